This design comes from an exercise in tuning for small area, a short achievable clock period and few clock cycles on the open sky130 flow, not from production work.
Where RTL was checked, it was by simulation tests only, not by an equivalence proof against the original.
Runs are listed by start time; runs that overlapped did not see each other's results, and the first one shown may already differ from the original design.
Not every run is shown, and edits may drop behaviour that the tests do not exercise.
Only the layout flow was run in runs 3 to 6, 9 and 11; the RTL was not checked for function there.
Power is estimated from default activity; no workload was simulated.

## flow/config.mk

```make
export PLATFORM = sky130hd
export DESIGN_NAME = pipeCpu
export DESIGN_NICKNAME = pipeCpu
export VERILOG_FILES = /design/flow/design.v
export SDC_FILE = /design/flow/constraint.sdc
export NUM_CORES = 4
export LEC_CHECK = 0
export CAP_MARGIN = 20
export CORE_MARGIN = 2
export CORE_UTILIZATION = 40
export SLEW_MARGIN = 20
```

## flow/constraint.sdc

```tcl
create_clock -name core_clock -period 9.0 [get_ports {clock}]
set_input_delay 1.8000 -clock core_clock [delete_from_list [all_inputs] [get_ports {clock}]]
set_output_delay 1.8000 -clock core_clock [all_outputs]
set_load 0.01 [all_outputs]
```

## flow/design.v

```verilog
`timescale 1ns/100ps
package isaPkg;
  typedef enum logic [6:0] {
    OP_R      = 7'b0110011,
    OP_IMM    = 7'b0010011,
    OP_LOAD   = 7'b0000011,
    OP_STORE  = 7'b0100011,
    OP_BRANCH = 7'b1100011,
    OP_JAL    = 7'b1101111
  } opcodeT;
  typedef logic [2:0] funct3T;
  localparam funct3T F3_ADD_SUB = 3'b000;
  localparam funct3T F3_SLL     = 3'b001;
  localparam funct3T F3_SLT     = 3'b010;
  localparam funct3T F3_SLTU    = 3'b011;
  localparam funct3T F3_XOR     = 3'b100;
  localparam funct3T F3_SRL_SRA = 3'b101;
  localparam funct3T F3_OR      = 3'b110;
  localparam funct3T F3_AND     = 3'b111;
  localparam funct3T F3_BEQ  = 3'b000;
  localparam funct3T F3_BNE  = 3'b001;
  localparam funct3T F3_BLT  = 3'b100;
  localparam funct3T F3_BGE  = 3'b101;
  localparam funct3T F3_BLTU = 3'b110;
  localparam funct3T F3_BGEU = 3'b111;
  localparam funct3T F3_MEM_B  = 3'b000;
  localparam funct3T F3_MEM_H  = 3'b001;
  localparam funct3T F3_MEM_W  = 3'b010;
  localparam funct3T F3_MEM_BU = 3'b100;
  localparam funct3T F3_MEM_HU = 3'b101;
  localparam logic [6:0] F7_ALT = 7'b0100000;  
  typedef enum logic [3:0] {
    ALU_ADD, ALU_SUB, ALU_XOR, ALU_OR, ALU_AND, ALU_SLL, ALU_SRL, ALU_SRA,
    ALU_SLT, ALU_SLTU, ALU_BLT, ALU_BLTU
  } aluOpT;
  typedef enum logic [1:0] {
    CLASS_REG_IMM = 2'b00,
    CLASS_ADDR    = 2'b01,
    CLASS_BRANCH  = 2'b10
  } aluClassT;
endpackage
`timescale 1ns/100ps
package pipePkg;
  typedef struct packed {
    logic regWrite;
    logic memRead;
    logic memWrite;
    logic memToReg;
    logic aluSrc;
    logic branch;
    logic jump;
    logic [1:0] aluClass;
  } ctrlT;
  typedef struct packed {
    logic [32-1:0] pc;
    logic [31:0] instr;
  } ifIdT;
  typedef struct packed {
    ctrlT ctrl;
    logic [32-1:0] pc;
    logic [32-1:0] rs1Data;
    logic [32-1:0] rs2Data;
    logic [32-1:0] imm;
    logic [5-1:0] rs1;
    logic [5-1:0] rs2;
    logic [5-1:0] rd;
    logic [2:0] funct3;
    logic [6:0] funct7;
  } idExT;
  typedef struct packed {
    ctrlT ctrl;
    logic [32-1:0] aluResult;
    logic [32-1:0] storeData;
    logic [32-1:0] branchTarget;
    logic branchTaken;
    logic [2:0] funct3;
    logic [5-1:0] rd;
  } exMemT;
  typedef struct packed {
    logic regWrite;
    logic [32-1:0] writeData;
    logic [5-1:0] rd;
  } memWbT;
  localparam int IFID_W  = 64;
  localparam int IDEX_W  = 162;
  localparam int EXMEM_W = 114;
  localparam int MEMWB_W = 38;
  localparam logic [1:0] BYP_RF  = 2'd0;
  localparam logic [1:0] BYP_WB  = 2'd1;
  localparam logic [1:0] BYP_MEM = 2'd2;
endpackage
`timescale 1ns/100ps
module pipeReg #(
  parameter int W = 1
) (
  input  logic         clock,
  input  logic         rstN,
  input  logic         write,
  input  logic         bubble,
  input  logic [W-1:0] d,
  output logic [W-1:0] q
);
  always_ff @(posedge clock)
  begin
    if (!rstN || bubble)
    begin
      q <= '0;  
    end
    else if (write)
    begin
      q <= d;
    end
  end
endmodule
`timescale 1ns/100ps
module controlUnit (
  input  isaPkg::opcodeT opcode,
  input  isaPkg::funct3T funct3,
  input  logic [6:0]     funct7,
  output pipePkg::ctrlT  ctrl,
  output isaPkg::aluOpT  aluOp,
  output logic           branchOnZero,
  output logic           branchOnNonZero
);
  always_comb
  begin
    ctrl = '0;
    case (opcode)
      isaPkg::OP_R:
      begin
        ctrl.regWrite = 1'b1;
        ctrl.aluClass = isaPkg::CLASS_REG_IMM;
      end
      isaPkg::OP_IMM:
      begin
        ctrl.regWrite = 1'b1;
        ctrl.aluSrc = 1'b1;
        ctrl.aluClass = isaPkg::CLASS_REG_IMM;
      end
      isaPkg::OP_LOAD:
      begin
        ctrl.regWrite = 1'b1;
        ctrl.memRead = 1'b1;
        ctrl.memToReg = 1'b1;
        ctrl.aluSrc = 1'b1;
        ctrl.aluClass = isaPkg::CLASS_ADDR;
      end
      isaPkg::OP_STORE:
      begin
        ctrl.memWrite = 1'b1;
        ctrl.aluSrc = 1'b1;
        ctrl.aluClass = isaPkg::CLASS_ADDR;
      end
      isaPkg::OP_BRANCH:
      begin
        ctrl.branch = 1'b1;
        ctrl.aluClass = isaPkg::CLASS_BRANCH;
      end
      isaPkg::OP_JAL: ctrl.jump = 1'b1;  
      default: ctrl = '0;
    endcase
  end
  always_comb
  begin
    aluOp = isaPkg::ALU_ADD;
    case (ctrl.aluClass)
      isaPkg::CLASS_REG_IMM:
        case (funct3)
          isaPkg::F3_ADD_SUB: aluOp = (opcode == isaPkg::OP_R && funct7 == isaPkg::F7_ALT) ?
                                      isaPkg::ALU_SUB : isaPkg::ALU_ADD;  
          isaPkg::F3_SLL:     aluOp = isaPkg::ALU_SLL;
          isaPkg::F3_SLT:     aluOp = isaPkg::ALU_SLT;
          isaPkg::F3_SLTU:    aluOp = isaPkg::ALU_SLTU;
          isaPkg::F3_XOR:     aluOp = isaPkg::ALU_XOR;
          isaPkg::F3_SRL_SRA: aluOp = (funct7 == isaPkg::F7_ALT) ? isaPkg::ALU_SRA : isaPkg::ALU_SRL;
          isaPkg::F3_OR:      aluOp = isaPkg::ALU_OR;
          default:            aluOp = isaPkg::ALU_AND;
        endcase
      isaPkg::CLASS_ADDR: aluOp = isaPkg::ALU_ADD;
      isaPkg::CLASS_BRANCH:
        case (funct3)
          isaPkg::F3_BLT, isaPkg::F3_BGE:   aluOp = isaPkg::ALU_BLT;
          isaPkg::F3_BLTU, isaPkg::F3_BGEU: aluOp = isaPkg::ALU_BLTU;
          default:                          aluOp = isaPkg::ALU_SUB;  
        endcase
      default: aluOp = isaPkg::ALU_ADD;
    endcase
  end
  always_comb
  begin
    branchOnZero = 1'b0;
    branchOnNonZero = 1'b0;
    if (ctrl.branch)
    begin
      case (funct3)
        isaPkg::F3_BEQ, isaPkg::F3_BLT, isaPkg::F3_BLTU:  branchOnZero = 1'b1;
        isaPkg::F3_BNE, isaPkg::F3_BGE, isaPkg::F3_BGEU: branchOnNonZero = 1'b1;
        default: branchOnZero = 1'b0;  
      endcase
    end
  end
endmodule
`timescale 1ns/100ps
module hazardUnit (
  input logic [5-1:0] ifIdRs1,
  input logic [5-1:0] ifIdRs2,
  input logic [5-1:0] idExRd,
  input logic               idExMemRead,
  input logic [5-1:0] idExRs1,
  input logic [5-1:0] idExRs2,
  input logic [5-1:0] exMemRd,
  input logic               exMemRegWrite,
  input logic [5-1:0] memWbRd,
  input logic               memWbRegWrite,
  input logic               jump,
  input logic               branchTaken,
  output logic              writePc,
  output logic              writeIfId,
  output logic              writeIdEx,
  output logic              bubbleIfId,
  output logic              bubbleIdEx,
  output logic              bubbleExMem,
  output logic [1:0]        bypassA,
  output logic [1:0]        bypassB
);
  logic loadUse;
  logic exMemFwd;
  logic memWbFwd;
  assign loadUse = idExMemRead && (idExRd != '0) && (idExRd == ifIdRs1 || idExRd == ifIdRs2);
  assign exMemFwd = exMemRegWrite && (exMemRd != '0);
  assign memWbFwd = memWbRegWrite && (memWbRd != '0);
  always_comb
  begin
    writePc = 1'b1;
    writeIfId = 1'b1;
    writeIdEx = 1'b1;
    bubbleIfId = 1'b0;
    bubbleIdEx = 1'b0;
    bubbleExMem = 1'b0;
    if (loadUse)
    begin
      writePc = 1'b0;  
      writeIfId = 1'b0;
      bubbleIdEx = 1'b1;
    end
    else if (jump)
      bubbleIfId = 1'b1;  
    if (branchTaken)
    begin
      writePc = 1'b1;  
      bubbleIfId = 1'b1;
      bubbleIdEx = 1'b1;
      bubbleExMem = 1'b1;
    end
  end
  always_comb
  begin
    bypassA = pipePkg::BYP_RF;
    bypassB = pipePkg::BYP_RF;
    if (memWbFwd && memWbRd == idExRs1)
      bypassA = pipePkg::BYP_WB;
    if (memWbFwd && memWbRd == idExRs2)
      bypassB = pipePkg::BYP_WB;
    if (exMemFwd && exMemRd == idExRs1)
      bypassA = pipePkg::BYP_MEM;
    if (exMemFwd && exMemRd == idExRs2)
      bypassB = pipePkg::BYP_MEM;
  end
endmodule
`timescale 1ns/100ps
module alu (
  input  isaPkg::aluOpT       op,
  input  logic [32-1:0]  a,
  input  logic [32-1:0]  b,
  output logic [32-1:0]  result,
  output logic                isZero
);
  logic sLess;
  logic uLess;
  assign sLess = $signed(a) < $signed(b);
  assign uLess = a < b;
  always_comb
  begin
    case (op)
      isaPkg::ALU_ADD:  result = a + b;
      isaPkg::ALU_SUB:  result = a - b;
      isaPkg::ALU_XOR:  result = a ^ b;
      isaPkg::ALU_OR:   result = a | b;
      isaPkg::ALU_AND:  result = a & b;
      isaPkg::ALU_SLL:  result = a << b[4:0];
      isaPkg::ALU_SRL:  result = a >> b[4:0];
      isaPkg::ALU_SRA:  result = $signed(a) >>> b[4:0];
      isaPkg::ALU_SLT:  result = {{(32-1){1'b0}}, sLess};
      isaPkg::ALU_SLTU: result = {{(32-1){1'b0}}, uLess};
      isaPkg::ALU_BLT:  result = {{(32-1){1'b0}}, ~sLess};  
      isaPkg::ALU_BLTU: result = {{(32-1){1'b0}}, ~uLess};
      default:          result = a + b;
    endcase
  end
  assign isZero = (result == '0);
endmodule
`timescale 1ns/100ps
module regFile (
  input  logic               clock,
  input  logic               rstN,
  input  logic [5-1:0] readAddrA,
  input  logic [5-1:0] readAddrB,
  input  logic               writeEn,
  input  logic [5-1:0] writeAddr,
  input  logic [32-1:0] writeData,
  output logic [32-1:0] readDataA,
  output logic [32-1:0] readDataB
);
  logic [32-1:0] regs [32];
  logic wrLive;
  assign wrLive = writeEn && (writeAddr != '0);  
  always_ff @(posedge clock)
  begin
    if (!rstN)
    begin
      for (int i = 0; i < 32; i++)
        regs[i] <= '0;
    end
    else if (wrLive)
      regs[writeAddr] <= writeData;
  end
  assign readDataA = (wrLive && writeAddr == readAddrA) ? writeData : regs[readAddrA];
  assign readDataB = (wrLive && writeAddr == readAddrB) ? writeData : regs[readAddrB];
endmodule
`timescale 1ns/100ps
module memAlign (
  input  isaPkg::funct3T      funct3,
  input  logic [1:0]          addrLow,
  input  logic [32-1:0]  storeData,
  input  logic [32-1:0]  memRdata,
  output logic [32-1:0]  loadData,
  output logic [32-1:0]  laneData,
  output logic [3:0]          byteEnables
);
  logic [32-1:0] rdataShift;
  assign rdataShift = memRdata >> {addrLow, 3'b000};  
  always_comb
  begin
    case (funct3)
      isaPkg::F3_MEM_B:  loadData = {{24{rdataShift[7]}}, rdataShift[7:0]};
      isaPkg::F3_MEM_H:  loadData = {{16{rdataShift[15]}}, rdataShift[15:0]};
      isaPkg::F3_MEM_BU: loadData = {24'b0, rdataShift[7:0]};
      isaPkg::F3_MEM_HU: loadData = {16'b0, rdataShift[15:0]};
      default:           loadData = memRdata;
    endcase
  end
  always_comb
  begin
    case (funct3)
      isaPkg::F3_MEM_B:
      begin
        laneData = {4{storeData[7:0]}};  
        byteEnables = 4'b0001 << addrLow;
      end
      isaPkg::F3_MEM_H:
      begin
        laneData = {2{storeData[15:0]}};
        byteEnables = addrLow[1] ? 4'b1100 : 4'b0011;
      end
      isaPkg::F3_MEM_W:
      begin
        laneData = storeData;
        byteEnables = 4'b1111;
      end
      default:
      begin
        laneData = storeData;
        byteEnables = 4'b1111;
      end
    endcase
  end
endmodule
`timescale 1ns/100ps
module pipeCpu (
  input  logic               clock,
  input  logic               rstN,
  output logic [32-1:0] imemAddr,
  input  logic [31:0]        imemData,
  output logic [32-1:0] dmemAddr,
  output logic [32-1:0] dmemWdata,
  output logic [3:0]         dmemBe,
  output logic               dmemWe,
  input  logic [32-1:0] dmemRdata
);
  logic hzWritePc;
  logic hzWriteIfId;
  logic hzWriteIdEx;
  logic hzBubbleIfId;
  logic hzBubbleIdEx;
  logic hzBubbleExMem;
  logic [1:0] hzBypassA;
  logic [1:0] hzBypassB;
  pipePkg::ifIdT  ifIdD, ifId;
  pipePkg::idExT  idExD, idEx;
  pipePkg::exMemT exMemD, exMem;
  pipePkg::memWbT memWbD, memWb;
  logic [32-1:0] pc;
  logic [32-1:0] pcNext;
  logic [31:0] idInstr;
  isaPkg::opcodeT idOpcode;
  pipePkg::ctrlT idCtrl;
  logic [32-1:0] idImm;
  logic [32-1:0] idRs1Data;
  logic [32-1:0] idRs2Data;
  isaPkg::opcodeT exOpcode;
  isaPkg::aluOpT exAluOp;
  logic exBrZ;
  logic exBrNz;
  logic [32-1:0] fwdA;
  logic [32-1:0] fwdB;
  logic [32-1:0] aluB;
  logic [32-1:0] aluResult;
  logic aluZero;
  logic [32-1:0] loadData;
  always_comb
  begin
    if (exMem.branchTaken)
      pcNext = exMem.branchTarget;
    else if (idCtrl.jump)
      pcNext = ifId.pc + idImm;  
    else
      pcNext = pc + 4;
  end
  always_ff @(posedge clock)
  begin
    if (!rstN)
      pc <= 32'h0000_0000;
    else if (hzWritePc)
      pc <= pcNext;
  end
  assign imemAddr = pc;
  always_comb
  begin
    ifIdD.pc = pc;
    ifIdD.instr = imemData;
  end
  pipeReg #(.W(pipePkg::IFID_W)) ifIdReg (
    .clock(clock), .rstN(rstN), .write(hzWriteIfId), .bubble(hzBubbleIfId),
    .d(ifIdD), .q(ifId)
  );
  assign idInstr = ifId.instr;
  assign idOpcode = isaPkg::opcodeT'(idInstr[6:0]);
  controlUnit idCtrlUnit (
    .opcode(idOpcode), .funct3(idInstr[14:12]), .funct7(idInstr[31:25]),
    .ctrl(idCtrl), .aluOp(), .branchOnZero(), .branchOnNonZero()
  );
  always_comb
  begin
    case (idOpcode)
      isaPkg::OP_STORE:  idImm = {{20{idInstr[31]}}, idInstr[31:25], idInstr[11:7]};
      isaPkg::OP_BRANCH: idImm = {{19{idInstr[31]}}, idInstr[31], idInstr[7], idInstr[30:25],
                                  idInstr[11:8], 1'b0};
      isaPkg::OP_JAL:    idImm = {{11{idInstr[31]}}, idInstr[31], idInstr[19:12], idInstr[20],
                                  idInstr[30:21], 1'b0};
      default:           idImm = {{20{idInstr[31]}}, idInstr[31:20]};  
    endcase
  end
  regFile regs (
    .clock(clock), .rstN(rstN),
    .readAddrA(idInstr[19:15]), .readAddrB(idInstr[24:20]),
    .writeEn(memWb.regWrite), .writeAddr(memWb.rd), .writeData(memWb.writeData),
    .readDataA(idRs1Data), .readDataB(idRs2Data)
  );
  hazardUnit hazards (
    .ifIdRs1(idInstr[19:15]), .ifIdRs2(idInstr[24:20]),
    .idExRd(idEx.rd), .idExMemRead(idEx.ctrl.memRead),
    .idExRs1(idEx.rs1), .idExRs2(idEx.rs2),
    .exMemRd(exMem.rd), .exMemRegWrite(exMem.ctrl.regWrite),
    .memWbRd(memWb.rd), .memWbRegWrite(memWb.regWrite),
    .jump(idCtrl.jump), .branchTaken(exMem.branchTaken),
    .writePc(hzWritePc), .writeIfId(hzWriteIfId), .writeIdEx(hzWriteIdEx),
    .bubbleIfId(hzBubbleIfId), .bubbleIdEx(hzBubbleIdEx), .bubbleExMem(hzBubbleExMem),
    .bypassA(hzBypassA), .bypassB(hzBypassB)
  );
  always_comb
  begin
    idExD.ctrl = idCtrl;
    idExD.pc = ifId.pc;
    idExD.rs1Data = idRs1Data;
    idExD.rs2Data = idRs2Data;
    idExD.imm = idImm;
    idExD.rs1 = idInstr[19:15];
    idExD.rs2 = idInstr[24:20];
    idExD.rd = idInstr[11:7];
    idExD.funct3 = idInstr[14:12];
    idExD.funct7 = idInstr[31:25];
  end
  pipeReg #(.W(pipePkg::IDEX_W)) idExReg (
    .clock(clock), .rstN(rstN), .write(hzWriteIdEx), .bubble(hzBubbleIdEx),
    .d(idExD), .q(idEx)
  );
  always_comb
  begin
    if (idEx.ctrl.branch)
      exOpcode = isaPkg::OP_BRANCH;
    else if (idEx.ctrl.aluClass == isaPkg::CLASS_ADDR)
      exOpcode = isaPkg::OP_LOAD;
    else if (idEx.ctrl.aluSrc)
      exOpcode = isaPkg::OP_IMM;
    else
      exOpcode = isaPkg::OP_R;
  end
  controlUnit exCtrlUnit (
    .opcode(exOpcode), .funct3(idEx.funct3), .funct7(idEx.funct7),
    .ctrl(), .aluOp(exAluOp), .branchOnZero(exBrZ), .branchOnNonZero(exBrNz)
  );
  always_comb
  begin
    case (hzBypassA)
      pipePkg::BYP_MEM: fwdA = exMem.aluResult;
      pipePkg::BYP_WB:  fwdA = memWb.writeData;
      default:          fwdA = idEx.rs1Data;
    endcase
    case (hzBypassB)
      pipePkg::BYP_MEM: fwdB = exMem.aluResult;
      pipePkg::BYP_WB:  fwdB = memWb.writeData;
      default:          fwdB = idEx.rs2Data;
    endcase
  end
  assign aluB = idEx.ctrl.aluSrc ? idEx.imm : fwdB;
  alu exAlu (
    .op(exAluOp), .a(fwdA), .b(aluB), .result(aluResult), .isZero(aluZero)
  );
  always_comb
  begin
    exMemD.ctrl = idEx.ctrl;
    exMemD.aluResult = aluResult;
    exMemD.storeData = fwdB;
    exMemD.branchTarget = idEx.pc + idEx.imm;
    exMemD.branchTaken = (exBrZ && aluZero) || (exBrNz && !aluZero);
    exMemD.funct3 = idEx.funct3;
    exMemD.rd = idEx.rd;
  end
  pipeReg #(.W(pipePkg::EXMEM_W)) exMemReg (
    .clock(clock), .rstN(rstN), .write(1'b1), .bubble(hzBubbleExMem),
    .d(exMemD), .q(exMem)
  );
  memAlign align (
    .funct3(exMem.funct3), .addrLow(exMem.aluResult[1:0]),
    .storeData(exMem.storeData), .memRdata(dmemRdata),
    .loadData(loadData), .laneData(dmemWdata), .byteEnables(dmemBe)
  );
  assign dmemAddr = {exMem.aluResult[32-1:2], 2'b00};  
  assign dmemWe = exMem.ctrl.memWrite;
  always_comb
  begin
    memWbD.regWrite = exMem.ctrl.regWrite;
    memWbD.writeData = exMem.ctrl.memToReg ? loadData : exMem.aluResult;
    memWbD.rd = exMem.rd;
  end
  pipeReg #(.W(pipePkg::MEMWB_W)) memWbReg (
    .clock(clock), .rstN(rstN), .write(1'b1), .bubble(1'b0),
    .d(memWbD), .q(memWb)
  );
endmodule
```

## flow/run.sh

```bash
#!/bin/bash
# synth_recipe.tcl (not shown) runs the flow's synth.tcl, then flattens the netlist and writes it again
# the make line also repeats each setting of config.mk as NAME=value (left out here)
make -C /OpenROAD-flow-scripts/flow DESIGN_CONFIG=/design/flow/config.mk WORK_HOME=/design/flow/orfs CLKGATE_MAP_FILE= SYNTH_SCRIPT=/design/flow/synth_recipe.tcl finish
```

==> impl_metrics.tcl, run 1 <==
set metrics [dict create \
    status "complete, no violations" \
    hold_start "exMemReg.q[34]$_SDFF_PP0_" \
    reg2reg_slack_ns 0.68 \
    drt_iter0_drc 7378 \
    cts_max_level 4 \
    finalSetupTns_ns 0 \
    coreArea_um2 200000 \
    cp_max_fo 19 \
    antenna_found_initial 13 \
    cts_buffer_depth 3 \
    rsz0062_at_grt "no" \
    routabilityCongestion 1.00 \
    power_density_nw_per_um2 186 \
    r2r_start "exMemReg.q[0]$_SDFF_PP0_" \
    dp_hpwl_um 203000 \
    slew_headroom_pct 17.2 \
    vias 59207 \
    cts_tree "built" \
    finalSetupViolCount 0 \
    dp.cells 9176 \
    grt_max_degree 118 \
    drive_above_1_share_pct 18.2 \
    n_fill_cell 18142 \
    post_cts_buffers 0 \
    crit_type "flop to flop" \
    worst_pin_slew_ns 1.24 \
    reg2regPathDepth 25 \
    gr-total-overflow 0 \
    arrival_ns 9.09 \
    path_clk_slew_ns 0.06 \
    routed_wl_um 308000 \
    drv_cap 0 \
    first_pass_iters 6 \
    syn_area_um2 80700 \
    cts_resized 0 \
    die_w_um 453 \
    gr-usage-all-layers_pct 29.5 \
    cts_hold_buf 0 \
    worst_setup_path_start_kind "flop" \
    hp-class "flop to flop" \
    numPortBuffers 164 \
    synth.distinct_cells 93 \
    cts_root_buf "clkbuf_16" \
    grt_first_pass_wirelength_um 435000 \
    io_pins 167 \
    worstSkewPairLatency_ns 0.86 \
    start_util_pct 40.3 \
    netlist_instances 6792 \
    min_to "pc[25]$_SDFFE_PN0P_" \
    fin_nets 6912 \
    crit_path_end_kind "flop" \
    power.leakage_nw 32.2 \
    finish.utilization_pct 45.2 \
    max_freq_mhz 120 \
    via_per_inst 6.25 \
    yosysWarningCount 10 \
    drc_errors 0 \
    die_y_um 453 \
    area.growth.synth_to_final_pct 12.1 \
    cts_buffers 159 \
    dieArea_um2 205000 \
    period_needed_ns 8.32 \
    rows 164 \
    yosysSeqAreaShare_pct 47.6 \
    r2r_end "exMemReg.q[8]$_SDFF_PP0_" \
    grt_pass1_vias 58724 \
    slew_viol_final 0 \
    period_share_pct 92.5 \
    synth.avg_cell_area_um2 11.9 \
    ys_seq_elements 1408 \
    cts.sink_count 1408 \
    crit_required_ns 9.77 \
    fin_cells 9468 \
    async_flop_share_pct 0 \
    hold_depth 2 \
    synth_edf_count 1024 \
    fin_skew_ns 0.0571 \
    wl_per_cell_um 32.5 \
    ant_nets 0 \
    hold_violations 0 \
    ir_worst_vdd_v 0.000242 \
    synth_flop_cell "edfxtp_1" \
]
-- placed cells by master, fill, tap and decap left out, types with 34 or more instances in the layout --
| master | n |
|---|---|
| o221ai_1 | 50 |
| mux4_2 | 641 |
| nor3_1 | 346 |
| nor2_1 | 423 |
| xnor2_1 | 73 |
| and2_1 | 738 |
| dfxtp_1 | 371 |
| o211ai_1 | 57 |
| clkbuf_16 | 161 |
| o21ai_0 | 217 |
| nand3_1 | 70 |
| nand2b_1 | 39 |
| o22ai_1 | 68 |
| clkbuf_1 | 40 |
| a211oi_1 | 109 |
| inv_1 | 130 |
| edfxtp_1 | 1024 |
| ha_1 | 160 |
| nand2_1 | 310 |
| a21o_1 | 34 |
| or3_1 | 40 |
| a31oi_1 | 39 |
| buf_4 | 208 |
| a21oi_1 | 340 |
| mux2i_1 | 216 |
| conb_1 | 34 |
| xor2_1 | 39 |
| and3_1 | 127 |
| clkdlybuf4s50_1 | 163 |
-- cells by family after synthesis --
family,synth area share (%)
other,0.00465
AOI/OAI and AO/OA,9.09
buffers and inverters,4.04
muxes,20.9
DFF,47.6
adders and majority gates,2.58
xor gates and xnor gates,1.22
and+or+nand+nor,14.5
-- worst max path at each step --
stage,start,end,slack (ns),cells past startpoint
after floorplan,exMemReg.q[0]$_SDFF_PP0_,exMemReg.q[8]$_SDFF_PP0_,1.88,28
after global placement,exMemReg.q[0]$_SDFF_PP0_,exMemReg.q[8]$_SDFF_PP0_,0.90,25
after detailed placement,exMemReg.q[0]$_SDFF_PP0_,exMemReg.q[8]$_SDFF_PP0_,0.92,25
after CTS,exMemReg.q[0]$_SDFF_PP0_,exMemReg.q[8]$_SDFF_PP0_,0.88,25
after global routing,memWbReg.q[2]$_SDFF_PN0_,exMemReg.q[8]$_SDFF_PP0_,0.28,25
final,exMemReg.q[0]$_SDFF_PP0_,exMemReg.q[8]$_SDFF_PP0_,0.68,25
-- critical path, cell delays in order (launching register included) --
cell       delay [ns]
dfxtp_1          0.35
or4_1            0.59
o211ai_2         0.40
nor2_1           0.11
buf_4            0.17
or2_1            0.44
o221ai_1         0.48
ha_1             0.26
inv_1            0.07
fa_1             0.47
a21o_1           0.21
and4_1           0.22
nor3_1           0.41
a211oi_1         0.24
nor4_1           0.53
nor2_1           0.14
a21oi_1          0.18
o22ai_1          0.09
a2111oi_0        0.76
nand2_1          0.13
o21ai_0          0.24
nand4_1          0.13
or4_1            0.51
or4_1            0.60
or3_1            0.37
a21oi_1          0.15
-- cells in the mapped netlist (39+ instances only) --
master | count | area, µm²
ha_1 | 160 | 2000
mux4_2 | 641 | 14400
dfxtp_1 | 384 | 7690
xor2_1 | 39 | 342
o221ai_1 | 50 | 438
buf_1 | 90 | 338
edfxtp_1 | 1024 | 30700
nand3_1 | 72 | 360
nand2b_1 | 40 | 250
a211oi_1 | 109 | 818
nor3_1 | 347 | 1740
o22ai_1 | 69 | 432
a31oi_1 | 39 | 244
a21oi_1 | 340 | 1700
inv_1 | 133 | 499
or3_1 | 42 | 263
clkbuf_1 | 532 | 2000
xnor2_1 | 73 | 639
o21ai_0 | 247 | 1240
and3_1 | 128 | 801
and2_1 | 738 | 4620
nand2_1 | 316 | 1190
nor2_1 | 460 | 1730
buf_4 | 40 | 300
mux2i_1 | 216 | 2160
o211ai_1 | 57 | 428
-- per-layer routing --
metal | part of all wire [%] | global-route usage, %
met5 | 0.015 | 0
met1 | 39 | 37.9
met4 | 4.6 | 12.6
met3 | 7.9 | 5.14
met2 | 49 | 49.1
-- stage by stage --
step	instance area (µm²)	setup slack (ns)	hold slack, ns	total power [mW]
finish	90500	0.677	0.451	16.9
global placement	85400	0.898	0.434	10.5
floorplan	80800	1.88	0.426	9.24
detailed placement	85400	0.919	0.440	10.5
global route	90500	0.284	0.467	17.3
CTS	90500	0.876	0.450	16.9
-- area by class of cell --
type                            count  area [µm²]  share of cell area (%)
Antenna cell                        3        7.51                 0.00829
Clock buffer                      212        4320                    4.78
Clock inverter                     76         764                   0.845
Inverter                          140         528                   0.583
Multi-Input combinational cell   4596       39800                    44.0
Sequential cell                  1408       38500                    42.5
Tap cell                         2656        3320                    3.67
Timing Repair Buffer              377        3300                    3.65
-- flip-flops by register name (all words and copies together), names as in the netlist --
signal      count
pc             32
ifIdReg.q      64
memWbReg.q     38
regs.regs    1024
exMemReg.q    108
idExReg.q     142
-- power by group --
| part | switching, mW | leakage, nW | internal, mW |
|---|---|---|---|
| registers | 0.267 | 13.7 | 7.21 |
| logic | 1.88 | 16.0 | 1.06 |
| clock network | 2.88 | 2.45 | 3.56 |
Testbench counts, summed over its fixed seeds: cycles 53,433.
==> inputs of run 2 (changes only) <==
==> flow/design.v (replaced) <==
`timescale 1ns/100ps
package isaPkg;
  typedef enum logic [6:0] {
    OP_R      = 7'b0110011,
    OP_IMM    = 7'b0010011,
    OP_LOAD   = 7'b0000011,
    OP_STORE  = 7'b0100011,
    OP_BRANCH = 7'b1100011,
    OP_JAL    = 7'b1101111
  } opcodeT;
  typedef logic [2:0] funct3T;
  localparam funct3T F3_ADD_SUB = 3'b000;
  localparam funct3T F3_SLL     = 3'b001;
  localparam funct3T F3_SLT     = 3'b010;
  localparam funct3T F3_SLTU    = 3'b011;
  localparam funct3T F3_XOR     = 3'b100;
  localparam funct3T F3_SRL_SRA = 3'b101;
  localparam funct3T F3_OR      = 3'b110;
  localparam funct3T F3_AND     = 3'b111;
  localparam funct3T F3_BEQ  = 3'b000;
  localparam funct3T F3_BNE  = 3'b001;
  localparam funct3T F3_BLT  = 3'b100;
  localparam funct3T F3_BGE  = 3'b101;
  localparam funct3T F3_BLTU = 3'b110;
  localparam funct3T F3_BGEU = 3'b111;
  localparam funct3T F3_MEM_B  = 3'b000;
  localparam funct3T F3_MEM_H  = 3'b001;
  localparam funct3T F3_MEM_W  = 3'b010;
  localparam funct3T F3_MEM_BU = 3'b100;
  localparam funct3T F3_MEM_HU = 3'b101;
  localparam logic [6:0] F7_ALT = 7'b0100000;  
  typedef enum logic [3:0] {
    ALU_ADD, ALU_SUB, ALU_XOR, ALU_OR, ALU_AND, ALU_SLL, ALU_SRL, ALU_SRA,
    ALU_SLT, ALU_SLTU, ALU_BLT, ALU_BLTU
  } aluOpT;
  typedef enum logic [1:0] {
    CLASS_REG_IMM = 2'b00,
    CLASS_ADDR    = 2'b01,
    CLASS_BRANCH  = 2'b10
  } aluClassT;
endpackage
`timescale 1ns/100ps
package pipePkg;
  typedef struct packed {
    logic regWrite;
    logic memRead;
    logic memWrite;
    logic memToReg;
    logic aluSrc;
    logic branch;
    logic jump;
    logic [1:0] aluClass;
  } ctrlT;
  typedef struct packed {
    logic [32-1:0] pc;
    logic [31:0] instr;
  } ifIdT;
  typedef struct packed {
    ctrlT ctrl;
    logic [32-1:0] pc;
    logic [32-1:0] rs1Data;
    logic [32-1:0] rs2Data;
    logic [32-1:0] imm;
    logic [5-1:0] rs1;
    logic [5-1:0] rs2;
    logic [5-1:0] rd;
    logic [2:0] funct3;
    logic [6:0] funct7;
  } idExT;
  typedef struct packed {
    ctrlT ctrl;
    logic [32-1:0] aluResult;
    logic [32-1:0] storeData;
    logic [32-1:0] branchTarget;
    logic branchTaken;
    logic [2:0] funct3;
    logic [5-1:0] rd;
  } exMemT;
  typedef struct packed {
    logic regWrite;
    logic [32-1:0] writeData;
    logic [5-1:0] rd;
  } memWbT;
  localparam int IFID_W  = 64;
  localparam int IDEX_W  = 162;
  localparam int EXMEM_W = 114;
  localparam int MEMWB_W = 38;
  localparam logic [1:0] BYP_RF  = 2'd0;
  localparam logic [1:0] BYP_WB  = 2'd1;
  localparam logic [1:0] BYP_MEM = 2'd2;
endpackage
`timescale 1ns/100ps
`timescale 1ns/100ps
`timescale 1ns/100ps
`timescale 1ns/100ps
module alu (
  input  logic [32-1:0] a,
  input  logic [32-1:0] b,
  input  logic               selAdd,
  input  logic               selSub,
  input  logic               selSll,
  input  logic               selSlt,
  input  logic               selSltu,
  input  logic               selXor,
  input  logic               selSr,
  input  logic               selOr,
  input  logic               selAnd,
  input  logic               arith,    
  output logic [32-1:0] sum,      
  output logic [32-1:0] result,
  output logic               eq,
  output logic               lt,
  output logic               ltu
);
  logic [32:0] diff;
  logic [32-1:0] shIn;
  logic [32-1:0] shOut;
  logic [32-1:0] shRev;
  assign sum = a + b;
  assign diff = {1'b0, a} - {1'b0, b};
  assign ltu = diff[32];
  assign lt = (a[32-1] ^ b[32-1]) ? a[32-1] : diff[32-1];
  assign eq = (a == b);
  always_comb
  begin
    for (int i = 0; i < 32; i++)
      shIn[i] = selSll ? a[32-1-i] : a[i];
  end
  assign shOut = 32'($signed({arith & a[32-1], shIn}) >>> b[4:0]);
  always_comb
  begin
    for (int i = 0; i < 32; i++)
      shRev[i] = shOut[32-1-i];
  end
  assign result = ({32{selAdd}} & sum)
                | ({32{selSub}} & diff[32-1:0])
                | ({32{selSll}} & shRev)
                | ({32{selSr}} & shOut)
                | ({32{selSlt}} & {{(32-1){1'b0}}, lt})
                | ({32{selSltu}} & {{(32-1){1'b0}}, ltu})
                | ({32{selXor}} & (a ^ b))
                | ({32{selOr}} & (a | b))
                | ({32{selAnd}} & (a & b));
endmodule
`timescale 1ns/100ps
module regFile (
  input  logic               clock,
  input  logic [5-1:0] readAddrA,
  input  logic [5-1:0] readAddrB,
  input  logic               writeEn,    
  input  logic [5-1:0] writeAddr,
  input  logic [32-1:0] writeData,
  output logic [32-1:0] readDataA,
  output logic [32-1:0] readDataB
);
  logic [32-1:0] regs [1:32-1];
  always_ff @(posedge clock)
  begin
    for (int i = 1; i < 32; i++)
      if (writeEn && writeAddr == 5'(i))
        regs[i] <= writeData;
  end
  always_comb
  begin
    readDataA = '0;
    readDataB = '0;
    for (int i = 1; i < 32; i++)
    begin
      readDataA = readDataA | ({32{readAddrA == 5'(i)}} & regs[i]);
      readDataB = readDataB | ({32{readAddrB == 5'(i)}} & regs[i]);
    end
    if (writeEn && writeAddr == readAddrA)
      readDataA = writeData;
    if (writeEn && writeAddr == readAddrB)
      readDataB = writeData;
  end
endmodule
`timescale 1ns/100ps
module memAlign (
  input  logic [2:0]          funct3,
  input  logic [1:0]          addrLow,
  input  logic [32-1:0]  storeData,
  input  logic [32-1:0]  memRdata,
  output logic [32-1:0]  loadData,
  output logic [32-1:0]  laneData,
  output logic [3:0]          byteEnables
);
  logic [32-1:0] rdataShift;
  logic signBit;
  assign rdataShift = memRdata >> {addrLow, 3'b000};  
  always_comb
  begin
    signBit = !funct3[2] && (funct3[0] ? rdataShift[15] : rdataShift[7]);
    loadData[7:0] = rdataShift[7:0];
    loadData[15:8] = (funct3[1:0] == 2'b00) ? {8{signBit}} : rdataShift[15:8];
    loadData[31:16] = funct3[1] ? rdataShift[31:16] : {16{signBit}};
  end
  always_comb
  begin
    laneData[7:0] = storeData[7:0];
    laneData[15:8] = (funct3[1:0] == 2'b00) ? storeData[7:0] : storeData[15:8];
    laneData[23:16] = funct3[1] ? storeData[23:16] : storeData[7:0];
    laneData[31:24] = funct3[1] ? storeData[31:24] :
                      funct3[0] ? storeData[15:8] : storeData[7:0];
    case (funct3[1:0])
      2'b00:   byteEnables = 4'b0001 << addrLow;
      2'b01:   byteEnables = addrLow[1] ? 4'b1100 : 4'b0011;
      default: byteEnables = 4'b1111;
    endcase
  end
endmodule
`timescale 1ns/100ps
module pipeCpu (
  input  logic               clock,
  input  logic               rstN,
  output logic [32-1:0] imemAddr,
  input  logic [31:0]        imemData,
  output logic [32-1:0] dmemAddr,
  output logic [32-1:0] dmemWdata,
  output logic [3:0]         dmemBe,
  output logic               dmemWe,
  input  logic [32-1:0] dmemRdata
);
  logic [9:0]         pc;         
  logic [9:0]         exTarget;   
  logic [32-1:0] exA;
  logic [32-1:0] exB;        
  logic [32-1:0] exStore;    
  logic [5-1:0] exRd;
  logic [2:0]         exF3;
  logic exWrite;                  
  logic exLoad;
  logic exStoreOp;
  logic exBranch;
  logic exAdd, exSub, exSll, exSlt, exSltu, exXor, exSr, exOr, exAnd, exArith;
  logic [32-1:0] sum;
  logic [32-1:0] aluResult;
  logic [32-1:0] loadData;
  logic [32-1:0] exResult;
  logic eq, lt, ltu;
  logic taken;
  alu exAlu (
    .a(exA), .b(exB),
    .selAdd(exAdd), .selSub(exSub), .selSll(exSll), .selSlt(exSlt), .selSltu(exSltu),
    .selXor(exXor), .selSr(exSr), .selOr(exOr), .selAnd(exAnd), .arith(exArith),
    .sum(sum), .result(aluResult), .eq(eq), .lt(lt), .ltu(ltu)
  );
  assign taken = exBranch && ((exF3[2] ? (exF3[1] ? ltu : lt) : eq) ^ exF3[0]);
  memAlign align (
    .funct3(exF3), .addrLow(sum[1:0]),
    .storeData(exStore), .memRdata(dmemRdata),
    .loadData(loadData), .laneData(dmemWdata), .byteEnables(dmemBe)
  );
  assign dmemAddr = {sum[32-1:2], 2'b00};
  assign dmemWe = exStoreOp;
  assign exResult = exLoad ? loadData : aluResult;
  logic [9:0] fetchPc;
  logic [31:0] instr;
  logic [32-1:0] rs1Data;
  logic [32-1:0] rs2Data;
  logic isR, isImm, isLoad, isStore, isBranch, isJal;
  logic [32-1:0] imm;
  logic [9:0] offset;
  logic [9:0] jumpPc;
  logic [2:0] f3;
  assign fetchPc = taken ? exTarget : pc;
  assign imemAddr = {{(32-12){1'b0}}, fetchPc, 2'b00};
  assign instr = imemData;
  assign f3 = instr[14:12];
  assign isLoad   = instr[6:4] == 3'b000;
  assign isImm    = instr[6:4] == 3'b001;
  assign isStore  = instr[6:4] == 3'b010;
  assign isR      = instr[6:4] == 3'b011;
  assign isBranch = instr[6:4] == 3'b110 && !instr[2];
  assign isJal    = instr[6:4] == 3'b110 && instr[2];
  assign imm = {{(32-11){instr[31]}}, instr[30:25],
                isStore ? instr[11:7] : instr[24:20]};
  assign offset = isJal ? {instr[20], instr[30:22]} : {instr[7], instr[30:25], instr[11:9]};
  assign jumpPc = fetchPc + offset;
  regFile regs (
    .clock(clock),
    .readAddrA(instr[19:15]), .readAddrB(instr[24:20]),
    .writeEn(exWrite), .writeAddr(exRd), .writeData(exResult),
    .readDataA(rs1Data), .readDataB(rs2Data)
  );
  always_ff @(posedge clock)
  begin
    if (!rstN)
      pc <= '0;
    else
      pc <= isJal ? jumpPc : fetchPc + 10'd1;
  end
  always_ff @(posedge clock)
  begin
    if (!rstN)
    begin
      exWrite <= 1'b0;
      exStoreOp <= 1'b0;
      exBranch <= 1'b0;
    end
    else
    begin
      exWrite <= (isR || isImm || isLoad) && instr[11:7] != '0;
      exStoreOp <= isStore;
      exBranch <= isBranch;
    end
  end
  always_ff @(posedge clock)
  begin
    exTarget <= jumpPc;
    exA <= rs1Data;
    exB <= (isR || isBranch) ? rs2Data : imm;
    exStore <= rs2Data;
    exRd <= instr[11:7];
    exF3 <= f3;
    exLoad <= isLoad;
    exAdd <= isImm && f3 == 3'b000 || isR && f3 == 3'b000 && !instr[30];
    exSub <= isR && f3 == 3'b000 && instr[30];
    exSll <= (isR || isImm) && f3 == 3'b001;
    exSlt <= (isR || isImm) && f3 == 3'b010;
    exSltu <= (isR || isImm) && f3 == 3'b011;
    exXor <= (isR || isImm) && f3 == 3'b100;
    exSr <= (isR || isImm) && f3 == 3'b101;
    exOr <= (isR || isImm) && f3 == 3'b110;
    exAnd <= (isR || isImm) && f3 == 3'b111;
    exArith <= instr[30];
  end
endmodule
==> run 2 against run 1 <==
Compared with the run above: still clean; core utilization is 1.5 points higher; cell count is 28% lower; critical path depth is 6 lower; first-iteration DRC count is 62% higher; power is 17% lower; non-clock buffer count is 31 lower; sequential share of layout area is 7.4 points higher; critical path type is now flop to output pin; critical endpoint is now imemAddr[3]; largest cell class is now flip-flops and latches.
==> impl_metrics.tcl, run 2 <==
set metrics [dict create \
    yosysWarningCount 5 \
    max_freq_mhz 116 \
    syn_area_um2 56400 \
    hold_depth 2 \
    reg2reg_slack_ns 0.96 \
    ir_worst_vdd_v 0.000162 \
    reg2regPathDepth 28 \
    status "complete, no violations" \
    worst_setup_path_start_kind "flop" \
    cts.sink_count 1130 \
    synth_top_area_share_pct 52.8 \
    path_depth 19 \
    synthMostInstantiatedCell "edfxtp_1" \
    routabilityCongestion 1.06 \
    fin_skew_ns 0.0352 \
    crit_type "flop to output pin" \
    final_common_cell "edfxtp_1" \
    dieArea_um2 144000 \
    async_flop_share_pct 0 \
    arrival_ns 6.85 \
    period_needed_ns 8.65 \
    synth.avg_cell_area_um2 12.0 \
    rsz0062_at_grt "no" \
    worst_pin_slew_ns 1.33 \
    crit_buf_inv 4 \
    yosys-top-cells-count "edfxtp_1, a22oi_1, nand2_1, nor2_1, clkbuf_1" \
    rows 137 \
    finalSetupViolCount 0 \
    cts_buffers 114 \
    numPortBuffers 139 \
    gr-total-overflow 0 \
    wl_per_cell_um 42.9 \
    die_w_um 380 \
    slew_viol_final 0 \
    worstSkewPairLatency_ns 0.77 \
    cts_hold_buf 0 \
    power_density_nw_per_um2 214 \
    cpMaxStageDelayCell "or4_1" \
    start_util_pct 40.4 \
    cts_buffer_depth 3 \
    hp-class "flop to flop" \
    drive_above_1_share_pct 13.1 \
    cp_max_fo 13 \
    fin_nets 4993 \
    die_y_um 380 \
    first_pass_iters 10 \
    regMostFlops "regs.regs" \
    drc_errors 0 \
    dp_hpwl_um 182000 \
    io_pins 167 \
    slew_headroom_pct 11.0 \
    cts_root_buf "clkbuf_16" \
    dp.cells 6573 \
    slowest_delay_ns 0.65 \
    finish.utilization_pct 46.7 \
    path_clk_slew_ns 0.07 \
    drv_cap 0 \
    ys_seq_elements 1130 \
    crit_path_end_kind "output pin" \
    gr-usage-all-layers_pct 39.0 \
    n_fill_cell 12440 \
    yosysSeqAreaShare_pct 57.7 \
    grt_first_pass_wirelength_um 391000 \
    coreArea_um2 140000 \
    netlist_instances 4696 \
    yosys-top-cells-area "edfxtp_1, a22oi_1, dfxtp_1" \
    crit_chain "inv_1, ha_1, or4_1, nor3_2, o311ai_2, a2111oi_2, o31ai_2, o211ai_1, a21oi_1, o21ba_2, fa_1, nand3b_1, o31ai_1, a21oi_1, mux2i_4, buf_4, mux2i_1, inv_1, clkdlybuf4s50_1" \
    mostFrequentLayoutCells "edfxtp_1, a22oi_1, nand2_1" \
    synth_flop_cell "edfxtp_1" \
    cts_tree "built" \
    routed_wl_um 292000 \
    drt_iter0_drc 11984 \
    grt_max_degree 42 \
    synth.distinct_cells 95 \
    largest_reg_flops 992 \
    synth_top_area_cell "edfxtp_1" \
    antenna_found_initial 22 \
    period_share_pct 96.1 \
    hold_violations 0 \
    cp_top_family "compound AO/OA/AOI/OAI gates" \
    area.growth.synth_to_final_pct 15.7 \
    grt_pass1_vias 46398 \
    synth_edf_count 992 \
    power.leakage_nw 22.3 \
    vias 50919 \
    ant_nets 0 \
    via_per_inst 7.48 \
    cts_max_level 3 \
    crit_required_ns 7.20 \
    fin_cells 6806 \
    finalSetupTns_ns 0 \
]
-- run 2: routing by layer --
layer / vias to the layer above / GRT usage [%] / wire [µm]
li1: 19159 / - / -
met5: - / 0 / 207
met4: 26 / 28.3 / 27900
met1: 24382 / 46.5 / 95700
met3: 1663 / 17.0 / 49400
met2: 5689 / 55.8 / 119000
-- run 2: logic make-up after synthesis --
logic type                 after synthesis  share of synthesized area (%)
buffers and inverters                  484                           3.50
xor gates and xnor gates                56                          0.870
muxes                                  189                           4.52
DFF                                   1130                           57.7
and+or+nand+nor                       1146                           9.70
other                                    1                        0.00665
AOI/OAI and AO/OA                     1580                           21.2
adders and majority gates              110                           2.49
-- run 2: worst min-delay path, cell delays in order, from the launching register on --
cell     delay (ns)
dfxtp_1        0.30
mux2i_1        0.12
xnor2_1        0.17
-- run 2: power breakdown --
group | leakage, nW | total (mW) | internal, mW | switching (mW)
sequential | 10.2 | 6.09 | 5.94 | 0.146
clock | 1.92 | 5.08 | 2.93 | 2.14
combinational | 10.2 | 2.82 | 0.912 | 1.91
-- run 2: final timing paths --
kind | startpoint | end
worst max-delay path | exA[6]$_DFF_P_ | imemAddr[3]
worst min-delay path | exTarget[9]$_DFF_P_ | exTarget[9]$_DFF_P_
worst max register to register | exA[6]$_DFF_P_ | pc[9]$_SDFF_PN0_
worst min register to register | exTarget[9]$_DFF_P_ | exTarget[9]$_DFF_P_
-- run 2: per-stage QoR --
step                      hold WS [ns]  worst slack, ns  cell area [µm²]  total power, mW
after floorplan                  0.558             1.59            56500             7.60
after global placement           0.609            0.828            61200             8.86
after detailed placement         0.615            0.797            61200             8.87
after CTS                        0.628          0.00588            65200             13.8
after global routing             0.676            0.118            65200             14.3
final                            0.624            0.350            65300             14.0
-- run 2: what timing repair did --
item                                    CTS  global route
resized for setup                         0             2
endpoints found under the setup margin    0            10
setup buffers                             0             3
-- run 2: final cells by class --
| cell class | instances | area [µm²] | area share, % |
|---|---|---|---|
| antenna | 15 | 37.5 | 0.0575 |
| clock buffer | 140 | 3060 | 4.68 |
| multi-input combinational | 3105 | 22800 | 35.0 |
| timing repair buffer | 346 | 3080 | 4.72 |
| tap | 1876 | 2350 | 3.60 |
| inverter | 120 | 450 | 0.690 |
| clock inverter | 74 | 900 | 1.38 |
| sequential | 1130 | 32600 | 49.9 |
Testbench counts for the RTL of run 2, summed over its fixed seeds: cycles 39,137.
==> inputs of run 3 (changes only) <==
--- a/flow/design.v
+++ b/flow/design.v
@@ -179,7 +179,9 @@
 module memAlign (
-  input  logic [2:0]          funct3,
-  input  logic [1:0]          addrLow,
-  input  logic [32-1:0]  storeData,
+  input  logic [2:0]          loadF3,
+  input  logic [1:0]          loadAddrLow,
   input  logic [32-1:0]  memRdata,
   output logic [32-1:0]  loadData,
+  input  logic [2:0]          storeF3,
+  input  logic [1:0]          storeAddrLow,
+  input  logic [32-1:0]  storeData,
   output logic [32-1:0]  laneData,
@@ -189,9 +191,9 @@
   logic signBit;
-  assign rdataShift = memRdata >> {addrLow, 3'b000};  
+  assign rdataShift = memRdata >> {loadAddrLow, 3'b000};  
   always_comb
   begin
-    signBit = !funct3[2] && (funct3[0] ? rdataShift[15] : rdataShift[7]);
+    signBit = !loadF3[2] && (loadF3[0] ? rdataShift[15] : rdataShift[7]);
     loadData[7:0] = rdataShift[7:0];
-    loadData[15:8] = (funct3[1:0] == 2'b00) ? {8{signBit}} : rdataShift[15:8];
-    loadData[31:16] = funct3[1] ? rdataShift[31:16] : {16{signBit}};
+    loadData[15:8] = (loadF3[1:0] == 2'b00) ? {8{signBit}} : rdataShift[15:8];
+    loadData[31:16] = loadF3[1] ? rdataShift[31:16] : {16{signBit}};
   end
@@ -200,9 +202,9 @@
     laneData[7:0] = storeData[7:0];
-    laneData[15:8] = (funct3[1:0] == 2'b00) ? storeData[7:0] : storeData[15:8];
-    laneData[23:16] = funct3[1] ? storeData[23:16] : storeData[7:0];
-    laneData[31:24] = funct3[1] ? storeData[31:24] :
-                      funct3[0] ? storeData[15:8] : storeData[7:0];
-    case (funct3[1:0])
-      2'b00:   byteEnables = 4'b0001 << addrLow;
-      2'b01:   byteEnables = addrLow[1] ? 4'b1100 : 4'b0011;
+    laneData[15:8] = (storeF3[1:0] == 2'b00) ? storeData[7:0] : storeData[15:8];
+    laneData[23:16] = storeF3[1] ? storeData[23:16] : storeData[7:0];
+    laneData[31:24] = storeF3[1] ? storeData[31:24] :
+                      storeF3[0] ? storeData[15:8] : storeData[7:0];
+    case (storeF3[1:0])
+      2'b00:   byteEnables = 4'b0001 << storeAddrLow;
+      2'b01:   byteEnables = storeAddrLow[1] ? 4'b1100 : 4'b0011;
       default: byteEnables = 4'b1111;
@@ -224,8 +226,9 @@
   logic [9:0]         pc;         
-  logic [9:0]         exTarget;   
   logic [32-1:0] exA;
   logic [32-1:0] exB;        
-  logic [32-1:0] exStore;    
+  logic [32-1:0] exS;        
   logic [5-1:0] exRd;
   logic [2:0]         exF3;
+  logic [9:0]         exAltPc;    
+  logic exFwdA, exFwdB, exFwdS;   
   logic exWrite;                  
@@ -234,11 +237,29 @@
   logic exBranch;
+  logic exPred;                   
   logic exAdd, exSub, exSll, exSlt, exSltu, exXor, exSr, exOr, exAnd, exArith;
+  logic [32-1:0] memRes;     
+  logic [32-1:0] memLanes;
+  logic [3:0]         memBe;
+  logic [5-1:0] memRd;
+  logic [2:0]         memF3;
+  logic memWrite;
+  logic memLoad;
+  logic memStore;
+  logic [32-1:0] loadData;
+  logic [32-1:0] wbData;
+  logic [32-1:0] laneData;
+  logic [3:0] byteEnables;
+  logic [32-1:0] a;
+  logic [32-1:0] b;
+  logic [32-1:0] s;
   logic [32-1:0] sum;
   logic [32-1:0] aluResult;
-  logic [32-1:0] loadData;
-  logic [32-1:0] exResult;
   logic eq, lt, ltu;
   logic taken;
+  logic mispredict;
+  assign a = exFwdA ? memRes : exA;
+  assign b = exFwdB ? memRes : exB;
+  assign s = exFwdS ? memRes : exS;
   alu exAlu (
-    .a(exA), .b(exB),
+    .a(a), .b(b),
     .selAdd(exAdd), .selSub(exSub), .selSll(exSll), .selSlt(exSlt), .selSltu(exSltu),
@@ -247,12 +268,36 @@
   );
-  assign taken = exBranch && ((exF3[2] ? (exF3[1] ? ltu : lt) : eq) ^ exF3[0]);
+  assign taken = (exF3[2] ? (exF3[1] ? ltu : lt) : eq) ^ exF3[0];
+  assign mispredict = exBranch && (taken != exPred);
   memAlign align (
-    .funct3(exF3), .addrLow(sum[1:0]),
-    .storeData(exStore), .memRdata(dmemRdata),
-    .loadData(loadData), .laneData(dmemWdata), .byteEnables(dmemBe)
+    .loadF3(memF3), .loadAddrLow(memRes[1:0]), .memRdata(dmemRdata), .loadData(loadData),
+    .storeF3(exF3), .storeAddrLow(sum[1:0]), .storeData(s),
+    .laneData(laneData), .byteEnables(byteEnables)
   );
-  assign dmemAddr = {sum[32-1:2], 2'b00};
-  assign dmemWe = exStoreOp;
-  assign exResult = exLoad ? loadData : aluResult;
-  logic [9:0] fetchPc;
+  assign dmemAddr = {memRes[32-1:2], 2'b00};
+  assign dmemWdata = memLanes;
+  assign dmemBe = memBe;
+  assign dmemWe = memStore;
+  assign wbData = memLoad ? loadData : memRes;
+  always_ff @(posedge clock)
+  begin
+    if (!rstN)
+    begin
+      memWrite <= 1'b0;
+      memStore <= 1'b0;
+    end
+    else
+    begin
+      memWrite <= exWrite;
+      memStore <= exStoreOp;
+    end
+  end
+  always_ff @(posedge clock)
+  begin
+    memRes <= (exLoad || exStoreOp) ? sum : aluResult;
+    memLanes <= laneData;
+    memBe <= byteEnables;
+    memRd <= exRd;
+    memF3 <= exF3;
+    memLoad <= exLoad;
+  end
   logic [31:0] instr;
@@ -261,2 +306,4 @@
   logic isR, isImm, isLoad, isStore, isBranch, isJal;
+  logic usesRs2;
+  logic [5-1:0] rs1, rs2, rd;
   logic [32-1:0] imm;
@@ -264,7 +311,14 @@
   logic [9:0] jumpPc;
+  logic [9:0] seqPc;
+  logic predTaken;
+  logic trivial;
+  logic loadUse;
+  logic issue;               
   logic [2:0] f3;
-  assign fetchPc = taken ? exTarget : pc;
-  assign imemAddr = {{(32-12){1'b0}}, fetchPc, 2'b00};
+  assign imemAddr = {{(32-12){1'b0}}, pc, 2'b00};
   assign instr = imemData;
   assign f3 = instr[14:12];
+  assign rs1 = instr[19:15];
+  assign rs2 = instr[24:20];
+  assign rd = instr[11:7];
   assign isLoad   = instr[6:4] == 3'b000;
@@ -275,2 +329,3 @@
   assign isJal    = instr[6:4] == 3'b110 && instr[2];
+  assign usesRs2  = isR || isBranch || isStore;
   assign imm = {{(32-11){instr[31]}}, instr[30:25],
@@ -278,7 +333,13 @@
   assign offset = isJal ? {instr[20], instr[30:22]} : {instr[7], instr[30:25], instr[11:9]};
-  assign jumpPc = fetchPc + offset;
+  assign jumpPc = pc + offset;
+  assign seqPc = pc + 10'd1;
+  assign predTaken = isBranch && instr[31];    
+  assign trivial = !instr[31] && !instr[7] && instr[30:25] == '0 && instr[11:8] == 4'b0010;
+  assign loadUse = exLoad && exWrite &&
+                   (exRd == rs1 && !isJal || exRd == rs2 && usesRs2);
+  assign issue = !loadUse && !mispredict;
   regFile regs (
     .clock(clock),
-    .readAddrA(instr[19:15]), .readAddrB(instr[24:20]),
-    .writeEn(exWrite), .writeAddr(exRd), .writeData(exResult),
+    .readAddrA(rs1), .readAddrB(rs2),
+    .writeEn(memWrite), .writeAddr(memRd), .writeData(wbData),
     .readDataA(rs1Data), .readDataB(rs2Data)
@@ -289,4 +350,10 @@
       pc <= '0;
+    else if (mispredict)
+      pc <= exAltPc;
+    else if (loadUse)
+      pc <= pc;
+    else if (isJal || predTaken)
+      pc <= jumpPc;
     else
-      pc <= isJal ? jumpPc : fetchPc + 10'd1;
+      pc <= seqPc;
   end
@@ -299,2 +366,3 @@
       exBranch <= 1'b0;
+      exLoad <= 1'b0;
     end
@@ -302,5 +370,6 @@
     begin
-      exWrite <= (isR || isImm || isLoad) && instr[11:7] != '0;
-      exStoreOp <= isStore;
-      exBranch <= isBranch;
+      exWrite <= issue && (isR || isImm || isLoad) && rd != '0;
+      exStoreOp <= issue && isStore;
+      exBranch <= issue && isBranch && !trivial;
+      exLoad <= issue && isLoad;
     end
@@ -309,9 +378,12 @@
   begin
-    exTarget <= jumpPc;
     exA <= rs1Data;
     exB <= (isR || isBranch) ? rs2Data : imm;
-    exStore <= rs2Data;
-    exRd <= instr[11:7];
+    exS <= rs2Data;
+    exRd <= rd;
     exF3 <= f3;
-    exLoad <= isLoad;
+    exPred <= predTaken;
+    exAltPc <= predTaken ? seqPc : jumpPc;
+    exFwdA <= exWrite && exRd == rs1;
+    exFwdB <= exWrite && exRd == rs2 && (isR || isBranch);
+    exFwdS <= exWrite && exRd == rs2 && isStore;
     exAdd <= isImm && f3 == 3'b000 || isR && f3 == 3'b000 && !instr[30];
--- a/flow/config.mk
+++ b/flow/config.mk
@@ -10,2 +10,3 @@
 export CORE_UTILIZATION = 40
+export SETUP_SLACK_MARGIN = 5
 export SLEW_MARGIN = 20
==> run 3 against run 2 <==
Compared with the run above: flip-flop and latch count grew 83; clock power grew 12%; maximum frequency grew 86%.
==> impl_metrics.tcl, run 3 <==
set metrics [dict create \
    status "complete, no violations" \
    wl_per_cell_um 42.4 \
    via_per_inst 7.45 \
    wl_met2_um 122000 \
    finalSetupTns_ns 0 \
    hold_start "exLoad$_SDFF_PN0_" \
    fin_nets 5228 \
    min_to "memLoad$_DFF_P_" \
    n_fill_cell 12610 \
    synth_edf_count 992 \
    total_power_mw 15.5 \
    seq_power_share_pct 43.6 \
    period_needed_ns 4.66 \
    slew_headroom_pct 14.1 \
    drv_cap 0 \
    synth.avg_cell_area_um2 12.2 \
    gr-total-overflow 0 \
    yosys-top-cells-count "edfxtp_1, a22oi_1, nor2_1, clkbuf_1, a221oi_1" \
    grt_max_degree 52 \
    max_freq_mhz 215 \
    final_common_cell "edfxtp_1" \
    p_comb_share_pct 19.7 \
    grt_first_pass_wirelength_um 400000 \
    mostFrequentLayoutCells "edfxtp_1, a22oi_1, buf_4" \
    ir_worst_vdd_v 0.000141 \
    p_int_mw 10.7 \
    reg2reg_slack_ns 4.34 \
    yosysWarningCount 5 \
    ys_seq_elements 1213 \
    path_clk_slew_ns 0.07 \
    power.leakage_nw 24.0 \
    die_w_um 386 \
    synth_top_area_cell "edfxtp_1" \
    rsz0062_at_grt "yes" \
    power_density_nw_per_um2 219 \
    drive_above_1_share_pct 19.1 \
    arrival_ns 5.32 \
    finalSetupViolCount 0 \
    worst_pin_slew_ns 1.25 \
    period_share_pct 51.8 \
    finish.utilization_pct 48.6 \
    cp_max_fo 33 \
    coreArea_um2 145000 \
    multi_input_area_um2 24400 \
    cts_hold_buf 0 \
    gr-usage-all-layers_pct 39.0 \
    dp_hpwl_um 174000 \
    antenna_found_initial 13 \
    routed_wl_um 301000 \
    hold_depth 0 \
    netlist_instances 4786 \
    dieArea_um2 149000 \
    drc_errors 0 \
    r2r_start "memRes[3]$_DFF_P_" \
    clkPwrFrac_pct 36.7 \
    synth_top_area_share_pct 51.2 \
    cts_tree "built" \
    crit_type "flop to flop" \
    synth_flop_cell "edfxtp_1" \
    cts_root_buf "clkbuf_16" \
    power.switching_mw 4.74 \
    hold_slack_ns 0.399 \
    crit_path_end_kind "flop" \
    crit_required_ns 9.66 \
    regArea_um2 34200 \
    wl_met3_um 49500 \
    io_pins 167 \
    switching_share_pct 30.6 \
    drt_iter0_drc 12419 \
    cts_buffer_depth 3 \
    start_util_pct 40.1 \
    worst_setup_path_start_kind "flop" \
    routedLengthMet1_um 97600 \
    fin_skew_ns 0.0516 \
    syn_area_um2 58200 \
    yosys-top-cells-area "edfxtp_1, dfxtp_1, a22oi_1" \
    synth.distinct_cells 86 \
    die_y_um 386 \
    synthMostInstantiatedCell "edfxtp_1" \
    worstSkewPairLatency_ns 0.82 \
    first_pass_iters 12 \
    cts.sink_count 1213 \
    top_layer_used "met5" \
    slew_viol_final 0 \
    numPortBuffers 139 \
    cts_max_level 4 \
    async_flop_share_pct 0 \
    startpoint "memRes[3]$_DFF_P_" \
    regMostFlops "regs.regs" \
    hold_violations 0 \
    ant_nets 0 \
    area.growth.synth_to_final_pct 21.2 \
    reg2regPathDepth 22 \
    rows 140 \
    yosysSeqAreaShare_pct 58.8 \
    routabilityCongestion 1.04 \
    grt_pass1_vias 48793 \
    r2r_end "memRes[0]$_DFF_P_" \
    largest_reg_flops 992 \
    cts_buffers 130 \
    hp-class "flop to flop" \
    vias 52753 \
]
==> run 3: cell types whose count changed after synthesis, moves of 75 or more <==
cell      previous run  this run
a21oi_1            161       236
mux2i_1             87       184
a22oi_1            607       427
dfxtp_1            138       221
nand2_1            345       208
a221oi_1           160       268
a22o_1             154       243
==> run 3: logic make-up after synthesis <==
kind of cell / synth area share, %
adder cells (fa/ha/maj): 2.42
other: 0.00644
multiplexers: 5.02
XOR/XNOR: 0.857
AND/OR/NAND/NOR: 8.30
AO/OA/AOI/OAI: 21.0
buffers and inverters: 3.65
flip-flops: 58.8
==> run 3: metal layers <==
metal / up-vias / GRT usage, %
li1: 19858 / -
met1: 25246 / 45.5
met2: 5770 / 56.2
met3: 1859 / 17.0
met4: 20 / 29.7
met5: - / 2.24
==> run 3: critical path, stage by stage (launching register included) <==
cell and delay (ns):
dfxtp_1 0.70, mux2i_4 0.16, buf_12 0.21, ha_4 0.30, inv_1 0.10, o221ai_4 0.13
a221oi_4 0.42, a211oi_4 0.10, a21oi_4 0.34, a31oi_4 0.15, a21oi_2 0.15, o21ai_1 0.08
a21oi_1 0.15, nor2_1 0.08, fa_2 0.36, nand2_2 0.08, o21ai_1 0.08, a211oi_2 0.25
o21ai_1 0.11, a21oi_1 0.12, o211ai_1 0.16, a21oi_2 0.18, a21oi_1 0.05
==> run 3: power by group through the flow <==
stage	registers (mW)	logic, mW	clock network (mW)
after floorplan	6.74	1.47	0
after global placement	6.83	2.53	0
after detailed placement	6.83	2.54	0
after CTS	6.74	2.78	5.64
after global routing	6.75	3.13	5.88
final	6.75	3.05	5.67
==> run 3: timing repair <==
item	CTS	global route
gates resized for setup	321	102
cloned	15	7
pin swaps	59	29
setup endpoints to repair	308	250
setup buffers	129	31
==> run 3: cell type report <==
class | instances | share of cell area, %
inverter | 128 | 0.766
antenna | 6 | 0.0213
timing repair buffer | 481 | 6.29
clock buffer | 155 | 4.95
sequential | 1213 | 48.5
multi-input combinational | 3088 | 34.6
clock inverter | 85 | 1.34
tap | 1917 | 3.40
timing repair inverter | 10 | 0.0975
==> run 3: how the worst max path moves through the flow <==
stage | to | slack [ns] | cells after the start
2_1_floorplan | pc[8]$_SDFFE_PN0P_ | 4.47 | 15
3_3_place_gp | exB[7]$_DFF_P_ | 2.76 | 11
3_5_place_dp | exB[29]$_DFF_P_ | 2.79 | 11
4_1_cts | memRes[0]$_DFF_P_ | 4.51 | 24
5_1_grt | memRes[0]$_DFF_P_ | 4.23 | 24
6_report | memRes[0]$_DFF_P_ | 4.34 | 22
==> run 3: through the flow <==
step / std cells / cell area, µm² / setup WS [ns]
after CTS: 7039 / 69900 / 4.51
after global placement: 6655 / 62700 / 2.76
final: 7083 / 70500 / 4.34
after detailed placement: 6655 / 62700 / 2.79
after floorplan: 4809 / 58500 / 4.47
after global routing: 7077 / 70500 / 4.23
==> inputs of run 4 (changes only) <==
--- a/flow/design.v
+++ b/flow/design.v
@@ -95,2 +95,62 @@
 `timescale 1ns/100ps
+module addFast #(
+  parameter int W = 32
+) (
+  input  logic [W-1:0] a,
+  input  logic [W-1:0] b,
+  input  logic         cin,
+  output logic [W-1:0] s
+);
+  localparam int L = $clog2(W);
+  logic [W-1:0] g [L+1];
+  logic [W-1:0] p [L+1];
+  logic [W-1:0] x;
+  assign x = a ^ b;
+  assign g[0] = {a[W-1:1] & b[W-1:1], a[0] & b[0] | x[0] & cin};
+  assign p[0] = x;
+  for (genvar l = 1; l <= L; l++) begin : level
+    for (genvar i = 0; i < W; i++) begin : bit_
+      if (((i >> (l - 1)) & 1) == 1) begin : merge
+        localparam int J = ((i >> (l - 1)) << (l - 1)) - 1;
+        assign g[l][i] = g[l-1][i] | p[l-1][i] & g[l-1][J];
+        assign p[l][i] = p[l-1][i] & p[l-1][J];
+      end else begin : pass
+        assign g[l][i] = g[l-1][i];
+        assign p[l][i] = p[l-1][i];
+      end
+    end
+  end
+  assign s = x ^ {g[L][W-2:0], cin};
+endmodule
+module cmpFast (
+  input  logic [32-1:0] a,
+  input  logic [32-1:0] b,
+  output logic               eq,
+  output logic               lt,
+  output logic               ltu
+);
+  localparam int W = 32 - 1;  
+  localparam int L = $clog2(W);
+  logic [W-1:0] e [L+1];
+  logic [W-1:0] l [L+1];
+  logic eTop;
+  assign e[0] = ~(a[W-1:0] ^ b[W-1:0]);
+  assign l[0] = ~a[W-1:0] & b[W-1:0];
+  for (genvar k = 1; k <= L; k++) begin : level
+    for (genvar i = 0; i < W; i++) begin : bit_
+      if (((i >> (k - 1)) & 1) == 1) begin : merge
+        localparam int J = ((i >> (k - 1)) << (k - 1)) - 1;
+        assign l[k][i] = l[k-1][i] | e[k-1][i] & l[k-1][J];
+        assign e[k][i] = e[k-1][i] & e[k-1][J];
+      end else begin : pass
+        assign l[k][i] = l[k-1][i];
+        assign e[k][i] = e[k-1][i];
+      end
+    end
+  end
+  assign eTop = ~(a[W] ^ b[W]);
+  assign eq = eTop & e[L][W-1];
+  assign ltu = ~a[W] & b[W] | eTop & l[L][W-1];
+  assign lt = a[W] & ~b[W] | eTop & l[L][W-1];
+endmodule
 module alu (
@@ -98,4 +158,4 @@
   input  logic [32-1:0] b,
-  input  logic               selAdd,
-  input  logic               selSub,
+  input  logic               cin,
+  input  logic               selSum,   
   input  logic               selSll,
@@ -108,3 +168,3 @@
   input  logic               arith,    
-  output logic [32-1:0] sum,      
+  output logic [32-1:0] sum,
   output logic [32-1:0] result,
@@ -114,3 +174,2 @@
 );
-  logic [32:0] diff;
   logic [32-1:0] shIn;
@@ -118,7 +177,4 @@
   logic [32-1:0] shRev;
-  assign sum = a + b;
-  assign diff = {1'b0, a} - {1'b0, b};
-  assign ltu = diff[32];
-  assign lt = (a[32-1] ^ b[32-1]) ? a[32-1] : diff[32-1];
-  assign eq = (a == b);
+  addFast #(.W(32)) adder (.a(a), .b(b), .cin(cin), .s(sum));
+  cmpFast cmp (.a(a), .b(b), .eq(eq), .lt(lt), .ltu(ltu));
   always_comb
@@ -134,4 +190,3 @@
   end
-  assign result = ({32{selAdd}} & sum)
-                | ({32{selSub}} & diff[32-1:0])
+  assign result = ({32{selSum}} & sum)
                 | ({32{selSll}} & shRev)
@@ -238,3 +293,3 @@
   logic exPred;                   
-  logic exAdd, exSub, exSll, exSlt, exSltu, exXor, exSr, exOr, exAnd, exArith;
+  logic exSum, exSub, exSll, exSlt, exSltu, exXor, exSr, exOr, exAnd, exArith;
   logic [32-1:0] memRes;     
@@ -260,7 +315,7 @@
   assign a = exFwdA ? memRes : exA;
-  assign b = exFwdB ? memRes : exB;
-  assign s = exFwdS ? memRes : exS;
+  assign b = exFwdB ? (memRes ^ {32{exSub}}) : exB;  
+  assign s = exFwdS ? wbData : exS;    
   alu exAlu (
-    .a(a), .b(b),
-    .selAdd(exAdd), .selSub(exSub), .selSll(exSll), .selSlt(exSlt), .selSltu(exSltu),
+    .a(a), .b(b), .cin(exSub),
+    .selSum(exSum), .selSll(exSll), .selSlt(exSlt), .selSltu(exSltu),
     .selXor(exXor), .selSr(exSr), .selOr(exOr), .selAnd(exAnd), .arith(exArith),
@@ -295,3 +350,3 @@
   begin
-    memRes <= (exLoad || exStoreOp) ? sum : aluResult;
+    memRes <= aluResult;
     memLanes <= laneData;
@@ -307,2 +362,3 @@
   logic usesRs2;
+  logic isSub;
   logic [5-1:0] rs1, rs2, rd;
@@ -330,2 +386,3 @@
   assign usesRs2  = isR || isBranch || isStore;
+  assign isSub    = isR && f3 == 3'b000 && instr[30];
   assign imm = {{(32-11){instr[31]}}, instr[30:25],
@@ -333,8 +390,9 @@
   assign offset = isJal ? {instr[20], instr[30:22]} : {instr[7], instr[30:25], instr[11:9]};
-  assign jumpPc = pc + offset;
-  assign seqPc = pc + 10'd1;
-  assign predTaken = isBranch && instr[31];    
+  addFast #(.W(10)) jumpAdd (.a(pc), .b(offset), .cin(1'b0), .s(jumpPc));
+  addFast #(.W(10)) seqAdd (.a(pc), .b(10'd0), .cin(1'b1), .s(seqPc));
+  assign predTaken = isBranch && ((rs1 == rs2) ? (f3 == 3'b000 || f3 == 3'b101 || f3 == 3'b111)
+                                               : (instr[31] || f3 == 3'b001));
   assign trivial = !instr[31] && !instr[7] && instr[30:25] == '0 && instr[11:8] == 4'b0010;
   assign loadUse = exLoad && exWrite &&
-                   (exRd == rs1 && !isJal || exRd == rs2 && usesRs2);
+                   (exRd == rs1 && !isJal || exRd == rs2 && (isR || isBranch));
   assign issue = !loadUse && !mispredict;
@@ -379,3 +437,3 @@
     exA <= rs1Data;
-    exB <= (isR || isBranch) ? rs2Data : imm;
+    exB <= (isR || isBranch) ? (isSub ? ~rs2Data : rs2Data) : imm;
     exS <= rs2Data;
@@ -388,4 +446,4 @@
     exFwdS <= exWrite && exRd == rs2 && isStore;
-    exAdd <= isImm && f3 == 3'b000 || isR && f3 == 3'b000 && !instr[30];
-    exSub <= isR && f3 == 3'b000 && instr[30];
+    exSum <= (isImm || isR) && f3 == 3'b000 || isLoad || isStore;
+    exSub <= isSub;
     exSll <= (isR || isImm) && f3 == 3'b001;
==> run 4 against run 3 <==
Compared with the run above: still clean; power shrank 1.7%; combinational power shrank 7.5%; register-to-register slack gained 0.55 ns; clock skew grew 0.0027 ns; core utilization grew 0.45 points; cell count shrank 1.3%; clock power is essentially flat; flip-flop and latch count is the same; synthesized cell count shrank 2.1%; worst setup slack gained 0.40 ns.
==> impl_metrics.tcl, run 4 <==
set metrics [dict create \
    path_clk_slew_ns 0.06 \
    via_per_inst 7.47 \
    drive_above_1_share_pct 18.9 \
    power.leakage_nw 23.5 \
    cpMaxStageDelayCell "fa_2" \
    crit_path_end_kind "flop" \
    die_w_um 382 \
    drt_iter0_drc 12212 \
    yosys-top-cells-count "edfxtp_1, a22oi_1, nor2_1, clkbuf_1, nand2_1" \
    grt_max_degree 45 \
    wl_per_cell_um 42.2 \
    crit_chain "buf_8, nor2b_4, and3_4, nand2_2, nand2_2, ha_2, fa_2, a21o_1, a21o_1, a21o_1, a21o_1, a21oi_2, o21bai_1, fa_2, xnor2_2, mux2_4, nand2_2, xor2_1, a21oi_1" \
    io_pins 167 \
    synthAdderAreaFrac_pct 2.71 \
    hold_slack_ns 0.358 \
    yosys.area_share.simple_pct 8.20 \
    synth_compound_area_share_pct 20.2 \
    synth_top_area_share_pct 52.1 \
    mostFrequentLayoutCells "edfxtp_1, a22oi_1, buf_4" \
    ys_seq_elements 1213 \
    async_flop_share_pct 0 \
    design_area_um2 69600 \
    numPortBuffers 139 \
    cp_common_cell "a21o_1" \
    ir_worst_vdd_v 0.000225 \
    area.growth.synth_to_final_pct 21.6 \
    first_pass_iters 15 \
    max_freq_mhz 235 \
    slowest_delay_ns 0.41 \
    finalSetupTns_ns 0 \
    slew_headroom_pct 16.0 \
    hp-class "flop to flop" \
    arrival_ns 4.94 \
    cp_max_fo 4 \
    largest_reg_flops 992 \
    synth_mux_area_share_pct 4.00 \
    yosysWarningCount 14 \
    status "complete, no violations" \
    die_y_um 382 \
    synth_flop_cell "edfxtp_1" \
    syn_area_um2 57200 \
    cts_root_buf "clkbuf_16" \
    worst_pin_slew_ns 1.26 \
    drc_errors 0 \
    final_common_cell "edfxtp_1" \
    grt_first_pass_wirelength_um 395000 \
    antenna_found_initial 11 \
    vias 52244 \
    hold_violations 0 \
    cts_hold_buf 0 \
    synth.avg_cell_area_um2 12.2 \
    gr-total-overflow 0 \
    cts_buffers 131 \
    reg2reg_slack_ns 4.89 \
    yosys-top-cells-area "edfxtp_1, a22oi_1, dfxtp_1" \
    synth_xor_xnor_area_share_pct 1.76 \
    worstSkewPairLatency_ns 0.81 \
    use_met3_pct 19.5 \
    cts_tree "built" \
    drv_cap 0 \
    busiest_layer "met2" \
    cts.sink_count 1213 \
    routed_wl_um 295000 \
    period_needed_ns 4.26 \
    routabilityCongestion 1.01 \
    crit_type "primary input to flop" \
    grt_pass1_vias 48096 \
    fin_skew_ns 0.0543 \
    worst_setup_path_start_kind "primary input" \
    use_met2_pct 54.4 \
    finalSetupViolCount 0 \
    synth_comb_area_leader "compound AO/OA/AOI/OAI gates" \
    period_share_pct 47.3 \
    dieArea_um2 146000 \
    crit_required_ns 9.68 \
    rows 138 \
    met1_usage_pct 45.8 \
    synthMostInstantiatedCell "edfxtp_1" \
    place_area_um2 61900 \
    coreArea_um2 142000 \
    synth_edf_count 992 \
    dp_hpwl_um 171000 \
    start_util_pct 40.4 \
    yosysSeqAreaShare_pct 59.8 \
    synth.distinct_cells 83 \
    synth_top_area_cell "edfxtp_1" \
    gr-usage-all-layers_pct 39.0 \
    netlist_instances 4687 \
    fin_nets 5172 \
    slew_viol_final 0 \
    total_power_mw 15.2 \
    regMostFlops "regs.regs" \
    rsz0062_at_grt "yes" \
    cts_buffer_depth 3 \
    ant_nets 0 \
    cts_max_level 4 \
    power_density_nw_per_um2 218 \
]
run 4: per-layer routing:
metal / vias to the layer above / share of wire (%) / wire (µm)
met1: 25107 / 32 / 95600
met4: 25 / 9.8 / 28800
met5: - / 0.23 / 671
li1: 19389 / - / -
met2: 5896 / 40 / 118000
met3: 1827 / 18 / 52200
run 4: worst paths after layout:
| path | endpoint | from | cells past startpoint |
|---|---|---|---|
| hold reg to reg | memLoad$_DFF_P_ | exLoad$_SDFF_PN0_ | 0 |
| setup / recovery | pc[9]$_SDFFE_PN0P_ | imemData[5] | 19 |
| hold / removal | memLoad$_DFF_P_ | exLoad$_SDFF_PN0_ | 0 |
| setup reg to reg | memRes[28]$_DFF_P_ | exSub$_DFF_P_ | 13 |
run 4: metrics by stage:
| step | util [%] | std cells | setup slack (ns) |
|---|---|---|---|
| CTS | 48.5 | 6943 | 4.66 |
| global placement | 43.7 | 6562 | 2.60 |
| detailed placement | 43.7 | 6563 | 2.73 |
| global route | 49.1 | 6982 | 4.63 |
| finish | 49.1 | 6994 | 4.74 |
| floorplan | - | 4710 | 4.16 |
run 4: power breakdown:
group | switching [mW] | internal, mW
registers | 0.214 | 6.51
logic | 1.87 | 0.943
clock network | 2.42 | 3.24
run 4: layout make-up:
cell class	count	area [µm²]
flip-flops and latches	1213	34200
clock inverters	80	980
diodes	12	30.0
well taps	1890	2360
fillers	12258	72200
clock buffers	157	3510
multi-input cells	3028	23300
repair inverters	1	6.26
inverters	111	424
repair buffers	502	4780
run 4: cells by family after synthesis:
family / Yosys count
and+or+nand+nor: 1014
other: 1
AOI/OAI and AO/OA: 1569
DFF: 1213
adders and majority gates: 118
buffers and inverters: 472
muxes: 186
xor gates and xnor gates: 114
run 4: what timing repair did:
| action | in CTS | in global routing |
|---|---|---|
| setup endpoints to repair | 151 | 92 |
| setup buffers | 135 | 36 |
| cloned | 8 | 2 |
| pin swaps | 70 | 44 |
| gates resized for setup | 229 | 121 |
run 4: worst max-delay path: cells and delay by family:
| family | cells | cell delay [ns] |
|---|---|---|
| adder cells (fa/ha/maj) | 3 | 0.93 |
| AND/OR/NAND/NOR | 5 | 0.47 |
| XOR/XNOR | 2 | 0.29 |
| multiplexers | 1 | 0.27 |
| buffers and inverters | 1 | 0.11 |
| AO/OA/AOI/OAI | 7 | 1.04 |
==> inputs of run 5 (changes only) <==
==> flow/flow/run.sh (new file) <==
#!/bin/bash
# The standard layout (standard.sh), with one change to synthesis: Yosys
# does not extract full/half-adder cells (ADDER_MAP_FILE empty), so ABC maps
# the design's parallel-prefix adders and comparator as plain gates.
# The whole output of the flow goes to flow_run.log in the work folder; ORFS
# keeps each tool's own log under orfs/logs/.
set -euo pipefail
export ADDER_MAP_FILE=
bash standard.sh finish > flow_run.log 2>&1
==> flow/standard.sh (new file) <==
#!/bin/bash
# synth_recipe.tcl (not shown) runs the flow's synth.tcl, then flattens the netlist and writes it again
# the make line also repeats each setting of config.mk as NAME=value (left out here)
make -C /OpenROAD-flow-scripts/flow DESIGN_CONFIG=/design/flow/config.mk WORK_HOME=/design/flow/orfs CLKGATE_MAP_FILE= SYNTH_SCRIPT=/design/flow/synth_recipe.tcl "${@:-finish}"
removed: flow/run.sh
==> run 5 against run 4 <==
Compared with the run above: maximum frequency increased by 5.9%; largest cell class unchanged; global-route usage fell by 2.2 points; clock power is 4.4% lower; flip-flop and latch count did not move; combinational power shrank 7.8%.
==> impl_metrics.tcl, run 5 <==
set metrics [dict create \
    rows 139 \
    yosys-top-cells-area "edfxtp_1, dfxtp_1, a22oi_1" \
    coreArea_um2 143000 \
    fin_skew_ns 0.0427 \
    status "complete, no violations" \
    via_per_inst 7.41 \
    final_common_cell "edfxtp_1" \
    power.leakage_nw 22.3 \
    max_freq_mhz 249 \
    die_y_um 384 \
    dp_hpwl_um 161000 \
    async_flop_share_pct 0 \
    die_w_um 384 \
    area.growth.synth_to_final_pct 18.1 \
    gr-usage-all-layers_pct 36.8 \
    mostFrequentLayoutCells "edfxtp_1, a22oi_1, a21oi_1" \
    arrival_ns 4.68 \
    seq_power_share_pct 45.7 \
    p_comb_share_pct 17.6 \
    synth.avg_cell_area_um2 12.3 \
    antenna_found_initial 12 \
    clkPwrFrac_pct 36.7 \
    drv_cap 0 \
    dp.cells 6540 \
    netlist_instances 4679 \
    largest_reg_flops 992 \
    yosys-top-cells-count "edfxtp_1, a22oi_1, nor2_1, clkbuf_1, a21oi_1" \
    crit_required_ns 9.66 \
    regMostFlops "regs.regs" \
    worstSkewPairLatency_ns 0.82 \
    slew_viol_final 0 \
    finalSetupTns_ns 0 \
    synth_top_area_cell "edfxtp_1" \
    pre_cts_ws_ns 2.82 \
    fin_cells 6868 \
    syn_area_um2 57600 \
    synth_top_area_share_pct 51.7 \
    switching_share_pct 29.4 \
    crit_type "primary input to flop" \
    power_density_nw_per_um2 217 \
    cp_max_fo 34 \
    worst_pin_slew_ns 1.18 \
    dieArea_um2 147000 \
    hold_violations 0 \
    grt_max_degree 88 \
    routed_wl_um 280000 \
    ir_worst_vdd_v 0.000226 \
    cts_buffer_depth 3 \
    period_needed_ns 4.02 \
    first_pass_iters 10 \
    cts_max_level 4 \
    path_clk_slew_ns 0.06 \
    worst_setup_path_start_kind "primary input" \
    numPortBuffers 139 \
    yosysWarningCount 14 \
    cp_common_cell "mux2i_1" \
    rsz0062_at_grt "yes" \
    routabilityCongestion 0.982 \
    hp-class "flop to flop" \
    yosysSeqAreaShare_pct 59.4 \
    drt_iter0_drc 11453 \
    grt_first_pass_wirelength_um 378000 \
    synth_flop_cell "edfxtp_1" \
    cts.sink_count 1213 \
    place_area_um2 62100 \
    cpMaxStageDelayCell "mux2i_1" \
    p_int_mw 10.4 \
    fin_nets 4926 \
    drive_above_1_share_pct 17.4 \
    worst_slack_ns 4.98 \
    vias 50900 \
    crit_chain "clkdlybuf4s50_1, mux2i_1, a22o_1, a21oi_2, buf_4, mux2i_1, inv_1, mux2_2" \
    ant_nets 0 \
    crit_buf_inv 3 \
    power.switching_mw 4.33 \
    synth_edf_count 992 \
    cts_hold_buf 0 \
    ys_seq_elements 1213 \
    period_share_pct 44.7 \
    synthMostInstantiatedCell "edfxtp_1" \
    finalSetupViolCount 0 \
    gr-total-overflow 0 \
    cp_top_family "multiplexers" \
    cts_root_buf "clkbuf_16" \
    synth.distinct_cells 95 \
    design_area_um2 68100 \
    start_util_pct 40.2 \
    crit_path_end_kind "flop" \
    wl_per_cell_um 40.7 \
    cts_buffers 130 \
    io_pins 167 \
    slew_headroom_pct 21.3 \
    drc_errors 0 \
    reg2reg_slack_ns 5.01 \
    grt_pass1_vias 46860 \
    slowest_delay_ns 0.73 \
    cts_tree "built" \
]
run 5: cell types whose count changed after synthesis, sizes merged, moves of 71 or more:
| cell | change |
|---|---|
| inv | -71 |
| a221oi | +118 |
| a22o | +106 |
| nand2 | -81 |
| ha | -108 |
| a22oi | -221 |
run 5: stage by stage:
step	util [%]	hold slack, ns	power, mW
2_1_floorplan	-	0.329	8.17
3_3_place_gp	43.3	0.357	9.19
3_5_place_dp	43.3	0.358	9.21
4_1_cts	47.1	0.385	14.6
5_1_grt	47.5	0.398	15.1
6_report	47.5	0.378	14.8
run 5: what timing repair did:
| action | CTS | global route |
|---|---|---|
| endpoints found under the hold margin | 0 | 0 |
| endpoints found under the setup margin | 157 | 103 |
| setup buffers | 66 | 22 |
| cloned | 1 | 2 |
| resized for setup | 151 | 83 |
| pin swaps | 30 | 15 |
run 5: path summary, 6_finish.rpt:
kind / startpoint / endpoint / cells past startpoint
max: dmemRdata[24] / memLanes[8]$_DFF_P_ / 8
max reg2reg: exFwdA$_DFF_P_ / memRes[27]$_DFF_P_ / 10
min reg2reg: exLoad$_SDFF_PN0_ / memLoad$_DFF_P_ / 0
min: exLoad$_SDFF_PN0_ / memLoad$_DFF_P_ / 0
run 5: logic make-up (layout without fill, tap and decap cells):
logic type	Yosys count	count (layout)	share of synthesized area, %
AO/OA/AOI/OAI	1644	1644	21.4
flip-flops	1213	1213	59.4
AND/OR/NAND/NOR	963	966	8.08
buffers and inverters	428	685	3.17
multiplexers	218	218	4.72
XOR/XNOR	189	189	2.89
adder cells (fa/ha/maj)	23	23	0.410
other	1	27	0.00651
run 5: final cells by class:
type	count	area [µm²]
diodes	3	7.51
clock buffers	169	3490
clock inverters	65	739
fillers	12556	75300
inverters	39	151
multi-input cells	3064	23300
flip-flops and latches	1213	34200
well taps	1903	2380
repair buffers	412	3790
run 5: per-layer routing:
| layer | vias up | wire length [µm] | track usage, % |
|---|---|---|---|
| met5 | - | 257 | 0.162 |
| met4 | 24 | 25500 | 25.2 |
| met3 | 1603 | 47600 | 16.1 |
| met2 | 5480 | 114000 | 52.3 |
| met1 | 24404 | 92500 | 44.7 |
| li1 | 19389 | - | - |
run 5: power by group through the flow:
stage | Combinational (mW) | Sequential (mW) | Clock (mW)
final | 2.60 | 6.74 | 5.41
after global routing | 2.71 | 6.75 | 5.64
after CTS | 2.43 | 6.73 | 5.42
after detailed placement | 2.36 | 6.85 | 0
after global placement | 2.34 | 6.85 | 0
after floorplan | 1.40 | 6.77 | 0
run 5: worst register-to-register path, cell delays in order, from the launching register on:
cell and delay [ns]:
dfxtp_4 0.44, buf_4 0.19, mux2i_2 0.60, xor2_1 0.14, o22ai_1 0.43, a31oi_2 0.22, a21oi_2 0.50, o31ai_4 0.21
a21boi_4 0.39, o211ai_1 0.29, o311ai_0 0.46
==> inputs of run 6 (changes only) <==
--- a/flow/design.v
+++ b/flow/design.v
@@ -158,3 +158,3 @@
   input  logic [32-1:0] b,
-  input  logic               cin,
+  input  logic               sub,
   input  logic               selSum,   
@@ -177,3 +177,3 @@
   logic [32-1:0] shRev;
-  addFast #(.W(32)) adder (.a(a), .b(b), .cin(cin), .s(sum));
+  addFast #(.W(32)) adder (.a(a), .b(b ^ {32{sub}}), .cin(sub), .s(sum));
   cmpFast cmp (.a(a), .b(b), .eq(eq), .lt(lt), .ltu(ltu));
@@ -282,4 +282,5 @@
   logic [32-1:0] exA;
-  logic [32-1:0] exB;        
   logic [32-1:0] exS;        
+  logic [11:0]        exImm;      
+  logic exUseImm;
   logic [5-1:0] exRd;
@@ -315,6 +316,6 @@
   assign a = exFwdA ? memRes : exA;
-  assign b = exFwdB ? (memRes ^ {32{exSub}}) : exB;  
+  assign b = exFwdB ? memRes : exUseImm ? {{(32-12){exImm[11]}}, exImm} : exS;
   assign s = exFwdS ? wbData : exS;    
   alu exAlu (
-    .a(a), .b(b), .cin(exSub),
+    .a(a), .b(b), .sub(exSub),
     .selSum(exSum), .selSll(exSll), .selSlt(exSlt), .selSltu(exSltu),
@@ -364,4 +365,4 @@
   logic [5-1:0] rs1, rs2, rd;
-  logic [32-1:0] imm;
-  logic [9:0] offset;
+  logic [9:0] jalPc;
+  logic [9:0] branchPc;
   logic [9:0] jumpPc;
@@ -387,6 +388,6 @@
   assign isSub    = isR && f3 == 3'b000 && instr[30];
-  assign imm = {{(32-11){instr[31]}}, instr[30:25],
-                isStore ? instr[11:7] : instr[24:20]};
-  assign offset = isJal ? {instr[20], instr[30:22]} : {instr[7], instr[30:25], instr[11:9]};
-  addFast #(.W(10)) jumpAdd (.a(pc), .b(offset), .cin(1'b0), .s(jumpPc));
+  addFast #(.W(10)) jalAdd (.a(pc), .b({instr[20], instr[30:22]}), .cin(1'b0), .s(jalPc));
+  addFast #(.W(10)) brAdd (.a(pc), .b({instr[7], instr[30:25], instr[11:9]}), .cin(1'b0),
+                           .s(branchPc));
+  assign jumpPc = isJal ? jalPc : branchPc;
   addFast #(.W(10)) seqAdd (.a(pc), .b(10'd0), .cin(1'b1), .s(seqPc));
@@ -437,3 +438,4 @@
     exA <= rs1Data;
-    exB <= (isR || isBranch) ? (isSub ? ~rs2Data : rs2Data) : imm;
+    exImm <= {instr[31:25], isStore ? instr[11:7] : instr[24:20]};
+    exUseImm <= !(isR || isBranch);
     exS <= rs2Data;
@@ -442,3 +444,3 @@
     exPred <= predTaken;
-    exAltPc <= predTaken ? seqPc : jumpPc;
+    exAltPc <= predTaken ? seqPc : branchPc;
     exFwdA <= exWrite && exRd == rs1;
==> flow/flow/run.sh (replaced) <==
#!/bin/bash
# The standard layout (standard.sh) with two changes:
#  - synthesis: Yosys does not extract full/half-adder cells (ADDER_MAP_FILE
#    empty), so ABC maps the design's parallel-prefix adders and comparator
#    as plain gates;
#  - every input and output port still gets its own buffer, but a buf_4
#    instead of the delay cell buffer_ports picks by default.
# The whole output of the flow goes to flow_run.log in the work folder; ORFS
# keeps each tool's own log under orfs/logs/.
set -euo pipefail
export ADDER_MAP_FILE=
export BUFFER_PORTS_ARGS="-buffer_cell sky130_fd_sc_hd__buf_4"
bash standard.sh finish > flow_run.log 2>&1
==> run 6 against run 5 <==
Compared with the run above: count of clock-buffer cells in the layout is 24 lower; register-to-register slack worse by 0.22 ns; synthesized cell count is 0.19% lower; critical path type is now flop to flop; still clean on timing, DRC and antenna; via count about the same; sequential share of layout area decreased by 0.47 points; maximum frequency is 4.4% lower; core utilization up 0.47 points.
==> impl_metrics.tcl, run 6 <==
set metrics [dict create \
    total_power_mw 14.5 \
    status "complete, no violations" \
    period_share_pct 46.8 \
    cpMaxStageDelayCell "or4b_4" \
    numPortBuffers 139 \
    hold_violations 0 \
    async_flop_share_pct 0 \
    cts_buffer_depth 3 \
    rows 138 \
    synth_edf_count 992 \
    worstSkewPairLatency_ns 0.80 \
    fin_skew_ns 0.0794 \
    finalSetupViolCount 0 \
    cp_max_fo 6 \
    crit_chain "buf_12, buf_16, mux2i_4, a211oi_2, maj3_2, o31ai_4, o211ai_1, maj3_2, a2bb2oi_2, or4b_4, a21o_1, a31oi_2, mux2i_2, buf_4, buf_12, nand3_2, o21ai_1" \
    synth_compound_area_share_pct 21.5 \
    yosys-top-cells-area "edfxtp_1, dfxtp_1, a22oi_1" \
    netlist_instances 4670 \
    synth_xor_xnor_area_share_pct 2.06 \
    crit_type "flop to flop" \
    mostFrequentLayoutCells "edfxtp_1, a22oi_1, buf_4" \
    coreArea_um2 142000 \
    slew_headroom_pct 16.5 \
    power_density_nw_per_um2 214 \
    start_util_pct 40.3 \
    r2r_start "exUseImm$_DFF_P_" \
    hp-class "flop to flop" \
    slowest_delay_ns 0.54 \
    drt_iter0_drc 10890 \
    hold_start "exLoad$_SDFF_PN0_" \
    synth_mux_area_share_pct 4.94 \
    path_clk_slew_ns 0.06 \
    rsz0062_at_grt "yes" \
    grt_first_pass_wirelength_um 375000 \
    power.leakage_nw 22.5 \
    worst_pin_slew_ns 1.25 \
    drive_above_1_share_pct 21.4 \
    yosysWarningCount 14 \
    ys_seq_elements 1193 \
    routed_wl_um 280000 \
    cts_buffers 121 \
    gr-total-overflow 0 \
    yosys.area_share.simple_pct 8.48 \
    regMostFlops "regs.regs" \
    reg2reg_slack_ns 4.79 \
    crit_required_ns 9.68 \
    wl_per_cell_um 40.7 \
    worst_setup_path_start_kind "flop" \
    dieArea_um2 146000 \
    ir_worst_vdd_v 0.000182 \
    cts.sink_count 1193 \
    routabilityCongestion 0.986 \
    io_pins 167 \
    synth_top_area_share_pct 52.2 \
    gr-usage-all-layers_pct 36.7 \
    largest_reg_flops 992 \
    first_pass_iters 10 \
    n_fill_cell 12395 \
    dp_hpwl_um 163000 \
    finalSetupTns_ns 0 \
    synthMostInstantiatedCell "edfxtp_1" \
    yosysSeqAreaShare_pct 59.3 \
    die_w_um 382 \
    cts_tree "built" \
    fin_nets 4948 \
    ant_nets 0 \
    via_per_inst 7.40 \
    reg2regPathDepth 17 \
    period_needed_ns 4.21 \
    hold_depth 0 \
    synthAdderAreaFrac_pct 0.638 \
    cts_root_buf "clkbuf_16" \
    arrival_ns 4.89 \
    slew_viol_final 0 \
    min_to "memLoad$_DFF_P_" \
    syn_area_um2 57100 \
    crit_path_end_kind "flop" \
    max_freq_mhz 238 \
    cts_hold_buf 0 \
    synth.avg_cell_area_um2 12.2 \
    synth_comb_area_leader "compound AO/OA/AOI/OAI gates" \
    antenna_found_initial 11 \
    grt_max_degree 65 \
    yosys-top-cells-count "edfxtp_1, a22oi_1, nor2_1, clkbuf_1, a221oi_1" \
    drv_cap 0 \
    area.growth.synth_to_final_pct 19.0 \
    final_common_cell "edfxtp_1" \
    cts_max_level 3 \
    synth_top_area_cell "edfxtp_1" \
    vias 50944 \
    hold_slack_ns 0.352 \
    r2r_end "pc[4]$_SDFFE_PN0P_" \
    die_y_um 382 \
    synth.distinct_cells 96 \
    drc_errors 0 \
    grt_pass1_vias 46918 \
    synth_flop_cell "edfxtp_1" \
]
run 6: per-layer routing:
layer  share of wire, %  up-vias  track usage [%]  wire (µm)
li1                   -    19430                -          -
met1                 33    24399             43.8      91300
met2                 41     5403             52.6     114000
met3                 17     1692             16.1      47300
met4                9.7       20             26.2      27300
met5               0.11        -            0.860        322
run 6: logic make-up after synthesis:
family | count (synthesis)
AOI/OAI and AO/OA | 1636
DFF | 1193
and+or+nand+nor | 1024
buffers and inverters | 418
muxes | 229
xor gates and xnor gates | 134
adders and majority gates | 35
other | 1
run 6: worst max-delay path by stage:
stage | from | to | slack, ns | cells after the start
after CTS | exUseImm$_DFF_P_ | pc[4]$_SDFFE_PN0P_ | 4.91 | 16
final | exUseImm$_DFF_P_ | pc[4]$_SDFFE_PN0P_ | 4.79 | 17
after global placement | exFwdA$_DFF_P_ | memRes[30]$_DFF_P_ | 3.64 | 14
after floorplan | imemData[23] | pc[8]$_SDFFE_PN0P_ | 4.29 | 14
after detailed placement | exFwdA$_DFF_P_ | memRes[30]$_DFF_P_ | 3.57 | 14
after global routing | exUseImm$_DFF_P_ | memRes[30]$_DFF_P_ | 4.70 | 17
run 6: power breakdown:
part           leakage, nW  internal, mW  switching (mW)
combinational         9.69         0.886            1.73
sequential            10.8          6.39           0.191
clock                 2.03          3.03            2.30
total                 22.5          10.3            4.22
run 6: timing repair:
action                     4_1_cts  5_1_grt
setup endpoints to repair      160       58
gates resized for setup        176       79
pin swaps                       52       34
gates cloned                    12        3
setup buffers                   78       36
run 6: layout make-up:
cell class	instances	area, µm²	share of cell area [%]
Sequential cell	1193	33800	49.8
Multi-Input combinational cell	3082	23400	34.4
Timing Repair Buffer	453	4080	6.01
Clock buffer	145	3210	4.73
Tap cell	1890	2360	3.48
Clock inverter	83	920	1.35
Inverter	31	125	0.184
Antenna cell	5	12.5	0.0184
run 6: worst max-delay path: cells and delay by family (launching register included):
family                   cells  cell delay, ns
AO/OA/AOI/OAI                7            1.21
adder cells (fa/ha/maj)      2            0.72
buffers and inverters        4            0.61
AND/OR/NAND/NOR              2            0.59
multiplexers                 2            0.55
flip-flops                   1            0.45
run 6: through the flow:
stage	util [%]	cells	worst slack, ns	cell area, µm²
after global placement	43.2	6516	3.64	61100
after floorplan	-	4693	4.29	57200
final	48.0	6882	4.79	67900
after detailed placement	43.2	6518	3.57	61100
after global routing	48.0	6877	4.70	67900
after CTS	47.4	6836	4.91	67200
==> inputs of run 7 (changes only) <==
--- a/flow/design.v
+++ b/flow/design.v
@@ -103,3 +103,3 @@
 );
-  localparam int L = $clog2(W);
+  localparam int L = (W <= 2) ? 1 : (W <= 4) ? 2 : (W <= 8) ? 3 : (W <= 16) ? 4 : (W <= 32) ? 5 : 6;
   logic [W-1:0] g [L+1];
@@ -132,3 +132,3 @@
   localparam int W = 32 - 1;  
-  localparam int L = $clog2(W);
+  localparam int L = (W <= 2) ? 1 : (W <= 4) ? 2 : (W <= 8) ? 3 : (W <= 16) ? 4 : (W <= 32) ? 5 : 6;
   logic [W-1:0] e [L+1];
@@ -158,3 +158,3 @@
   input  logic [32-1:0] b,
-  input  logic               sub,
+  input  logic               cin,
   input  logic               selSum,   
@@ -177,3 +177,3 @@
   logic [32-1:0] shRev;
-  addFast #(.W(32)) adder (.a(a), .b(b ^ {32{sub}}), .cin(sub), .s(sum));
+  addFast #(.W(32)) adder (.a(a), .b(b), .cin(cin), .s(sum));
   cmpFast cmp (.a(a), .b(b), .eq(eq), .lt(lt), .ltu(ltu));
@@ -282,5 +282,4 @@
   logic [32-1:0] exA;
+  logic [32-1:0] exB;        
   logic [32-1:0] exS;        
-  logic [11:0]        exImm;      
-  logic exUseImm;
   logic [5-1:0] exRd;
@@ -316,6 +315,6 @@
   assign a = exFwdA ? memRes : exA;
-  assign b = exFwdB ? memRes : exUseImm ? {{(32-12){exImm[11]}}, exImm} : exS;
+  assign b = exFwdB ? (memRes ^ {32{exSub}}) : exB;  
   assign s = exFwdS ? wbData : exS;    
   alu exAlu (
-    .a(a), .b(b), .sub(exSub),
+    .a(a), .b(b), .cin(exSub),
     .selSum(exSum), .selSll(exSll), .selSlt(exSlt), .selSltu(exSltu),
@@ -365,4 +364,4 @@
   logic [5-1:0] rs1, rs2, rd;
-  logic [9:0] jalPc;
-  logic [9:0] branchPc;
+  logic [32-1:0] imm;
+  logic [9:0] offset;
   logic [9:0] jumpPc;
@@ -388,6 +387,6 @@
   assign isSub    = isR && f3 == 3'b000 && instr[30];
-  addFast #(.W(10)) jalAdd (.a(pc), .b({instr[20], instr[30:22]}), .cin(1'b0), .s(jalPc));
-  addFast #(.W(10)) brAdd (.a(pc), .b({instr[7], instr[30:25], instr[11:9]}), .cin(1'b0),
-                           .s(branchPc));
-  assign jumpPc = isJal ? jalPc : branchPc;
+  assign imm = {{(32-11){instr[31]}}, instr[30:25],
+                isStore ? instr[11:7] : instr[24:20]};
+  assign offset = isJal ? {instr[20], instr[30:22]} : {instr[7], instr[30:25], instr[11:9]};
+  addFast #(.W(10)) jumpAdd (.a(pc), .b(offset), .cin(1'b0), .s(jumpPc));
   addFast #(.W(10)) seqAdd (.a(pc), .b(10'd0), .cin(1'b1), .s(seqPc));
@@ -438,4 +437,3 @@
     exA <= rs1Data;
-    exImm <= {instr[31:25], isStore ? instr[11:7] : instr[24:20]};
-    exUseImm <= !(isR || isBranch);
+    exB <= (isR || isBranch) ? (isSub ? ~rs2Data : rs2Data) : imm;
     exS <= rs2Data;
@@ -444,3 +442,3 @@
     exPred <= predTaken;
-    exAltPc <= predTaken ? seqPc : branchPc;
+    exAltPc <= predTaken ? seqPc : jumpPc;
     exFwdA <= exWrite && exRd == rs1;
==> flow/flow/run.sh (replaced) <==
#!/bin/bash
# The standard layout (standard.sh), with one change to synthesis: Yosys
# does not extract full/half-adder cells (ADDER_MAP_FILE empty), so ABC maps
# the design's parallel-prefix adders and comparator as plain gates.
# The whole output of the flow goes to flow_run.log in the work folder; ORFS
# keeps each tool's own log under orfs/logs/.
set -euo pipefail
export ADDER_MAP_FILE=
bash standard.sh finish > flow_run.log 2>&1
==> run 7 against run 6 <==
Compared with the run above: still clean; combinational power about the same; worst setup slack better by 0.19 ns; sequential share of layout area is 0.47 points higher; count of clock-buffer cells in the layout up 24; cell area grew 0.22%; clock skew decreased by 0.037 ns; register-to-register slack gained 0.22 ns; core utilization is 0.47 points lower; via count about the same; critical path depth decreased by 9; global-route usage hardly changed; largest power group unchanged.
==> impl_metrics.tcl, run 7 <==
set metrics [dict create \
    status "complete, no violations" \
    gr-total-overflow 0 \
    ant_nets 0 \
    vias 50900 \
    max_freq_mhz 249 \
    hp-class "flop to flop" \
    worst_slack_ns 4.98 \
    cpMaxStageDelayCell "mux2i_1" \
    synth.avg_cell_area_um2 12.3 \
    crit_path_end_kind "flop" \
    routabilityCongestion 0.982 \
    wl_per_cell_um 40.7 \
    finalSetupViolCount 0 \
    worstSkewPairLatency_ns 0.82 \
    yosys-top-cells-area "edfxtp_1, dfxtp_1, a22oi_1" \
    via_per_inst 7.41 \
    cts_buffer_depth 3 \
    arrival_ns 4.68 \
    synth.distinct_cells 95 \
    cts.sink_count 1213 \
    die_w_um 384 \
    finalSetupTns_ns 0 \
    cp_max_fo 34 \
    yosys-top-cells-count "edfxtp_1, a22oi_1, nor2_1, clkbuf_1, a21oi_1" \
    slowest_delay_ns 0.73 \
    drt_iter0_drc 11453 \
    numPortBuffers 139 \
    synth_flop_cell "edfxtp_1" \
    grt_pass1_vias 46860 \
    slew_headroom_pct 21.3 \
    regArea_um2 34200 \
    ys_seq_elements 1213 \
    slew_viol_final 0 \
    pre_cts_ws_ns 2.82 \
    reg2regPathDepth 10 \
    start_util_pct 40.2 \
    fin_skew_ns 0.0427 \
    dp.cells 6540 \
    rows 139 \
    worst_pin_slew_ns 1.18 \
    cp_common_cell "mux2i_1" \
    async_flop_share_pct 0 \
    synth_edf_count 992 \
    fin_nets 4926 \
    synth_top_area_cell "edfxtp_1" \
    power.leakage_nw 22.3 \
    path_depth 8 \
    worst_setup_path_start_kind "primary input" \
    hold_depth 0 \
    path_clk_slew_ns 0.06 \
    drv_cap 0 \
    reg2reg_slack_ns 5.01 \
    regMostFlops "regs.regs" \
    die_y_um 384 \
    hold_violations 0 \
    hold_start "exLoad$_SDFF_PN0_" \
    yosysWarningCount 14 \
    crit_buf_inv 3 \
    final_common_cell "edfxtp_1" \
    period_share_pct 44.7 \
    cts_hold_buf 0 \
    crit_chain "clkdlybuf4s50_1, mux2i_1, a22o_1, a21oi_2, buf_4, mux2i_1, inv_1, mux2_2" \
    multi_input_area_um2 23300 \
    drive_above_1_share_pct 17.4 \
    cts_root_buf "clkbuf_16" \
    dieArea_um2 147000 \
    period_needed_ns 4.02 \
    mostFrequentLayoutCells "edfxtp_1, a22oi_1, a21oi_1" \
    area.growth.synth_to_final_pct 18.1 \
    cts_max_level 4 \
    crit_type "primary input to flop" \
    drc_errors 0 \
    min_to "memLoad$_DFF_P_" \
    crit_required_ns 9.66 \
    first_pass_iters 10 \
    grt_max_degree 88 \
    gr-usage-all-layers_pct 36.8 \
    synthMostInstantiatedCell "edfxtp_1" \
    coreArea_um2 143000 \
    fin_cells 6868 \
    grt_first_pass_wirelength_um 378000 \
    rsz0062_at_grt "yes" \
    routed_wl_um 280000 \
    syn_area_um2 57600 \
    n_fill_cell 12556 \
    dp_hpwl_um 161000 \
    netlist_instances 4679 \
    largest_reg_flops 992 \
    cts_tree "built" \
    yosysSeqAreaShare_pct 59.4 \
    io_pins 167 \
    cp_top_family "multiplexers" \
    r2r_start "exFwdA$_DFF_P_" \
    cts_buffers 130 \
    synth_top_area_share_pct 51.7 \
    power_density_nw_per_um2 217 \
    r2r_end "memRes[27]$_DFF_P_" \
    antenna_found_initial 12 \
    ir_worst_vdd_v 0.000226 \
]
[run 7: worst max path at each step]
stage / startpoint / end / slack (ns)
global route: imemData[22] / exB[1]$_DFF_P_ / 4.89
CTS: imemData[23] / exB[5]$_DFF_P_ / 4.99
detailed placement: imemData[20] / exB[5]$_DFF_P_ / 2.82
floorplan: dmemRdata[15] / exB[29]$_DFF_P_ / 4.83
global placement: imemData[20] / exB[5]$_DFF_P_ / 2.84
finish: dmemRdata[24] / memLanes[8]$_DFF_P_ / 4.98
[run 7: power breakdown]
group | internal, mW | switching, mW | total (mW)
Clock | 3.04 | 2.37 | 5.41
Sequential | 6.52 | 0.223 | 6.74
Combinational | 0.864 | 1.74 | 2.60
Total | 10.4 | 4.33 | 14.8
[run 7: area by class of cell]
cell class	instances	area share [%]
Sequential cell	1213	50.3
Clock buffer	169	5.13
Tap cell	1903	3.50
Timing Repair Buffer	412	5.57
Antenna cell	3	0.0110
Clock inverter	65	1.09
Inverter	39	0.222
Multi-Input combinational cell	3064	34.2
[run 7: per-stage QoR]
stage	total power, mW	hold slack [ns]	util (%)	cell area [µm²]
floorplan	8.17	0.329	-	57800
global placement	9.19	0.357	43.3	62100
detailed placement	9.21	0.358	43.3	62100
CTS	14.6	0.385	47.1	67600
global route	15.1	0.398	47.5	68000
finish	14.8	0.378	47.5	68100
[run 7: kinds of logic after synthesis]
group                    share of synthesized area [%]
AO/OA/AOI/OAI                                     21.4
other                                          0.00651
buffers and inverters                             3.17
XOR/XNOR                                          2.89
flip-flops                                        59.4
AND/OR/NAND/NOR                                   8.08
multiplexers                                      4.72
adder cells (fa/ha/maj)                          0.410
[run 7: layer usage]
| layer | routed length (µm) | vias up | share of wire [%] | global-route usage, % |
|---|---|---|---|---|
| li1 | - | 19389 | - | - |
| met1 | 92500 | 24404 | 33 | 44.7 |
| met2 | 114000 | 5480 | 41 | 52.3 |
| met3 | 47600 | 1603 | 17 | 16.1 |
| met4 | 25500 | 24 | 9.1 | 25.2 |
| met5 | 257 | - | 0.092 | 0.162 |
[run 7: repair_timing]
item                       CTS  global route
cloned                       1             2
pin swaps                   30            15
setup buffers               66            22
resized for setup          151            83
setup endpoints to repair  157           103
Testbench counts for the RTL of run 7, summed over its fixed seeds: cycles 42,780.
==> inputs of run 8 (changes only) <==
--- a/flow/design.v
+++ b/flow/design.v
@@ -158,3 +158,3 @@
   input  logic [32-1:0] b,
-  input  logic               cin,
+  input  logic               sub,
   input  logic               selSum,   
@@ -177,3 +177,3 @@
   logic [32-1:0] shRev;
-  addFast #(.W(32)) adder (.a(a), .b(b), .cin(cin), .s(sum));
+  addFast #(.W(32)) adder (.a(a), .b(b ^ {32{sub}}), .cin(sub), .s(sum));
   cmpFast cmp (.a(a), .b(b), .eq(eq), .lt(lt), .ltu(ltu));
@@ -281,5 +281,8 @@
   logic [9:0]         pc;         
+  logic               squash;     
+  logic [9:0]         redirPc;    
   logic [32-1:0] exA;
-  logic [32-1:0] exB;        
   logic [32-1:0] exS;        
+  logic [11:0]        exImm;      
+  logic exUseImm;
   logic [5-1:0] exRd;
@@ -314,7 +317,8 @@
   logic mispredict;
+  logic exWriteV, exLoadV, exStoreV, exBranchV;   
   assign a = exFwdA ? memRes : exA;
-  assign b = exFwdB ? (memRes ^ {32{exSub}}) : exB;  
+  assign b = exFwdB ? memRes : exUseImm ? {{(32-12){exImm[11]}}, exImm} : exS;
   assign s = exFwdS ? wbData : exS;    
   alu exAlu (
-    .a(a), .b(b), .cin(exSub),
+    .a(a), .b(b), .sub(exSub),
     .selSum(exSum), .selSll(exSll), .selSlt(exSlt), .selSltu(exSltu),
@@ -323,4 +327,8 @@
   );
+  assign exWriteV = exWrite && !squash;
+  assign exLoadV = exLoad && !squash;
+  assign exStoreV = exStoreOp && !squash;
+  assign exBranchV = exBranch && !squash;
   assign taken = (exF3[2] ? (exF3[1] ? ltu : lt) : eq) ^ exF3[0];
-  assign mispredict = exBranch && (taken != exPred);
+  assign mispredict = exBranchV && (taken != exPred);
   memAlign align (
@@ -341,2 +349,3 @@
       memStore <= 1'b0;
+      squash <= 1'b0;
     end
@@ -344,4 +353,5 @@
     begin
-      memWrite <= exWrite;
-      memStore <= exStoreOp;
+      memWrite <= exWriteV;
+      memStore <= exStoreV;
+      squash <= mispredict;
     end
@@ -356,2 +366,3 @@
     memLoad <= exLoad;
+    redirPc <= exAltPc;
   end
@@ -364,4 +375,4 @@
   logic [5-1:0] rs1, rs2, rd;
-  logic [32-1:0] imm;
-  logic [9:0] offset;
+  logic [9:0] jalPc;
+  logic [9:0] branchPc;
   logic [9:0] jumpPc;
@@ -372,4 +383,6 @@
   logic issue;               
+  logic [9:0] fetchPc;
   logic [2:0] f3;
-  assign imemAddr = {{(32-12){1'b0}}, pc, 2'b00};
+  assign fetchPc = squash ? redirPc : pc;
+  assign imemAddr = {{(32-12){1'b0}}, fetchPc, 2'b00};
   assign instr = imemData;
@@ -387,7 +400,7 @@
   assign isSub    = isR && f3 == 3'b000 && instr[30];
-  assign imm = {{(32-11){instr[31]}}, instr[30:25],
-                isStore ? instr[11:7] : instr[24:20]};
-  assign offset = isJal ? {instr[20], instr[30:22]} : {instr[7], instr[30:25], instr[11:9]};
-  addFast #(.W(10)) jumpAdd (.a(pc), .b(offset), .cin(1'b0), .s(jumpPc));
-  addFast #(.W(10)) seqAdd (.a(pc), .b(10'd0), .cin(1'b1), .s(seqPc));
+  addFast #(.W(10)) jalAdd (.a(fetchPc), .b({instr[20], instr[30:22]}), .cin(1'b0), .s(jalPc));
+  addFast #(.W(10)) brAdd (.a(fetchPc), .b({instr[7], instr[30:25], instr[11:9]}), .cin(1'b0),
+                           .s(branchPc));
+  assign jumpPc = isJal ? jalPc : branchPc;
+  addFast #(.W(10)) seqAdd (.a(fetchPc), .b(10'd0), .cin(1'b1), .s(seqPc));
   assign predTaken = isBranch && ((rs1 == rs2) ? (f3 == 3'b000 || f3 == 3'b101 || f3 == 3'b111)
@@ -395,5 +408,5 @@
   assign trivial = !instr[31] && !instr[7] && instr[30:25] == '0 && instr[11:8] == 4'b0010;
-  assign loadUse = exLoad && exWrite &&
+  assign loadUse = exLoadV && exWriteV &&
                    (exRd == rs1 && !isJal || exRd == rs2 && (isR || isBranch));
-  assign issue = !loadUse && !mispredict;
+  assign issue = !loadUse;
   regFile regs (
@@ -408,6 +421,4 @@
       pc <= '0;
-    else if (mispredict)
-      pc <= exAltPc;
     else if (loadUse)
-      pc <= pc;
+      pc <= fetchPc;
     else if (isJal || predTaken)
@@ -437,3 +448,4 @@
     exA <= rs1Data;
-    exB <= (isR || isBranch) ? (isSub ? ~rs2Data : rs2Data) : imm;
+    exImm <= {instr[31:25], isStore ? instr[11:7] : instr[24:20]};
+    exUseImm <= !(isR || isBranch);
     exS <= rs2Data;
@@ -442,6 +454,6 @@
     exPred <= predTaken;
-    exAltPc <= predTaken ? seqPc : jumpPc;
-    exFwdA <= exWrite && exRd == rs1;
-    exFwdB <= exWrite && exRd == rs2 && (isR || isBranch);
-    exFwdS <= exWrite && exRd == rs2 && isStore;
+    exAltPc <= predTaken ? seqPc : branchPc;
+    exFwdA <= exWriteV && exRd == rs1;
+    exFwdB <= exWriteV && exRd == rs2 && (isR || isBranch);
+    exFwdS <= exWriteV && exRd == rs2 && isStore;
     exSum <= (isImm || isR) && f3 == 3'b000 || isLoad || isStore;
==> flow/flow/run.sh (replaced) <==
#!/bin/bash
# The standard layout (standard.sh) with two changes:
#  - synthesis: Yosys does not extract full/half-adder cells (ADDER_MAP_FILE
#    empty), so ABC maps the design's parallel-prefix adders and comparator
#    as plain gates;
#  - every input and output port still gets its own buffer, but a buf_4
#    instead of the delay cell buffer_ports picks by default.
# The whole output of the flow goes to flow_run.log in the work folder; ORFS
# keeps each tool's own log under orfs/logs/.
set -euo pipefail
export ADDER_MAP_FILE=
export BUFFER_PORTS_ARGS="-buffer_cell sky130_fd_sc_hd__buf_4"
bash standard.sh finish > flow_run.log 2>&1
--- a/flow/config.mk
+++ b/flow/config.mk
@@ -10,3 +10,7 @@
 export CORE_UTILIZATION = 40
+export CTS_BUF_LIST = sky130_fd_sc_hd__clkbuf_16
+export CTS_CLUSTER_DIAMETER = 100
+export CTS_CLUSTER_SIZE = 24
 export SETUP_SLACK_MARGIN = 5
-export SLEW_MARGIN = 20
+export SLEW_MARGIN = 60
+export TNS_END_PERCENT = 10
==> run 8 against run 7 <==
Compared with the run above: still clean on timing, DRC and antenna; first-iteration DRC count up 3.1%; largest power group unchanged; hold slack worse by 0.051 ns; core utilization down 1.7 points; sequential share of layout area up 2.2 points; critical path depth up 7; die area down 0.90%; power down 17%; register-to-register slack worse by 0.12 ns; count of clock-buffer cells in the layout down 110; critical path type is now flop to flop; critical endpoint is now memRes[15]$_DFF_P_; clock skew up 0.0054 ns; routed wire length down 1.4%; sequential power down 2%.
==> impl_metrics.tcl, run 8 <==
set metrics [dict create \
    synthAdderAreaFrac_pct 0.701 \
    synth_xor_xnor_area_share_pct 2.01 \
    largest_reg_flops 992 \
    finalSetupTns_ns 0 \
    yosysWarningCount 14 \
    slew_viol_final 0 \
    rsz0062_at_grt "yes" \
    drv_cap 0 \
    routabilityCongestion 0.960 \
    netlist_instances 4646 \
    r2r_start "exUseImm$_DFF_P_" \
    gr-usage-all-layers_pct 36.4 \
    rows 138 \
    startpoint "exUseImm$_DFF_P_" \
    ir_worst_vdd_v 0.000171 \
    cts_buffers 59 \
    grt_pass1_vias 45381 \
    power.leakage_nw 21.1 \
    cts_tree "built" \
    power.switching_mw 3.77 \
    drt_iter0_drc 11811 \
    period_needed_ns 4.11 \
    switching_share_pct 30.8 \
    numPortBuffers 139 \
    syn_area_um2 57100 \
    cts.sink_count 1204 \
    die_y_um 382 \
    worstSkewPairLatency_ns 0.77 \
    async_flop_share_pct 0 \
    synth_flop_cell "edfxtp_1" \
    cts_root_buf "clkbuf_16" \
    multi_input_area_um2 22900 \
    via_per_inst 7.44 \
    final_common_cell "edfxtp_1" \
    max_freq_mhz 243 \
    synthMostInstantiatedCell "edfxtp_1" \
    clkPwrFrac_pct 25.2 \
    power_density_nw_per_um2 189 \
    r2r_end "memRes[15]$_DFF_P_" \
    synth_top_area_cell "edfxtp_1" \
    p_int_mw 8.46 \
    p_comb_share_pct 20.7 \
    routed_wl_um 276000 \
    endpoint "memRes[15]$_DFF_P_" \
    drive_above_1_share_pct 17.6 \
    hp-class "flop to flop" \
    arrival_ns 4.78 \
    slowest_delay_ns 0.45 \
    synth.distinct_cells 92 \
    fin_skew_ns 0.0481 \
    seq_power_share_pct 54.1 \
    dieArea_um2 146000 \
    worst_setup_path_start_kind "flop" \
    wl_per_cell_um 41.4 \
    hold_violations 0 \
    die_w_um 382 \
    synth_top_area_share_pct 52.2 \
    hold_slack_ns 0.328 \
    regMostFlops "regs.regs" \
    cts_max_level 2 \
    reg2reg_slack_ns 4.89 \
    yosys-top-cells-area "edfxtp_1, dfxtp_1, a22oi_1" \
    worst_pin_slew_ns 0.714 \
    regArea_um2 34100 \
    drc_errors 0 \
    crit_type "flop to flop" \
    first_pass_iters 15 \
    cts_buffer_depth 3 \
    grt_max_degree 83 \
    dp_hpwl_um 163000 \
    n_fill_cell 12689 \
    synth_edf_count 992 \
    crit_required_ns 9.67 \
    crit_path_end_kind "flop" \
    yosysSeqAreaShare_pct 59.6 \
    synth_mux_area_share_pct 5.20 \
    crit_chain "buf_4, mux2_1, o21ai_2, buf_4, xnor2_1, mux2i_1, o32ai_2, a211oi_4, buf_12, o21ai_4, o2111ai_1, o41ai_4, o2bb2a_2, o22a_1, o211ai_1" \
    synth_comb_area_leader "compound AO/OA/AOI/OAI gates" \
    reg2regPathDepth 15 \
    grt_first_pass_wirelength_um 371000 \
    io_pins 167 \
    area.growth.synth_to_final_pct 13.5 \
    synth.avg_cell_area_um2 12.3 \
    fin_nets 4807 \
    cp_max_fo 30 \
    period_share_pct 45.6 \
    ys_seq_elements 1204 \
    start_util_pct 40.3 \
    cp_common_cell "buf_4" \
    mostFrequentLayoutCells "edfxtp_1, a22oi_1, buf_4" \
    antenna_found_initial 7 \
    yosys-top-cells-count "edfxtp_1, a22oi_1, nor2_1, clkbuf_1, a221oi_1" \
    gr-total-overflow 0 \
    finalSetupViolCount 0 \
    synth_compound_area_share_pct 20.9 \
    status "complete, no violations" \
    cpMaxStageDelayCell "dfxtp_4" \
    slew_headroom_pct 51.9 \
    yosys.area_share.simple_pct 8.48 \
    ant_nets 0 \
    coreArea_um2 142000 \
    path_clk_slew_ns 0.10 \
    vias 49601 \
]
[run 8: cell count changes in the layout (fill, tap and decap cells not counted), sizes merged, moves of 35 or more]
cell           previous run  this run
a21oi                   267       218
nand2                   155       217
clkdlybuf4s50           122         0
buf                     274       385
clkbuf                  178        62
o21ai                   112       152
xor2                     69        34
[run 8: worst min-delay path by stage]
stage,from,slack (ns),depth (start not counted),endpoint
3_5_place_dp,exAltPc[4]$_DFF_P_,0.31,0,redirPc[4]$_DFF_P_
2_1_floorplan,exAltPc[0]$_DFF_P_,0.31,0,redirPc[0]$_DFF_P_
3_3_place_gp,exAltPc[8]$_DFF_P_,0.31,0,redirPc[8]$_DFF_P_
4_1_cts,exAltPc[1]$_DFF_P_,0.33,0,redirPc[1]$_DFF_P_
6_report,exAltPc[1]$_DFF_P_,0.33,0,redirPc[1]$_DFF_P_
5_1_grt,exAltPc[5]$_DFF_P_,0.34,0,redirPc[5]$_DFF_P_
[run 8: critical path: cells and delay by family, from the launching register on]
family	cells	cell delay (ns)
AOI/OAI and AO/OA	9	1.89
xor gates and xnor gates	1	0.31
DFF	1	0.45
muxes	2	0.66
buffers and inverters	3	0.73
[run 8: cell families (layout without fill, tap and decap cells)]
logic type	count (synthesis)	in the layout
other	1	34
muxes	246	246
adders and majority gates	38	38
AOI/OAI and AO/OA	1580	1580
xor gates and xnor gates	131	131
DFF	1204	1204
and+or+nand+nor	1031	1031
buffers and inverters	415	511
[run 8: stage by stage]
step | worst slack [ns] | power (mW) | utilization (%) | instance area [µm²] | std cells
after floorplan | 4.74 | 8.01 | - | 57200 | 4669
after global placement | 3.70 | 9.01 | 43.2 | 61200 | 6497
after detailed placement | 4.39 | 9.11 | 44.2 | 62500 | 6549
after CTS | 4.95 | 12.1 | 45.4 | 64400 | 6642
after global routing | 4.79 | 12.5 | 45.8 | 64800 | 6656
final | 4.89 | 12.2 | 45.8 | 64800 | 6665
[run 8: cell type report]
type / count / area share (%)
multi-input cells: 3050 / 35.3
well taps: 1890 / 3.65
clock inverters: 26 / 0.317
clock buffers: 59 / 2.28
inverters: 38 / 0.224
repair buffers: 388 / 5.68
diodes: 10 / 0.0386
flip-flops and latches: 1204 / 52.6
[run 8: routing by layer]
layer	vias to the layer above	part of all wire, %	track usage (%)
met5	-	0.10	0.231
met4	12	8.6	23.2
met3	1394	16	14.4
met2	5360	41	52.9
met1	23863	33	44.9
li1	18972	-	-
[run 8: power groups by stage]
stage	sequential, mW	clock [mW]	combinational (mW)
after detailed placement	6.75	0	2.36
after global placement	6.75	0	2.26
after global routing	6.63	3.25	2.63
after floorplan	6.67	0	1.33
after CTS	6.62	3.07	2.38
final	6.62	3.09	2.53
[run 8: repair_timing]
item | in CTS | in global routing
endpoints found under the setup margin | 16 | 15
setup buffers | 8 | 2
pin swaps | 3 | 1
hold buffers | 0 | 0
gates resized for setup | 11 | 5
Testbench counts for the RTL of run 8, summed over its fixed seeds: cycles 42,780.
==> inputs of run 9 (changes only) <==
--- a/flow/design.v
+++ b/flow/design.v
@@ -177,3 +177,3 @@
   logic [32-1:0] shRev;
-  addFast #(.W(32)) adder (.a(a), .b(b ^ {32{sub}}), .cin(sub), .s(sum));
+  addFast #(.W(32)) adder (.a(a), .b(b), .cin(sub), .s(sum));  
   cmpFast cmp (.a(a), .b(b), .eq(eq), .lt(lt), .ltu(ltu));
@@ -319,3 +319,3 @@
   assign a = exFwdA ? memRes : exA;
-  assign b = exFwdB ? memRes : exUseImm ? {{(32-12){exImm[11]}}, exImm} : exS;
+  assign b = exFwdB ? (memRes ^ {32{exSub}}) : exUseImm ? {{(32-12){exImm[11]}}, exImm} : exS;
   assign s = exFwdS ? wbData : exS;    
@@ -450,3 +450,3 @@
     exUseImm <= !(isR || isBranch);
-    exS <= rs2Data;
+    exS <= isSub ? ~rs2Data : rs2Data;
     exRd <= rd;
==> run 9 against run 8 <==
Compared with the run above: via count fell by 1.8%; core utilization fell by 0.20 points; clock power rose by 4%; combinational power fell by 4%.
==> impl_metrics.tcl, run 9 <==
set metrics [dict create \
    worst_pin_slew_ns 0.697 \
    largest_reg_flops 992 \
    fin_nets 4699 \
    finish.utilization_pct 45.6 \
    period_needed_ns 4.25 \
    hold_depth 0 \
    die_w_um 381 \
    worst_setup_path_start_kind "primary input" \
    reg2regPathDepth 10 \
    synthMostInstantiatedCell "edfxtp_1" \
    netlist_instances 4548 \
    vias 48694 \
    path_clk_slew_ns 0.10 \
    clkPwrFrac_pct 26.1 \
    cts_max_level 2 \
    p_comb_share_pct 19.8 \
    dieArea_um2 145000 \
    drv_cap 0 \
    p_int_mw 8.53 \
    total_power_mw 12.3 \
    power.leakage_nw 20.9 \
    start_util_pct 40.2 \
    dp.cells 6450 \
    synth.avg_cell_area_um2 12.5 \
    mostFrequentLayoutCells "edfxtp_1, a22oi_1, buf_4" \
    yosys-top-cells-area "edfxtp_1, dfxtp_1, a22oi_1" \
    synth_mux_area_share_pct 5.80 \
    cts_tree "built" \
    hold_start "exAltPc[9]$_DFF_P_" \
    switching_share_pct 30.6 \
    die_y_um 381 \
    cts_root_buf "clkbuf_16" \
    dp_hpwl_um 164000 \
    arrival_ns 4.83 \
    rows 138 \
    yosys-top-cells-count "edfxtp_1, a22oi_1, nor2_1, clkbuf_1, a221oi_1" \
    hold_violations 0 \
    synthAdderAreaFrac_pct 0.553 \
    numPortBuffers 139 \
    ant_nets 0 \
    yosys.area_share.simple_pct 8.23 \
    syn_area_um2 56800 \
    ir_worst_vdd_v 0.000182 \
    cts_buffers 59 \
    n_fill_cell 12800 \
    cts_buffer_depth 3 \
    pre_cts_ws_ns 4.19 \
    fin_cells 6575 \
    slowest_delay_ns 0.53 \
    rsz0062_at_grt "yes" \
    grt_first_pass_wirelength_um 368000 \
    gr-total-overflow 0 \
    drive_above_1_share_pct 17.1 \
    routed_wl_um 274000 \
    cp_max_fo 18 \
    seq_power_share_pct 54.1 \
    worstSkewPairLatency_ns 0.78 \
    slew_headroom_pct 53.4 \
    r2r_end "squash$_SDFF_PN0_" \
    gr-usage-all-layers_pct 36.3 \
    synth_top_area_cell "edfxtp_1" \
    fin_skew_ns 0.0622 \
    power_density_nw_per_um2 191 \
    via_per_inst 7.41 \
    synth.distinct_cells 98 \
    cp_common_cell "buf_4" \
    regMostFlops "regs.regs" \
    reg2reg_slack_ns 4.97 \
    ys_seq_elements 1204 \
    max_freq_mhz 235 \
    wl_per_cell_um 41.7 \
    min_to "redirPc[9]$_DFF_P_" \
    async_flop_share_pct 0 \
    slew_viol_final 0 \
    period_share_pct 47.2 \
    synth_comb_area_leader "compound AO/OA/AOI/OAI gates" \
    hp-class "flop to flop" \
    crit_type "primary input to flop" \
    routabilityCongestion 0.977 \
    synth_flop_cell "edfxtp_1" \
    crit_chain "buf_4, or3_1, nor2_4, buf_6, buf_4, a22o_1, a221oi_1, nand3_1, nor2_1, nand4_1, o22ai_1, xnor2_1" \
    io_pins 167 \
    synth_xor_xnor_area_share_pct 2.67 \
    r2r_start "exFwdA$_DFF_P_" \
    grt_max_degree 50 \
    synth_top_area_share_pct 52.4 \
    multi_input_area_um2 22400 \
    crit_path_end_kind "flop" \
    area.growth.synth_to_final_pct 13.3 \
    cts.sink_count 1204 \
    yosysSeqAreaShare_pct 59.9 \
    power.switching_mw 3.76 \
    synth_compound_area_share_pct 19.5 \
    regArea_um2 34100 \
    grt_pass1_vias 44596 \
    finalSetupTns_ns 0 \
    drt_iter0_drc 10854 \
    finalSetupViolCount 0 \
    worst_slack_ns 4.75 \
    synth_edf_count 992 \
    drc_errors 0 \
    final_common_cell "edfxtp_1" \
    cpMaxStageDelayCell "or3_1" \
    crit_required_ns 9.58 \
    antenna_found_initial 11 \
    first_pass_iters 10 \
    yosysWarningCount 14 \
    status "complete, no violations" \
    coreArea_um2 141000 \
]
-- run 9: cell types whose count changed after synthesis, moves of 16 or more --
cell      change
a22oi_1      +58
a21oi_1      -52
nor3_1       -36
a221oi_1     -34
o22ai_1      +32
xnor2_1      +30
a22o_1       -29
mux2i_1      +27
nand2_1      -23
clkbuf_1     -22
o21ai_0      -17
inv_1        +16
-- run 9: cell families after synthesis --
kind of cell    Yosys count
compound gates         1465
flops                  1204
simple gates            987
buf+inv                 417
mux                     271
xor+xnor                173
fa+ha+maj                30
other cells               1
-- run 9: power by group through the flow --
| stage | sequential, mW | combinational, mW | clock [mW] |
|---|---|---|---|
| after global routing | 6.66 | 2.52 | 3.37 |
| after floorplan | 6.68 | 1.30 | 0 |
| after detailed placement | 6.77 | 2.28 | 0 |
| after global placement | 6.77 | 2.21 | 0 |
| final | 6.65 | 2.43 | 3.21 |
| after CTS | 6.65 | 2.29 | 3.19 |
-- run 9: area by class of cell --
cell class	count	area share [%]
inverters	51	0.301
flip-flops and latches	1204	52.9
clock buffers	60	2.33
well taps	1890	3.67
diodes	4	0.0155
multi-input cells	2950	34.7
clock inverters	49	0.548
repair buffers	367	5.48
-- run 9: critical path, delay by kind of cell --
family          cells  cell delay [ns]
compound gates      3             0.40
xor+xnor            1             0.46
buf+inv             3             0.92
simple gates        5             1.20
-- run 9: metal layers --
| metal | part of all wire [%] | track usage, % | routed length [µm] |
|---|---|---|---|
| met5 | 0.10 | 0.926 | 286 |
| met4 | 8.8 | 24.6 | 24100 |
| met3 | 17 | 14.5 | 45800 |
| met2 | 41 | 51.9 | 113000 |
| met1 | 33 | 44.7 | 91700 |
-- run 9: how the worst max path moves through the flow --
stage                        end  depth (start not counted)           start  slack (ns)
2_1_floorplan    exS[12]$_DFF_P_                         12    imemData[24]        5.01
3_3_place_gp      exA[2]$_DFF_P_                          9    imemData[15]        3.69
6_report         exS[31]$_DFF_P_                         12    imemData[22]        4.75
4_1_cts        squash$_SDFF_PN0_                         10  exFwdA$_DFF_P_        4.92
5_1_grt          exS[15]$_DFF_P_                         11    imemData[23]        4.86
3_5_place_dp     exS[22]$_DFF_P_                         12    imemData[22]        4.19
-- run 9: metrics by stage --
step	area (µm²)	hold slack [ns]
6_report	64400	0.335
3_5_place_dp	62100	0.312
2_1_floorplan	56900	0.310
5_1_grt	64400	0.343
3_3_place_gp	60700	0.310
4_1_cts	64000	0.335
-- run 9: repair_timing --
action / in CTS / in global routing
pin swaps: 0 / 0
setup buffers: 0 / 1
cloned: 0 / 0
gates resized for setup: 2 / 12
hold buffers: 0 / 0
endpoints found under the setup margin: 11 / 32
==> inputs of run 10 (changes only) <==
--- a/flow/design.v
+++ b/flow/design.v
@@ -177,3 +177,3 @@
   logic [32-1:0] shRev;
-  addFast #(.W(32)) adder (.a(a), .b(b), .cin(sub), .s(sum));  
+  addFast #(.W(32)) adder (.a(a), .b(b ^ {32{sub}}), .cin(sub), .s(sum));
   cmpFast cmp (.a(a), .b(b), .eq(eq), .lt(lt), .ltu(ltu));
@@ -291,2 +291,4 @@
   logic exFwdA, exFwdB, exFwdS;   
+  logic exSelA;                   
+  logic exLate;                   
   logic exWrite;                  
@@ -304,2 +306,3 @@
   logic memLoad;
+  logic memLate;
   logic memStore;
@@ -307,2 +310,4 @@
   logic [32-1:0] wbData;
+  logic [32-1:0] wbFwd;      
+  logic [32-1:0] lateSum;
   logic [32-1:0] laneData;
@@ -317,6 +322,6 @@
   logic mispredict;
-  logic exWriteV, exLoadV, exStoreV, exBranchV;   
-  assign a = exFwdA ? memRes : exA;
-  assign b = exFwdB ? (memRes ^ {32{exSub}}) : exUseImm ? {{(32-12){exImm[11]}}, exImm} : exS;
-  assign s = exFwdS ? wbData : exS;    
+  logic exWriteV, exLoadV, exStoreV, exBranchV, exLateV;   
+  assign a = ({32{exFwdA}} & memRes) | ({32{exSelA}} & exA);
+  assign b = exFwdB ? memRes : exUseImm ? {{(32-12){exImm[11]}}, exImm} : exS;
+  assign s = exFwdS ? wbFwd : exS;
   alu exAlu (
@@ -331,2 +336,3 @@
   assign exBranchV = exBranch && !squash;
+  assign exLateV = exLate && !squash;
   assign taken = (exF3[2] ? (exF3[1] ? ltu : lt) : eq) ^ exF3[0];
@@ -342,3 +348,5 @@
   assign dmemWe = memStore;
-  assign wbData = memLoad ? loadData : memRes;
+  addFast #(.W(32)) lateAdd (.a(memRes), .b(memLanes), .cin(1'b0), .s(lateSum));
+  assign wbFwd = memLoad ? loadData : memRes;
+  assign wbData = memLoad ? loadData : memLate ? lateSum : memRes;
   always_ff @(posedge clock)
@@ -367,2 +375,3 @@
     redirPc <= exAltPc;
+    memLate <= exLate;
   end
@@ -382,2 +391,3 @@
   logic loadUse;
+  logic lateOp;
   logic issue;               
@@ -408,4 +418,7 @@
   assign trivial = !instr[31] && !instr[7] && instr[30:25] == '0 && instr[11:8] == 4'b0010;
-  assign loadUse = exLoadV && exWriteV &&
-                   (exRd == rs1 && !isJal || exRd == rs2 && (isR || isBranch));
+  assign lateOp = exLoadV && exWriteV && exRd == rs1 && f3 == 3'b000 &&
+                  (isImm || isR && exRd != rs2);
+  assign loadUse = !lateOp && exWriteV &&
+                   (exLoadV && (exRd == rs1 && !isJal || exRd == rs2 && (isR || isBranch))
+                    || exLateV && (exRd == rs1 && !isJal || exRd == rs2 && usesRs2));
   assign issue = !loadUse;
@@ -436,2 +449,3 @@
       exLoad <= 1'b0;
+      exLate <= 1'b0;
     end
@@ -443,2 +457,3 @@
       exLoad <= issue && isLoad;
+      exLate <= issue && lateOp;
     end
@@ -450,10 +465,11 @@
     exUseImm <= !(isR || isBranch);
-    exS <= isSub ? ~rs2Data : rs2Data;
+    exS <= rs2Data;
     exRd <= rd;
-    exF3 <= f3;
+    exF3 <= lateOp ? 3'b010 : f3;    
     exPred <= predTaken;
     exAltPc <= predTaken ? seqPc : branchPc;
-    exFwdA <= exWriteV && exRd == rs1;
+    exFwdA <= exWriteV && exRd == rs1 && !lateOp;
+    exSelA <= !(exWriteV && exRd == rs1);
     exFwdB <= exWriteV && exRd == rs2 && (isR || isBranch);
-    exFwdS <= exWriteV && exRd == rs2 && isStore;
+    exFwdS <= exWriteV && exRd == rs2 && isStore || lateOp;
     exSum <= (isImm || isR) && f3 == 3'b000 || isLoad || isStore;
--- a/flow/config.mk
+++ b/flow/config.mk
@@ -12,3 +12,3 @@
 export CTS_CLUSTER_DIAMETER = 100
-export CTS_CLUSTER_SIZE = 24
+export CTS_CLUSTER_SIZE = 30
 export SETUP_SLACK_MARGIN = 5
==> run 10 against run 9 <==
Compared with the run above: still clean on timing, DRC and antenna; cell area rose by 5.3%; worst setup slack improved by 0.18 ns; sequential power rose by 1%; synthesized cell count rose by 9.3%; count of clock-buffer cells in the layout fell by 8; synthesized area rose by 4.4%; die area rose by 4.4%; maximum frequency rose by 4.3%; flip-flop and latch count rose by 3; power rose by 2.5%; global-route usage rose by 0.76 points; hold slack got worse by 0.00082 ns; highest routed layer unchanged.
==> impl_metrics.tcl, run 10 <==
set metrics [dict create \
    status "complete, no violations" \
    synth_top_area_cell "edfxtp_1" \
    routed_wl_um 292000 \
    worst_slack_ns 4.93 \
    worst_setup_path_start_kind "primary input" \
    cts_max_level 2 \
    finalSetupTns_ns 0 \
    max_freq_mhz 246 \
    hp-class "flop to flop" \
    crit_chain "buf_4, nand3b_1, nor2_4, buf_4, buf_4, a22o_1, a221oi_1, nand4_1, nor3_1, a21oi_1" \
    drive_above_1_share_pct 18.9 \
    synth_edf_count 992 \
    ir_worst_vdd_v 0.000170 \
    final_common_cell "edfxtp_1" \
    r2r_end "memRes[29]$_DFF_P_" \
    largest_reg_flops 992 \
    gr-usage-all-layers_pct 37.0 \
    slowest_delay_ns 0.53 \
    synth_comb_area_leader "compound AO/OA/AOI/OAI gates" \
    area.growth.synth_to_final_pct 14.3 \
    total_power_mw 12.6 \
    first_pass_iters 13 \
    rsz0062_at_grt "yes" \
    synth_mux_area_share_pct 3.67 \
    cp_common_cell "buf_4" \
    cts_buffer_depth 3 \
    hold_depth 0 \
    synth.avg_cell_area_um2 11.9 \
    finalSetupViolCount 0 \
    drc_errors 0 \
    slew_headroom_pct 52.4 \
    place_area_um2 64700 \
    coreArea_um2 147000 \
    syn_area_um2 59300 \
    slew_viol_final 0 \
    regMostFlops "regs.regs" \
    cts_root_buf "clkbuf_16" \
    arrival_ns 4.68 \
    dp.cells 6914 \
    synth_xor_xnor_area_share_pct 2.91 \
    worst_pin_slew_ns 0.714 \
    rows 141 \
    synth_flop_cell "edfxtp_1" \
    grt_first_pass_wirelength_um 394000 \
    cts_tree "built" \
    cts_buffers 52 \
    io_pins 167 \
    grt_pass1_vias 48504 \
    synthMostInstantiatedCell "edfxtp_1" \
    antenna_found_initial 14 \
    design_area_um2 67800 \
    cpMaxStageDelayCell "nor3_1" \
    crit_path_end_kind "flop" \
    hold_slack_ns 0.334 \
    yosys.area_share.simple_pct 8.98 \
    mostFrequentLayoutCells "edfxtp_1, a22o_1, a221oi_1" \
    dp_hpwl_um 183000 \
    ys_seq_elements 1207 \
    synth_compound_area_share_pct 22.8 \
    drt_iter0_drc 11914 \
    fin_nets 5158 \
    cts_hold_buf 0 \
    drv_cap 0 \
    cp_max_fo 17 \
    finish.utilization_pct 46.0 \
    ant_nets 0 \
    synthAdderAreaFrac_pct 0.774 \
    yosysSeqAreaShare_pct 57.5 \
    pre_cts_ws_ns 4.02 \
    min_to "redirPc[0]$_DFF_P_" \
    gr-total-overflow 0 \
    yosys-top-cells-count "edfxtp_1, a22o_1, a221oi_1, clkbuf_1, a22oi_1" \
    yosys-top-cells-area "edfxtp_1, dfxtp_1, a22o_1" \
    power_density_nw_per_um2 186 \
    cts.sink_count 1207 \
    fin_skew_ns 0.0764 \
    async_flop_share_pct 0 \
    hold_violations 0 \
    die_w_um 389 \
    netlist_instances 4972 \
    path_clk_slew_ns 0.12 \
    power.leakage_nw 22.3 \
    period_needed_ns 4.07 \
    r2r_start "exUseImm$_DFF_P_" \
    dieArea_um2 151000 \
    reg2reg_slack_ns 4.96 \
    hold_start "exAltPc[0]$_DFF_P_" \
    yosysWarningCount 14 \
    vias 53540 \
    period_share_pct 45.2 \
    via_per_inst 7.59 \
    crit_type "primary input to flop" \
    wl_per_cell_um 41.5 \
    start_util_pct 40.2 \
    synth_top_area_share_pct 50.2 \
    crit_required_ns 9.61 \
    synth.distinct_cells 99 \
    routabilityCongestion 1.01 \
    reg2regPathDepth 16 \
    die_y_um 389 \
    numPortBuffers 139 \
    fin_cells 7055 \
    grt_max_degree 63 \
    worstSkewPairLatency_ns 0.77 \
]
[run 10: logic make-up after synthesis]
group	count (synthesis)
compound gates	1777
flops	1207
simple gates	1118
buf+inv	456
xor+xnor	197
mux	171
fa+ha+maj	45
other cells	1
[run 10: cell type report]
cell class / instances / area (µm²)
diodes: 12 / 30.0
repair buffers: 469 / 4340
fillers: 13237 / 79700
clock buffers: 52 / 1300
clock inverters: 23 / 344
well taps: 1930 / 2410
inverters: 29 / 138
repair inverters: 1 / 6.26
flip-flops and latches: 1207 / 34100
multi-input cells: 3332 / 25100
[run 10: how the worst max path moves through the flow]
stage / from / end / slack [ns] / cells after the start
after global placement: imemData[24] / pc[4]$_SDFF_PN0_ / 3.44 / 12
final: imemData[23] / exS[12]$_DFF_P_ / 4.93 / 10
after CTS: exUseImm$_DFF_P_ / memRes[29]$_DFF_P_ / 4.90 / 16
after detailed placement: imemData[24] / pc[4]$_SDFF_PN0_ / 4.02 / 12
after global routing: exUseImm$_DFF_P_ / memRes[17]$_DFF_P_ / 4.81 / 13
after floorplan: imemData[22] / pc[9]$_SDFF_PN0_ / 4.64 / 10
[run 10: metal layers]
| metal | up-vias | share of wire [%] | global-route usage (%) |
|---|---|---|---|
| li1 | 20338 | - | - |
| met2 | 5656 | 41 | 54.3 |
| met3 | 1715 | 16 | 15.8 |
| met4 | 19 | 9.2 | 24.7 |
| met1 | 25812 | 33 | 44.1 |
| met5 | - | 0.092 | 1.08 |
[run 10: worst max-delay path: cells and delay by family]
kind                   cells  cell delay [ns]
AOI/OAI and AO/OA          3             0.74
and+or+nand+nor            4             1.26
buffers and inverters      3             0.83
[run 10: what timing repair did]
item	in CTS	in global routing
setup buffers	17	18
pin swaps	11	18
gates resized for setup	59	84
cloned	4	3
endpoints found under the setup margin	367	378
[run 10: power breakdown]
group / switching (mW) / internal [mW] / total, mW / leakage (nW)
logic: 1.84 / 0.957 / 2.80 / 10.6
registers: 0.290 / 6.44 / 6.73 / 10.9
clock network: 1.91 / 1.16 / 3.07 / 0.812
total: 4.04 / 8.56 / 12.6 / 22.3
Testbench counts for the RTL of run 10, summed over its fixed seeds: cycles 40,701.
==> inputs of run 11 (changes only) <==
--- a/flow/design.v
+++ b/flow/design.v
@@ -177,3 +177,3 @@
   logic [32-1:0] shRev;
-  addFast #(.W(32)) adder (.a(a), .b(b ^ {32{sub}}), .cin(sub), .s(sum));
+  addFast #(.W(32)) adder (.a(a), .b(b), .cin(sub), .s(sum));  
   cmpFast cmp (.a(a), .b(b), .eq(eq), .lt(lt), .ltu(ltu));
@@ -291,4 +291,2 @@
   logic exFwdA, exFwdB, exFwdS;   
-  logic exSelA;                   
-  logic exLate;                   
   logic exWrite;                  
@@ -306,3 +304,2 @@
   logic memLoad;
-  logic memLate;
   logic memStore;
@@ -310,4 +307,2 @@
   logic [32-1:0] wbData;
-  logic [32-1:0] wbFwd;      
-  logic [32-1:0] lateSum;
   logic [32-1:0] laneData;
@@ -322,6 +317,6 @@
   logic mispredict;
-  logic exWriteV, exLoadV, exStoreV, exBranchV, exLateV;   
-  assign a = ({32{exFwdA}} & memRes) | ({32{exSelA}} & exA);
-  assign b = exFwdB ? memRes : exUseImm ? {{(32-12){exImm[11]}}, exImm} : exS;
-  assign s = exFwdS ? wbFwd : exS;
+  logic exWriteV, exLoadV, exStoreV, exBranchV;   
+  assign a = exFwdA ? memRes : exA;
+  assign b = exFwdB ? (memRes ^ {32{exSub}}) : exUseImm ? {{(32-12){exImm[11]}}, exImm} : exS;
+  assign s = exFwdS ? wbData : exS;    
   alu exAlu (
@@ -336,3 +331,2 @@
   assign exBranchV = exBranch && !squash;
-  assign exLateV = exLate && !squash;
   assign taken = (exF3[2] ? (exF3[1] ? ltu : lt) : eq) ^ exF3[0];
@@ -348,5 +342,3 @@
   assign dmemWe = memStore;
-  addFast #(.W(32)) lateAdd (.a(memRes), .b(memLanes), .cin(1'b0), .s(lateSum));
-  assign wbFwd = memLoad ? loadData : memRes;
-  assign wbData = memLoad ? loadData : memLate ? lateSum : memRes;
+  assign wbData = memLoad ? loadData : memRes;
   always_ff @(posedge clock)
@@ -375,25 +367,70 @@
     redirPc <= exAltPc;
-    memLate <= exLate;
+  end
+  logic [9:0] fetchPc;
+  logic [31:0] fInstr;
+  logic fIsBranch, fIsJal, fPred, fTrivial;
+  logic [2:0] fF3;
+  logic [9:0] jalPc;
+  logic [9:0] branchPc;
+  logic [9:0] jumpPc;
+  logic [9:0] seqPc;
+  logic stall;               
+  assign fetchPc = squash ? redirPc : pc;
+  assign imemAddr = {{(32-12){1'b0}}, fetchPc, 2'b00};
+  assign fInstr = imemData;
+  assign fF3 = fInstr[14:12];
+  assign fIsBranch = fInstr[6:4] == 3'b110 && !fInstr[2];
+  assign fIsJal    = fInstr[6:4] == 3'b110 && fInstr[2];
+  addFast #(.W(10)) jalAdd (.a(fetchPc), .b({fInstr[20], fInstr[30:22]}), .cin(1'b0), .s(jalPc));
+  addFast #(.W(10)) brAdd (.a(fetchPc), .b({fInstr[7], fInstr[30:25], fInstr[11:9]}), .cin(1'b0),
+                           .s(branchPc));
+  assign jumpPc = fIsJal ? jalPc : branchPc;
+  addFast #(.W(10)) seqAdd (.a(fetchPc), .b(10'd0), .cin(1'b1), .s(seqPc));
+  assign fPred = fIsBranch && ((fInstr[19:15] == fInstr[24:20]) ?
+                               (fF3 == 3'b000 || fF3 == 3'b101 || fF3 == 3'b111) :
+                               (fInstr[31] || fF3 == 3'b001));
+  assign fTrivial = !fInstr[31] && !fInstr[7] && fInstr[30:25] == '0 && fInstr[11:8] == 4'b0010;
+  always_ff @(posedge clock)
+  begin
+    if (!rstN)
+      pc <= '0;
+    else if (stall)
+      pc <= fetchPc;
+    else if (fIsJal || fPred)
+      pc <= jumpPc;
+    else
+      pc <= seqPc;
   end
   logic [31:0] instr;
+  logic idValid;
+  logic idPred;
+  logic idTrivial;
+  logic [9:0] idAltPc;
+  always_ff @(posedge clock)
+  begin
+    if (!rstN)
+      idValid <= 1'b0;
+    else if (!stall)
+      idValid <= 1'b1;
+  end
+  always_ff @(posedge clock)
+  begin
+    if (!stall)
+    begin
+      instr <= fInstr;
+      idPred <= fPred;
+      idTrivial <= fTrivial;
+      idAltPc <= fPred ? seqPc : branchPc;
+    end
+  end
   logic [32-1:0] rs1Data;
   logic [32-1:0] rs2Data;
-  logic isR, isImm, isLoad, isStore, isBranch, isJal;
-  logic usesRs2;
+  logic isR, isImm, isLoad, isStore, isBranch;
   logic isSub;
   logic [5-1:0] rs1, rs2, rd;
-  logic [9:0] jalPc;
-  logic [9:0] branchPc;
-  logic [9:0] jumpPc;
-  logic [9:0] seqPc;
-  logic predTaken;
-  logic trivial;
-  logic loadUse;
-  logic lateOp;
+  logic valid;               
+  logic hazard;
   logic issue;               
-  logic [9:0] fetchPc;
   logic [2:0] f3;
-  assign fetchPc = squash ? redirPc : pc;
-  assign imemAddr = {{(32-12){1'b0}}, fetchPc, 2'b00};
-  assign instr = imemData;
+  assign valid = idValid && !squash;
   assign f3 = instr[14:12];
@@ -407,19 +444,8 @@
   assign isBranch = instr[6:4] == 3'b110 && !instr[2];
-  assign isJal    = instr[6:4] == 3'b110 && instr[2];
-  assign usesRs2  = isR || isBranch || isStore;
   assign isSub    = isR && f3 == 3'b000 && instr[30];
-  addFast #(.W(10)) jalAdd (.a(fetchPc), .b({instr[20], instr[30:22]}), .cin(1'b0), .s(jalPc));
-  addFast #(.W(10)) brAdd (.a(fetchPc), .b({instr[7], instr[30:25], instr[11:9]}), .cin(1'b0),
-                           .s(branchPc));
-  assign jumpPc = isJal ? jalPc : branchPc;
-  addFast #(.W(10)) seqAdd (.a(fetchPc), .b(10'd0), .cin(1'b1), .s(seqPc));
-  assign predTaken = isBranch && ((rs1 == rs2) ? (f3 == 3'b000 || f3 == 3'b101 || f3 == 3'b111)
-                                               : (instr[31] || f3 == 3'b001));
-  assign trivial = !instr[31] && !instr[7] && instr[30:25] == '0 && instr[11:8] == 4'b0010;
-  assign lateOp = exLoadV && exWriteV && exRd == rs1 && f3 == 3'b000 &&
-                  (isImm || isR && exRd != rs2);
-  assign loadUse = !lateOp && exWriteV &&
-                   (exLoadV && (exRd == rs1 && !isJal || exRd == rs2 && (isR || isBranch))
-                    || exLateV && (exRd == rs1 && !isJal || exRd == rs2 && usesRs2));
-  assign issue = !loadUse;
+  assign hazard = exLoadV && exWriteV &&
+                  (exRd == rs1 && (isR || isImm || isLoad || isStore || isBranch)
+                   || exRd == rs2 && (isR || isBranch));
+  assign stall = valid && hazard;
+  assign issue = valid && !hazard;
   regFile regs (
@@ -433,13 +459,2 @@
     if (!rstN)
-      pc <= '0;
-    else if (loadUse)
-      pc <= fetchPc;
-    else if (isJal || predTaken)
-      pc <= jumpPc;
-    else
-      pc <= seqPc;
-  end
-  always_ff @(posedge clock)
-  begin
-    if (!rstN)
     begin
@@ -449,3 +464,2 @@
       exLoad <= 1'b0;
-      exLate <= 1'b0;
     end
@@ -455,5 +469,4 @@
       exStoreOp <= issue && isStore;
-      exBranch <= issue && isBranch && !trivial;
+      exBranch <= issue && isBranch && !idTrivial;
       exLoad <= issue && isLoad;
-      exLate <= issue && lateOp;
     end
@@ -465,11 +478,10 @@
     exUseImm <= !(isR || isBranch);
-    exS <= rs2Data;
+    exS <= isSub ? ~rs2Data : rs2Data;
     exRd <= rd;
-    exF3 <= lateOp ? 3'b010 : f3;    
-    exPred <= predTaken;
-    exAltPc <= predTaken ? seqPc : branchPc;
-    exFwdA <= exWriteV && exRd == rs1 && !lateOp;
-    exSelA <= !(exWriteV && exRd == rs1);
+    exF3 <= f3;
+    exPred <= idPred;
+    exAltPc <= idAltPc;
+    exFwdA <= exWriteV && exRd == rs1;
     exFwdB <= exWriteV && exRd == rs2 && (isR || isBranch);
-    exFwdS <= exWriteV && exRd == rs2 && isStore || lateOp;
+    exFwdS <= exWriteV && exRd == rs2 && isStore;
     exSum <= (isImm || isR) && f3 == 3'b000 || isLoad || isStore;
--- a/flow/config.mk
+++ b/flow/config.mk
@@ -12,3 +12,3 @@
 export CTS_CLUSTER_DIAMETER = 100
-export CTS_CLUSTER_SIZE = 30
+export CTS_CLUSTER_SIZE = 24
 export SETUP_SLACK_MARGIN = 5
==> run 11 against run 10 <==
Compared with the run above: maximum frequency increased by 1.9%; cell area decreased by 3.3%; routed wire length decreased by 7.4%; power decreased by 1.9%; global-route usage decreased by 1.7 points; cell count decreased by 6.2%; hold slack improved by 0.0015 ns; highest routed layer unchanged.
==> impl_metrics.tcl, run 11 <==
set metrics [dict create \
    status "complete, no violations" \
    arrival_ns 4.64 \
    reg2regPathDepth 14 \
    synth.avg_cell_area_um2 12.7 \
    yosysWarningCount 14 \
    grt_max_degree 51 \
    n_fill_cell 12856 \
    cts_max_level 2 \
    grt_first_pass_wirelength_um 363000 \
    period_share_pct 44.4 \
    syn_area_um2 57900 \
    fin_cells 6618 \
    first_pass_iters 19 \
    crit_required_ns 9.64 \
    cts.sink_count 1246 \
    r2r_end "memRes[29]$_DFF_P_" \
    mostFrequentLayoutCells "edfxtp_1, a22oi_1, buf_4" \
    cts_root_buf "clkbuf_16" \
    ys_seq_elements 1246 \
    crit_type "flop to flop" \
    drive_above_1_share_pct 17.8 \
    hp-class "flop to flop" \
    hold_start "exAltPc[5]$_DFF_P_" \
    via_per_inst 7.38 \
    yosys-top-cells-area "edfxtp_1, dfxtp_1, a22oi_1" \
    synth_edf_count 1033 \
    crit_chain "buf_6, mux2i_1, mux2i_1, buf_4, a222oi_1, o211ai_1, o211ai_2, a311oi_4, buf_4, a211oi_4, o21ai_2, o21ai_2, xnor2_1, a221o_1" \
    coreArea_um2 144000 \
    wl_per_cell_um 40.9 \
    finalSetupTns_ns 0 \
    regMostFlops "regs.regs" \
    numPortBuffers 139 \
    slowest_delay_ns 0.43 \
    worst_setup_path_start_kind "flop" \
    routedLengthMet1_um 90200 \
    synth_top_area_cell "edfxtp_1" \
    gr-usage-all-layers_pct 35.3 \
    cp_top_family "compound AO/OA/AOI/OAI gates" \
    synth_flop_cell "edfxtp_1" \
    drv_cap 0 \
    crit_path_end_kind "flop" \
    synthMostInstantiatedCell "edfxtp_1" \
    cpMaxStageDelayCell "a211oi_4" \
    ant_nets 0 \
    io_pins 167 \
    multi_input_area_um2 22300 \
    cts_buffer_depth 3 \
    regArea_um2 35300 \
    routed_wl_um 271000 \
    rsz0062_at_grt "yes" \
    crit_buf_inv 3 \
    period_needed_ns 3.99 \
    netlist_instances 4556 \
    slew_viol_final 0 \
    hold_violations 0 \
    cp_max_fo 32 \
    min_to "redirPc[5]$_DFF_P_" \
    drc_errors 0 \
    start_util_pct 40.3 \
    final_common_cell "edfxtp_1" \
    yosysSeqAreaShare_pct 61.0 \
    top_layer_used "met5" \
    hold_depth 0 \
    reg2reg_slack_ns 5.01 \
    async_flop_share_pct 0 \
    gr-total-overflow 0 \
    fin_nets 4728 \
    dp.cells 6484 \
    synth_top_area_share_pct 53.6 \
    ir_worst_vdd_v 0.000196 \
    startpoint "exUseImm$_DFF_P_" \
    worst_pin_slew_ns 0.703 \
    max_freq_mhz 250 \
    rows 139 \
    die_y_um 384 \
    synth.distinct_cells 88 \
    drt_iter0_drc 11053 \
    wl_met2_um 114000 \
    grt_pass1_vias 44915 \
    dieArea_um2 148000 \
    cts_buffers 60 \
    yosys-top-cells-count "edfxtp_1, a22oi_1, nor2_1, clkbuf_1, a221oi_1" \
    power.leakage_nw 21.5 \
    worstSkewPairLatency_ns 0.77 \
    largest_reg_flops 992 \
    path_clk_slew_ns 0.10 \
    cts_hold_buf 0 \
    fin_skew_ns 0.0439 \
    die_w_um 384 \
    r2r_start "exUseImm$_DFF_P_" \
    vias 48828 \
    antenna_found_initial 8 \
    slew_headroom_pct 53.1 \
    finalSetupViolCount 0 \
    path_depth 14 \
    dp_hpwl_um 160000 \
    wl_met3_um 43200 \
    routabilityCongestion 0.984 \
    area.growth.synth_to_final_pct 13.3 \
    power_density_nw_per_um2 189 \
    cts_tree "built" \
]
## run 11: area by class of cell
class                      count  share of cell area [%]
inverter                      48                   0.284
timing repair buffer         375                    5.42
clock buffer                  60                    2.29
sequential                  1246                    53.9
antenna                        8                  0.0305
clock inverter                47                   0.416
multi-input combinational   2931                    34.1
tap                         1903                    3.63
## run 11: metal layers
metal,vias to the layer above,track usage [%]
met3,1490,13.8
met4,10,24.1
met2,5142,51.5
met5,-,0.162
met1,23611,43.1
li1,18575,-
## run 11: how the worst max path moves through the flow
stage	to	slack [ns]
2_1_floorplan	pc[9]$_SDFF_PN0_	4.91
3_3_place_gp	exS[27]$_DFF_P_	4.05
3_5_place_dp	pc[4]$_SDFF_PN0_	4.50
4_1_cts	memRes[29]$_DFF_P_	4.95
5_1_grt	memRes[29]$_DFF_P_	4.89
6_report	memRes[29]$_DFF_P_	5.01
## run 11: power by group
part           total [mW]  internal, mW  switching (mW)
sequential           6.87          6.66           0.208
combinational        2.34         0.762            1.58
clock                3.16          1.24            1.92
## run 11: stage by stage
stage / hold WS (ns) / cell area (µm²) / power (mW) / worst slack (ns) / utilization, %
global route: 0.347 / 65500 / 12.7 / 4.89 / 45.6
floorplan: 0.310 / 58000 / 8.14 / 4.91 / -
finish: 0.335 / 65500 / 12.4 / 5.01 / 45.6
global placement: 0.310 / 61800 / 9.10 / 4.05 / 43.0
detailed placement: 0.316 / 63200 / 9.19 / 4.50 / 44.0
CTS: 0.339 / 65100 / 12.2 / 4.95 / 45.3
## run 11: what timing repair did
item                       4_1_cts  5_1_grt
setup buffers                    4        7
pin swaps                        2        0
resized for setup                8        5
setup endpoints to repair       22       14
## run 11: logic make-up (layout without fill, tap and decap cells)
| logic type | count (synthesis) | after routing | share of synthesized area, % |
|---|---|---|---|
| flip-flops | 1246 | 1246 | 61.0 |
| multiplexers | 294 | 294 | 6.09 |
| XOR/XNOR | 173 | 173 | 2.63 |
| other | 1 | 32 | 0.00648 |
| buffers and inverters | 402 | 530 | 3.09 |
| AND/OR/NAND/NOR | 967 | 967 | 7.91 |
| AO/OA/AOI/OAI | 1455 | 1455 | 19.0 |
| adder cells (fa/ha/maj) | 18 | 18 | 0.316 |
==> inputs of run 12 (changes only) <==
==> flow/design.v: back to that of run 8 <==
--- a/flow/config.mk
+++ b/flow/config.mk
@@ -9,3 +9,3 @@
 export CORE_MARGIN = 2
-export CORE_UTILIZATION = 40
+export CORE_UTILIZATION = 55
 export CTS_BUF_LIST = sky130_fd_sc_hd__clkbuf_16
@@ -13,2 +13,3 @@
 export CTS_CLUSTER_SIZE = 24
+export PLACE_DENSITY = 0.7
 export SETUP_SLACK_MARGIN = 5
==> run 12 against run 11 <==
Compared with the run above: still clean; non-clock buffer count rose by 1; hold slack worse by 0.0049 ns; worst setup slack got worse by 0.034 ns; cell count fell by 7.2%; core utilization is 17 points higher; count of clock-buffer cells in the layout is 1 lower; critical path type is now primary input to flop; largest cell class unchanged.
==> impl_metrics.tcl, run 12 <==
set metrics [dict create \
    dieArea_um2 106000 \
    mostFrequentLayoutCells "edfxtp_1, a22oi_1, buf_4" \
    regMostFlops "regs.regs" \
    numPortBuffers 139 \
    dp_hpwl_um 150000 \
    synth_xor_xnor_area_share_pct 2.01 \
    path_clk_slew_ns 0.10 \
    dp.cells 6015 \
    yosys-top-cells-area "edfxtp_1, dfxtp_1, a22oi_1" \
    cts.sink_count 1204 \
    hp-class "flop to flop" \
    fin_cells 6141 \
    via_per_inst 8.24 \
    synthAdderAreaFrac_pct 0.701 \
    synth.avg_cell_area_um2 12.3 \
    antenna_found_initial 15 \
    die_y_um 326 \
    ys_seq_elements 1204 \
    fin_skew_ns 0.0390 \
    synth_compound_area_share_pct 20.9 \
    synth.distinct_cells 92 \
    drive_above_1_share_pct 17.7 \
    worstSkewPairLatency_ns 0.75 \
    grt_max_degree 84 \
    synth_comb_area_leader "compound AO/OA/AOI/OAI gates" \
    cts_root_buf "clkbuf_16" \
    gr-usage-all-layers_pct 47.0 \
    drc_errors 0 \
    synth_mux_area_share_pct 5.20 \
    synth_flop_cell "edfxtp_1" \
    max_freq_mhz 248 \
    design_area_um2 64200 \
    worst_pin_slew_ns 0.731 \
    rsz0062_at_grt "yes" \
    status "complete, no violations" \
    finalSetupViolCount 0 \
    power_density_nw_per_um2 189 \
    cp_max_fo 16 \
    yosysSeqAreaShare_pct 59.6 \
    rows 118 \
    synth_top_area_share_pct 52.2 \
    grt_first_pass_wirelength_um 351000 \
    slew_viol_final 0 \
    hold_violations 0 \
    coreArea_um2 103000 \
    place_area_um2 61500 \
    crit_required_ns 9.60 \
    ir_worst_vdd_v 0.000174 \
    cts_tree "built" \
    synth_top_area_cell "edfxtp_1" \
    period_share_pct 44.8 \
    worst_setup_path_start_kind "primary input" \
    cts_buffer_depth 3 \
    crit_type "primary input to flop" \
    power.leakage_nw 21.0 \
    area.growth.synth_to_final_pct 12.4 \
    wl_per_cell_um 42.4 \
    start_util_pct 55.3 \
    period_needed_ns 4.03 \
    routed_wl_um 260000 \
    drt_iter0_drc 13207 \
    cts_max_level 2 \
    largest_reg_flops 992 \
    grt_pass1_vias 45614 \
    slew_headroom_pct 51.2 \
    async_flop_share_pct 0 \
    hold_slack_ns 0.330 \
    cts_buffers 58 \
    yosys.area_share.simple_pct 8.48 \
    synth_edf_count 992 \
    yosysWarningCount 14 \
    die_w_um 326 \
    drv_cap 0 \
    routabilityCongestion 1.02 \
    final_common_cell "edfxtp_1" \
    netlist_instances 4646 \
    first_pass_iters 15 \
    arrival_ns 4.63 \
    io_pins 167 \
    finalSetupTns_ns 0 \
    gr-total-overflow 0 \
    ant_nets 0 \
    crit_path_end_kind "flop" \
    yosys-top-cells-count "edfxtp_1, a22oi_1, nor2_1, clkbuf_1, a221oi_1" \
    fin_nets 4794 \
    synthMostInstantiatedCell "edfxtp_1" \
    vias 50587 \
    syn_area_um2 57100 \
]
## run 12: changes by cell type after synthesis, sizes merged, moves of 23 or more
cell    before  now
a22o       211  240
xnor2      130   97
o22ai       45   12
nor3        40   86
mux2i      167  144
edfxtp    1033  992
a221oi     217  255
a21oi      156  218
a22oi      484  422
## run 12: report_power, final
group          internal, mW  total, mW  leakage (nW)  switching (mW)
registers              6.43       6.62          10.8           0.189
logic                 0.815       2.49          9.32            1.67
clock network          1.20       3.03         0.874            1.83
total                  8.45       12.1          21.0            3.69
## run 12: layer usage
metal,up-vias,track usage [%],part of all wire (%)
met1,23687,56.2,31
met5,-,0.311,0.18
met3,1839,22.7,19
met2,6068,66.4,40
li1,18961,-,-
met4,32,32.8,10
## run 12: layout make-up
type                            count  area (µm²)
Antenna cell                        9        22.5
Inverter                           38         149
Sequential cell                  1204       34100
Clock buffer                       59        1480
Tap cell                         1380        1730
Timing Repair Buffer              376        3610
Multi-Input combinational cell   3050       23000
Clock inverter                     25         176
Fill cell                        7838       39000
## run 12: cells by family after synthesis
group / after synthesis
flops: 1204
fa+ha+maj: 38
other cells: 1
compound gates: 1580
mux: 246
buf+inv: 415
xor+xnor: 131
simple gates: 1031
## run 12: repair_timing
action                     CTS  global route
setup buffers                3            16
cloned                       0             1
setup endpoints to repair   27            17
pin swaps                    3             5
hold buffers                 0             0
resized for setup           22            32
## run 12: worst paths after layout
| kind | slack [ns] | startpoint | cells after the start | endpoint |
|---|---|---|---|---|
| setup / recovery | 4.97 | imemData[22] | 10 | exS[11]$_DFF_P_ |
| setup reg to reg | 4.99 | exUseImm$_DFF_P_ | 13 | squash$_SDFF_PN0_ |
| hold reg to reg | 0.33 | exAltPc[1]$_DFF_P_ | 0 | redirPc[1]$_DFF_P_ |
| hold / removal | 0.33 | exAltPc[1]$_DFF_P_ | 0 | redirPc[1]$_DFF_P_ |
## run 12: critical path: stages
cell and delay [ns]:
buf_4 0.21, nand3b_1 0.42, nor2_4 0.18, buf_4 0.32, buf_4 0.31, a22o_1 0.26
a221oi_1 0.27, nand4_1 0.19, nor3_2 0.50, a21oi_1 0.13
## run 12: per-stage QoR
step / util, % / worst slack, ns / power, mW
2_1_floorplan: - / 4.74 / 8.01
3_3_place_gp: 58.5 / 3.87 / 8.94
3_5_place_dp: 59.6 / 4.30 / 9.01
4_1_cts: 61.4 / 4.93 / 11.9
5_1_grt: 62.2 / 4.91 / 12.4
6_report: 62.2 / 4.97 / 12.1
Testbench counts for the RTL of run 12, summed over its fixed seeds: cycles 42,780.

[port drivers added, routing unchanged]
Ports are ideal in the flow. The routed layouts listed here were re-timed in OpenROAD. Step 1, drivers: a clkbuf_16 drives clock and a buf_2 each remaining input, both assumed. Step 2 also shifts input and output timing later by t, the mid clock arrival at the registers, as if the neighbouring blocks saw the same clock. Slacks: no drivers / after step 1 / after step 2; pairs: no drivers / after step 1.
run	t, ns	slack for setup (ns)	clock arrival spread, ns
run 1	0.907	0.677 / 0.677 / 0.677	0.069 / 0.068
run 2	0.826	0.350 / 0.270 / 0.960	0.040 / 0.040
run 3	0.872	4.339 / 4.339 / 3.810	0.056 / 0.056
run 4	0.859	4.742 / 4.754 / 3.895	0.059 / 0.058
run 5	0.869	4.979 / 5.011 / 4.159	0.045 / 0.045
run 6	0.834	4.792 / 4.792 / 3.999	0.083 / 0.083
run 7	0.869	4.979 / 5.011 / 4.159	0.045 / 0.045
run 8	0.818	4.893 / 4.893 / 4.146	0.049 / 0.049
run 9	0.822	4.753 / 4.806 / 3.984	0.063 / 0.062
run 10	0.810	4.929 / 4.956 / 4.156	0.077 / 0.077
run 11	0.839	5.006 / 4.985 / 4.522	0.044 / 0.043
run 12	0.799	4.971 / 4.992 / 4.205	0.039 / 0.039
After both steps every run listed still meets setup and hold. For run 4, which loses most, drivers alone change the setup slack by +0.012 ns; drivers and shift together by -0.847 ns.
